Source: an optimization exercise on an open RTL-to-GDS flow (aim: small area, a short achievable clock period and few clock cycles). Production flows keep margins and buffers that such runs may drop.
Where RTL was checked, it was by simulation tests only, not by an equivalence proof against the original.
Runs are listed by start time; runs that overlapped did not see each other's results, and the first one shown may already differ from the original design.
The series may have gaps, and a smaller design here may also do less where the tests do not look.
Only the layout flow was run in runs 3 to 5; the RTL was not checked for function there.
No activity file was given, so power comes from the tool's default toggle rates.

==> flow/design.v <==
`default_nettype none
package gdfs_pkg;
   localparam int MAX_VERTICES = 16;
   localparam int MAX_DEGREE   = 8;
   localparam int OP_W     = 2;
   localparam int VERTEX_W = $clog2(MAX_VERTICES);
   localparam int SLOT_W   = $clog2(MAX_DEGREE);
   localparam int DEG_W    = $clog2(MAX_DEGREE + 1);
   localparam int DEPTH_W  = $clog2(MAX_VERTICES + 1);
   localparam int CFG_W    = 5;
   localparam int STATUS_W = 2;
   localparam int ADJ_AW   = VERTEX_W + SLOT_W;
   localparam int ADJ_DEPTH = MAX_VERTICES * MAX_DEGREE;
   localparam logic [CFG_W-1:0] VCOUNT_RESET = CFG_W'(16);
   localparam logic [OP_W-1:0] OP_CLEAR = 2'd0;
   localparam logic [OP_W-1:0] OP_ADD   = 2'd1;
   localparam logic [OP_W-1:0] OP_TRAV  = 2'd2;
   localparam logic [OP_W-1:0] OP_PATH  = 2'd3;
   localparam logic [STATUS_W-1:0] ST_OK      = 2'd0;
   localparam logic [STATUS_W-1:0] ST_NO_PATH = 2'd1;
   localparam logic [STATUS_W-1:0] ST_RANGE   = 2'd2;
   localparam logic [STATUS_W-1:0] ST_FULL    = 2'd3;
   typedef struct packed {
      logic                latch_req;
      logic                clear_deg;
      logic                load_da;
      logic                load_db;
      logic                edge_wr1;
      logic                edge_wr2;
      logic                start;
      logic                fetch;
      logic                pop;
      logic                push;
      logic                out_load;
      logic                out_status_only;
      logic [STATUS_W-1:0] out_status;
   } gdfs_cmd_type;
   typedef struct packed {
      logic [OP_W-1:0] opcode;
      logic            a_ok;
      logic            b_ok;
      logic            edge_full;
      logic            start_is_target;
      logic            stack_empty;
      logic            has_next;
      logic            nb_new;
      logic            nb_is_target;
      logic            emit_last;
      logic            out_free;
   } gdfs_stat_type;
endpackage
`default_nettype wire
`default_nettype none
module gdfs_ram #(
   parameter int WIDTH = 4,
   parameter int DEPTH = 128
) (
   input  wire logic                     clock,
   input  wire logic                     wr_en,
   input  wire logic [$clog2(DEPTH)-1:0] wr_addr,
   input  wire logic [WIDTH-1:0]         wr_data,
   input  wire logic                     rd_en,
   input  wire logic [$clog2(DEPTH)-1:0] rd_addr,
   output      logic [WIDTH-1:0]         rd_data
);
   logic [WIDTH-1:0] mem_ff [DEPTH];
   logic [WIDTH-1:0] rd_data_ff;
   always_ff @(posedge clock) begin
      if (wr_en) begin
         mem_ff[wr_addr] <= wr_data;
      end
      if (rd_en) begin
         rd_data_ff <= mem_ff[rd_addr];
      end
   end
   assign rd_data = rd_data_ff;
endmodule
`default_nettype wire
`default_nettype none
import gdfs_pkg::*;
module gdfs_ctrl (
   input  wire logic          clock,
   input  wire logic          reset,
   input  wire logic          req_valid,
   output      logic          req_ready,
   input  gdfs_pkg::gdfs_stat_type      stat,
   output      gdfs_pkg::gdfs_cmd_type  cmd
);
   localparam logic [3:0] S_IDLE      = 4'd0;
   localparam logic [3:0] S_DECODE    = 4'd1;
   localparam logic [3:0] S_RESULT    = 4'd2;
   localparam logic [3:0] S_EDGE_RD_A = 4'd3;
   localparam logic [3:0] S_EDGE_RD_B = 4'd4;
   localparam logic [3:0] S_EDGE_CHK  = 4'd5;
   localparam logic [3:0] S_EDGE_WR1  = 4'd6;
   localparam logic [3:0] S_EDGE_WR2  = 4'd7;
   localparam logic [3:0] S_START     = 4'd8;
   localparam logic [3:0] S_FETCH     = 4'd9;
   localparam logic [3:0] S_CHECK     = 4'd10;
   localparam logic [3:0] S_EMIT      = 4'd11;
   logic [3:0]          state_ff;
   logic [3:0]          state_in;
   logic [STATUS_W-1:0] status_ff;
   logic [STATUS_W-1:0] status_in;
   logic                is_path;
   assign is_path   = (stat.opcode == OP_PATH);
   assign req_ready = (state_ff == S_IDLE);
   always_comb begin
      state_in  = state_ff;
      status_in = status_ff;
      cmd       = '0;
      case (state_ff)
         S_IDLE: begin
            if (req_valid) begin
               cmd.latch_req = 1'b1;
               state_in      = S_DECODE;
            end
         end
         S_DECODE: begin
            case (stat.opcode)
               OP_CLEAR: begin
                  cmd.clear_deg = 1'b1;
                  status_in     = ST_OK;
                  state_in      = S_RESULT;
               end
               OP_ADD: begin
                  if (!stat.a_ok || !stat.b_ok) begin
                     status_in = ST_RANGE;
                     state_in  = S_RESULT;
                  end else begin
                     state_in = S_EDGE_RD_A;
                  end
               end
               OP_TRAV: begin
                  if (!stat.a_ok) begin
                     status_in = ST_RANGE;
                     state_in  = S_RESULT;
                  end else begin
                     state_in = S_START;
                  end
               end
               default: begin
                  if (!stat.a_ok || !stat.b_ok) begin
                     status_in = ST_RANGE;
                     state_in  = S_RESULT;
                  end else begin
                     state_in = S_START;
                  end
               end
            endcase
         end
         S_RESULT: begin
            if (stat.out_free) begin
               cmd.out_load        = 1'b1;
               cmd.out_status_only = 1'b1;
               cmd.out_status      = status_ff;
               state_in            = S_IDLE;
            end
         end
         S_EDGE_RD_A: begin
            cmd.load_da = 1'b1;
            state_in    = S_EDGE_RD_B;
         end
         S_EDGE_RD_B: begin
            cmd.load_db = 1'b1;
            state_in    = S_EDGE_CHK;
         end
         S_EDGE_CHK: begin
            if (stat.edge_full) begin
               status_in = ST_FULL;
               state_in  = S_RESULT;
            end else begin
               state_in = S_EDGE_WR1;
            end
         end
         S_EDGE_WR1: begin
            cmd.edge_wr1 = 1'b1;
            state_in     = S_EDGE_WR2;
         end
         S_EDGE_WR2: begin
            cmd.edge_wr2 = 1'b1;
            status_in    = ST_OK;
            state_in     = S_RESULT;
         end
         S_START: begin
            cmd.start = 1'b1;
            if (is_path && stat.start_is_target) begin
               state_in = S_EMIT;
            end else begin
               state_in = S_FETCH;
            end
         end
         S_FETCH: begin
            if (stat.stack_empty) begin
               if (is_path) begin
                  status_in = ST_NO_PATH;
                  state_in  = S_RESULT;
               end else begin
                  state_in = S_EMIT;
               end
            end else if (stat.has_next) begin
               cmd.fetch = 1'b1;
               state_in  = S_CHECK;
            end else begin
               cmd.pop = 1'b1;
            end
         end
         S_CHECK: begin
            state_in = S_FETCH;
            if (stat.nb_new) begin
               cmd.push = 1'b1;
               if (is_path && stat.nb_is_target) begin
                  state_in = S_EMIT;
               end
            end
         end
         S_EMIT: begin
            if (stat.out_free) begin
               cmd.out_load   = 1'b1;
               cmd.out_status = ST_OK;
               if (stat.emit_last) begin
                  state_in = S_IDLE;
               end
            end
         end
         default: begin
            state_in = S_IDLE;
         end
      endcase
   end
   always_ff @(posedge clock) begin
      if (reset) begin
         state_ff  <= S_IDLE;
         status_ff <= ST_OK;
      end else begin
         state_ff  <= state_in;
         status_ff <= status_in;
      end
   end
endmodule
`default_nettype wire
`default_nettype none
import gdfs_pkg::*;
module gdfs_datapath (
   input  wire logic                clock,
   input  wire logic                reset,
   input  wire logic [OP_W-1:0]     req_opcode,
   input  wire logic [VERTEX_W-1:0] req_vertex_a,
   input  wire logic [VERTEX_W-1:0] req_vertex_b,
   input  wire logic                csr_valid,
   input  wire logic [CFG_W-1:0]    csr_vertex_count,
   input  wire logic                rsp_ready,
   output      logic                rsp_valid,
   output      logic [VERTEX_W-1:0] rsp_vertex_out,
   output      logic                rsp_last_of_run,
   output      logic [STATUS_W-1:0] rsp_status,
   input  gdfs_pkg::gdfs_cmd_type             cmd,
   output      gdfs_pkg::gdfs_stat_type       stat
);
   logic [OP_W-1:0]         op_ff;
   logic [VERTEX_W-1:0]     a_ff;
   logic [VERTEX_W-1:0]     b_ff;
   logic [CFG_W-1:0]        vcount_ff;
   logic [DEG_W-1:0]        deg_ff [MAX_VERTICES];
   logic [DEG_W-1:0]        da_ff;
   logic [DEG_W-1:0]        db_ff;
   logic [MAX_VERTICES-1:0] visited_ff;
   logic [VERTEX_W-1:0]     stk_v_ff [MAX_VERTICES];
   logic [DEG_W-1:0]        stk_i_ff [MAX_VERTICES];
   logic [VERTEX_W-1:0]     order_ff [MAX_VERTICES];
   logic [DEPTH_W-1:0]      depth_ff;
   logic [DEPTH_W-1:0]      n_ff;
   logic [VERTEX_W-1:0]     emit_ff;
   logic                    rsp_valid_ff;
   logic [VERTEX_W-1:0]     rsp_vertex_ff;
   logic                    rsp_last_ff;
   logic [STATUS_W-1:0]     rsp_status_ff;
   logic [CFG_W-1:0]    lim;
   logic                self_loop;
   logic                is_path;
   logic [DEG_W:0]      da_plus2;
   logic [VERTEX_W-1:0] top;
   logic [VERTEX_W-1:0] stk_rv;
   logic [DEG_W-1:0]    top_idx;
   logic [DEG_W-1:0]    deg_rd;
   logic [DEPTH_W-1:0]  emit_count;
   logic [VERTEX_W-1:0] emit_vertex;
   logic                ram_we;
   logic [ADJ_AW-1:0]   ram_waddr;
   logic [VERTEX_W-1:0] ram_wdata;
   logic [ADJ_AW-1:0]   ram_raddr;
   logic [VERTEX_W-1:0] nb;
   always_ff @(posedge clock) begin
      if (cmd.latch_req) begin
         op_ff <= req_opcode;
         a_ff  <= req_vertex_a;
         b_ff  <= req_vertex_b;
      end
   end
   always_ff @(posedge clock) begin
      if (reset) begin
         vcount_ff <= VCOUNT_RESET;
      end else if (csr_valid) begin
         vcount_ff <= csr_vertex_count;
      end
   end
   assign lim       = (vcount_ff > CFG_W'(MAX_VERTICES)) ? CFG_W'(MAX_VERTICES) : vcount_ff;
   assign self_loop = (a_ff == b_ff);
   assign is_path   = (op_ff == OP_PATH);
   assign da_plus2  = (DEG_W+1)'(da_ff) + (DEG_W+1)'(2);
   assign top     = VERTEX_W'(depth_ff - DEPTH_W'(1));
   assign stk_rv  = stk_v_ff[top];
   assign top_idx = stk_i_ff[top];
   assign deg_rd  = deg_ff[stk_rv];
   always_ff @(posedge clock) begin
      if (cmd.load_da) begin
         da_ff <= deg_ff[a_ff];
      end
      if (cmd.load_db) begin
         db_ff <= deg_ff[b_ff];
      end
   end
   always_ff @(posedge clock) begin
      if (reset || cmd.clear_deg) begin
         for (int k = 0; k < MAX_VERTICES; k++) begin
            deg_ff[k] <= '0;
         end
      end else begin
         if (cmd.edge_wr1) begin
            deg_ff[a_ff] <= self_loop ? DEG_W'(da_plus2) : DEG_W'(da_ff + DEG_W'(1));
         end
         if (cmd.edge_wr2 && !self_loop) begin
            deg_ff[b_ff] <= DEG_W'(db_ff + DEG_W'(1));
         end
      end
   end
   always_comb begin
      ram_we    = cmd.edge_wr1 || cmd.edge_wr2;
      ram_waddr = {a_ff, da_ff[SLOT_W-1:0]};
      ram_wdata = b_ff;
      if (cmd.edge_wr2) begin
         ram_wdata = a_ff;
         if (self_loop) begin
            ram_waddr = {a_ff, SLOT_W'(da_ff[SLOT_W-1:0] + SLOT_W'(1))};
         end else begin
            ram_waddr = {b_ff, db_ff[SLOT_W-1:0]};
         end
      end
   end
   assign ram_raddr = {stk_rv, top_idx[SLOT_W-1:0]};
   gdfs_ram #(
      .WIDTH (VERTEX_W),
      .DEPTH (ADJ_DEPTH)
   ) u_adj_ram (
      .clock   (clock),
      .wr_en   (ram_we),
      .wr_addr (ram_waddr),
      .wr_data (ram_wdata),
      .rd_en   (cmd.fetch),
      .rd_addr (ram_raddr),
      .rd_data (nb)
   );
   always_ff @(posedge clock) begin
      if (reset) begin
         visited_ff <= '0;
         depth_ff   <= '0;
         n_ff       <= '0;
         emit_ff    <= '0;
      end else if (cmd.start) begin
         visited_ff <= {{(MAX_VERTICES-1){1'b0}}, 1'b1} << a_ff;
         depth_ff   <= DEPTH_W'(1);
         n_ff       <= DEPTH_W'(1);
         emit_ff    <= '0;
      end else begin
         if (cmd.pop) begin
            depth_ff <= depth_ff - DEPTH_W'(1);
         end
         if (cmd.push) begin
            visited_ff[nb] <= 1'b1;
            depth_ff       <= depth_ff + DEPTH_W'(1);
            if (!is_path) begin
               n_ff <= n_ff + DEPTH_W'(1);
            end
         end
         if (cmd.out_load && !cmd.out_status_only) begin
            emit_ff <= emit_ff + VERTEX_W'(1);
         end
      end
   end
   always_ff @(posedge clock) begin
      if (cmd.start) begin
         stk_v_ff[0] <= a_ff;
         stk_i_ff[0] <= '0;
         order_ff[0] <= a_ff;
      end else begin
         if (cmd.fetch) begin
            stk_i_ff[top] <= top_idx + DEG_W'(1);
         end
         if (cmd.push) begin
            stk_v_ff[depth_ff[VERTEX_W-1:0]] <= nb;
            stk_i_ff[depth_ff[VERTEX_W-1:0]] <= '0;
            if (!is_path) begin
               order_ff[n_ff[VERTEX_W-1:0]] <= nb;
            end
         end
      end
   end
   assign emit_count  = is_path ? depth_ff : n_ff;
   assign emit_vertex = is_path ? stk_v_ff[emit_ff] : order_ff[emit_ff];
   always_ff @(posedge clock) begin
      if (reset) begin
         rsp_valid_ff <= 1'b0;
      end else if (cmd.out_load) begin
         rsp_valid_ff <= 1'b1;
      end else if (rsp_ready) begin
         rsp_valid_ff <= 1'b0;
      end
   end
   always_ff @(posedge clock) begin
      if (cmd.out_load) begin
         rsp_vertex_ff <= cmd.out_status_only ? '0 : emit_vertex;
         rsp_last_ff   <= cmd.out_status_only ? 1'b1 : stat.emit_last;
         rsp_status_ff <= cmd.out_status;
      end
   end
   assign rsp_valid       = rsp_valid_ff;
   assign rsp_vertex_out  = rsp_vertex_ff;
   assign rsp_last_of_run = rsp_last_ff;
   assign rsp_status      = rsp_status_ff;
   always_comb begin
      stat.opcode          = op_ff;
      stat.a_ok            = CFG_W'(a_ff) < lim;
      stat.b_ok            = CFG_W'(b_ff) < lim;
      stat.edge_full       = self_loop ? (da_plus2 > (DEG_W+1)'(MAX_DEGREE))
                                       : (da_ff >= DEG_W'(MAX_DEGREE) ||
                                          db_ff >= DEG_W'(MAX_DEGREE));
      stat.start_is_target = self_loop;
      stat.stack_empty     = (depth_ff == '0);
      stat.has_next        = (top_idx < deg_rd);
      stat.nb_new          = !visited_ff[nb];
      stat.nb_is_target    = (nb == b_ff);
      stat.emit_last       = ((DEPTH_W'(emit_ff) + DEPTH_W'(1)) == emit_count);
      stat.out_free        = !rsp_valid_ff || rsp_ready;
   end
endmodule
`default_nettype wire
`default_nettype none
import gdfs_pkg::*;
module graph_depth_first_search_core (
   input  wire logic                clock,
   input  wire logic                reset,
   input  wire logic                req_valid,
   output      logic                req_ready,
   input  wire logic [OP_W-1:0]     req_opcode,
   input  wire logic [VERTEX_W-1:0] req_vertex_a,
   input  wire logic [VERTEX_W-1:0] req_vertex_b,
   output      logic                rsp_valid,
   input  wire logic                rsp_ready,
   output      logic [VERTEX_W-1:0] rsp_vertex_out,
   output      logic                rsp_last_of_run,
   output      logic [STATUS_W-1:0] rsp_status,
   input  wire logic                csr_valid,
   output      logic                csr_ready,
   input  wire logic [CFG_W-1:0]    csr_vertex_count
);
   gdfs_pkg::gdfs_cmd_type  cmd;
   gdfs_pkg::gdfs_stat_type stat;
   assign csr_ready = 1'b1;
   gdfs_ctrl u_ctrl (
      .clock     (clock),
      .reset     (reset),
      .req_valid (req_valid),
      .req_ready (req_ready),
      .stat      (stat),
      .cmd       (cmd)
   );
   gdfs_datapath u_datapath (
      .clock            (clock),
      .reset            (reset),
      .req_opcode       (req_opcode),
      .req_vertex_a     (req_vertex_a),
      .req_vertex_b     (req_vertex_b),
      .csr_valid        (csr_valid),
      .csr_vertex_count (csr_vertex_count),
      .rsp_ready        (rsp_ready),
      .rsp_valid        (rsp_valid),
      .rsp_vertex_out   (rsp_vertex_out),
      .rsp_last_of_run  (rsp_last_of_run),
      .rsp_status       (rsp_status),
      .cmd              (cmd),
      .stat             (stat)
   );
endmodule
`default_nettype wire
==> flow/run.sh <==
#!/bin/bash
# synth_recipe.tcl (not shown) runs the flow's synth.tcl, then flattens the netlist and writes it again
# the make line also repeats each setting of config.mk as NAME=value (left out here)
make -C /OpenROAD-flow-scripts/flow DESIGN_CONFIG=/design/flow/config.mk WORK_HOME=/design/flow/orfs CLKGATE_MAP_FILE= SYNTH_SCRIPT=/design/flow/synth_recipe.tcl finish
==> flow/config.mk <==
export PLATFORM = sky130hd
export DESIGN_NAME = graph_depth_first_search_core
export DESIGN_NICKNAME = graph_depth_first_search_core
export VERILOG_FILES = /design/flow/design.v
export SDC_FILE = /design/flow/constraint.sdc
export NUM_CORES = 4
export LEC_CHECK = 0
export CAP_MARGIN = 20
export CORE_MARGIN = 2
export CORE_UTILIZATION = 40
export SLEW_MARGIN = 20
==> flow/constraint.sdc <==
create_clock -name core_clock -period 10.0 [get_ports {clock}]
set_input_delay 2.0000 -clock core_clock [delete_from_list [all_inputs] [get_ports {clock}]]
set_output_delay 2.0000 -clock core_clock [all_outputs]
set_load 0.01 [all_outputs]
==> results.sh, run 1 <==
export IMPL_status="complete, no violations"
export IMPL_cts_buffer_depth=3
export IMPL_tritoncts="built"
export IMPL_rows=113
export IMPL_crit_chain="buf_4, inv_1, ha_1, mux2i_1, mux4_2, nand2_1, o21a_2, nand2_1, and3_1, a211oi_1, a311oi_1, or2_2, ha_1, a21o_1, a21oi_1, inv_1, o211ai_1, nand2_1, nor2_1"
export IMPL_period_share_pct=80.7
export IMPL_dieWidth_um=314
export IMPL_async_flop_share_pct=0
export IMPL_setup_ws_ns=1.93
export IMPL_synth_distinct_cells=67
export IMPL_min_from="u_datapath.visited_ff[3]"
export IMPL_tightest_slew_ns=1.08
export IMPL_max_clock_freq_ghz=0.124
export IMPL_antenna_found_initial=0
export IMPL_worstHoldPathType="reg2reg"
export IMPL_post_cts_resized=0
export IMPL_ys_ff_latch=843
export IMPL_finalHoldViolCount=0
export IMPL_synth_area_sq_um=38400
export IMPL_r2r_end="u_datapath.stk_i_ff[4][3]"
export IMPL_cp_required_ns=10.28
export IMPL_power_density_nw_per_um2=185
export IMPL_grt_pass1_wl_mm=144
export IMPL_hold_end="u_datapath.visited_ff[3]"
export IMPL_synth_edff_count=797
export IMPL_slew_violations=0
export IMPL_cap_violations=0
export IMPL_chipHeight_um=314
export IMPL_crit_slowest_cell="ha_1"
export IMPL_yosysSeqAreaShare_pct=64.7
export IMPL_period_needed_ns=8.07
export IMPL_synthCells=2700
export IMPL_synth_area_per_cell_sq_um=14.2
export IMPL_ctsRootBufferMaster="clkbuf_16"
export IMPL_start_util_pct=40.4
export IMPL_final_nets=2720
export IMPL_holdPathStages=2
export IMPL_rsz0062_at_grt="no"
export IMPL_dpl_hpwl_mm=60.7
export IMPL_vias=23072
export IMPL_antenna_cells=0
export IMPL_gp_congestion=0.885
export IMPL_wl_mm=94.7
export IMPL_r2r_slack_ns=1.93
export IMPL_final_layout_size_suffix_gt1_share_pct=13.2
export IMPL_drt_iter0_drc=2447
export IMPL_yosys_warnings=3
export IMPL_io_pins=30
export IMPL_critPathMaxFanout=49
export IMPL_dieArea_sq_um=98600
export IMPL_arrival_ns=8.35
export IMPL_power_w=0.00790
export IMPL_cts_htree_levels=3
export IMPL_vias_per_cell=5.75
export IMPL_core_area_sq_um=95200
export IMPL_clock_skew_ns=0.0287
export IMPL_endpoint_kind="flop"
export IMPL_path_clk_slew_ns=0.06
export IMPL_p_leak_nw=14.3
export IMPL_critPathKind="reg2reg"
export IMPL_io_buffers=28
export IMPL_max_slew_margin_pct=27.4
export IMPL_overflow=0
export IMPL_track_usage_pct=19.2
export IMPL_first_global_vias=23448
export IMPL_cts_num_sinks=843
export IMPL_synth_top_flop_cell="edfxtp_1"
export IMPL_drt_wirelength_per_cell_um=23.6
export IMPL_fin_tns_setup_ns=0
export IMPL_synth_nets=2745
export IMPL_cts_made_buffers=87
export IMPL_worst_skew_pair_late_latency_ns=0.65
export IMPL_drc_errors=0
export IMPL_cp_common_cell="nand2_1"
export IMPL_ff2ff_path_depth=19
export IMPL_worst_ir_drop_vdd_mv=0.162
export IMPL_post_cts_repair_setup_buffers=0
export IMPL_cts_hold_buffers_added=0
export IMPL_drtPass1Iterations=6
export IMPL_placed_cells=3851
export IMPL_cpPeakStageDelay_ns=1.01
export IMPL_area_growth_pct=10.9
export IMPL_grt_max_degree=129
export IMPL_layout_cells_non_filler=4012
export IMPL_setup_viol=0
export IMPL_startpoint_type="flop"
export IMPL_ant_nets=0
export IMPL_dp_slack_ns=2.01
export IMPL_r2r_start="u_datapath.depth_ff[0]"
-- cells in the mapped netlist (25+ instances only) --
library cell | instances | area share, %
edfxtp_1 | 797 | 62
nor2_1 | 331 | 3.2
mux2i_1 | 243 | 6.3
nand2_1 | 149 | 1.5
a211oi_1 | 121 | 2.4
a21oi_1 | 116 | 1.5
mux4_2 | 109 | 6.4
clkbuf_1 | 96 | 0.94
nor2b_1 | 66 | 1.1
o21ai_0 | 58 | 0.76
nor3_1 | 49 | 0.64
dfxtp_1 | 46 | 2.4
buf_2 | 42 | 0.55
o211ai_1 | 37 | 0.72
nand3_1 | 26 | 0.34
ha_1 | 25 | 0.81
mux2_2 | 25 | 0.73
-- how the worst max path moves through the flow --
stage               slack, ns                                 to                   start
floorplan                2.54  u_datapath.u_adj_ram.mem_ff[0][2]      u_ctrl.state_ff[3]
global placement         2.21          u_datapath.stk_i_ff[5][2]  u_datapath.depth_ff[0]
detailed placement       2.01          u_datapath.stk_i_ff[9][2]  u_datapath.depth_ff[0]
CTS                      1.97          u_datapath.stk_i_ff[4][3]  u_datapath.depth_ff[0]
global route             1.31          u_datapath.stk_i_ff[4][3]  u_datapath.depth_ff[0]
finish                   1.93          u_datapath.stk_i_ff[4][3]  u_datapath.depth_ff[0]
-- cell families (layout without fill, tap and decap cells) --
logic type,count (synthesis),after routing,share of synthesized area (%)
flops,843,843,64.7
simple gates,737,737,8.71
compound gates,458,458,7.96
mux,390,390,14.3
buf+inv,213,260,2.74
xor+xnor,33,33,0.771
fa+ha+maj,25,25,0.814
other cells,1,1,0.00976
-- stage by stage --
stage                     cell area [sq um]  utilization [%]  hold WS [ns]
final                                 42600             44.8         0.499
after global routing                  42600             44.8         0.526
after CTS                             42600             44.8         0.495
after detailed placement              39800             41.8         0.481
after global placement                39800             41.8         0.469
after floorplan                       38400                -         0.451
-- flip-flops by register name, indices dropped and copies added (netlist names), 5 cells and up, named ones only --
register / count
u_datapath.deg_ff: 64
u_datapath.depth_ff: 5
u_datapath.n_ff: 5
u_datapath.order_ff: 64
u_datapath.stk_i_ff: 64
u_datapath.stk_v_ff: 64
u_datapath.u_adj_ram.mem_ff: 512
u_datapath.vcount_ff: 5
u_datapath.visited_ff: 16
-- where the power goes --
group / switching [W] / internal, W
combinational: 0.000479 / 0.000250
sequential: 0.0000483 / 0.00396
clock: 0.00135 / 0.00181
-- area by class of cell --
type	count	area [sq um]
well taps	1265	1580
multi-input cells	1644	12700
clock inverters	49	444
clock buffers	112	2350
inverters	27	101
fillers	8270	52500
flip-flops and latches	843	24900
repair buffers	72	614
-- per-layer routing --
layer / track usage (%) / wire length, um / share of wire (%)
met1: 26.4 / 40700 / 43
met2: 30.9 / 44800 / 47
met3: 2.75 / 6210 / 6.6
met4: 7.13 / 3000 / 3.2
met5: 0 / 0 / 0
-- cell usage in the layout (no fill, tap or decap), types with 44 or more instances in the layout --
master     instances
a211oi_1         121
a21oi_1          115
clkbuf_16         90
dfxtp_1           44
edfxtp_1         797
mux2i_1          241
mux4_2           107
nand2_1          143
nor2_1           330
nor2b_1           66
nor3_1            48
o21ai_0           53
-- critical path, delay by kind of cell, from the launching register on --
family / cells / cell delay, ns
AO/OA/AOI/OAI: 6 / 2.33
AND/OR/NAND/NOR: 6 / 1.97
adder cells (fa/ha/maj): 2 / 1.32
buffers and inverters: 3 / 1.00
multiplexers: 2 / 0.71
flip-flops: 1 / 0.31
Testbench counts, summed over its fixed seeds: cycles 76,498.
==> inputs of run 2 (changes only) <==
==> flow/design.v (replaced) <==
`default_nettype none
package gdfs_pkg;
   localparam int MAX_VERTICES = 16;
   localparam int MAX_DEGREE   = 8;
   localparam int OP_W     = 2;
   localparam int VERTEX_W = $clog2(MAX_VERTICES);
   localparam int SLOT_W   = $clog2(MAX_DEGREE);
   localparam int DEG_W    = $clog2(MAX_DEGREE + 1);
   localparam int DEPTH_W  = $clog2(MAX_VERTICES + 1);
   localparam int CFG_W    = 5;
   localparam int STATUS_W = 2;
   localparam int ADJ_AW   = VERTEX_W + SLOT_W;
   localparam int ADJ_DEPTH = MAX_VERTICES * MAX_DEGREE;
   localparam logic [CFG_W-1:0] VCOUNT_RESET = CFG_W'(16);
   localparam logic [OP_W-1:0] OP_CLEAR = 2'd0;
   localparam logic [OP_W-1:0] OP_ADD   = 2'd1;
   localparam logic [OP_W-1:0] OP_TRAV  = 2'd2;
   localparam logic [OP_W-1:0] OP_PATH  = 2'd3;
   localparam logic [STATUS_W-1:0] ST_OK      = 2'd0;
   localparam logic [STATUS_W-1:0] ST_NO_PATH = 2'd1;
   localparam logic [STATUS_W-1:0] ST_RANGE   = 2'd2;
   localparam logic [STATUS_W-1:0] ST_FULL    = 2'd3;
   typedef struct packed {
      logic                latch_req;
      logic                clear_deg;
      logic                load_da;
      logic                load_db;
      logic                edge_wr1;
      logic                edge_wr2;
      logic                start;
      logic                fetch;
      logic                pop;
      logic                push;
      logic                out_load;
      logic                out_status_only;
      logic [STATUS_W-1:0] out_status;
   } gdfs_cmd_type;
   typedef struct packed {
      logic [OP_W-1:0] opcode;
      logic            a_ok;
      logic            b_ok;
      logic            edge_full;
      logic            start_is_target;
      logic            stack_empty;
      logic            has_next;
      logic            nb_new;
      logic            nb_is_target;
      logic            emit_last;
      logic            out_free;
   } gdfs_stat_type;
endpackage
`default_nettype wire
`default_nettype none
module gdfs_ram (
   input  wire logic         clock,
   input  wire logic [15:0]  wr_en,      
   input  wire logic [63:0]  wr_data,    
   input  wire logic [15:0]  rd_sel,     
   output      logic [31:0]  rd_list
);
   logic [31:0] mem_ff [16];
   always_ff @(posedge clock) begin
      for (int u = 0; u < 16; u++) begin
         if (wr_en[u]) begin
            mem_ff[u] <= {mem_ff[u][27:0], wr_data[u*4 +: 4]};
         end
      end
   end
   always_comb begin
      rd_list = '0;
      for (int u = 0; u < 16; u++) begin
         rd_list = rd_list | ({32{rd_sel[u]}} & mem_ff[u]);
      end
   end
endmodule
`default_nettype wire
`default_nettype none
import gdfs_pkg::*;
module graph_depth_first_search_core (
   input  wire logic                clock,
   input  wire logic                reset,
   input  wire logic                req_valid,
   output      logic                req_ready,
   input  wire logic [OP_W-1:0]     req_opcode,
   input  wire logic [VERTEX_W-1:0] req_vertex_a,
   input  wire logic [VERTEX_W-1:0] req_vertex_b,
   output      logic                rsp_valid,
   input  wire logic                rsp_ready,
   output      logic [VERTEX_W-1:0] rsp_vertex_out,
   output      logic                rsp_last_of_run,
   output      logic [STATUS_W-1:0] rsp_status,
   input  wire logic                csr_valid,
   output      logic                csr_ready,
   input  wire logic [CFG_W-1:0]    csr_vertex_count
);
   localparam logic [1:0] E_IDLE = 2'd0;
   localparam logic [1:0] E_ONE  = 2'd1;
   localparam logic [1:0] E_WALK = 2'd2;
   localparam logic [1:0] E_EMIT = 2'd3;
   logic [CFG_W-1:0] vcount_ff;
   always_ff @(posedge clock) begin
      if (reset) begin
         vcount_ff <= VCOUNT_RESET;
      end else if (csr_valid) begin
         vcount_ff <= csr_vertex_count;
      end
   end
   assign csr_ready = 1'b1;
   logic       qv_ff;
   logic [1:0] qop_ff;
   logic [3:0] qa_ff;
   logic [3:0] qb_ff;
   logic       req_fire;
   logic       take;
   assign req_ready = !qv_ff;
   assign req_fire  = req_valid && !qv_ff;
   always_ff @(posedge clock) begin
      if (reset) begin
         qv_ff <= 1'b0;
      end else if (take) begin
         qv_ff <= 1'b0;
      end else if (req_fire) begin
         qv_ff <= 1'b1;
      end
   end
   always_ff @(posedge clock) begin
      if (req_fire) begin
         qop_ff <= req_opcode;
         qa_ff  <= req_vertex_a;
         qb_ff  <= req_vertex_b;
      end
   end
   logic [1:0] nop;
   logic [3:0] na;
   logic [3:0] nb;
   logic       na_ok;
   logic       nb_ok;
   logic       n_walk;
   assign nop    = qv_ff ? qop_ff : req_opcode;
   assign na     = qv_ff ? qa_ff : req_vertex_a;
   assign nb     = qv_ff ? qb_ff : req_vertex_b;
   assign na_ok  = vcount_ff[4] || (na < vcount_ff[3:0]);
   assign nb_ok  = vcount_ff[4] || (nb < vcount_ff[3:0]);
   assign n_walk = na_ok && ((nop == OP_TRAV) || (nop == OP_PATH && nb_ok && na != nb));
   logic [1:0]  est_ff;
   logic [1:0]  cop_ff;
   logic [3:0]  ca_ff;
   logic [3:0]  cb_ff;
   logic        cok_ff;        
   logic [3:0]  deg_ff [16];
   logic [15:0] vis_ff;
   logic [3:0]  stk_ff [16];
   logic [15:0] live_ff;
   logic [3:0]  pend_ff;       
   logic [3:0]  e_ff;          
   logic [3:0]  top_ff;        
   logic       hv_ff;
   logic       tv_ff;
   logic [6:0] h_ff;
   logic [6:0] t_ff;
   logic       en;
   assign en = !tv_ff;
   logic [15:0] wr_en;
   logic [63:0] wr_data;
   logic [31:0] row;
   logic [15:0] curv_oh;       
   gdfs_ram u_adj (
      .clock   (clock),
      .wr_en   (wr_en),
      .wr_data (wr_data),
      .rd_sel  (curv_oh),
      .rd_list (row)
   );
   logic [15:0] a_oh;
   logic [15:0] b_oh;
   logic [15:0] d_full;        
   logic [15:0] d_ge7;         
   logic [15:0] d_zero;
   logic [15:0] d_gt1;
   logic        self_loop;
   logic        add_full;
   logic        add_do;
   logic        add_fin;
   logic        clr_do;
   logic        half_ff;
   always_comb begin
      for (int u = 0; u < 16; u++) begin
         a_oh[u]   = (ca_ff == 4'(u));
         b_oh[u]   = (cb_ff == 4'(u));
         d_full[u] = deg_ff[u][3];
         d_ge7[u]  = deg_ff[u][3] || (deg_ff[u][2:0] == 3'd7);
         d_zero[u] = (deg_ff[u] == 4'd0);
         d_gt1[u]  = (deg_ff[u] > 4'd1);
      end
   end
   assign self_loop = (ca_ff == cb_ff);
   assign add_full  = self_loop ? |(a_oh & d_ge7) : |((a_oh | b_oh) & d_full);
   assign add_do    = en && (est_ff == E_ONE) && (cop_ff == OP_ADD) && cok_ff &&
                      (half_ff || !add_full);
   assign add_fin   = !self_loop || half_ff;
   assign clr_do    = en && (est_ff == E_ONE) && (cop_ff == OP_CLEAR);
   always_comb begin
      for (int u = 0; u < 16; u++) begin
         wr_data[u*4 +: 4] = a_oh[u] ? cb_ff : ca_ff;
         wr_en[u]          = add_do && (a_oh[u] || b_oh[u]);
      end
   end
   always_ff @(posedge clock) begin
      for (int u = 0; u < 16; u++) begin
         if (reset || clr_do) begin
            deg_ff[u] <= 4'd0;
         end else if (wr_en[u]) begin
            deg_ff[u] <= deg_ff[u] + 4'd1;
         end
      end
   end
   always_ff @(posedge clock) begin
      if (take) begin
         half_ff <= 1'b0;
      end else if (add_do) begin
         half_ff <= 1'b1;
      end
   end
   logic [3:0]  dv;
   logic [7:0]  unv;
   logic [7:0]  sel;
   logic [7:0]  nbr_tgt;
   logic [3:0]  w;
   logic [15:0] w_oh;
   logic        push;
   logic        w_live;
   logic        v_live;
   logic        found;
   logic [15:0] jh;            
   logic [15:0] live_rest;     
   logic [15:0] j2h;           
   logic [3:0]  jpos;          
   logic [15:0] lvl_sel;       
   logic [3:0]  stk_rd;
   logic        any_live;
   logic        b_isolated;
   always_comb begin
      dv = '0;
      for (int u = 0; u < 16; u++) begin
         dv = dv | ({4{curv_oh[u]}} & deg_ff[u]);
      end
   end
   always_comb begin
      for (int k = 0; k < 8; k++) begin
         unv[k]     = (4'(k) < dv) && !vis_ff[row[k*4 +: 4]];
         nbr_tgt[k] = (row[k*4 +: 4] == cb_ff);
      end
      for (int k = 0; k < 8; k++) begin
         sel[k] = unv[k] && ((unv >> (k + 1)) == 8'd0);
      end
      w = '0;
      for (int k = 0; k < 8; k++) begin
         w = w | ({4{sel[k]}} & row[k*4 +: 4]);
      end
      for (int u = 0; u < 16; u++) begin
         w_oh[u] = (w == 4'(u));
      end
   end
   assign push   = |unv;
   assign v_live = |(unv & ~sel);
   assign w_live = |(w_oh & d_gt1);
   assign found  = (cop_ff == OP_PATH) && |(sel & nbr_tgt);
   always_comb begin
      jh   = '0;
      jpos = '0;
      for (int i = 0; i < 16; i++) begin
         if (live_ff[i]) begin
            jh   = 16'(1) << i;
            jpos = 4'(i + 1);
         end
      end
      live_rest = live_ff & ~jh;
      j2h       = '0;
      for (int i = 0; i < 16; i++) begin
         if (live_rest[i]) begin
            j2h = 16'(1) << i;
         end
      end
      lvl_sel = (est_ff == E_EMIT) ? (16'(1) << e_ff) : j2h;
      stk_rd  = '0;
      for (int i = 0; i < 16; i++) begin
         stk_rd = stk_rd | ({4{lvl_sel[i]}} & stk_ff[i]);
      end
   end
   assign any_live   = |live_ff;
   assign b_isolated = (cop_ff == OP_PATH) && |(b_oh & d_zero);
   logic       fin;            
   logic       tok_v;
   logic [3:0] tok_vx;
   logic       tok_last;
   logic [1:0] tok_st;
   logic [3:0] emit_vx;
   logic       walk_end;
   assign emit_vx  = stk_rd;
   assign walk_end = !any_live || b_isolated || (!push && (live_rest == '0));
   always_comb begin
      fin      = 1'b0;
      tok_v    = 1'b0;
      tok_vx   = '0;
      tok_last = 1'b1;
      tok_st   = ST_OK;
      case (est_ff)
         E_IDLE: begin
            fin = 1'b1;
         end
         E_ONE: begin
            fin   = (cop_ff != OP_ADD) || !cok_ff || (add_full && !half_ff) || add_fin;
            tok_v = fin;
            if (!cok_ff) begin
               tok_st = ST_RANGE;
            end else if (cop_ff == OP_ADD && add_full && !half_ff) begin
               tok_st = ST_FULL;
            end else if (cop_ff == OP_PATH) begin
               tok_vx = ca_ff;
            end
         end
         E_WALK: begin
            if (walk_end) begin
               fin   = 1'b1;
               tok_v = 1'b1;
               if (cop_ff == OP_PATH) begin
                  tok_st = ST_NO_PATH;
               end else begin
                  tok_vx = pend_ff;
               end
            end else if (push) begin
               if (cop_ff == OP_TRAV) begin
                  tok_v    = 1'b1;
                  tok_vx   = pend_ff;
                  tok_last = 1'b0;
               end else if (found) begin
                  tok_v    = 1'b1;
                  tok_vx   = stk_ff[0];
                  tok_last = 1'b0;
               end
            end
         end
         default: begin
            tok_v    = 1'b1;
            tok_vx   = emit_vx;
            tok_last = (e_ff == top_ff);
            fin      = tok_last;
         end
      endcase
      if (!en && est_ff != E_IDLE) begin
         fin   = 1'b0;
         tok_v = 1'b0;
      end
   end
   assign take = fin && (qv_ff || req_valid);
   always_ff @(posedge clock) begin
      if (reset) begin
         est_ff <= E_IDLE;
      end else if (fin) begin
         est_ff <= take ? (n_walk ? E_WALK : E_ONE) : E_IDLE;
      end else if (en && est_ff == E_WALK && push && found) begin
         est_ff <= E_EMIT;
      end
   end
   always_ff @(posedge clock) begin
      if (take) begin
         cop_ff <= nop;
         ca_ff  <= na;
         cb_ff  <= nb;
         cok_ff <= (nop == OP_CLEAR) || (na_ok && (nb_ok || nop == OP_TRAV));
      end
   end
   always_ff @(posedge clock) begin
      if (take) begin
         vis_ff    <= 16'(1) << na;
         live_ff   <= 16'd1;
         curv_oh   <= 16'(1) << na;
         pend_ff   <= na;
         stk_ff[0] <= na;
         e_ff      <= 4'd1;
      end else if (en && est_ff == E_WALK) begin
         if (push) begin
            vis_ff  <= vis_ff | (16'(1) << w);
            pend_ff <= w;
            for (int i = 0; i < 16; i++) begin
               if (jh[i]) begin
                  live_ff[i] <= v_live;
               end
               if (i > 0 && jh[i-1]) begin
                  live_ff[i] <= w_live;
                  stk_ff[i]  <= w;
               end
            end
            curv_oh <= w_live ? w_oh : (v_live ? curv_oh : (16'(1) << stk_rd));
            top_ff  <= jpos;
         end else begin
            live_ff <= live_rest;
            curv_oh <= 16'(1) << stk_rd;
         end
      end else if (en && est_ff == E_EMIT) begin
         e_ff <= e_ff + 4'd1;
      end
   end
   logic pop;
   assign pop = hv_ff && rsp_ready;
   always_ff @(posedge clock) begin
      if (reset) begin
         hv_ff <= 1'b0;
         tv_ff <= 1'b0;
      end else begin
         if (pop) begin
            if (tv_ff) begin
               tv_ff <= 1'b0;
            end else begin
               hv_ff <= tok_v;
            end
         end else if (!hv_ff) begin
            hv_ff <= tok_v;
         end else if (tok_v) begin
            tv_ff <= 1'b1;
         end
      end
   end
   always_ff @(posedge clock) begin
      if (pop) begin
         h_ff <= tv_ff ? t_ff : {tok_vx, tok_last, tok_st};
      end else if (!hv_ff) begin
         h_ff <= {tok_vx, tok_last, tok_st};
      end
      if (!pop && hv_ff && tok_v) begin
         t_ff <= {tok_vx, tok_last, tok_st};
      end
   end
   assign rsp_valid       = hv_ff;
   assign rsp_vertex_out  = h_ff[6:3];
   assign rsp_last_of_run = h_ff[2];
   assign rsp_status      = h_ff[1:0];
endmodule
`default_nettype wire
==> run 2 against run 1 <==
Net effect: global-route usage up 5.2 points; critical path type unchanged; critical endpoint is now curv_oh[0]; still clean on timing, DRC and antenna; sequential share of layout area down 2.7 points; sequential power down 11%; register-to-register slack better by 0.73 ns; power down 6.7%; synthesized cell count up 0.15%; critical path depth down 3; worst setup slack better by 0.73 ns.
==> results.sh, run 2 <==
export IMPL_fin_tns_setup_ns=0
export IMPL_critPathKind="reg2reg"
export IMPL_vias_per_cell=6.23
export IMPL_p_int_w=0.00535
export IMPL_final_layout_size_suffix_gt1_share_pct=9.07
export IMPL_first_global_vias=23798
export IMPL_power_w=0.00736
export IMPL_max_flop_register="u_adj.mem_ff"
export IMPL_dpl_hpwl_mm=73.2
export IMPL_synth_top_flop_cell="edfxtp_1"
export IMPL_critPathMaxFanout=29
export IMPL_fin_worst_hold_slack_ns=0.422
export IMPL_p_clk_share_pct=39.0
export IMPL_io_pins=30
export IMPL_cts_hold_buffers_added=0
export IMPL_cts_htree_levels=3
export IMPL_rows=108
export IMPL_synthCells=2704
export IMPL_finalHoldViolCount=0
export IMPL_area_growth_pct=10.4
export IMPL_ctsRootBufferMaster="clkbuf_16"
export IMPL_dieArea_sq_um=89200
export IMPL_swShare_pct=27.4
export IMPL_async_flop_share_pct=0
export IMPL_dpl_cell_area_sq_um=35800
export IMPL_synth_most_common_cell="edfxtp_1"
export IMPL_gp_congestion=0.942
export IMPL_startpoint_type="flop"
export IMPL_grt_pass1_wl_mm=162
export IMPL_yosysTopAreaCell="edfxtp_1"
export IMPL_cp_required_ns=10.19
export IMPL_max_slew_margin_pct=23.3
export IMPL_crit_chain="buf_4, a22o_1, a221oi_1, and4_1, mux2i_1, a22oi_1, nand2_1, a22oi_2, nand4_1, or3_1, nand2_2, nor2_1, a32o_1, or4b_4, o21ai_0, nand2_1"
export IMPL_period_share_pct=73.4
export IMPL_yosys_warnings=6
export IMPL_synth_common_cells="edfxtp_1 (647), nor2_1 (215), nand2_1 (156)"
export IMPL_final_nets=2772
export IMPL_vias=24219
export IMPL_critical_path_buf_inv_count=1
export IMPL_crit_slowest_cell="or4b_4"
export IMPL_rsz0062_at_grt="no"
export IMPL_dieWidth_um=299
export IMPL_drt_wirelength_per_cell_um=28.3
export IMPL_drc_errors=0
export IMPL_tightest_slew_ns=1.14
export IMPL_cpPeakStageDelay_ns=0.73
export IMPL_synth_distinct_cells=96
export IMPL_cap_violations=0
export IMPL_max_clock_freq_ghz=0.136
export IMPL_core_area_sq_um=86300
export IMPL_antenna_found_initial=0
export IMPL_ys_ff_latch=742
export IMPL_chipHeight_um=299
export IMPL_start_util_pct=40.2
export IMPL_wl_mm=110
export IMPL_ant_nets=0
export IMPL_track_usage_pct=24.3
export IMPL_drt_iter0_drc=3126
export IMPL_synth_edff_count=647
export IMPL_worstHoldPathType="reg2reg"
export IMPL_seqPwrFrac_pct=48.3
export IMPL_cp_common_cell="nand2_1"
export IMPL_top_regs="u_adj.mem_ff: 512 flops, deg_ff: 64 flops, stk_ff: 60 flops"
export IMPL_arrival_ns=7.53
export IMPL_synth_area_per_cell_sq_um=12.8
export IMPL_post_cts_repair_setup_buffers=0
export IMPL_combinationalPowerShare_pct=12.7
export IMPL_clock_skew_ns=0.0462
export IMPL_final_common_cell="edfxtp_1"
export IMPL_grt_max_degree=65
export IMPL_cts_made_buffers=79
export IMPL_worst_skew_pair_late_latency_ns=0.66
export IMPL_slew_violations=0
export IMPL_path_delay_family="simple AND/OR/NAND/NOR gates"
export IMPL_overflow=0
export IMPL_ys_top_cells_by_area="edfxtp_1 (56%), dfxtp_1 (5.5%), ha_1 (2.9%)"
export IMPL_io_buffers=28
export IMPL_largest_reg_flops=512
export IMPL_antenna_cells=0
export IMPL_endpoint_kind="flop"
export IMPL_postLayoutCellArea_sq_um=38300
export IMPL_status="complete, no violations"
export IMPL_tritoncts="built"
export IMPL_synth_top_area_share_pct=55.9
export IMPL_final_cell_mix="edfxtp_1 (647), nor2_1 (212), nand2_1 (156), a22o_1 (114), a221oi_1 (108)"
export IMPL_worst_ir_drop_vdd_mv=0.148
export IMPL_setup_viol=0
export IMPL_p_leak_nw=12.7
export IMPL_power_density_nw_per_um2=192
export IMPL_path_clk_slew_ns=0.06
export IMPL_yosysSeqAreaShare_pct=61.4
export IMPL_cts_num_sinks=742
export IMPL_cts_buffer_depth=3
export IMPL_p_sw_w=0.00201
export IMPL_multi_input_area_sq_um=12000
export IMPL_post_cts_resized=0
export IMPL_n_fill_cell=7812
export IMPL_period_needed_ns=7.34
export IMPL_drtPass1Iterations=6
export IMPL_synth_nets=2804
export IMPL_seq_area_sq_um=21300
export IMPL_synth_area_sq_um=34700
## run 2: per-stage QoR
| step | instances | utilization (%) | setup slack, ns |
|---|---|---|---|
| global placement | 3745 | 41.5 | 2.56 |
| finish | 3888 | 44.4 | 2.66 |
| detailed placement | 3745 | 41.5 | 2.41 |
| global route | 3888 | 44.4 | 2.26 |
| CTS | 3887 | 44.4 | 2.36 |
| floorplan | 2704 | - | 4.63 |
## run 2: layout make-up
type | instances | share of cell area [%]
flip-flops and latches | 742 | 55.6
multi-input cells | 1687 | 31.3
clock buffers | 95 | 5.37
well taps | 1155 | 3.77
repair buffers | 87 | 1.91
clock inverters | 47 | 1.24
inverters | 75 | 0.747
## run 2: path summary, 6_finish.rpt
path / startpoint / end / slack (ns) / depth (start not counted)
worst max-delay path: curv_oh[14] / curv_oh[0] / 2.66 / 16
worst min-delay path: u_adj.mem_ff[11][9] / u_adj.mem_ff[11][13] / 0.42 / 0
worst max register to register: curv_oh[14] / curv_oh[0] / 2.66 / 16
worst min register to register: u_adj.mem_ff[11][9] / u_adj.mem_ff[11][13] / 0.42 / 0
## run 2: kinds of logic after synthesis
kind of cell	after synthesis	share of synthesized area, %
multiplexers	118	3.47
other	1	0.0108
AO/OA/AOI/OAI	711	15.9
adder cells (fa/ha/maj)	85	3.03
XOR/XNOR	87	2.19
buffers and inverters	275	4.31
AND/OR/NAND/NOR	685	9.71
flip-flops	742	61.4
## run 2: power groups by stage
stage          Sequential [W]  Clock (W)  Combinational [W]
3_5_place_dp          0.00362          0           0.000915
4_1_cts               0.00355    0.00290           0.000919
2_1_floorplan         0.00351          0           0.000703
6_report              0.00356    0.00287           0.000935
3_3_place_gp          0.00361          0           0.000903
5_1_grt               0.00356    0.00302           0.000993
## run 2: routing by layer
metal | global-route usage [%] | vias to the layer above | part of all wire (%)
met2 | 36.5 | 1383 | 44
li1 | - | 10479 | -
met4 | 8.97 | 0 | 3.7
met3 | 4.92 | 243 | 9.3
met1 | 34.9 | 12114 | 43
met5 | 0 | - | 0
Testbench counts for the RTL of run 2, summed over its fixed seeds: cycles 13,807.
==> inputs of run 3 (changes only) <==
--- a/flow/design.v
+++ b/flow/design.v
@@ -97,5 +97,4 @@
    localparam logic [1:0] E_ONE  = 2'd1;
    localparam logic [1:0] E_WALK = 2'd2;
-   localparam logic [1:0] E_EMIT = 2'd3;
    logic [CFG_W-1:0] vcount_ff;
    always_ff @(posedge clock) begin
@@ -148,21 +147,21 @@
    logic [3:0]  cb_ff;
    logic        cok_ff;        
+   logic        half_ff;       
    logic [3:0]  deg_ff [16];
    logic [15:0] vis_ff;
    logic [3:0]  stk_ff [16];
    logic [15:0] live_ff;
+   logic [15:0] curv_oh;       
    logic [3:0]  pend_ff;       
+   logic        em_ff;
    logic [3:0]  e_ff;          
-   logic [3:0]  top_ff;        
+   logic [3:0]  etop_ff;       
    logic       hv_ff;
    logic       tv_ff;
    logic [6:0] h_ff;
    logic [6:0] t_ff;
-   logic       en;
-   assign en = !tv_ff;
    logic [15:0] wr_en;
    logic [63:0] wr_data;
    logic [31:0] row;
-   logic [15:0] curv_oh;       
    gdfs_ram u_adj (
       .clock   (clock),
@@ -172,4 +171,5 @@
       .rd_list (row)
    );
+   logic go;
    logic [15:0] a_oh;
    logic [15:0] b_oh;
@@ -181,7 +181,5 @@
    logic        add_full;
    logic        add_do;
-   logic        add_fin;
    logic        clr_do;
-   logic        half_ff;
    always_comb begin
       for (int u = 0; u < 16; u++) begin
@@ -195,9 +193,7 @@
    end
    assign self_loop = (ca_ff == cb_ff);
-   assign add_full  = self_loop ? |(a_oh & d_ge7) : |((a_oh | b_oh) & d_full);
-   assign add_do    = en && (est_ff == E_ONE) && (cop_ff == OP_ADD) && cok_ff &&
-                      (half_ff || !add_full);
-   assign add_fin   = !self_loop || half_ff;
-   assign clr_do    = en && (est_ff == E_ONE) && (cop_ff == OP_CLEAR);
+   assign add_full  = !half_ff && (self_loop ? |(a_oh & d_ge7) : |((a_oh | b_oh) & d_full));
+   assign add_do    = go && (est_ff == E_ONE) && (cop_ff == OP_ADD) && cok_ff && !add_full;
+   assign clr_do    = go && (est_ff == E_ONE) && (cop_ff == OP_CLEAR);
    always_comb begin
       for (int u = 0; u < 16; u++) begin
@@ -226,4 +222,5 @@
    logic [7:0]  sel;
    logic [7:0]  nbr_tgt;
+   logic [7:0]  nbr_w;
    logic [3:0]  w;
    logic [15:0] w_oh;
@@ -234,8 +231,6 @@
    logic [15:0] jh;            
    logic [15:0] live_rest;     
-   logic [15:0] j2h;           
    logic [3:0]  jpos;          
-   logic [15:0] lvl_sel;       
-   logic [3:0]  stk_rd;
+   logic [3:0]  stk_j2;        
    logic        any_live;
    logic        b_isolated;
@@ -258,4 +253,7 @@
          w = w | ({4{sel[k]}} & row[k*4 +: 4]);
       end
+      for (int k = 0; k < 8; k++) begin
+         nbr_w[k] = (row[k*4 +: 4] == w);
+      end
       for (int u = 0; u < 16; u++) begin
          w_oh[u] = (w == 4'(u));
@@ -263,5 +261,5 @@
    end
    assign push   = |unv;
-   assign v_live = |(unv & ~sel);
+   assign v_live = |(unv & ~nbr_w);
    assign w_live = |(w_oh & d_gt1);
    assign found  = (cop_ff == OP_PATH) && |(sel & nbr_tgt);
@@ -276,46 +274,36 @@
       end
       live_rest = live_ff & ~jh;
-      j2h       = '0;
+      stk_j2    = '0;
       for (int i = 0; i < 16; i++) begin
          if (live_rest[i]) begin
-            j2h = 16'(1) << i;
+            stk_j2 = stk_ff[i];
          end
       end
-      lvl_sel = (est_ff == E_EMIT) ? (16'(1) << e_ff) : j2h;
-      stk_rd  = '0;
-      for (int i = 0; i < 16; i++) begin
-         stk_rd = stk_rd | ({4{lvl_sel[i]}} & stk_ff[i]);
-      end
    end
    assign any_live   = |live_ff;
    assign b_isolated = (cop_ff == OP_PATH) && |(b_oh & d_zero);
    logic       fin;            
-   logic       tok_v;
-   logic [3:0] tok_vx;
-   logic       tok_last;
-   logic [1:0] tok_st;
-   logic [3:0] emit_vx;
+   logic       eng_v;
+   logic [3:0] eng_vx;
+   logic       eng_last;
+   logic [1:0] eng_st;
    logic       walk_end;
-   assign emit_vx  = stk_rd;
    assign walk_end = !any_live || b_isolated || (!push && (live_rest == '0));
    always_comb begin
       fin      = 1'b0;
-      tok_v    = 1'b0;
-      tok_vx   = '0;
-      tok_last = 1'b1;
-      tok_st   = ST_OK;
+      eng_v    = 1'b0;
+      eng_vx   = '0;
+      eng_last = 1'b1;
+      eng_st   = ST_OK;
       case (est_ff)
-         E_IDLE: begin
-            fin = 1'b1;
-         end
          E_ONE: begin
-            fin   = (cop_ff != OP_ADD) || !cok_ff || (add_full && !half_ff) || add_fin;
-            tok_v = fin;
+            fin   = (cop_ff != OP_ADD) || !cok_ff || add_full || !self_loop || half_ff;
+            eng_v = fin;
             if (!cok_ff) begin
-               tok_st = ST_RANGE;
-            end else if (cop_ff == OP_ADD && add_full && !half_ff) begin
-               tok_st = ST_FULL;
+               eng_st = ST_RANGE;
+            end else if (cop_ff == OP_ADD && add_full) begin
+               eng_st = ST_FULL;
             end else if (cop_ff == OP_PATH) begin
-               tok_vx = ca_ff;
+               eng_vx = ca_ff;
             end
          end
@@ -323,42 +311,35 @@
             if (walk_end) begin
                fin   = 1'b1;
-               tok_v = 1'b1;
+               eng_v = 1'b1;
                if (cop_ff == OP_PATH) begin
-                  tok_st = ST_NO_PATH;
+                  eng_st = ST_NO_PATH;
                end else begin
-                  tok_vx = pend_ff;
+                  eng_vx = pend_ff;
                end
             end else if (push) begin
                if (cop_ff == OP_TRAV) begin
-                  tok_v    = 1'b1;
-                  tok_vx   = pend_ff;
-                  tok_last = 1'b0;
+                  eng_v    = 1'b1;
+                  eng_vx   = pend_ff;
+                  eng_last = 1'b0;
                end else if (found) begin
-                  tok_v    = 1'b1;
-                  tok_vx   = stk_ff[0];
-                  tok_last = 1'b0;
+                  fin      = 1'b1;
+                  eng_v    = 1'b1;
+                  eng_vx   = stk_ff[0];
+                  eng_last = 1'b0;
                end
             end
          end
          default: begin
-            tok_v    = 1'b1;
-            tok_vx   = emit_vx;
-            tok_last = (e_ff == top_ff);
-            fin      = tok_last;
+            fin = 1'b1;
          end
       endcase
-      if (!en && est_ff != E_IDLE) begin
-         fin   = 1'b0;
-         tok_v = 1'b0;
-      end
    end
-   assign take = fin && (qv_ff || req_valid);
+   assign go   = !tv_ff && !(em_ff && eng_v);
+   assign take = go && fin && (qv_ff || req_valid);
    always_ff @(posedge clock) begin
       if (reset) begin
          est_ff <= E_IDLE;
-      end else if (fin) begin
+      end else if (go && fin) begin
          est_ff <= take ? (n_walk ? E_WALK : E_ONE) : E_IDLE;
-      end else if (en && est_ff == E_WALK && push && found) begin
-         est_ff <= E_EMIT;
       end
    end
@@ -377,9 +358,7 @@
          curv_oh   <= 16'(1) << na;
          pend_ff   <= na;
-         stk_ff[0] <= na;
-         e_ff      <= 4'd1;
-      end else if (en && est_ff == E_WALK) begin
+      end else if (go && est_ff == E_WALK) begin
          if (push) begin
-            vis_ff  <= vis_ff | (16'(1) << w);
+            vis_ff  <= vis_ff | w_oh;
             pend_ff <= w;
             for (int i = 0; i < 16; i++) begin
@@ -389,19 +368,51 @@
                if (i > 0 && jh[i-1]) begin
                   live_ff[i] <= w_live;
-                  stk_ff[i]  <= w;
                end
             end
-            curv_oh <= w_live ? w_oh : (v_live ? curv_oh : (16'(1) << stk_rd));
-            top_ff  <= jpos;
+            curv_oh <= w_live ? w_oh : (v_live ? curv_oh : (16'(1) << stk_j2));
          end else begin
             live_ff <= live_rest;
-            curv_oh <= 16'(1) << stk_rd;
+            curv_oh <= 16'(1) << stk_j2;
          end
-      end else if (en && est_ff == E_EMIT) begin
-         e_ff <= e_ff + 4'd1;
       end
    end
-   logic pop;
-   assign pop = hv_ff && rsp_ready;
+   always_ff @(posedge clock) begin
+      if (take) begin
+         stk_ff[0] <= na;
+      end
+      if (go && est_ff == E_WALK && push) begin
+         for (int i = 1; i < 16; i++) begin
+            if (jh[i-1]) begin
+               stk_ff[i] <= w;
+            end
+         end
+      end
+   end
+   logic       em_last;
+   logic [3:0] em_vx;
+   assign em_vx   = stk_ff[e_ff];
+   assign em_last = (e_ff == etop_ff);
+   always_ff @(posedge clock) begin
+      if (reset) begin
+         em_ff <= 1'b0;
+      end else if (!tv_ff) begin
+         if (em_ff) begin
+            e_ff <= e_ff + 4'd1;
+            if (em_last) begin
+               em_ff <= 1'b0;
+            end
+         end else if (go && est_ff == E_WALK && !walk_end && push && found) begin
+            em_ff   <= 1'b1;
+            e_ff    <= 4'd1;
+            etop_ff <= jpos;
+         end
+      end
+   end
+   logic       tok_v;
+   logic [6:0] tok;
+   logic       pop;
+   assign tok_v = !tv_ff && (em_ff || eng_v);
+   assign tok   = em_ff ? {em_vx, em_last, ST_OK} : {eng_vx, eng_last, eng_st};
+   assign pop   = hv_ff && rsp_ready;
    always_ff @(posedge clock) begin
       if (reset) begin
@@ -424,10 +435,10 @@
    always_ff @(posedge clock) begin
       if (pop) begin
-         h_ff <= tv_ff ? t_ff : {tok_vx, tok_last, tok_st};
+         h_ff <= tv_ff ? t_ff : tok;
       end else if (!hv_ff) begin
-         h_ff <= {tok_vx, tok_last, tok_st};
+         h_ff <= tok;
       end
       if (!pop && hv_ff && tok_v) begin
-         t_ff <= {tok_vx, tok_last, tok_st};
+         t_ff <= tok;
       end
    end
--- a/flow/config.mk
+++ b/flow/config.mk
@@ -8,4 +8,6 @@
 export CAP_MARGIN = 20
 export CORE_MARGIN = 2
-export CORE_UTILIZATION = 40
+export CORE_UTILIZATION = 55
+export SETUP_SLACK_MARGIN = 3.5
 export SLEW_MARGIN = 20
+export TNS_END_PERCENT = 100
==> run 3 against run 2 <==
Net effect: still clean; sequential cell count increased by 1; count of clock-buffer cells in the layout increased by 3; sequential power about the same; maximum frequency increased by 16%; register-to-register slack improved by 1.0 ns; critical path type unchanged; highest routed layer unchanged.
==> results.sh, run 3 <==
export IMPL_status="complete, no violations"
export IMPL_synth_top_area_share_pct=54.6
export IMPL_layout_cells_non_filler=3697
export IMPL_final_common_cell="edfxtp_1"
export IMPL_grt_max_degree=65
export IMPL_dpl_hpwl_mm=76.9
export IMPL_cts_buffer_depth=3
export IMPL_cap_violations=0
export IMPL_tritoncts="built"
export IMPL_routed_top_layer="met4"
export IMPL_p_leak_nw=12.9
export IMPL_startpoint_type="flop"
export IMPL_first_global_vias=25054
export IMPL_p_sw_w=0.00210
export IMPL_chipHeight_um=259
export IMPL_synth_compound_area_share_pct=16.5
export IMPL_multi_input_area_sq_um=13000
export IMPL_largest_reg_flops=512
export IMPL_antenna_found_initial=0
export IMPL_dp_slack_ns=2.66
export IMPL_synth_nets=2911
export IMPL_swShare_pct=27.4
export IMPL_io_pins=30
export IMPL_synthMuxAreaShare_pct=3.87
export IMPL_clock_skew_ns=0.0449
export IMPL_synthSimpleGateAreaFrac_pct=10.2
export IMPL_final_cell_mix="edfxtp_1 (651), nor2_1 (212), nand2_1 (143), a22o_1 (138), a221oi_1 (126)"
export IMPL_track_usage_pct=35.6
export IMPL_slew_violations=0
export IMPL_synth_area_per_cell_sq_um=12.7
export IMPL_dieWidth_um=259
export IMPL_cts_made_buffers=79
export IMPL_setup_ws_ns=3.68
export IMPL_fin_worst_hold_slack_ns=0.446
export IMPL_top_regs="u_adj.mem_ff: 512 flops, deg_ff: 64 flops, stk_ff: 64 flops"
export IMPL_wl_met3_mm=14.7
export IMPL_setup_viol=0
export IMPL_placed_cells=3538
export IMPL_start_util_pct=55.6
export IMPL_postLayoutCellArea_sq_um=39300
export IMPL_yosysTopAreaCell="edfxtp_1"
export IMPL_antenna_cells=0
export IMPL_cp_required_ns=10.42
export IMPL_grt_pass1_wl_mm=174
export IMPL_async_flop_share_pct=0
export IMPL_synth_area_sq_um=35800
export IMPL_tightest_slew_ns=1.03
export IMPL_synthAdderAreaFrac_pct=2.82
export IMPL_worstHoldPathType="reg2reg"
export IMPL_yosys_warnings=6
export IMPL_wl_met2_mm=50.5
export IMPL_synth_xor_area_share_pct=2.54
export IMPL_yosysSeqAreaShare_pct=59.7
export IMPL_ys_ff_latch=743
export IMPL_dieArea_sq_um=67200
export IMPL_wl_mm=120
export IMPL_drc_errors=0
export IMPL_max_clock_freq_ghz=0.158
export IMPL_synth_comb_area_leader="compound AO/OA/AOI/OAI gates"
export IMPL_worst_skew_pair_late_latency_ns=0.66
export IMPL_vias=25990
export IMPL_p_clk_share_pct=40.2
export IMPL_m1WireLength_mm=50.3
export IMPL_synthCells=2815
export IMPL_ant_nets=0
export IMPL_arrival_ns=6.74
export IMPL_seqPwrFrac_pct=46.2
export IMPL_finalHoldViolCount=0
export IMPL_cpPeakStageDelay_ns=0.61
export IMPL_synth_most_common_cell="edfxtp_1"
export IMPL_critPathMaxFanout=28
export IMPL_drtPass1Iterations=7
export IMPL_area_growth_pct=9.85
export IMPL_combinationalPowerShare_pct=13.5
export IMPL_cts_num_sinks=743
export IMPL_n_fill_cell=5017
export IMPL_ys_top_cells_by_area="edfxtp_1 (55%), dfxtp_1 (5.1%), a22o_1 (3.4%)"
export IMPL_critPathKind="reg2reg"
export IMPL_worst_ir_drop_vdd_mv=0.139
export IMPL_crit_slowest_cell="a2111o_1"
export IMPL_crit_chain="buf_4, a22o_1, a221oi_1, and4_4, mux2_2, or3_1, nand4_1, a32oi_4, a32o_1, a22oi_1, and2_2, inv_6, and2_1, a221o_1, a32oi_2, nand4_2, a2111o_1, o22ai_1"
export IMPL_max_flop_register="u_adj.mem_ff"
export IMPL_core_area_sq_um=64500
export IMPL_cts_htree_levels=3
export IMPL_power_density_nw_per_um2=195
export IMPL_period_needed_ns=6.32
export IMPL_ctsRootBufferMaster="clkbuf_16"
export IMPL_dpl_cell_area_sq_um=36400
export IMPL_overflow=0
export IMPL_p_int_w=0.00556
export IMPL_endpoint_kind="flop"
export IMPL_synth_top_flop_cell="edfxtp_1"
export IMPL_max_slew_margin_pct=30.5
export IMPL_drt_wirelength_per_cell_um=32.4
export IMPL_path_clk_slew_ns=0.06
export IMPL_fin_tns_setup_ns=0
export IMPL_final_nets=2872
export IMPL_rows=93
export IMPL_io_buffers=28
export IMPL_synth_edff_count=651
export IMPL_cts_hold_buffers_added=0
export IMPL_period_share_pct=63.2
export IMPL_final_layout_size_suffix_gt1_share_pct=11.4
export IMPL_synth_common_cells="edfxtp_1 (651), nor2_1 (213), nand2_1 (146)"
export IMPL_seq_area_sq_um=21400
export IMPL_vias_per_cell=7.03
export IMPL_gp_congestion=0.973
export IMPL_rsz0062_at_grt="no"
export IMPL_synth_distinct_cells=101
export IMPL_drt_iter0_drc=4114
-- run 3: cell families after synthesis --
family / after synthesis
other: 1
AND/OR/NAND/NOR: 689
multiplexers: 135
AO/OA/AOI/OAI: 770
flip-flops: 743
buffers and inverters: 291
XOR/XNOR: 104
adder cells (fa/ha/maj): 82
-- run 3: final timing paths --
check / from / end / slack (ns) / cells after the start
worst min register to register: u_adj.mem_ff[10][27] / u_adj.mem_ff[10][31] / 0.45 / 0
worst max register to register: curv_oh[14] / curv_oh[14] / 3.68 / 18
worst max-delay path: curv_oh[14] / curv_oh[14] / 3.68 / 18
worst min-delay path: u_adj.mem_ff[10][27] / u_adj.mem_ff[10][31] / 0.45 / 0
-- run 3: worst max-delay path, delay by kind of cell (launching register included) --
kind,cells,cell delay [ns]
AO/OA/AOI/OAI,9,2.67
buffers and inverters,2,0.58
flip-flops,1,0.60
multiplexers,1,0.35
AND/OR/NAND/NOR,6,1.89
-- run 3: final cells by class --
cell class | instances | share of cell area [%]
repair buffers | 101 | 2.16
clock buffers | 98 | 5.31
clock inverters | 49 | 1.71
inverters | 70 | 0.681
multi-input cells | 1781 | 33.1
well taps | 855 | 2.72
flip-flops and latches | 743 | 54.4
-- run 3: timing repair --
action	in CTS	in global routing
resized for setup	14	28
endpoints found under the setup margin	584	307
pin swaps	1	0
setup buffers	1	10
-- run 3: through the flow --
step           util, %  power [W]
2_1_floorplan        -    0.00425
3_3_place_gp      56.4    0.00457
3_5_place_dp      56.4    0.00458
4_1_cts           60.8    0.00762
5_1_grt           61.0    0.00786
6_report          61.0    0.00766
-- run 3: power groups by stage --
stage / Clock (W) / Sequential, W / Combinational [W]
floorplan: 0 / 0.00350 / 0.000747
global placement: 0 / 0.00361 / 0.000964
detailed placement: 0 / 0.00361 / 0.000974
CTS: 0.00310 / 0.00354 / 0.000980
global route: 0.00323 / 0.00354 / 0.00109
finish: 0.00308 / 0.00354 / 0.00104
-- run 3: metal layers --
layer	up-vias	track usage (%)
li1	10946	-
met1	12843	53.1
met2	1921	51.0
met3	280	8.17
met4	0	12.9
met5	-	0
==> inputs of run 4 (changes only) <==
--- a/flow/config.mk
+++ b/flow/config.mk
@@ -6,4 +6,5 @@
 export NUM_CORES = 4
 export LEC_CHECK = 0
+export ABC_CLOCK_PERIOD_IN_PS = 5000
 export CAP_MARGIN = 20
 export CORE_MARGIN = 2
==> run 4 against run 3 <==
Net effect: critical endpoint unchanged; maximum frequency unchanged; sequential share of layout area unchanged; still clean; clock skew unchanged; cell area unchanged; clock power about the same; combinational power about the same; synthesized area unchanged; worst setup slack unchanged.
==> results.sh, run 4 <==
export IMPL_status="complete, no violations"
export IMPL_cts_buffer_depth=3
export IMPL_antenna_cells=0
export IMPL_gp_congestion=0.973
export IMPL_final_util_pct=61.0
export IMPL_tightest_slew_ns=1.03
export IMPL_yosysSeqAreaShare_pct=59.7
export IMPL_vias_per_cell=7.03
export IMPL_ant_nets=0
export IMPL_cp_required_ns=10.42
export IMPL_seq_area_sq_um=21400
export IMPL_cts_made_buffers=79
export IMPL_worst_skew_pair_late_latency_ns=0.66
export IMPL_cts_num_sinks=743
export IMPL_multi_input_area_sq_um=13000
export IMPL_final_common_cell="edfxtp_1"
export IMPL_synth_area_sq_um=35800
export IMPL_synth_area_per_cell_sq_um=12.7
export IMPL_final_cell_mix="edfxtp_1 (651), nor2_1 (212), nand2_1 (143), a22o_1 (138), a221oi_1 (126)"
export IMPL_vias=25990
export IMPL_drt_iter0_drc=4114
export IMPL_power_density_nw_per_um2=195
export IMPL_drt_wirelength_per_cell_um=32.4
export IMPL_start_util_pct=55.6
export IMPL_synth_edff_count=651
export IMPL_cap_violations=0
export IMPL_final_nets=2872
export IMPL_ys_ff_latch=743
export IMPL_synth_top_flop_cell="edfxtp_1"
export IMPL_track_usage_pct=35.6
export IMPL_io_pins=30
export IMPL_final_layout_size_suffix_gt1_share_pct=11.4
export IMPL_top_regs="u_adj.mem_ff: 512 flops, deg_ff: 64 flops, stk_ff: 64 flops"
export IMPL_drc_errors=0
export IMPL_largest_reg_flops=512
export IMPL_dieWidth_um=259
export IMPL_max_flop_register="u_adj.mem_ff"
export IMPL_grt_max_degree=65
export IMPL_core_area_sq_um=64500
export IMPL_cts_htree_levels=3
export IMPL_worst_ir_drop_vdd_mv=0.139
export IMPL_critPathKind="reg2reg"
export IMPL_rsz0062_at_grt="no"
export IMPL_synth_most_common_cell="edfxtp_1"
export IMPL_r2r_slack_ns=3.68
export IMPL_fin_worst_hold_slack_ns=0.446
export IMPL_synthCells=2815
export IMPL_rows=93
export IMPL_cts_hold_buffers_added=0
export IMPL_ctsRootBufferMaster="clkbuf_16"
export IMPL_area_growth_pct=9.85
export IMPL_chipHeight_um=259
export IMPL_dpl_hpwl_mm=76.9
export IMPL_endpoint_kind="flop"
export IMPL_grt_pass1_wl_mm=174
export IMPL_fin_tns_setup_ns=0
export IMPL_wl_mm=120
export IMPL_overflow=0
export IMPL_max_clock_freq_ghz=0.158
export IMPL_n_fill_cell=5017
export IMPL_synth_distinct_cells=101
export IMPL_period_share_pct=63.2
export IMPL_period_needed_ns=6.32
export IMPL_critPathMaxFanout=28
export IMPL_tritoncts="built"
export IMPL_first_global_vias=25054
export IMPL_synth_nets=2911
export IMPL_synth_top_area_share_pct=54.6
export IMPL_worstHoldPathType="reg2reg"
export IMPL_setup_viol=0
export IMPL_drtPass1Iterations=7
export IMPL_startpoint_type="flop"
export IMPL_yosysTopAreaCell="edfxtp_1"
export IMPL_arrival_ns=6.74
export IMPL_slew_violations=0
export IMPL_yosys_warnings=6
export IMPL_path_clk_slew_ns=0.06
export IMPL_io_buffers=28
export IMPL_ys_top_cells_by_area="edfxtp_1 (55%), dfxtp_1 (5.1%), a22o_1 (3.4%)"
export IMPL_async_flop_share_pct=0
export IMPL_p_leak_nw=12.9
export IMPL_clock_skew_ns=0.0449
export IMPL_finalHoldViolCount=0
export IMPL_antenna_found_initial=0
export IMPL_synth_common_cells="edfxtp_1 (651), nor2_1 (213), nand2_1 (146)"
export IMPL_max_slew_margin_pct=30.5
export IMPL_dieArea_sq_um=67200
-- run 4: cell counts in the layout (fill, tap and decap cells not counted) --
Identical to the previous run, type by type.
-- run 4: timing repair --
action / CTS / global route
gates cloned: 0 / 0
pin swaps: 1 / 0
setup buffers: 1 / 10
gates resized for setup: 14 / 28
setup endpoints to repair: 584 / 307
-- run 4: final cells by class --
type,count,area share (%)
Clock buffer,98,5.31
Clock inverter,49,1.71
Inverter,70,0.681
Multi-Input combinational cell,1781,33.1
Sequential cell,743,54.4
Tap cell,855,2.72
Timing Repair Buffer,101,2.16
-- run 4: where the power goes --
part	leakage (nW)	switching [W]	internal, W
Clock	1.32	0.00128	0.00180
Sequential	6.68	0.000117	0.00342
Combinational	4.87	0.000700	0.000338
-- run 4: layer usage --
metal | GRT usage (%) | wire length, um
met1 | 53.1 | 50300
met2 | 51.0 | 50500
met3 | 8.17 | 14700
met4 | 12.9 | 4380
met5 | 0 | 0
-- run 4: cells by family (layout without fill, tap and decap cells) --
group | after synthesis | count (layout) | synth area share (%)
xor+xnor | 104 | 104 | 2.54
other cells | 1 | 1 | 0.0105
flops | 743 | 743 | 59.7
buf+inv | 291 | 318 | 4.28
mux | 135 | 135 | 3.87
compound gates | 770 | 770 | 16.5
simple gates | 689 | 689 | 10.2
fa+ha+maj | 82 | 82 | 2.82
-- run 4: path summary, 6_finish.rpt --
kind | from | depth (start not counted) | end
worst min register to register | u_adj.mem_ff[10][27] | 0 | u_adj.mem_ff[10][31]
worst min-delay path | u_adj.mem_ff[10][27] | 0 | u_adj.mem_ff[10][31]
worst max-delay path | curv_oh[14] | 18 | curv_oh[14]
worst max register to register | curv_oh[14] | 18 | curv_oh[14]
-- run 4: stage by stage --
stage,setup WS (ns),instances,power [W],cell area (sq um)
floorplan,4.02,2815,0.00425,35800
global placement,2.67,3538,0.00457,36400
detailed placement,2.66,3538,0.00458,36400
CTS,3.54,3686,0.00762,39200
global route,3.54,3697,0.00786,39300
finish,3.68,3697,0.00766,39300
-- run 4: worst max-delay path, cell delays in order, from the launching register on --
cell and delay, ns:
edfxtp_1 0.60, buf_4 0.40, a22o_1 0.26, a221oi_1 0.24
and4_4 0.40, mux2_2 0.35, or3_1 0.30, nand4_1 0.17
a32oi_4 0.13, a32o_1 0.28, a22oi_1 0.28, and2_2 0.38
inv_6 0.18, and2_1 0.30, a221o_1 0.36, a32oi_2 0.23
nand4_2 0.34, a2111o_1 0.61, o22ai_1 0.28
==> inputs of run 5 (changes only) <==
--- a/flow/config.mk
+++ b/flow/config.mk
@@ -6,9 +6,9 @@
 export NUM_CORES = 4
 export LEC_CHECK = 0
-export ABC_CLOCK_PERIOD_IN_PS = 5000
+export ABC_AREA = 1
 export CAP_MARGIN = 20
 export CORE_MARGIN = 2
 export CORE_UTILIZATION = 55
-export SETUP_SLACK_MARGIN = 3.5
+export SETUP_SLACK_MARGIN = 5
 export SLEW_MARGIN = 20
 export TNS_END_PERCENT = 100
==> run 5 against run 4 <==
Net effect: non-clock buffer count is 148 higher; count of clock-buffer cells in the layout rose by 2; worst setup slack improved by 1.3 ns; sequential cell count is the same; first-iteration DRC count is 31% higher; sequential share of layout area is 5.8 points lower; critical path type unchanged.
==> results.sh, run 5 <==
export IMPL_synth_most_common_cell="nand2_1"
export IMPL_ys_top_cells_by_area="edfxtp_1 (52%), nand2_1 (12%), dfxtp_1 (4.9%)"
export IMPL_grt_pass1_wl_mm=194
export IMPL_max_slew_margin_pct=20.5
export IMPL_dpl_cell_area_sq_um=38300
export IMPL_period_needed_ns=5.03
export IMPL_final_nets=4258
export IMPL_start_util_pct=55.7
export IMPL_core_area_sq_um=67400
export IMPL_antenna_found_initial=0
export IMPL_setup_viol=0
export IMPL_synthCells=3950
export IMPL_clock_skew_ns=0.0805
export IMPL_endpoint_kind="flop"
export IMPL_fin_tns_setup_ns=0
export IMPL_synth_distinct_cells=67
export IMPL_max_clock_freq_ghz=0.199
export IMPL_dpl_hpwl_mm=93.8
export IMPL_synth_nets=4046
export IMPL_chipHeight_um=265
export IMPL_tightest_slew_ns=1.18
export IMPL_antenna_cells=0
export IMPL_tritoncts="built"
export IMPL_ctsRootBufferMaster="clkbuf_16"
export IMPL_dp_slack_ns=2.41
export IMPL_grt_max_degree=61
export IMPL_drt_iter0_drc=5385
export IMPL_dieWidth_um=265
export IMPL_synth_edff_count=651
export IMPL_yosysSeqAreaShare_pct=57.0
export IMPL_synth_common_cells="nand2_1 (1150), edfxtp_1 (651), nor2_1 (415)"
export IMPL_worst_skew_pair_late_latency_ns=0.70
export IMPL_io_pins=30
export IMPL_cts_num_sinks=743
export IMPL_critPathKind="reg2reg"
export IMPL_finalHoldViolCount=0
export IMPL_max_flop_register="u_adj.mem_ff"
export IMPL_gp_congestion=1.07
export IMPL_worst_ir_drop_vdd_mv=0.142
export IMPL_seq_area_sq_um=21400
export IMPL_drtPass1Iterations=9
export IMPL_drt_wirelength_per_cell_um=27.2
export IMPL_first_global_vias=29459
export IMPL_period_share_pct=50.3
export IMPL_synth_area_sq_um=37500
export IMPL_top_regs="u_adj.mem_ff: 512 flops, deg_ff: 64 flops, stk_ff: 64 flops"
export IMPL_yosys_warnings=6
export IMPL_async_flop_share_pct=0
export IMPL_area_growth_pct=17.4
export IMPL_arrival_ns=5.41
export IMPL_worstHoldPathType="reg2reg"
export IMPL_p_leak_nw=17.2
export IMPL_cts_hold_buffers_added=0
export IMPL_synth_top_flop_cell="edfxtp_1"
export IMPL_rows=95
export IMPL_cts_htree_levels=3
export IMPL_vias_per_cell=6.28
export IMPL_overflow=0
export IMPL_cts_buffer_depth=3
export IMPL_slew_violations=0
export IMPL_ys_ff_latch=743
export IMPL_postLayoutCellArea_sq_um=44000
export IMPL_n_fill_cell=5300
export IMPL_vias=32017
export IMPL_multi_input_area_sq_um=14900
export IMPL_path_clk_slew_ns=0.06
export IMPL_status="complete, no violations"
export IMPL_cts_made_buffers=80
export IMPL_final_layout_size_suffix_gt1_share_pct=14.9
export IMPL_rsz0062_at_grt="no"
export IMPL_track_usage_pct=37.7
export IMPL_synth_area_per_cell_sq_um=9.50
export IMPL_final_cell_mix="nand2_1 (1134), edfxtp_1 (651), nor2_1 (353), inv_1 (277), nand3_1 (252)"
export IMPL_dieArea_sq_um=70300
export IMPL_cp_required_ns=10.38
export IMPL_wl_mm=138
export IMPL_io_buffers=28
export IMPL_final_common_cell="nand2_1"
export IMPL_drc_errors=0
export IMPL_setup_ws_ns=4.97
export IMPL_synth_top_area_share_pct=52.1
export IMPL_largest_reg_flops=512
export IMPL_power_density_nw_per_um2=215
export IMPL_critPathMaxFanout=15
export IMPL_cap_violations=0
export IMPL_ant_nets=0
export IMPL_yosysTopAreaCell="edfxtp_1"
export IMPL_startpoint_type="flop"
## run 5: changes by cell type after synthesis, moves of 75 or more
cell      delta
nand2_1   +1004
inv_1      +211
nor2_1     +202
nand3_1    +191
a221oi_1   -117
mux2i_1    -116
o21ai_0    +115
a22oi_1     -89
a22o_1      -81
clkbuf_1    -75
## run 5: worst max-delay path, cell delays in order, from the launching register on
cell       delay [ns]
edfxtp_1         0.36
buf_4            0.26
clkinv_2         0.31
nor2_1           0.07
inv_1            0.25
nor2_1           0.12
nor2_2           0.27
o22ai_1          0.19
nor4_2           0.37
nand3_1          0.30
o21ai_2          0.25
nand3_1          0.12
o21ai_0          0.30
o21ai_1          0.15
inv_2            0.09
nand2_2          0.07
nand3_4          0.13
nand4_4          0.27
buf_12           0.28
nor2_4           0.14
buf_12           0.19
clkbuf_16        0.20
## run 5: through the flow
step	instances	total power [W]	hold slack, ns	utilization, %
final	5097	0.00946	0.392	65.4
after global routing	5097	0.00976	0.401	65.4
after CTS	4986	0.00912	0.391	62.9
after detailed placement	4760	0.00604	0.432	56.8
after global placement	4758	0.00603	0.430	56.8
after floorplan	3950	0.00530	0.426	-
## run 5: area by class of cell
| class | count | area share (%) |
|---|---|---|
| clock buffers | 100 | 4.81 |
| clock inverters | 44 | 1.12 |
| inverters | 322 | 2.90 |
| multi-input cells | 2766 | 33.8 |
| flip-flops and latches | 743 | 48.6 |
| well taps | 873 | 2.48 |
| repair buffers | 249 | 6.37 |
## run 5: timing repair
action,in CTS,in global routing
setup buffers,73,88
pin swaps,40,57
gates resized for setup,153,97
setup endpoints to repair,768,740
gates cloned,9,23
## run 5: logic make-up after synthesis
| family | count (synthesis) | share of synthesized area, % |
|---|---|---|
| other | 1 | 0.0100 |
| muxes | 2 | 0.0600 |
| buffers and inverters | 456 | 6.08 |
| adders and majority gates | 76 | 2.54 |
| DFF | 743 | 57.0 |
| xor gates and xnor gates | 56 | 1.31 |
| and+or+nand+nor | 2115 | 25.0 |
| AOI/OAI and AO/OA | 501 | 8.03 |
## run 5: routing by layer
layer	share of wire (%)	up-vias	global-route usage, %	wire (um)
met1	39	15245	53.1	53900
li1	-	13945	-	-
met4	6.1	0	19.9	8510
met3	13	441	7.64	17600
met2	42	2386	55.4	58400
met5	0	-	0	0
## run 5: power by group
part / switching (W) / internal [W]
Sequential: 0.0000984 / 0.00349
Clock: 0.00130 / 0.00163
Combinational: 0.00208 / 0.000863
Total: 0.00348 / 0.00598
## run 5: path summary, 6_finish.rpt
kind,startpoint,end,slack [ns],depth (start not counted)
max,cb_ff[1],u_adj.mem_ff[7][0],4.97,21
min,u_adj.mem_ff[6][25],u_adj.mem_ff[6][29],0.39,0
max reg2reg,cb_ff[1],u_adj.mem_ff[7][0],4.97,21
min reg2reg,u_adj.mem_ff[6][25],u_adj.mem_ff[6][29],0.39,0
==> inputs of run 6 (changes only) <==
--- a/flow/design.v
+++ b/flow/design.v
@@ -155,4 +155,8 @@
    logic [3:0]  pend_ff;       
    logic        em_ff;
+   logic        pv_ff;
+   logic [6:0]  ptok_ff;
+   logic        pem_ff;        
+   logic [3:0]  petop_ff;
    logic [3:0]  e_ff;          
    logic [3:0]  etop_ff;       
@@ -335,5 +339,5 @@
       endcase
    end
-   assign go   = !tv_ff && !(em_ff && eng_v);
+   assign go   = !tv_ff && !pv_ff;
    assign take = go && fin && (qv_ff || req_valid);
    always_ff @(posedge clock) begin
@@ -391,9 +395,12 @@
    logic       em_last;
    logic [3:0] em_vx;
-   assign em_vx   = stk_ff[e_ff];
-   assign em_last = (e_ff == etop_ff);
+   logic       found_evt;
+   assign em_vx     = stk_ff[e_ff];
+   assign em_last   = (e_ff == etop_ff);
+   assign found_evt = go && (est_ff == E_WALK) && !walk_end && push && found;
    always_ff @(posedge clock) begin
       if (reset) begin
          em_ff <= 1'b0;
+         pv_ff <= 1'b0;
       end else if (!tv_ff) begin
          if (em_ff) begin
@@ -402,5 +409,15 @@
                em_ff <= 1'b0;
             end
-         end else if (go && est_ff == E_WALK && !walk_end && push && found) begin
+            if (go && eng_v) begin
+               pv_ff <= 1'b1;
+            end
+         end else if (pv_ff) begin
+            pv_ff <= 1'b0;
+            if (pem_ff) begin
+               em_ff   <= 1'b1;
+               e_ff    <= 4'd1;
+               etop_ff <= petop_ff;
+            end
+         end else if (found_evt) begin
             em_ff   <= 1'b1;
             e_ff    <= 4'd1;
@@ -409,9 +426,17 @@
       end
    end
+   always_ff @(posedge clock) begin
+      if (em_ff && go && eng_v) begin
+         ptok_ff  <= {eng_vx, eng_last, eng_st};
+         pem_ff   <= found_evt;
+         petop_ff <= jpos;
+      end
+   end
    logic       tok_v;
    logic [6:0] tok;
    logic       pop;
-   assign tok_v = !tv_ff && (em_ff || eng_v);
-   assign tok   = em_ff ? {em_vx, em_last, ST_OK} : {eng_vx, eng_last, eng_st};
+   assign tok_v = !tv_ff && (em_ff || pv_ff || (go && eng_v));
+   assign tok   = em_ff ? {em_vx, em_last, ST_OK} :
+                  pv_ff ? ptok_ff : {eng_vx, eng_last, eng_st};
    assign pop   = hv_ff && rsp_ready;
    always_ff @(posedge clock) begin
==> run 6 against run 5 <==
Net effect: still clean; wire length decreased by 5.2%; maximum frequency grew 2.5%; first-iteration DRC count is 6.7% lower; power down 2.3%; worst hold slack better by 0.048 ns; critical path depth grew 5; via count decreased by 1.8%; worst setup slack better by 0.12 ns; cell area is 4.0% lower; cell count fell by 1.0%; global-route usage fell by 0.99 points; synthesized area increased by 0.44%; largest cell class unchanged; largest power group unchanged; highest routed layer unchanged.
==> results.sh, run 6 <==
export IMPL_final_nets=4201
export IMPL_path_delay_family="simple AND/OR/NAND/NOR gates"
export IMPL_met2_usage_pct=51.5
export IMPL_startpoint_type="flop"
export IMPL_dieArea_sq_um=70600
export IMPL_endpoint_kind="flop"
export IMPL_max_clock_freq_ghz=0.204
export IMPL_grt_pass1_wl_mm=190
export IMPL_antenna_found_initial=0
export IMPL_wl_mm=131
export IMPL_cp_required_ns=10.38
export IMPL_max_slew_margin_pct=29.0
export IMPL_io_buffers=28
export IMPL_yosysTopAreaCell="edfxtp_1"
export IMPL_synth_nets=4105
export IMPL_chipHeight_um=266
export IMPL_slew_violations=0
export IMPL_vias=31455
export IMPL_cp_common_cell="nand2_1"
export IMPL_grt_use_met1_pct=55.0
export IMPL_drt_wirelength_per_cell_um=26.0
export IMPL_ant_nets=0
export IMPL_setup_viol=0
export IMPL_vias_per_cell=6.24
export IMPL_dp_slack_ns=3.65
export IMPL_ctsRootBufferMaster="clkbuf_16"
export IMPL_synth_top_area_share_pct=52.8
export IMPL_core_area_sq_um=67500
export IMPL_clock_skew_ns=0.0269
export IMPL_synth_top_flop_cell="edfxtp_1"
export IMPL_worst_ir_drop_vdd_mv=0.172
export IMPL_overflow=0
export IMPL_finalHoldViolCount=0
export IMPL_final_layout_size_suffix_gt1_share_pct=10.2
export IMPL_p_leak_nw=16.8
export IMPL_ys_top_cells_by_area="edfxtp_1 (53%), nand2_1 (13%), dfxtp_1 (4.9%)"
export IMPL_largest_reg_flops=512
export IMPL_period_needed_ns=4.91
export IMPL_crit_slowest_cell="clkinvlp_4"
export IMPL_final_cell_mix="nand2_1 (1259), edfxtp_1 (663), nor2_1 (359), inv_1 (310), nand3_1 (266)"
export IMPL_synth_area_sq_um=37700
export IMPL_holdPathStages=0
export IMPL_synth_distinct_cells=59
export IMPL_top_regs="u_adj.mem_ff: 512 flops, deg_ff: 64 flops, stk_ff: 64 flops"
export IMPL_start_util_pct=55.8
export IMPL_cts_num_sinks=756
export IMPL_period_share_pct=49.1
export IMPL_met3_usage_pct=9.38
export IMPL_cts_hold_buffers_added=0
export IMPL_max_flop_register="u_adj.mem_ff"
export IMPL_dieWidth_um=266
export IMPL_first_global_vias=29062
export IMPL_synthCells=4009
export IMPL_synth_most_common_cell="nand2_1"
export IMPL_io_pins=30
export IMPL_cts_htree_levels=3
export IMPL_critical_path_buf_inv_count=2
export IMPL_gp_congestion=1.04
export IMPL_worstHoldPathType="reg2reg"
export IMPL_cts_buffer_depth=3
export IMPL_yosysSeqAreaShare_pct=57.8
export IMPL_cts_made_buffers=80
export IMPL_synth_common_cells="nand2_1 (1264), edfxtp_1 (663), nor2_1 (388)"
export IMPL_rows=95
export IMPL_critPathKind="reg2reg"
export IMPL_setup_ws_ns=5.09
export IMPL_dpl_hpwl_mm=91.4
export IMPL_tightest_slew_ns=1.05
export IMPL_rsz0062_at_grt="yes"
export IMPL_synth_area_per_cell_sq_um=9.40
export IMPL_fin_tns_setup_ns=0
export IMPL_grt_busiest_layer="met1"
export IMPL_status="complete, no violations"
export IMPL_ff2ff_path_depth=26
export IMPL_critPathMaxFanout=35
export IMPL_tritoncts="built"
export IMPL_final_common_cell="nand2_1"
export IMPL_arrival_ns=5.29
export IMPL_async_flop_share_pct=0
export IMPL_cpPeakStageDelay_ns=0.37
export IMPL_drt_iter0_drc=5026
export IMPL_drtPass1Iterations=9
export IMPL_power_density_nw_per_um2=219
export IMPL_area_growth_pct=12.2
export IMPL_drc_errors=0
export IMPL_worst_skew_pair_late_latency_ns=0.65
export IMPL_yosys_warnings=6
export IMPL_track_usage_pct=36.7
export IMPL_synth_edff_count=663
export IMPL_cap_violations=0
export IMPL_crit_cells=26
export IMPL_grt_max_degree=50
export IMPL_path_clk_slew_ns=0.06
export IMPL_ys_ff_latch=756
==> run 6: changes by cell type after synthesis, sizes merged, moves of 12 or more <==
cell,previous run,this run
nor3,58,37
a22o,57,34
a21oi,120,155
xor2,49,30
inv,313,340
buf,110,91
nand3,283,296
nand2,1174,1281
nor3b,0,13
edfxtp,651,663
nand4,91,77
nor2,476,433
o22ai,38,21
==> run 6: stage by stage <==
stage / total power [W] / std cells / area, sq um / hold WS (ns) / util, %
global route: 0.00953 / 5042 / 42300 / 0.441 / 62.6
finish: 0.00925 / 5044 / 42300 / 0.440 / 62.6
detailed placement: 0.00602 / 4835 / 38600 / 0.432 / 57.2
global placement: 0.00600 / 4835 / 38600 / 0.431 / 57.2
floorplan: 0.00525 / 4009 / 37700 / 0.426 / -
CTS: 0.00905 / 5007 / 41700 / 0.439 / 61.8
==> run 6: worst register-to-register path, delay by kind of cell (launching register included) <==
| family | cells | cell delay [ns] |
|---|---|---|
| buffers and inverters | 2 | 0.74 |
| AO/OA/AOI/OAI | 2 | 0.66 |
| flip-flops | 1 | 0.36 |
| AND/OR/NAND/NOR | 22 | 2.89 |
==> run 6: layout make-up <==
class,instances,area (sq um)
Antenna cell,2,5.00
Clock buffer,98,2130
Clock inverter,48,494
Fill cell,5695,25200
Inverter,348,1340
Multi-Input combinational cell,2784,14200
Sequential cell,756,21800
Tap cell,873,1090
Timing Repair Buffer,135,1290
==> run 6: power breakdown <==
group          switching [W]  internal [W]  total, W  leakage [nW]
Sequential         0.0000821       0.00355   0.00363          6.77
Clock                0.00129       0.00169   0.00298          1.27
Combinational        0.00195      0.000685   0.00264          8.71
==> run 6: layer usage <==
layer	part of all wire [%]	vias to the layer above
met2	41	2230
met5	0	-
li1	-	13839
met3	13	347
met4	4.4	0
met1	42	15039
==> run 6: logic make-up (layout without fill, tap and decap cells) <==
logic type      count (synthesis)  in the layout  synth area share [%]
simple gates                 2158           2160                  25.1
flops                         756            756                  57.8
fa+ha+maj                      76             76                  2.52
compound gates                514            514                  7.93
xor+xnor                       33             33                 0.767
buf+inv                       471            629                  5.93
other cells                     1              3               0.00995
==> run 6: worst paths after layout <==
kind	startpoint	slack, ns	end
worst max-delay path	curv_oh[6]	5.09	curv_oh[10]
worst min-delay path	u_adj.mem_ff[11][1]	0.44	u_adj.mem_ff[11][5]
worst max register to register	curv_oh[6]	5.09	curv_oh[10]
worst min register to register	u_adj.mem_ff[11][1]	0.44	u_adj.mem_ff[11][5]
==> run 6: timing repair <==
item | in CTS | in global routing
cloned | 1 | 1
setup endpoints to repair | 684 | 190
pin swaps | 10 | 20
gates resized for setup | 56 | 61
setup buffers | 25 | 34
endpoints found under the hold margin | 0 | 0
Testbench counts for the RTL of run 6, summed over its fixed seeds: cycles 12,998.
==> inputs of run 7 (changes only) <==
--- a/flow/config.mk
+++ b/flow/config.mk
@@ -9,5 +9,5 @@
 export CAP_MARGIN = 20
 export CORE_MARGIN = 2
-export CORE_UTILIZATION = 55
+export CORE_UTILIZATION = 45
 export SETUP_SLACK_MARGIN = 5
 export SLEW_MARGIN = 20
==> run 7 against run 6 <==
Net effect: global-route usage shrank 8.6 points; maximum frequency up 1.7%; synthesized area did not move.
==> results.sh, run 7 <==
export IMPL_io_pins=30
export IMPL_ff2ff_path_depth=27
export IMPL_arrival_ns=5.16
export IMPL_vias_per_cell=5.71
export IMPL_final_cell_mix="nand2_1 (1260), edfxtp_1 (663), nor2_1 (360), inv_1 (312), nand3_1 (265)"
export IMPL_yosysSeqAreaShare_pct=57.8
export IMPL_tritoncts="built"
export IMPL_track_usage_pct=28.2
export IMPL_synth_distinct_cells=59
export IMPL_drc_errors=0
export IMPL_gp_congestion=0.966
export IMPL_cts_made_buffers=84
export IMPL_dpl_hpwl_mm=82.9
export IMPL_cap_violations=0
export IMPL_power_w=0.00941
export IMPL_antenna_found_initial=0
export IMPL_power_density_nw_per_um2=221
export IMPL_placed_cells=5041
export IMPL_first_global_vias=28071
export IMPL_synth_edff_count=663
export IMPL_worst_ir_drop_vdd_mv=0.146
export IMPL_endpoint_kind="flop"
export IMPL_synth_area_sq_um=37700
export IMPL_ys_top_cells_by_area="edfxtp_1 (53%), nand2_1 (13%), dfxtp_1 (4.9%)"
export IMPL_core_area_sq_um=83300
export IMPL_top_regs="u_adj.mem_ff: 512 flops, deg_ff: 64 flops, stk_ff: 64 flops"
export IMPL_cts_hold_buffers_added=0
export IMPL_dpl_cell_area_sq_um=38900
export IMPL_fin_tns_setup_ns=0
export IMPL_startpoint_type="flop"
export IMPL_cp_required_ns=10.33
export IMPL_yosys_warnings=6
export IMPL_critPathKind="reg2reg"
export IMPL_ctsRootBufferMaster="clkbuf_16"
export IMPL_max_clock_freq_ghz=0.207
export IMPL_tightest_slew_ns=0.957
export IMPL_cts_htree_levels=3
export IMPL_critPathMaxFanout=35
export IMPL_worst_skew_pair_late_latency_ns=0.67
export IMPL_drt_iter0_drc=4056
export IMPL_dp_slack_ns=3.79
export IMPL_final_nets=4190
export IMPL_period_needed_ns=4.82
export IMPL_async_flop_share_pct=0
export IMPL_cts_buffer_depth=3
export IMPL_vias=29967
export IMPL_layout_cells_non_filler=5244
export IMPL_max_slew_margin_pct=35.5
export IMPL_postLayoutCellArea_sq_um=42600
export IMPL_final_common_cell="nand2_1"
export IMPL_grt_pass1_wl_mm=181
export IMPL_dieWidth_um=293
export IMPL_synthCells=4009
export IMPL_clock_skew_ns=0.0664
export IMPL_synth_area_per_cell_sq_um=9.40
export IMPL_rows=106
export IMPL_setup_viol=0
export IMPL_chipHeight_um=293
export IMPL_ys_ff_latch=756
export IMPL_synth_most_common_cell="nand2_1"
export IMPL_synth_top_area_share_pct=52.8
export IMPL_synth_common_cells="nand2_1 (1264), edfxtp_1 (663), nor2_1 (388)"
export IMPL_io_buffers=28
export IMPL_synth_nets=4105
export IMPL_worstHoldPathType="reg2reg"
export IMPL_max_flop_register="u_adj.mem_ff"
export IMPL_p_leak_nw=16.8
export IMPL_synth_top_flop_cell="edfxtp_1"
export IMPL_holdPathStages=0
export IMPL_period_share_pct=48.2
export IMPL_drtPass1Iterations=6
export IMPL_slew_violations=0
export IMPL_ant_nets=0
export IMPL_area_growth_pct=13.1
export IMPL_largest_reg_flops=512
export IMPL_start_util_pct=45.2
export IMPL_setup_ws_ns=5.18
export IMPL_grt_max_degree=39
export IMPL_overflow=0
export IMPL_cts_num_sinks=756
export IMPL_path_clk_slew_ns=0.06
export IMPL_yosysTopAreaCell="edfxtp_1"
export IMPL_wl_mm=123
export IMPL_drt_wirelength_per_cell_um=23.4
export IMPL_dieArea_sq_um=86100
export IMPL_final_layout_size_suffix_gt1_share_pct=9.85
export IMPL_status="complete, no violations"
export IMPL_finalHoldViolCount=0
export IMPL_rsz0062_at_grt="yes"
export IMPL_n_fill_cell=7632
-- run 7: path summary, 6_finish.rpt --
check | from | to | slack (ns)
hold / removal | u_adj.mem_ff[14][6] | u_adj.mem_ff[14][10] | 0.43
setup reg to reg | curv_oh[4] | curv_oh[0] | 5.18
setup / recovery | curv_oh[4] | curv_oh[0] | 5.18
hold reg to reg | u_adj.mem_ff[14][6] | u_adj.mem_ff[14][10] | 0.43
-- run 7: per-layer routing --
metal	vias to the layer above	wire (um)	share of wire (%)	track usage (%)
met5	-	0	0	0
met4	0	4440	3.6	9.96
met3	233	12100	9.9	4.85
met2	1638	52500	43	42.1
met1	14267	53700	44	41.4
li1	13829	-	-	-
-- run 7: cell type report --
class,instances,area (sq um),area share [%]
sequential,756,21800,51.1
tap,1080,1350,3.17
clock inverter,50,731,1.72
antenna,1,2.50,0.00587
multi-input combinational,2787,14100,33.1
inverter,348,1330,3.13
clock buffer,105,2250,5.28
timing repair buffer,117,1070,2.52
-- run 7: power breakdown --
group	switching [W]	internal (W)
logic	0.00182	0.000643
clock network	0.00132	0.00200
registers	0.0000842	0.00355
total	0.00322	0.00619
-- run 7: kinds of logic (layout without fill, tap and decap cells) --
kind of cell             count (synthesis)  count (layout)  share of synthesized area (%)
AND/OR/NAND/NOR                       2158            2163                           25.1
flip-flops                             756             756                           57.8
AO/OA/AOI/OAI                          514             514                           7.93
buffers and inverters                  471             620                           5.93
adder cells (fa/ha/maj)                 76              76                           2.52
XOR/XNOR                                33              33                          0.767
other                                    1               2                        0.00995
-- run 7: what timing repair did --
action                                  4_1_cts  5_1_grt
endpoints found under the hold margin         0        0
resized for setup                            40       46
pin swaps                                     3       17
gates cloned                                  0        5
endpoints found under the setup margin      184      143
setup buffers                                17       25
-- run 7: metrics by stage --
step	util (%)	hold slack, ns
after floorplan	-	0.426
after global placement	46.7	0.429
after detailed placement	46.7	0.433
after CTS	50.6	0.434
after global routing	51.1	0.452
final	51.1	0.435
-- run 7: worst max-delay path, stage by stage (launching register included) --
cell	delay [ns]
edfxtp_1	0.38
buf_6	0.26
inv_1	0.29
o22ai_1	0.15
nor2_1	0.15
nand4_2	0.28
inv_1	0.25
nand3_1	0.10
nand3_1	0.15
nand3_2	0.15
nand2_4	0.15
nor2_4	0.07
buf_4	0.13
nand4_1	0.06
nand2_1	0.09
inv_2	0.27
nand2_8	0.20
nand2_1	0.10
nand2_1	0.05
nor2_1	0.18
nand2_1	0.08
nand2_1	0.06
nand2_1	0.06
nor2_2	0.18
nand2_4	0.18
inv_1	0.13
o21ai_2	0.11
nand2_2	0.23
==> inputs of run 8 (changes only) <==
--- a/flow/config.mk
+++ b/flow/config.mk
@@ -9,5 +9,5 @@
 export CAP_MARGIN = 20
 export CORE_MARGIN = 2
-export CORE_UTILIZATION = 45
+export CORE_UTILIZATION = 35
 export SETUP_SLACK_MARGIN = 5
 export SLEW_MARGIN = 20
==> run 8 against run 7 <==
Net effect: register-to-register slack better by 0.02 ns; core utilization decreased by 11 points; via count decreased by 0.64%; die area rose by 28%; combinational power is essentially flat; clock skew is 0.033 ns lower; maximum frequency rose by 0.32%; synthesized cell count unchanged; power down 2.7%; still clean on timing, DRC and antenna; cell area increased by 0.45%; largest power group unchanged; clock power is 8.4% lower.
==> results.sh, run 8 <==
export IMPL_status="complete, no violations"
export IMPL_cap_violations=0
export IMPL_p_leak_nw=16.7
export IMPL_final_cell_mix="nand2_1 (1260), edfxtp_1 (663), nor2_1 (361), inv_1 (311), nand3_1 (264)"
export IMPL_core_area_sq_um=107000
export IMPL_antenna_found_initial=0
export IMPL_worst_ir_drop_vdd_mv=0.130
export IMPL_wl_mm=123
export IMPL_worstHoldPathType="reg2reg"
export IMPL_top_regs="u_adj.mem_ff: 512 flops, deg_ff: 64 flops, stk_ff: 64 flops"
export IMPL_synth_common_cells="nand2_1 (1264), edfxtp_1 (663), nor2_1 (388)"
export IMPL_max_slew_margin_pct=30.2
export IMPL_cts_made_buffers=80
export IMPL_rsz0062_at_grt="yes"
export IMPL_area_growth_pct=13.6
export IMPL_r2r_end="curv_oh[9]"
export IMPL_worst_skew_pair_late_latency_ns=0.65
export IMPL_min_from="u_adj.mem_ff[13][10]"
export IMPL_dieArea_sq_um=110000
export IMPL_setup_viol=0
export IMPL_final_util_pct=40.0
export IMPL_endpoint_kind="flop"
export IMPL_path_delay_family="simple AND/OR/NAND/NOR gates"
export IMPL_drt_iter0_drc=3644
export IMPL_power_density_nw_per_um2=214
export IMPL_synthCells=4009
export IMPL_grt_pass1_wl_mm=182
export IMPL_start_util_pct=35.2
export IMPL_arrival_ns=5.19
export IMPL_multi_input_area_sq_um=14100
export IMPL_period_needed_ns=4.81
export IMPL_seq_area_sq_um=21800
export IMPL_yosysTopAreaCell="edfxtp_1"
export IMPL_synth_top_flop_cell="edfxtp_1"
export IMPL_max_clock_freq_ghz=0.208
export IMPL_ctsRootBufferMaster="clkbuf_16"
export IMPL_holdPathStages=0
export IMPL_r2r_start="curv_oh[12]"
export IMPL_rows=120
export IMPL_chipHeight_um=332
export IMPL_dieWidth_um=332
export IMPL_hold_end="u_adj.mem_ff[13][14]"
export IMPL_fin_tns_setup_ns=0
export IMPL_drtPass1Iterations=6
export IMPL_synth_top_area_share_pct=52.8
export IMPL_path_clk_slew_ns=0.06
export IMPL_critical_path_buf_inv_count=2
export IMPL_ys_top_cells_by_area="edfxtp_1 (53%), nand2_1 (13%), dfxtp_1 (4.9%)"
export IMPL_crit_slowest_cell="edfxtp_1"
export IMPL_cp_required_ns=10.38
export IMPL_ff2ff_path_depth=27
export IMPL_r2r_slack_ns=5.19
export IMPL_track_usage_pct=21.8
export IMPL_overflow=0
export IMPL_critPathMaxFanout=25
export IMPL_vias=29776
export IMPL_tightest_slew_ns=1.04
export IMPL_yosysSeqAreaShare_pct=57.8
export IMPL_critPathKind="reg2reg"
export IMPL_synth_most_common_cell="nand2_1"
export IMPL_ys_ff_latch=756
export IMPL_vias_per_cell=5.36
export IMPL_finalHoldViolCount=0
export IMPL_grt_max_degree=52
export IMPL_async_flop_share_pct=0
export IMPL_final_nets=4189
export IMPL_n_fill_cell=10515
export IMPL_largest_reg_flops=512
export IMPL_synth_nets=4105
export IMPL_antenna_cells=0
export IMPL_tritoncts="built"
export IMPL_io_buffers=28
export IMPL_period_share_pct=48.1
export IMPL_ant_nets=0
export IMPL_drc_errors=0
export IMPL_cts_buffer_depth=3
export IMPL_first_global_vias=28191
export IMPL_dpl_hpwl_mm=84.2
export IMPL_final_layout_size_suffix_gt1_share_pct=9.73
export IMPL_slew_violations=0
export IMPL_clock_skew_ns=0.0334
export IMPL_synth_edff_count=663
export IMPL_io_pins=30
export IMPL_startpoint_type="flop"
export IMPL_yosys_warnings=6
export IMPL_synth_area_sq_um=37700
export IMPL_synth_area_per_cell_sq_um=9.40
export IMPL_synth_distinct_cells=59
export IMPL_gp_congestion=0.958
export IMPL_cts_htree_levels=3
export IMPL_drt_wirelength_per_cell_um=22.2
export IMPL_final_common_cell="nand2_1"
export IMPL_max_flop_register="u_adj.mem_ff"
export IMPL_cpPeakStageDelay_ns=0.52
export IMPL_cts_num_sinks=756
export IMPL_cp_common_cell="nand2_1"
## run 8: cell type report
type	count	area share [%]
clock buffer	105	5.18
inverter	348	3.12
timing repair buffer	124	2.70
clock inverter	34	1.08
multi-input combinational	2783	32.9
tap	1403	4.10
sequential	756	50.9
## run 8: metrics by stage
step	setup slack [ns]	cells	power (W)	hold WS, ns	cell area (sq um)
floorplan	5.60	4009	0.00525	0.426	37700
global placement	3.82	5366	0.00600	0.429	39300
detailed placement	3.78	5366	0.00600	0.432	39300
CTS	5.02	5523	0.00908	0.416	42300
global route	4.99	5553	0.00952	0.433	42800
finish	5.19	5553	0.00916	0.426	42800
## run 8: layer usage
layer	up-vias	GRT usage (%)	wire [um]
met1	14268	31.1	53500
met5	-	0	0
met3	245	3.04	10700
li1	13806	-	-
met2	1457	33.7	54400
met4	0	7.97	4500
## run 8: repair_timing
item                       in CTS  in global routing
setup buffers                  18                 29
resized for setup              43                 52
gates cloned                    0                  1
setup endpoints to repair     650                151
pin swaps                       5                 16
hold buffers                    0                  0
## run 8: worst max-delay path by stage
stage	startpoint	slack, ns	depth (start not counted)	endpoint
global route	curv_oh[4]	4.99	28	curv_oh[8]
finish	curv_oh[12]	5.19	27	curv_oh[9]
global placement	curv_oh[12]	3.82	26	vis_ff[3]
detailed placement	curv_oh[12]	3.78	26	vis_ff[9]
floorplan	stk_ff[0][1]	5.60	18	deg_ff[5][3]
CTS	curv_oh[12]	5.02	27	curv_oh[9]
## run 8: logic make-up after synthesis
group,synth area share [%]
flip-flops,57.8
XOR/XNOR,0.767
adder cells (fa/ha/maj),2.52
buffers and inverters,5.93
other,0.00995
AO/OA/AOI/OAI,7.93
AND/OR/NAND/NOR,25.1
## run 8: power by group
group	internal [W]	switching [W]
combinational	0.000657	0.00184
clock	0.00176	0.00129
sequential	0.00354	0.0000756
==> inputs of run 9 (changes only) <==
--- a/flow/design.v
+++ b/flow/design.v
@@ -162,7 +162,7 @@
    logic [3:0]  etop_ff;       
    logic       hv_ff;
-   logic       tv_ff;
    logic [6:0] h_ff;
-   logic [6:0] t_ff;
+   logic       oadv;
+   assign oadv = !hv_ff || rsp_ready;
    logic [15:0] wr_en;
    logic [63:0] wr_data;
@@ -339,5 +339,5 @@
       endcase
    end
-   assign go   = !tv_ff && !pv_ff;
+   assign go   = oadv && !pv_ff;
    assign take = go && fin && (qv_ff || req_valid);
    always_ff @(posedge clock) begin
@@ -403,5 +403,5 @@
          em_ff <= 1'b0;
          pv_ff <= 1'b0;
-      end else if (!tv_ff) begin
+      end else if (oadv) begin
          if (em_ff) begin
             e_ff <= e_ff + 4'd1;
@@ -435,36 +435,18 @@
    logic       tok_v;
    logic [6:0] tok;
-   logic       pop;
-   assign tok_v = !tv_ff && (em_ff || pv_ff || (go && eng_v));
+   assign tok_v = em_ff || pv_ff || (go && eng_v);
    assign tok   = em_ff ? {em_vx, em_last, ST_OK} :
                   pv_ff ? ptok_ff : {eng_vx, eng_last, eng_st};
-   assign pop   = hv_ff && rsp_ready;
    always_ff @(posedge clock) begin
       if (reset) begin
          hv_ff <= 1'b0;
-         tv_ff <= 1'b0;
-      end else begin
-         if (pop) begin
-            if (tv_ff) begin
-               tv_ff <= 1'b0;
-            end else begin
-               hv_ff <= tok_v;
-            end
-         end else if (!hv_ff) begin
-            hv_ff <= tok_v;
-         end else if (tok_v) begin
-            tv_ff <= 1'b1;
-         end
+      end else if (oadv) begin
+         hv_ff <= tok_v;
       end
    end
    always_ff @(posedge clock) begin
-      if (pop) begin
-         h_ff <= tv_ff ? t_ff : tok;
-      end else if (!hv_ff) begin
+      if (oadv) begin
          h_ff <= tok;
       end
-      if (!pop && hv_ff && tok_v) begin
-         t_ff <= tok;
-      end
    end
    assign rsp_valid       = hv_ff;
--- a/flow/config.mk
+++ b/flow/config.mk
@@ -9,5 +9,6 @@
 export CAP_MARGIN = 20
 export CORE_MARGIN = 2
-export CORE_UTILIZATION = 35
+export CORE_UTILIZATION = 45
+export CTS_BUF_LIST = sky130_fd_sc_hd__clkbuf_4 sky130_fd_sc_hd__clkbuf_8
 export SETUP_SLACK_MARGIN = 5
 export SLEW_MARGIN = 20
==> run 9 against run 8 <==
Net effect: still clean; die area shrank 23%; clock power shrank 7.6%; count of clock-buffer cells in the layout grew 66; synthesized area shrank 1.4%; sequential power is essentially flat; register-to-register slack lost 0.08 ns; sequential cell count shrank 8; core utilization grew 11 points; via count shrank 0.69%; critical path type unchanged; critical endpoint is now curv_oh[15].
==> results.sh, run 9 <==
export IMPL_cap_violations=0
export IMPL_dpl_hpwl_mm=82.4
export IMPL_final_nets=4153
export IMPL_worst_skew_pair_late_latency_ns=0.80
export IMPL_period_needed_ns=4.89
export IMPL_p_clk_share_pct=30.0
export IMPL_fin_worst_hold_slack_ns=0.421
export IMPL_drt_iter0_drc=3467
export IMPL_critPathKind="reg2reg"
export IMPL_power_density_nw_per_um2=224
export IMPL_startpoint_type="flop"
export IMPL_path_delay_family="simple AND/OR/NAND/NOR gates"
export IMPL_slew_violations=0
export IMPL_n_fill_cell=7482
export IMPL_postLayoutCellArea_sq_um=41800
export IMPL_track_usage_pct=28.1
export IMPL_antenna_found_initial=3
export IMPL_synth_edff_count=656
export IMPL_ctsRootBufferMaster="clkbuf_8"
export IMPL_tritoncts="built"
export IMPL_combinationalPowerShare_pct=31.4
export IMPL_start_util_pct=45.4
export IMPL_chipHeight_um=291
export IMPL_cp_required_ns=10.45
export IMPL_synth_top_flop_cell="edfxtp_1"
export IMPL_critical_path_buf_inv_count=3
export IMPL_async_flop_share_pct=0
export IMPL_p_int_w=0.00580
export IMPL_cts_hold_buffers_added=0
export IMPL_rows=105
export IMPL_rsz0062_at_grt="yes"
export IMPL_cts_htree_levels=3
export IMPL_max_slew_margin_pct=30.2
export IMPL_yosysSeqAreaShare_pct=58.0
export IMPL_top_regs="u_adj.mem_ff: 512 flops, deg_ff: 64 flops, stk_ff: 64 flops"
export IMPL_ant_nets=0
export IMPL_dpl_cell_area_sq_um=38400
export IMPL_setup_ws_ns=5.11
export IMPL_io_buffers=28
export IMPL_max_flop_register="u_adj.mem_ff"
export IMPL_drtPass1Iterations=6
export IMPL_synthCells=3924
export IMPL_dieWidth_um=291
export IMPL_crit_slowest_cell="buf_4"
export IMPL_synth_common_cells="nand2_1 (1191), edfxtp_1 (656), nor2_1 (366)"
export IMPL_seqPwrFrac_pct=38.6
export IMPL_period_share_pct=48.9
export IMPL_cts_num_sinks=748
export IMPL_wl_mm=120
export IMPL_cpPeakStageDelay_ns=0.51
export IMPL_grt_max_degree=50
export IMPL_p_leak_nw=16.4
export IMPL_tightest_slew_ns=1.04
export IMPL_critPathMaxFanout=34
export IMPL_max_clock_freq_ghz=0.204
export IMPL_ys_ff_latch=748
export IMPL_drt_wirelength_per_cell_um=23.0
export IMPL_status="complete, no violations"
export IMPL_vias_per_cell=5.65
export IMPL_worstHoldPathType="reg2reg"
export IMPL_synth_top_area_share_pct=53.0
export IMPL_final_util_pct=51.0
export IMPL_area_growth_pct=12.5
export IMPL_yosysTopAreaCell="edfxtp_1"
export IMPL_dieArea_sq_um=84900
export IMPL_first_global_vias=27789
export IMPL_path_clk_slew_ns=0.06
export IMPL_dp_slack_ns=3.74
export IMPL_final_cell_mix="nand2_1 (1187), edfxtp_1 (656), nor2_1 (337), inv_1 (310)"
export IMPL_finalHoldViolCount=0
export IMPL_p_sw_w=0.00356
export IMPL_final_layout_size_suffix_gt1_share_pct=12.0
export IMPL_setup_viol=0
export IMPL_gp_congestion=0.979
export IMPL_vias=29570
export IMPL_yosys_warnings=6
export IMPL_endpoint_kind="flop"
export IMPL_cts_made_buffers=121
export IMPL_cp_common_cell="nand2_1"
export IMPL_clock_skew_ns=0.0766
export IMPL_io_pins=30
export IMPL_core_area_sq_um=81800
export IMPL_fin_tns_setup_ns=0
export IMPL_ys_top_cells_by_area="edfxtp_1 (53%), nand2_1 (12%), dfxtp_1 (5.0%)"
export IMPL_synth_nets=4020
export IMPL_crit_chain="buf_4, inv_2, o21ai_0, nor3_1, nand2_1, nand2_1, o21ai_1, nand3_2, nand2_4, inv_2, nand4_1, nand4_1, nor2_1, nor2_4, nand3_1, nand2_1, nor2_1, nand2_2, nor2_2, nand2_1, nand2_1, nand2_4"
export IMPL_worst_ir_drop_vdd_mv=0.155
export IMPL_synth_area_per_cell_sq_um=9.47
export IMPL_overflow=0
export IMPL_largest_reg_flops=512
export IMPL_synth_most_common_cell="nand2_1"
export IMPL_drc_errors=0
export IMPL_grt_pass1_wl_mm=178
export IMPL_synth_area_sq_um=37100
export IMPL_cts_buffer_depth=3
export IMPL_swShare_pct=38.0
export IMPL_final_common_cell="nand2_1"
export IMPL_synth_distinct_cells=57
export IMPL_arrival_ns=5.34
[run 9: changes by cell type after synthesis, moves of 8 or more]
cell	before	now
nor2_1	388	366
nand2_1	1264	1191
o21ai_0	210	247
clkbuf_1	32	41
o21ai_1	20	12
nand3_1	271	247
a21oi_1	153	145
[run 9: final cells by class]
cell class              instances  area [sq um]  area share, %
repair buffers                130          1160           2.78
flip-flops and latches        748         21500           51.6
repair inverters                1          7.51         0.0180
multi-input cells            2706         13800           33.0
inverters                     349          1340           3.20
diodes                          1          2.50        0.00599
clock buffers                 171          2170           5.20
clock inverters                56           423           1.01
well taps                    1070          1340           3.21
[run 9: metrics by stage]
step	power, W	cells
global placement	0.00640	4948
global route	0.00977	5232
detailed placement	0.00641	4948
floorplan	0.00553	3924
CTS	0.00928	5195
finish	0.00937	5232
[run 9: what timing repair did]
action,in CTS,in global routing
cloned,1,1
resized for setup,55,34
pin swaps,4,17
endpoints found under the setup margin,396,218
setup buffers,19,35
[run 9: path summary, 6_finish.rpt]
check / from / endpoint / slack [ns] / cells past startpoint
worst min-delay path: u_adj.mem_ff[7][4] / u_adj.mem_ff[7][8] / 0.42 / 0
worst max register to register: curv_oh[15] / curv_oh[15] / 5.11 / 22
worst min register to register: u_adj.mem_ff[7][4] / u_adj.mem_ff[7][8] / 0.42 / 0
worst max-delay path: curv_oh[15] / curv_oh[15] / 5.11 / 22
[run 9: power groups by stage]
stage	registers [W]	clock network, W	logic (W)
after floorplan	0.00364	0	0.00189
after global placement	0.00368	0	0.00272
after detailed placement	0.00369	0	0.00272
after CTS	0.00361	0.00284	0.00283
after global routing	0.00362	0.00298	0.00317
final	0.00361	0.00281	0.00294
[run 9: logic make-up (layout without fill, tap and decap cells)]
kind of cell    Yosys count  count (layout)  share of synthesized area [%]
buf+inv                 471             707                           5.94
simple gates           2060            2061                           24.4
flops                   748             748                           58.0
compound gates          537             537                           8.40
other cells               1               2                         0.0101
fa+ha+maj                76              76                           2.56
xor+xnor                 31              31                          0.731
[run 9: layer usage]
metal | routed length, um | track usage, % | vias up
met4 | 5070 | 11.3 | 6
met2 | 49800 | 40.7 | 1547
li1 | - | - | 13687
met3 | 12100 | 5.39 | 285
met5 | 38 | 0 | -
met1 | 53400 | 41.3 | 14045
[run 9: worst reg2reg max path, delay by kind of cell (launching register included)]
family,cells,cell delay (ns)
buffers and inverters,3,0.84
DFF,1,0.32
and+or+nand+nor,17,2.86
AOI/OAI and AO/OA,2,0.61
Testbench counts for the RTL of run 9, summed over its fixed seeds: cycles 12,998.
==> inputs of run 10 (changes only) <==
--- a/flow/design.v
+++ b/flow/design.v
@@ -293,5 +293,6 @@
    logic [1:0] eng_st;
    logic       walk_end;
-   assign walk_end = !any_live || b_isolated || (!push && (live_rest == '0));
+   assign walk_end = !any_live || b_isolated || ((vis_ff | d_zero) == 16'hffff) ||
+                     (!push && (live_rest == '0));
    always_comb begin
       fin      = 1'b0;
--- a/flow/config.mk
+++ b/flow/config.mk
@@ -9,6 +9,7 @@
 export CAP_MARGIN = 20
 export CORE_MARGIN = 2
-export CORE_UTILIZATION = 45
-export CTS_BUF_LIST = sky130_fd_sc_hd__clkbuf_4 sky130_fd_sc_hd__clkbuf_8
+export CORE_UTILIZATION = 40
+export CTS_CLUSTER_DIAMETER = 100
+export CTS_CLUSTER_SIZE = 30
 export SETUP_SLACK_MARGIN = 5
 export SLEW_MARGIN = 20
==> run 10 against run 9 <==
Net effect: die area grew 12%; synthesized cell count is 0.25% lower; sequential cell count unchanged; count of clock-buffer cells in the layout down 129; cell count down 1.2%; clock skew is 0.025 ns lower; cell area shrank 2.8%; critical endpoint is now curv_oh[14].
==> results.sh, run 10 <==
export IMPL_path_clk_slew_ns=0.12
export IMPL_vias_per_cell=5.72
export IMPL_largest_reg_flops=512
export IMPL_startpoint_type="flop"
export IMPL_yosysSeqAreaShare_pct=58.3
export IMPL_max_slew_margin_pct=35.7
export IMPL_cts_htree_levels=2
export IMPL_chipHeight_um=308
export IMPL_drc_errors=0
export IMPL_ys_ff_latch=748
export IMPL_synth_top_area_share_pct=53.3
export IMPL_clock_skew_ns=0.0517
export IMPL_grt_max_degree=50
export IMPL_fin_worst_hold_slack_ns=0.424
export IMPL_ff2ff_path_depth=23
export IMPL_ctsRootBufferMaster="clkbuf_16"
export IMPL_cp_required_ns=10.37
export IMPL_status="complete, no violations"
export IMPL_r2r_end="curv_oh[14]"
export IMPL_worst_ir_drop_vdd_mv=0.139
export IMPL_final_nets=4060
export IMPL_setup_viol=0
export IMPL_track_usage_pct=26.0
export IMPL_endpoint_kind="flop"
export IMPL_synthCells=3914
export IMPL_synth_compound_area_share_pct=9.19
export IMPL_vias=29582
export IMPL_max_flop_register="u_adj.mem_ff"
export IMPL_cap_violations=0
export IMPL_drt_iter0_drc=4305
export IMPL_synth_area_sq_um=37000
export IMPL_synth_most_common_cell="nand2_1"
export IMPL_r2r_start="curv_oh[13]"
export IMPL_cts_buffer_depth=3
export IMPL_antenna_found_initial=1
export IMPL_top_regs="u_adj.mem_ff: 512 flops, deg_ff: 64 flops, stk_ff: 64 flops"
export IMPL_tightest_slew_ns=0.955
export IMPL_cpPeakStageDelay_ns=0.54
export IMPL_wl_mm=125
export IMPL_p_leak_nw=15.5
export IMPL_period_share_pct=49.0
export IMPL_rsz0062_at_grt="yes"
export IMPL_synthAdderAreaFrac_pct=2.57
export IMPL_finalHoldViolCount=0
export IMPL_cts_num_sinks=748
export IMPL_crit_end="curv_oh[14]"
export IMPL_crit_slowest_cell="nor2_1"
export IMPL_final_layout_size_suffix_gt1_share_pct=8.66
export IMPL_power_density_nw_per_um2=206
export IMPL_synthMuxAreaShare_pct=0
export IMPL_rows=111
export IMPL_r2r_slack_ns=5.10
export IMPL_dpl_hpwl_mm=85.7
export IMPL_synth_top_flop_cell="edfxtp_1"
export IMPL_first_global_vias=27586
export IMPL_synth_comb_area_leader="simple AND/OR/NAND/NOR gates"
export IMPL_worstSetupStartpoint="curv_oh[13]"
export IMPL_synth_xor_area_share_pct=0.592
export IMPL_overflow=0
export IMPL_async_flop_share_pct=0
export IMPL_critPathMaxFanout=33
export IMPL_io_buffers=28
export IMPL_drtPass1Iterations=6
export IMPL_synth_edff_count=656
export IMPL_grt_pass1_wl_mm=183
export IMPL_area_growth_pct=9.77
export IMPL_arrival_ns=5.27
export IMPL_final_common_cell="nand2_1"
export IMPL_crit_chain="buf_6, inv_2, o22ai_1, inv_1, nand4_1, nand2_1, o21ai_2, nand3_2, nand2_4, inv_2, nand4_2, nand4_1, nor2_1, nor2_4, nand3_1, nand2_1, nor2_1, nand2_4, nor2_8, inv_2, o21ai_0, nand2_2, buf_12"
export IMPL_cts_made_buffers=35
export IMPL_yosysTopAreaCell="edfxtp_1"
export IMPL_synth_nets=4010
export IMPL_period_needed_ns=4.90
export IMPL_synth_common_cells="nand2_1 (1190), edfxtp_1 (656), nor2_1 (358)"
export IMPL_core_area_sq_um=91700
export IMPL_yosys_warnings=6
export IMPL_antenna_cells=0
export IMPL_synthSimpleGateAreaFrac_pct=23.8
export IMPL_slew_violations=0
export IMPL_fin_tns_setup_ns=0
export IMPL_ant_nets=0
export IMPL_dieWidth_um=308
export IMPL_worst_skew_pair_late_latency_ns=0.63
export IMPL_worstHoldPathType="reg2reg"
export IMPL_synth_area_per_cell_sq_um=9.45
export IMPL_start_util_pct=40.3
export IMPL_gp_congestion=0.978
export IMPL_tritoncts="built"
export IMPL_synth_distinct_cells=59
export IMPL_drt_wirelength_per_cell_um=24.2
export IMPL_max_clock_freq_ghz=0.204
export IMPL_cp_common_cell="inv_2"
export IMPL_final_cell_mix="nand2_1 (1184), edfxtp_1 (656), nor2_1 (331), inv_1 (308), o21ai_0 (241)"
export IMPL_io_pins=30
export IMPL_final_util_pct=44.3
export IMPL_critPathKind="reg2reg"
export IMPL_ys_top_cells_by_area="edfxtp_1 (53%), nand2_1 (12%), dfxtp_1 (5.0%)"
export IMPL_dieArea_sq_um=94900
==> run 10: cells by family (layout without fill, tap and decap cells) <==
family | count (synthesis) | in the layout
and+or+nand+nor | 2015 | 2018
AOI/OAI and AO/OA | 573 | 573
xor gates and xnor gates | 25 | 25
adders and majority gates | 76 | 76
DFF | 748 | 748
other | 1 | 1
buffers and inverters | 476 | 542
==> run 10: what timing repair did <==
| action | in CTS | in global routing |
|---|---|---|
| resized for setup | 64 | 47 |
| endpoints found under the setup margin | 448 | 364 |
| hold buffers | 0 | 0 |
| setup buffers | 33 | 22 |
| gates cloned | 0 | 3 |
| pin swaps | 13 | 15 |
==> run 10: power breakdown <==
group | internal (W) | leakage (nW) | switching (W) | total (W)
Clock | 0.000740 | 0.565 | 0.00108 | 0.00182
Sequential | 0.00353 | 6.72 | 0.0000986 | 0.00362
Combinational | 0.000779 | 8.22 | 0.00212 | 0.00290
Total | 0.00504 | 15.5 | 0.00330 | 0.00835
==> run 10: worst max-delay path: cells and delay by family (launching register included) <==
kind | cells | cell delay, ns
AND/OR/NAND/NOR | 14 | 2.43
buffers and inverters | 6 | 1.05
AO/OA/AOI/OAI | 3 | 0.75
flip-flops | 1 | 0.36
==> run 10: area by class of cell <==
type / instances / area (sq um)
clock buffer: 42 / 923
clock inverter: 14 / 253
fill: 8826 / 51100
inverter: 356 / 1370
multi-input combinational: 2693 / 13800
sequential: 748 / 21500
tap: 1186 / 1480
timing repair buffer: 130 / 1200
==> run 10: routing by layer <==
metal	global-route usage (%)	share of wire, %	vias up
li1	-	-	13439
met1	38.6	43	14228
met2	38.9	43	1685
met3	3.73	10	230
met4	9.00	3.7	0
met5	0	0	-
==> run 10: worst min path at each step <==
stage	startpoint	endpoint	slack (ns)	depth (start not counted)
3_3_place_gp	u_adj.mem_ff[4][22]	u_adj.mem_ff[4][26]	0.43	0
6_report	u_adj.mem_ff[5][2]	u_adj.mem_ff[5][6]	0.42	0
3_5_place_dp	u_adj.mem_ff[7][10]	u_adj.mem_ff[7][14]	0.43	0
5_1_grt	u_adj.mem_ff[5][2]	u_adj.mem_ff[5][6]	0.43	0
4_1_cts	u_adj.mem_ff[5][2]	u_adj.mem_ff[5][6]	0.42	0
2_1_floorplan	u_adj.mem_ff[13][22]	u_adj.mem_ff[13][26]	0.43	0
==> run 10: metrics by stage <==
step,std cells,power [W],area (sq um),setup slack (ns)
global route,5169,0.00868,40600,4.99
global placement,5055,0.00631,38500,3.81
finish,5169,0.00835,40600,5.10
floorplan,3914,0.00540,37000,4.91
detailed placement,5055,0.00631,38500,3.82
CTS,5144,0.00823,40200,5.00
Testbench counts for the RTL of run 10, summed over its fixed seeds: cycles 12,069.
==> inputs of run 11 (changes only) <==
--- a/flow/design.v
+++ b/flow/design.v
@@ -227,4 +227,5 @@
    logic [7:0]  nbr_tgt;
    logic [7:0]  nbr_w;
+   logic [7:0]  nbr_gt1;
    logic [3:0]  w;
    logic [15:0] w_oh;
@@ -260,11 +261,13 @@
          nbr_w[k] = (row[k*4 +: 4] == w);
       end
-      for (int u = 0; u < 16; u++) begin
-         w_oh[u] = (w == 4'(u));
+      w_oh = '0;
+      for (int k = 0; k < 8; k++) begin
+         w_oh = w_oh | ({16{sel[k]}} & (16'(1) << row[k*4 +: 4]));
+         nbr_gt1[k] = d_gt1[row[k*4 +: 4]];
       end
    end
    assign push   = |unv;
    assign v_live = |(unv & ~nbr_w);
-   assign w_live = |(w_oh & d_gt1);
+   assign w_live = |(sel & nbr_gt1);
    assign found  = (cop_ff == OP_PATH) && |(sel & nbr_tgt);
    always_comb begin
==> run 11 against run 10 <==
Net effect: still clean; via count up 9.4%; wire length up 8.7%; power down 1.5%; critical path depth down 7; combinational power down 2%; cell area up 5.5%; synthesized cell count up 11%; synthesized area up 5.6%; count of clock-buffer cells in the layout down 1; clock skew down 0.0045 ns; first-iteration DRC count down 12%; core utilization about the same; critical endpoint is now u_adj.mem_ff[2][24].
==> results.sh, run 11 <==
export IMPL_status="complete, no violations"
export IMPL_drt_wirelength_per_cell_um=24.0
export IMPL_final_nets=4486
export IMPL_antenna_found_initial=1
export IMPL_ff2ff_path_depth=16
export IMPL_gp_congestion=0.990
export IMPL_arrival_ns=5.13
export IMPL_cts_num_sinks=748
export IMPL_r2r_slack_ns=5.11
export IMPL_ys_ff_latch=748
export IMPL_cts_htree_levels=2
export IMPL_synth_common_cells="nand2_1 (1303), edfxtp_1 (656), nor2_1 (442)"
export IMPL_dieWidth_um=316
export IMPL_setup_viol=0
export IMPL_yosys_warnings=6
export IMPL_max_flop_register="u_adj.mem_ff"
export IMPL_max_slew_margin_pct=17.5
export IMPL_slew_violations=0
export IMPL_antenna_cells=0
export IMPL_worst_skew_pair_late_latency_ns=0.62
export IMPL_async_flop_share_pct=0
export IMPL_cpPeakStageDelay_ns=0.81
export IMPL_yosysTopAreaCell="edfxtp_1"
export IMPL_finalHoldViolCount=0
export IMPL_io_buffers=28
export IMPL_drc_errors=0
export IMPL_tightest_slew_ns=1.24
export IMPL_rows=114
export IMPL_worstHoldPathType="reg2reg"
export IMPL_cts_buffer_depth=3
export IMPL_fin_tns_setup_ns=0
export IMPL_core_area_sq_um=96700
export IMPL_r2r_start="stk_ff[0][0]"
export IMPL_holdPathStages=0
export IMPL_worst_ir_drop_vdd_mv=0.120
export IMPL_grt_max_degree=50
export IMPL_crit_slowest_cell="edfxtp_1"
export IMPL_io_pins=30
export IMPL_period_share_pct=48.9
export IMPL_drt_iter0_drc=3776
export IMPL_dpl_hpwl_mm=94.2
export IMPL_crit_chain="nor2_1, inv_1, nor2_1, inv_1, o21ai_0, inv_1, o22ai_1, nor4_1, nand2_1, o21ai_1, nand3_1, nor2_1, inv_1, buf_4, nor2_4, buf_4"
export IMPL_synthCells=4334
export IMPL_synth_area_sq_um=39000
export IMPL_final_common_cell="nand2_1"
export IMPL_synth_most_common_cell="nand2_1"
export IMPL_endpoint_kind="flop"
export IMPL_synth_nets=4430
export IMPL_track_usage_pct=26.7
export IMPL_drtPass1Iterations=8
export IMPL_final_cell_mix="nand2_1 (1298), edfxtp_1 (656), nor2_1 (419), inv_1 (345), o21ai_0 (239)"
export IMPL_tritoncts="built"
export IMPL_synth_area_per_cell_sq_um=9.01
export IMPL_vias_per_cell=5.69
export IMPL_startpoint_type="flop"
export IMPL_start_util_pct=40.4
export IMPL_period_needed_ns=4.89
export IMPL_synth_top_flop_cell="edfxtp_1"
export IMPL_first_global_vias=29727
export IMPL_ctsRootBufferMaster="clkbuf_16"
export IMPL_final_util_pct=44.3
export IMPL_final_layout_size_suffix_gt1_share_pct=8.91
export IMPL_rsz0062_at_grt="yes"
export IMPL_n_fill_cell=9476
export IMPL_top_regs="u_adj.mem_ff: 512 flops, deg_ff: 64 flops, stk_ff: 64 flops"
export IMPL_ant_nets=0
export IMPL_path_clk_slew_ns=0.11
export IMPL_cap_violations=0
export IMPL_cts_made_buffers=34
export IMPL_grt_pass1_wl_mm=198
export IMPL_overflow=0
export IMPL_chipHeight_um=316
export IMPL_max_clock_freq_ghz=0.204
export IMPL_synth_distinct_cells=66
export IMPL_dieArea_sq_um=100000
export IMPL_critPathMaxFanout=24
export IMPL_critPathKind="reg2reg"
export IMPL_p_leak_nw=16.3
export IMPL_power_density_nw_per_um2=192
export IMPL_clock_skew_ns=0.0472
export IMPL_cp_common_cell="inv_1"
export IMPL_ys_top_cells_by_area="edfxtp_1 (50%), nand2_1 (13%), dfxtp_1 (4.7%)"
export IMPL_synth_edff_count=656
export IMPL_cp_required_ns=10.23
export IMPL_largest_reg_flops=512
export IMPL_r2r_end="u_adj.mem_ff[2][24]"
export IMPL_yosysSeqAreaShare_pct=55.2
export IMPL_wl_mm=136
export IMPL_min_from="u_adj.mem_ff[5][20]"
export IMPL_synth_top_area_share_pct=50.5
export IMPL_hold_end="u_adj.mem_ff[5][24]"
export IMPL_vias=32353
export IMPL_area_growth_pct=9.69
==> run 11: cells by family (layout without fill, tap and decap cells) <==
| logic type | Yosys count | after routing | synth area share (%) |
|---|---|---|---|
| and+or+nand+nor | 2233 | 2238 | 24.8 |
| DFF | 748 | 748 | 55.2 |
| AOI/OAI and AO/OA | 690 | 690 | 10.6 |
| buffers and inverters | 549 | 620 | 6.16 |
| adders and majority gates | 76 | 76 | 2.44 |
| xor gates and xnor gates | 37 | 37 | 0.830 |
| other | 1 | 1 | 0.00960 |
==> run 11: per-stage QoR <==
step / cells / setup slack (ns) / power (W) / area, sq um / hold WS [ns]
6_report: 5686 / 5.11 / 0.00822 / 42800 / 0.430
5_1_grt: 5686 / 4.94 / 0.00858 / 42800 / 0.435
3_3_place_gp: 5549 / 3.66 / 0.00630 / 40600 / 0.428
4_1_cts: 5631 / 4.94 / 0.00808 / 42100 / 0.421
3_5_place_dp: 5549 / 3.62 / 0.00631 / 40600 / 0.432
2_1_floorplan: 4334 / 4.81 / 0.00546 / 39000 / 0.426
==> run 11: routing by layer <==
| layer | GRT usage (%) | wire (um) |
|---|---|---|
| met4 | 9.10 | 4960 |
| met3 | 3.87 | 13100 |
| met2 | 39.3 | 57500 |
| met5 | 0 | 0 |
| met1 | 40.1 | 60700 |
==> run 11: critical path: cells and delay by family, from the launching register on <==
family | cells | cell delay, ns
AOI/OAI and AO/OA | 3 | 0.63
buffers and inverters | 6 | 1.38
DFF | 1 | 0.81
and+or+nand+nor | 7 | 1.68
==> run 11: layout make-up <==
class	instances	area, sq um	share of cell area [%]
Sequential cell	748	21500	50.3
Tap cell	1276	1600	3.73
Timing Repair Buffer	161	1460	3.42
Timing Repair inverter	2	16.3	0.0380
Multi-Input combinational cell	3042	15500	36.3
Clock inverter	15	205	0.479
Clock buffer	41	898	2.10
Inverter	401	1560	3.65
==> run 11: worst max-delay path by stage <==
stage	startpoint	to	slack, ns	depth (start not counted)
after floorplan	rsp_ready	deg_ff[1][3]	4.81	12
after global placement	curv_oh[9]	curv_oh[9]	3.66	25
after detailed placement	curv_oh[9]	curv_oh[9]	3.62	25
after CTS	curv_oh[5]	vis_ff[6]	4.94	22
after global routing	curv_oh[9]	etop_ff[1]	4.94	24
final	stk_ff[0][0]	u_adj.mem_ff[2][24]	5.11	16
==> run 11: report_power, final <==
group          leakage (nW)  internal, W  total (W)  switching (W)
Sequential             6.74      0.00352    0.00365       0.000138
Clock                 0.527     0.000687    0.00174        0.00105
Combinational          9.01     0.000786    0.00283        0.00204
Total                  16.3      0.00499    0.00822        0.00323
==> run 11: what timing repair did <==
action	4_1_cts	5_1_grt
pin swaps	6	24
setup endpoints to repair	300	322
hold buffers	0	0
hold endpoints to repair	0	0
gates resized for setup	36	62
setup buffers	23	51
gates cloned	3	4
Testbench counts for the RTL of run 11, summed over its fixed seeds: cycles 12,069.
==> inputs of run 12 (changes only) <==
--- a/flow/design.v
+++ b/flow/design.v
@@ -227,5 +227,4 @@
    logic [7:0]  nbr_tgt;
    logic [7:0]  nbr_w;
-   logic [7:0]  nbr_gt1;
    logic [3:0]  w;
    logic [15:0] w_oh;
@@ -261,13 +260,11 @@
          nbr_w[k] = (row[k*4 +: 4] == w);
       end
-      w_oh = '0;
-      for (int k = 0; k < 8; k++) begin
-         w_oh = w_oh | ({16{sel[k]}} & (16'(1) << row[k*4 +: 4]));
-         nbr_gt1[k] = d_gt1[row[k*4 +: 4]];
+      for (int u = 0; u < 16; u++) begin
+         w_oh[u] = (w == 4'(u));
       end
    end
    assign push   = |unv;
    assign v_live = |(unv & ~nbr_w);
-   assign w_live = |(sel & nbr_gt1);
+   assign w_live = |(w_oh & d_gt1);
    assign found  = (cop_ff == OP_PATH) && |(sel & nbr_tgt);
    always_comb begin
--- a/flow/config.mk
+++ b/flow/config.mk
@@ -14,3 +14,3 @@
 export SETUP_SLACK_MARGIN = 5
 export SLEW_MARGIN = 20
-export TNS_END_PERCENT = 100
+export TNS_END_PERCENT = 20
==> run 12 against run 11 <==
Net effect: sequential power barely moved; critical path type unchanged; count of clock-buffer cells in the layout increased by 1; worst hold slack got worse by 0.0022 ns; sequential share of layout area increased by 2.8 points; clock power is 5% higher; first-iteration DRC count up 8.8%; synthesized area is 5.3% lower; clock skew increased by 0.0082 ns; still clean; critical path depth is 7 higher; via count decreased by 8.9%; combinational power rose by 2%.
==> results.sh, run 12 <==
export IMPL_status="complete, no violations"
export IMPL_io_buffers=28
export IMPL_placed_cells=5055
export IMPL_cts_hold_buffers_added=0
export IMPL_chipHeight_um=308
export IMPL_start_util_pct=40.3
export IMPL_rsz0062_at_grt="yes"
export IMPL_area_growth_pct=9.77
export IMPL_synth_top_flop_cell="edfxtp_1"
export IMPL_top_regs="u_adj.mem_ff: 512 flops, deg_ff: 64 flops, stk_ff: 64 flops"
export IMPL_largest_reg_flops=512
export IMPL_max_flop_register="u_adj.mem_ff"
export IMPL_gp_congestion=0.978
export IMPL_final_common_cell="nand2_1"
export IMPL_overflow=0
export IMPL_synth_most_common_cell="nand2_1"
export IMPL_cap_violations=0
export IMPL_grt_max_degree=50
export IMPL_fin_tns_setup_ns=0
export IMPL_path_clk_slew_ns=0.12
export IMPL_cts_htree_levels=2
export IMPL_synth_edff_count=656
export IMPL_critPathKind="reg2reg"
export IMPL_period_needed_ns=4.92
export IMPL_p_leak_nw=15.5
export IMPL_crit_slowest_cell="nor2_1"
export IMPL_dpl_hpwl_mm=85.7
export IMPL_ys_top_cells_by_area="edfxtp_1 (53%), nand2_1 (12%), dfxtp_1 (5.0%)"
export IMPL_endpoint_kind="flop"
export IMPL_rows=111
export IMPL_dieArea_sq_um=94900
export IMPL_final_cell_mix="nand2_1 (1184), edfxtp_1 (656), nor2_1 (331), inv_1 (308), o21ai_0 (241)"
export IMPL_drt_wirelength_per_cell_um=24.2
export IMPL_ctsRootBufferMaster="clkbuf_16"
export IMPL_antenna_cells=0
export IMPL_cp_required_ns=10.38
export IMPL_yosysSeqAreaShare_pct=58.3
export IMPL_yosysTopAreaCell="edfxtp_1"
export IMPL_drtPass1Iterations=6
export IMPL_synth_nets=4010
export IMPL_synth_top_area_share_pct=53.3
export IMPL_wl_mm=125
export IMPL_vias_per_cell=5.70
export IMPL_power_w=0.00835
export IMPL_first_global_vias=27591
export IMPL_slew_violations=0
export IMPL_max_clock_freq_ghz=0.203
export IMPL_crit_chain="buf_8, inv_2, o21ai_0, nor2_1, nand3_1, nand2_1, o21ai_2, nand3_2, nand2_4, inv_2, nand4_2, nand4_1, nor2_1, nor2_4, nand3_1, nand2_1, nor2_1, nand2_4, nor2_8, inv_2, o21ai_0, nand2_2, buf_12"
export IMPL_track_usage_pct=26.0
export IMPL_drt_iter0_drc=4108
export IMPL_ant_nets=0
export IMPL_critPathMaxFanout=31
export IMPL_dp_slack_ns=3.82
export IMPL_grt_pass1_wl_mm=183
export IMPL_antenna_found_initial=1
export IMPL_max_slew_margin_pct=34.7
export IMPL_cpPeakStageDelay_ns=0.56
export IMPL_tightest_slew_ns=0.975
export IMPL_cts_buffer_depth=3
export IMPL_vias=29489
export IMPL_final_util_pct=44.3
export IMPL_async_flop_share_pct=0
export IMPL_dieWidth_um=308
export IMPL_synth_area_sq_um=37000
export IMPL_power_density_nw_per_um2=206
export IMPL_setup_viol=0
export IMPL_arrival_ns=5.30
export IMPL_startpoint_type="flop"
export IMPL_synth_distinct_cells=59
export IMPL_worst_skew_pair_late_latency_ns=0.64
export IMPL_layout_cells_non_filler=5169
export IMPL_final_nets=4060
export IMPL_final_layout_size_suffix_gt1_share_pct=8.66
export IMPL_core_area_sq_um=91700
export IMPL_setup_ws_ns=5.08
export IMPL_ys_ff_latch=748
export IMPL_worstHoldPathType="reg2reg"
export IMPL_finalHoldViolCount=0
export IMPL_yosys_warnings=6
export IMPL_synthCells=3914
export IMPL_synth_common_cells="nand2_1 (1190), edfxtp_1 (656), nor2_1 (358)"
export IMPL_synth_area_per_cell_sq_um=9.45
export IMPL_drc_errors=0
export IMPL_clock_skew_ns=0.0554
export IMPL_worst_ir_drop_vdd_mv=0.139
export IMPL_cts_made_buffers=35
export IMPL_io_pins=30
export IMPL_period_share_pct=49.2
export IMPL_cts_num_sinks=748
export IMPL_tritoncts="built"
[run 12: cell count changes after synthesis, sizes merged, moves of 18 or more]
cell and change:
nand2 -115, nor2 -75, o21ai -45, inv -42
o22ai -24, buf -21, nand4 -18
[run 12: power by group]
part	total, W	switching (W)	internal (W)
logic	0.00290	0.00212	0.000779
clock network	0.00182	0.00108	0.000739
registers	0.00362	0.0000980	0.00353
[run 12: final cells by class]
type                       count  area (sq um)
multi-input combinational   2693         13800
inverter                     356          1370
sequential                   748         21500
clock inverter                14           253
clock buffer                  42           923
timing repair buffer         130          1200
tap                         1186          1480
fill                        8826         51100
[run 12: cell families after synthesis]
logic type / Yosys count / synth area share (%)
AOI/OAI and AO/OA: 573 / 9.19
other: 1 / 0.0101
DFF: 748 / 58.3
buffers and inverters: 476 / 5.60
xor gates and xnor gates: 25 / 0.592
adders and majority gates: 76 / 2.57
and+or+nand+nor: 2015 / 23.8
[run 12: path summary, 6_finish.rpt]
kind | from | to | slack (ns) | depth (start not counted)
worst max register to register | curv_oh[15] | curv_oh[14] | 5.08 | 23
worst max-delay path | curv_oh[15] | curv_oh[14] | 5.08 | 23
worst min register to register | u_adj.mem_ff[5][2] | u_adj.mem_ff[5][6] | 0.43 | 0
worst min-delay path | u_adj.mem_ff[5][2] | u_adj.mem_ff[5][6] | 0.43 | 0
[run 12: worst max-delay path, delay by kind of cell, from the launching register on]
kind / cells / cell delay [ns]
buffers and inverters: 5 / 0.91
AND/OR/NAND/NOR: 15 / 2.48
flip-flops: 1 / 0.43
AO/OA/AOI/OAI: 3 / 0.80
[run 12: what timing repair did]
| action | 4_1_cts | 5_1_grt |
|---|---|---|
| gates cloned | 0 | 3 |
| setup endpoints to repair | 448 | 382 |
| pin swaps | 12 | 16 |
| setup buffers | 32 | 23 |
| resized for setup | 64 | 47 |
[run 12: routing by layer]
| layer | wire length [um] | part of all wire (%) | vias to the layer above | GRT usage [%] |
|---|---|---|---|---|
| li1 | - | - | 13450 | - |
| met1 | 54300 | 43 | 14120 | 38.6 |
| met2 | 53500 | 43 | 1687 | 38.9 |
| met3 | 12700 | 10 | 232 | 3.73 |
| met4 | 4680 | 3.7 | 0 | 9.00 |
| met5 | 0 | 0 | - | 0 |
[run 12: stage by stage]
| stage | instance area [sq um] | hold slack [ns] |
|---|---|---|
| 2_1_floorplan | 37000 | 0.426 |
| 3_3_place_gp | 38500 | 0.428 |
| 3_5_place_dp | 38500 | 0.433 |
| 4_1_cts | 40200 | 0.422 |
| 5_1_grt | 40600 | 0.428 |
| 6_report | 40600 | 0.428 |
Testbench counts for the RTL of run 12, summed over its fixed seeds: cycles 12,069.
==> inputs of run 13 (changes only) <==
--- a/flow/config.mk
+++ b/flow/config.mk
@@ -11,6 +11,6 @@
 export CORE_UTILIZATION = 40
 export CTS_CLUSTER_DIAMETER = 100
-export CTS_CLUSTER_SIZE = 30
-export SETUP_SLACK_MARGIN = 5
+export CTS_CLUSTER_SIZE = 20
+export SETUP_SLACK_MARGIN = 4.5
 export SLEW_MARGIN = 20
-export TNS_END_PERCENT = 20
+export TNS_END_PERCENT = 100
==> run 13 against run 12 <==
Net effect: largest cell class unchanged; first-iteration DRC count up 2.1%; critical path type unchanged; non-clock buffer count fell by 23; sequential share of layout area grew 0.45 points; core utilization is 0.37 points lower; global-route usage hardly changed; sequential cell count did not move.
==> results.sh, run 13 <==
export IMPL_status="complete, no violations"
export IMPL_vias=29531
export IMPL_arrival_ns=5.64
export IMPL_finalHoldViolCount=0
export IMPL_cts_htree_levels=2
export IMPL_dpl_cell_area_sq_um=38500
export IMPL_track_usage_pct=26.1
export IMPL_met2_usage_pct=38.8
export IMPL_fin_tns_setup_ns=0
export IMPL_critPathKind="reg2reg"
export IMPL_io_pins=30
export IMPL_fin_worst_hold_slack_ns=0.448
export IMPL_synthCells=3914
export IMPL_gp_congestion=0.978
export IMPL_start_util_pct=40.3
export IMPL_overflow=0
export IMPL_ys_ff_latch=748
export IMPL_ant_nets=0
export IMPL_cts_buffer_depth=3
export IMPL_max_slew_margin_pct=31.1
export IMPL_cts_made_buffers=45
export IMPL_io_buffers=28
export IMPL_synth_area_per_cell_sq_um=9.45
export IMPL_grt_pass1_wl_mm=183
export IMPL_synth_common_cells="nand2_1 (1190), edfxtp_1 (656), nor2_1 (358)"
export IMPL_synth_nets=4010
export IMPL_ctsRootBufferMaster="clkbuf_16"
export IMPL_r2r_slack_ns=4.72
export IMPL_drtPass1Iterations=6
export IMPL_yosysTopAreaCell="edfxtp_1"
export IMPL_synth_edff_count=656
export IMPL_ff2ff_path_depth=26
export IMPL_synth_top_flop_cell="edfxtp_1"
export IMPL_yosys_warnings=6
export IMPL_path_clk_slew_ns=0.09
export IMPL_n_fill_cell=8844
export IMPL_chipHeight_um=308
export IMPL_drt_iter0_drc=4195
export IMPL_layout_cells_non_filler=5159
export IMPL_max_clock_freq_ghz=0.190
export IMPL_critPathMaxFanout=34
export IMPL_top_regs="u_adj.mem_ff: 512 flops, deg_ff: 64 flops, stk_ff: 64 flops"
export IMPL_path_delay_family="simple AND/OR/NAND/NOR gates"
export IMPL_final_common_cell="nand2_1"
export IMPL_area_growth_pct=8.85
export IMPL_final_nets=4044
export IMPL_final_util_pct=43.9
export IMPL_dieWidth_um=308
export IMPL_synth_top_area_share_pct=53.3
export IMPL_cp_common_cell="nand2_1"
export IMPL_critical_path_buf_inv_count=4
export IMPL_wl_mm=125
export IMPL_min_from="u_adj.mem_ff[7][24]"
export IMPL_final_cell_mix="nand2_1 (1187), edfxtp_1 (656), nor2_1 (338), inv_1 (311), o21ai_0 (242)"
export IMPL_core_area_sq_um=91700
export IMPL_power_density_nw_per_um2=208
export IMPL_max_flop_register="u_adj.mem_ff"
export IMPL_grt_busiest_layer="met2"
export IMPL_synth_area_sq_um=37000
export IMPL_r2r_end="curv_oh[2]"
export IMPL_drc_errors=0
export IMPL_period_share_pct=52.8
export IMPL_synth_most_common_cell="nand2_1"
export IMPL_vias_per_cell=5.72
export IMPL_cpPeakStageDelay_ns=0.52
export IMPL_postLayoutCellArea_sq_um=40200
export IMPL_crit_slowest_cell="buf_4"
export IMPL_cts_hold_buffers_added=0
export IMPL_period_needed_ns=5.28
export IMPL_clock_skew_ns=0.0338
export IMPL_cp_required_ns=10.36
export IMPL_hold_end="u_adj.mem_ff[7][28]"
export IMPL_cts_num_sinks=748
export IMPL_tritoncts="built"
export IMPL_cap_violations=0
export IMPL_dpl_hpwl_mm=85.7
export IMPL_rows=111
export IMPL_tightest_slew_ns=1.03
export IMPL_p_leak_nw=15.4
export IMPL_worstHoldPathType="reg2reg"
export IMPL_largest_reg_flops=512
export IMPL_dieArea_sq_um=94900
export IMPL_grt_use_met1_pct=38.4
export IMPL_first_global_vias=27420
export IMPL_startpoint_type="flop"
export IMPL_yosysSeqAreaShare_pct=58.3
export IMPL_antenna_found_initial=1
export IMPL_worst_skew_pair_late_latency_ns=0.64
export IMPL_crit_cells=26
export IMPL_drt_wirelength_per_cell_um=24.2
export IMPL_final_layout_size_suffix_gt1_share_pct=7.60
export IMPL_rsz0062_at_grt="yes"
export IMPL_setup_viol=0
export IMPL_worst_ir_drop_vdd_mv=0.123
export IMPL_async_flop_share_pct=0
export IMPL_grt_max_degree=50
export IMPL_met3_usage_pct=4.03
export IMPL_antenna_cells=0
export IMPL_holdPathStages=0
export IMPL_r2r_start="curv_oh[0]"
export IMPL_ys_top_cells_by_area="edfxtp_1 (53%), nand2_1 (12%), dfxtp_1 (5.0%)"
export IMPL_placed_cells=5055
export IMPL_synth_distinct_cells=59
export IMPL_slew_violations=0
export IMPL_endpoint_kind="flop"
## run 13: cell counts after synthesis
No cell type changed its count.
## run 13: cell families after synthesis
family	count (synthesis)	synth area share, %
XOR/XNOR	25	0.592
buffers and inverters	476	5.60
adder cells (fa/ha/maj)	76	2.57
AND/OR/NAND/NOR	2015	23.8
other	1	0.0101
AO/OA/AOI/OAI	573	9.19
flip-flops	748	58.3
## run 13: power breakdown
| group | internal, W | total, W | switching, W |
|---|---|---|---|
| clock | 0.000857 | 0.00193 | 0.00107 |
| combinational | 0.000725 | 0.00280 | 0.00207 |
| sequential | 0.00353 | 0.00362 | 0.0000984 |
## run 13: per-stage QoR
stage	total power (W)	worst slack, ns
global route	0.00869	4.46
floorplan	0.00540	4.91
global placement	0.00631	3.81
CTS	0.00825	4.51
detailed placement	0.00631	3.82
finish	0.00835	4.72
## run 13: what timing repair did
item | CTS | global route
pin swaps | 1 | 8
endpoints found under the setup margin | 121 | 111
hold endpoints to repair | 0 | 0
setup buffers | 11 | 21
gates resized for setup | 13 | 29
## run 13: area by class of cell
cell class / count / area (sq um) / share of cell area (%)
flip-flops and latches: 748 / 21500 / 53.5
clock inverters: 6 / 106 / 0.264
multi-input cells: 2690 / 13600 / 33.9
well taps: 1186 / 1480 / 3.69
clock buffers: 66 / 1200 / 2.99
inverters: 356 / 1350 / 3.35
repair buffers: 107 / 916 / 2.28
## run 13: how the worst max path moves through the flow
stage	start	endpoint
final	curv_oh[0]	curv_oh[2]
after detailed placement	curv_oh[2]	vis_ff[2]
after global routing	curv_oh[4]	curv_oh[14]
after global placement	curv_oh[2]	vis_ff[1]
after floorplan	rsp_ready	deg_ff[11][3]
after CTS	curv_oh[2]	curv_oh[10]
## run 13: layer usage
metal / part of all wire, % / up-vias
met1: 44 / 14169
met4: 3.9 / 2
li1: - / 13423
met2: 43 / 1687
met5: 0.0080 / -
met3: 10 / 250
==> inputs of run 14 (changes only) <==
==> flow/flow/run.sh (new file) <==
#!/bin/bash
set -euo pipefail
sed 's/"\${@:-finish}"/SETUP_SLACK_MARGIN=6 "${@:-finish}"/' standard.sh > standard_margin.sh
grep -q 'SETUP_SLACK_MARGIN=6' standard_margin.sh
bash standard_margin.sh > layout.log 2>&1
==> flow/standard.sh (new file) <==
#!/bin/bash
# synth_recipe.tcl (not shown) runs the flow's synth.tcl, then flattens the netlist and writes it again
# the make line also repeats each setting of config.mk as NAME=value (left out here)
make -C /OpenROAD-flow-scripts/flow DESIGN_CONFIG=/design/flow/config.mk WORK_HOME=/design/flow/orfs CLKGATE_MAP_FILE= SYNTH_SCRIPT=/design/flow/synth_recipe.tcl "${@:-finish}"
--- a/flow/config.mk
+++ b/flow/config.mk
@@ -11,6 +11,6 @@
 export CORE_UTILIZATION = 40
 export CTS_CLUSTER_DIAMETER = 100
-export CTS_CLUSTER_SIZE = 20
-export SETUP_SLACK_MARGIN = 4.5
+export CTS_CLUSTER_SIZE = 30
+export SETUP_SLACK_MARGIN = 5
 export SLEW_MARGIN = 20
 export TNS_END_PERCENT = 100
removed: flow/run.sh
==> run 14 against run 13 <==
Net effect: clock skew grew 0.021 ns; core utilization grew 6.6 points; critical path depth grew 6.
==> results.sh, run 14 <==
export IMPL_critPathKind="reg2reg"
export IMPL_drc_errors=0
export IMPL_wl_mm=141
export IMPL_r2r_slack_ns=5.39
export IMPL_p_int_w=0.00571
export IMPL_worst_ir_drop_vdd_mv=0.150
export IMPL_endpoint_kind="flop"
export IMPL_n_fill_cell=8184
export IMPL_p_leak_nw=17.9
export IMPL_synth_common_cells="nand2_1 (1190), edfxtp_1 (656), nor2_1 (358)"
export IMPL_tightest_slew_ns=0.975
export IMPL_worstHoldPathType="reg2reg"
export IMPL_dp_slack_ns=4.04
export IMPL_max_slew_margin_pct=34.4
export IMPL_r2r_start="curv_oh[12]"
export IMPL_cap_violations=0
export IMPL_power_density_nw_per_um2=208
export IMPL_antenna_found_initial=3
export IMPL_overflow=0
export IMPL_rsz0062_at_grt="yes"
export IMPL_crit_end="curv_oh[8]"
export IMPL_cts_made_buffers=35
export IMPL_seqPwrFrac_pct=37.9
export IMPL_final_common_cell="nand2_1"
export IMPL_area_growth_pct=25.1
export IMPL_worst_skew_pair_late_latency_ns=0.63
export IMPL_dpl_hpwl_mm=87.4
export IMPL_drt_wirelength_per_cell_um=25.8
export IMPL_holdPathStages=0
export IMPL_yosysSeqAreaShare_pct=58.3
export IMPL_power_w=0.00960
export IMPL_final_nets=4362
export IMPL_synthCells=3914
export IMPL_fin_tns_setup_ns=0
export IMPL_grt_pass1_wl_mm=196
export IMPL_cts_num_sinks=748
export IMPL_cts_htree_levels=2
export IMPL_crit_slowest_cell="edfxtp_1"
export IMPL_startpoint_type="flop"
export IMPL_final_layout_size_suffix_gt1_share_pct=22.9
export IMPL_ctsRootBufferMaster="clkbuf_16"
export IMPL_cpPeakStageDelay_ns=0.52
export IMPL_path_clk_slew_ns=0.12
export IMPL_status="complete, no violations"
export IMPL_synth_nets=4010
export IMPL_path_delay_family="simple AND/OR/NAND/NOR gates"
export IMPL_clock_skew_ns=0.0550
export IMPL_ff2ff_path_depth=32
export IMPL_max_flop_register="u_adj.mem_ff"
export IMPL_swShare_pct=40.5
export IMPL_start_util_pct=40.3
export IMPL_drtPass1Iterations=6
export IMPL_period_needed_ns=4.61
export IMPL_vias_per_cell=5.81
export IMPL_chipHeight_um=308
export IMPL_r2r_end="curv_oh[8]"
export IMPL_yosysTopAreaCell="edfxtp_1"
export IMPL_largest_reg_flops=512
export IMPL_ant_nets=0
export IMPL_critical_path_buf_inv_count=6
export IMPL_cp_required_ns=10.38
export IMPL_slew_violations=0
export IMPL_async_flop_share_pct=0
export IMPL_postLayoutCellArea_sq_um=46300
export IMPL_finalHoldViolCount=0
export IMPL_top_regs="u_adj.mem_ff: 512 flops, deg_ff: 64 flops, stk_ff: 64 flops"
export IMPL_cts_buffer_depth=3
export IMPL_dieArea_sq_um=94900
export IMPL_final_util_pct=50.5
export IMPL_period_share_pct=46.1
export IMPL_io_pins=30
export IMPL_arrival_ns=4.99
export IMPL_final_cell_mix="nand2_1 (1085), edfxtp_1 (656), inv_1 (279), nor2_1 (264), buf_4 (219)"
export IMPL_cp_common_cell="nand2_1"
export IMPL_vias=31797
export IMPL_grt_max_degree=50
export IMPL_track_usage_pct=28.2
export IMPL_synth_distinct_cells=59
export IMPL_core_area_sq_um=91700
export IMPL_rows=111
export IMPL_max_clock_freq_ghz=0.217
export IMPL_gp_congestion=0.968
export IMPL_synth_top_flop_cell="edfxtp_1"
export IMPL_ys_ff_latch=748
export IMPL_worstSetupStartpoint="curv_oh[12]"
export IMPL_dieWidth_um=308
export IMPL_p_clk_share_pct=19.2
export IMPL_io_buffers=28
export IMPL_synth_most_common_cell="nand2_1"
export IMPL_first_global_vias=29304
export IMPL_setup_ws_ns=5.39
export IMPL_crit_cells=32
export IMPL_p_sw_w=0.00389
export IMPL_drt_iter0_drc=4531
export IMPL_critPathMaxFanout=9
export IMPL_ys_top_cells_by_area="edfxtp_1 (53%), nand2_1 (12%), dfxtp_1 (5.0%)"
export IMPL_yosys_warnings=6
export IMPL_setup_viol=0
export IMPL_synth_top_area_share_pct=53.3
export IMPL_dpl_cell_area_sq_um=38500
export IMPL_synth_area_per_cell_sq_um=9.45
export IMPL_combinationalPowerShare_pct=43.0
export IMPL_synth_area_sq_um=37000
export IMPL_tritoncts="built"
export IMPL_synth_edff_count=656
[run 14: cell counts after synthesis]
No cell type changed its count.
[run 14: per-stage QoR]
stage,std cells,hold slack (ns)
final,5472,0.420
after global placement,5056,0.429
after CTS,5349,0.423
after detailed placement,5056,0.432
after global routing,5469,0.421
after floorplan,3914,0.426
[run 14: power by group through the flow]
stage | Combinational (W) | Sequential [W] | Clock (W)
floorplan | 0.00177 | 0.00364 | 0
global placement | 0.00267 | 0.00369 | 0
detailed placement | 0.00266 | 0.00369 | 0
CTS | 0.00354 | 0.00362 | 0.00186
global route | 0.00431 | 0.00364 | 0.00195
finish | 0.00413 | 0.00363 | 0.00184
[run 14: kinds of logic after synthesis]
kind of cell	Yosys count	synth area share, %
buf+inv	476	5.60
flops	748	58.3
compound gates	573	9.19
other cells	1	0.0101
simple gates	2015	23.8
fa+ha+maj	76	2.57
xor+xnor	25	0.592
[run 14: routing by layer]
layer / part of all wire, % / global-route usage, % / vias up / wire (um)
met2: 43 / 43.3 / 1932 / 60700
met1: 40 / 38.9 / 15310 / 56500
met4: 5.7 / 12.9 / 2 / 8010
li1: - / - / 14099 / -
met5: 0.0092 / 0 / - / 13
met3: 11 / 4.95 / 454 / 16200
[run 14: final cells by class]
type / instances / area (sq um) / share of cell area, %
flip-flops and latches: 748 / 21500 / 46.6
diodes: 3 / 7.51 / 0.0162
repair inverters: 2 / 16.3 / 0.0352
multi-input cells: 2705 / 15600 / 33.7
inverters: 356 / 1480 / 3.20
clock buffers: 40 / 937 / 2.03
repair buffers: 418 / 4930 / 10.7
clock inverters: 14 / 260 / 0.563
well taps: 1186 / 1480 / 3.21
[run 14: what timing repair did]
item | CTS | global route
cloned | 29 | 19
setup endpoints to repair | 837 | 758
hold buffers | 0 | 0
hold endpoints to repair | 0 | 0
pin swaps | 107 | 137
resized for setup | 460 | 302
setup buffers | 210 | 101
[run 14: how the worst min path moves through the flow]
stage | startpoint | end | slack, ns
2_1_floorplan | u_adj.mem_ff[13][22] | u_adj.mem_ff[13][26] | 0.43
5_1_grt | u_adj.mem_ff[4][1] | u_adj.mem_ff[4][5] | 0.42
3_5_place_dp | u_adj.mem_ff[14][1] | u_adj.mem_ff[14][5] | 0.43
4_1_cts | u_adj.mem_ff[4][1] | u_adj.mem_ff[4][5] | 0.42
3_3_place_gp | u_adj.mem_ff[8][15] | u_adj.mem_ff[8][19] | 0.43
6_report | u_adj.mem_ff[4][1] | u_adj.mem_ff[4][5] | 0.42
==> inputs of run 15 (changes only) <==
==> flow/run.sh (new file) <==
#!/bin/bash
# synth_recipe.tcl (not shown) runs the flow's synth.tcl, then flattens the netlist and writes it again
# the make line also repeats each setting of config.mk as NAME=value (left out here)
make -C /OpenROAD-flow-scripts/flow DESIGN_CONFIG=/design/flow/config.mk WORK_HOME=/design/flow/orfs CLKGATE_MAP_FILE= SYNTH_SCRIPT=/design/flow/synth_recipe.tcl finish
--- a/flow/config.mk
+++ b/flow/config.mk
@@ -11,5 +11,5 @@
 export CORE_UTILIZATION = 40
 export CTS_CLUSTER_DIAMETER = 100
-export CTS_CLUSTER_SIZE = 30
+export CTS_CLUSTER_SIZE = 20
 export SETUP_SLACK_MARGIN = 5
 export SLEW_MARGIN = 20
removed: flow/flow/run.sh
removed: flow/standard.sh
==> run 15 against run 14 <==
Net effect: count of clock-buffer cells in the layout is 26 higher; synthesized area stayed put; via count is 6.2% lower; critical endpoint is now curv_oh[2]; largest power group is now sequential cells; die area stayed put; sequential share of layout area is 6.1 points higher.
==> results.sh, run 15 <==
export IMPL_slew_violations=0
export IMPL_cpPeakStageDelay_ns=0.43
export IMPL_dieWidth_um=308
export IMPL_synth_area_sq_um=37000
export IMPL_synth_area_per_cell_sq_um=9.45
export IMPL_synth_common_cells="nand2_1 (1190), edfxtp_1 (656), nor2_1 (358)"
export IMPL_period_needed_ns=4.84
export IMPL_tritoncts="built"
export IMPL_top_regs="u_adj.mem_ff: 512 flops, deg_ff: 64 flops, stk_ff: 64 flops"
export IMPL_synth_edff_count=656
export IMPL_path_delay_family="simple AND/OR/NAND/NOR gates"
export IMPL_crit_slowest_cell="nor2_1"
export IMPL_cts_htree_levels=2
export IMPL_cts_buffer_depth=3
export IMPL_io_pins=30
export IMPL_wl_met2_mm=53.5
export IMPL_overflow=0
export IMPL_tightest_slew_ns=1.05
export IMPL_startpoint_type="flop"
export IMPL_vias=29830
export IMPL_cts_hold_buffers_added=0
export IMPL_async_flop_share_pct=0
export IMPL_cp_common_cell="nand2_1"
export IMPL_cts_num_sinks=748
export IMPL_path_clk_slew_ns=0.09
export IMPL_critical_path_buf_inv_count=3
export IMPL_cap_violations=0
export IMPL_final_cell_mix="nand2_1 (1184), edfxtp_1 (656), nor2_1 (327), inv_1 (308), o21ai_0 (241)"
export IMPL_max_flop_register="u_adj.mem_ff"
export IMPL_largest_reg_flops=512
export IMPL_synth_distinct_cells=59
export IMPL_drtPass1Iterations=9
export IMPL_wl_met3_mm=12.8
export IMPL_endpoint_kind="flop"
export IMPL_arrival_ns=5.32
export IMPL_clock_skew_ns=0.0386
export IMPL_power_density_nw_per_um2=208
export IMPL_final_layout_size_suffix_gt1_share_pct=9.27
export IMPL_synth_top_flop_cell="edfxtp_1"
export IMPL_cts_made_buffers=45
export IMPL_vias_per_cell=5.73
export IMPL_n_fill_cell=8795
export IMPL_grt_max_degree=50
export IMPL_setup_viol=0
export IMPL_track_usage_pct=26.1
export IMPL_core_area_sq_um=91700
export IMPL_final_nets=4093
export IMPL_io_buffers=28
export IMPL_first_global_vias=27634
export IMPL_finalHoldViolCount=0
export IMPL_synth_top_area_share_pct=53.3
export IMPL_max_clock_freq_ghz=0.207
export IMPL_grt_pass1_wl_mm=184
export IMPL_seq_area_sq_um=21500
export IMPL_rows=111
export IMPL_wl_mm=126
export IMPL_status="complete, no violations"
export IMPL_antenna_cells=0
export IMPL_synth_most_common_cell="nand2_1"
export IMPL_max_slew_margin_pct=30.2
export IMPL_gp_congestion=0.978
export IMPL_period_share_pct=48.4
export IMPL_synth_nets=4010
export IMPL_ys_top_cells_by_area="edfxtp_1 (53%), nand2_1 (12%), dfxtp_1 (5.0%)"
export IMPL_area_growth_pct=10.6
export IMPL_drc_errors=0
export IMPL_cp_required_ns=10.48
export IMPL_critPathMaxFanout=31
export IMPL_fin_tns_setup_ns=0
export IMPL_m1WireLength_mm=54.7
export IMPL_worst_skew_pair_late_latency_ns=0.65
export IMPL_synthCells=3914
export IMPL_worstHoldPathType="reg2reg"
export IMPL_ctsRootBufferMaster="clkbuf_16"
export IMPL_drt_iter0_drc=3982
export IMPL_critPathKind="reg2reg"
export IMPL_yosysTopAreaCell="edfxtp_1"
export IMPL_routed_top_layer="met4"
export IMPL_yosysSeqAreaShare_pct=58.3
export IMPL_start_util_pct=40.3
export IMPL_rsz0062_at_grt="yes"
export IMPL_worst_ir_drop_vdd_mv=0.125
export IMPL_multi_input_area_sq_um=13800
export IMPL_ant_nets=0
export IMPL_yosys_warnings=6
export IMPL_ys_ff_latch=748
export IMPL_dpl_hpwl_mm=85.7
export IMPL_chipHeight_um=308
export IMPL_antenna_found_initial=0
export IMPL_final_common_cell="nand2_1"
export IMPL_power_w=0.00849
export IMPL_drt_wirelength_per_cell_um=24.2
export IMPL_dieArea_sq_um=94900
export IMPL_p_leak_nw=15.7
==> run 15: changes by cell type in the layout (fill, tap and decap cells not counted), moves of 48 or more <==
| cell | change |
|---|---|
| nand2_1 | +99 |
| buf_12 | -54 |
| nand2_2 | -71 |
| nand3_1 | +61 |
| nand3_2 | -48 |
| buf_4 | -125 |
| nor2_1 | +63 |
==> run 15: layout make-up <==
| cell class | instances | share of cell area, % |
|---|---|---|
| sequential | 748 | 52.7 |
| multi-input combinational | 2695 | 33.8 |
| tap | 1186 | 3.63 |
| inverter | 356 | 3.35 |
| timing repair buffer | 151 | 3.30 |
| clock buffer | 66 | 2.95 |
| clock inverter | 6 | 0.260 |
==> run 15: per-stage QoR <==
stage | utilization (%) | setup WS (ns) | std cells | cell area, sq um | hold slack [ns]
after CTS | 44.0 | 5.00 | 5161 | 40300 | 0.443
final | 44.6 | 5.16 | 5208 | 40900 | 0.446
after global placement | 42.0 | 3.81 | 5055 | 38500 | 0.428
after detailed placement | 42.0 | 3.82 | 5055 | 38500 | 0.433
after global routing | 44.6 | 4.98 | 5208 | 40900 | 0.456
after floorplan | - | 4.91 | 3914 | 37000 | 0.426
==> run 15: cells by family after synthesis <==
kind of cell	Yosys count	share of synthesized area (%)
simple gates	2015	23.8
flops	748	58.3
compound gates	573	9.19
buf+inv	476	5.60
fa+ha+maj	76	2.57
xor+xnor	25	0.592
other cells	1	0.0101
==> run 15: path summary, 6_finish.rpt <==
kind	from	endpoint	slack, ns	cells after the start
setup / recovery	curv_oh[15]	curv_oh[2]	5.16	25
hold / removal	u_adj.mem_ff[7][24]	u_adj.mem_ff[7][28]	0.45	0
setup reg to reg	curv_oh[15]	curv_oh[2]	5.16	25
hold reg to reg	u_adj.mem_ff[7][24]	u_adj.mem_ff[7][28]	0.45	0
==> run 15: report_power, final <==
group,internal [W],total (W),switching (W),leakage [nW]
combinational,0.000802,0.00293,0.00213,8.35
clock,0.000857,0.00193,0.00107,0.625
sequential,0.00353,0.00363,0.000102,6.72
==> run 15: repair_timing <==
action,4_1_cts,5_1_grt
setup buffers,34,42
pin swaps,13,21
endpoints found under the setup margin,432,337
gates resized for setup,62,46
cloned,0,5
==> run 15: layer usage <==
metal | up-vias | GRT usage [%]
li1 | 13535 | -
met1 | 14285 | 38.7
met2 | 1730 | 38.8
met3 | 280 | 3.74
met4 | 0 | 9.71
met5 | - | 0
==> inputs of run 16 (changes only) <==
--- a/flow/config.mk
+++ b/flow/config.mk
@@ -9,5 +9,5 @@
 export CAP_MARGIN = 20
 export CORE_MARGIN = 2
-export CORE_UTILIZATION = 40
+export CORE_UTILIZATION = 30
 export CTS_CLUSTER_DIAMETER = 100
 export CTS_CLUSTER_SIZE = 20
==> run 16 against run 15 <==
Net effect: sequential cell count unchanged; still clean; highest routed layer unchanged; combinational power is essentially flat; critical endpoint is now curv_oh[3]; register-to-register slack worse by 0.02 ns; worst hold slack got worse by 0.019 ns; maximum frequency fell by 0.49%; cell area up 1.6%; largest power group unchanged; die area up 33%; via count fell by 0.40%.
==> results.sh, run 16 <==
export IMPL_status="complete, no violations"
export IMPL_ys_ff_latch=748
export IMPL_synth_compound_area_share_pct=9.19
export IMPL_clock_skew_ns=0.0459
export IMPL_synth_top_flop_cell="edfxtp_1"
export IMPL_dieArea_sq_um=126000
export IMPL_endpoint_kind="flop"
export IMPL_seqPwrFrac_pct=42.4
export IMPL_arrival_ns=5.25
export IMPL_final_nets=4093
export IMPL_dpl_hpwl_mm=86.8
export IMPL_track_usage_pct=19.4
export IMPL_p_sw_w=0.00336
export IMPL_period_needed_ns=4.86
export IMPL_rsz0062_at_grt="no"
export IMPL_path_clk_slew_ns=0.11
export IMPL_met3_usage_pct=3.20
export IMPL_crit_slowest_cell="edfxtp_1"
export IMPL_largest_reg_flops=512
export IMPL_synth_comb_area_leader="simple AND/OR/NAND/NOR gates"
export IMPL_max_clock_freq_ghz=0.206
export IMPL_vias=29712
export IMPL_p_leak_nw=15.7
export IMPL_layout_cells_non_filler=5645
export IMPL_critPathMaxFanout=23
export IMPL_synthAdderAreaFrac_pct=2.57
export IMPL_synthCells=3914
export IMPL_grt_use_met1_pct=27.4
export IMPL_power_density_nw_per_um2=206
export IMPL_wl_mm=127
export IMPL_antenna_found_initial=0
export IMPL_p_int_w=0.00519
export IMPL_placed_cells=5494
export IMPL_drtPass1Iterations=9
export IMPL_fin_tns_setup_ns=0
export IMPL_max_slew_margin_pct=33.2
export IMPL_synth_top_area_share_pct=53.3
export IMPL_synth_distinct_cells=59
export IMPL_n_fill_cell=12413
export IMPL_cp_common_cell="nand2_1"
export IMPL_startpoint_type="flop"
export IMPL_start_util_pct=30.3
export IMPL_slew_violations=0
export IMPL_antenna_cells=0
export IMPL_synthSimpleGateAreaFrac_pct=23.8
export IMPL_rows=128
export IMPL_cts_made_buffers=45
export IMPL_overflow=0
export IMPL_cp_required_ns=10.39
export IMPL_worst_skew_pair_late_latency_ns=0.67
export IMPL_grt_pass1_wl_mm=185
export IMPL_synth_most_common_cell="nand2_1"
export IMPL_grt_busiest_layer="met2"
export IMPL_drt_iter0_drc=4316
export IMPL_max_flop_register="u_adj.mem_ff"
export IMPL_synth_xor_area_share_pct=0.592
export IMPL_final_cell_mix="nand2_1 (1182), edfxtp_1 (656), nor2_1 (328), inv_1 (306), o21ai_0 (240)"
export IMPL_synthMuxAreaShare_pct=0
export IMPL_cpPeakStageDelay_ns=0.39
export IMPL_drt_wirelength_per_cell_um=22.5
export IMPL_core_area_sq_um=122000
export IMPL_first_global_vias=28068
export IMPL_yosysTopAreaCell="edfxtp_1"
export IMPL_cts_num_sinks=748
export IMPL_vias_per_cell=5.26
export IMPL_top_regs="u_adj.mem_ff: 512 flops, deg_ff: 64 flops, stk_ff: 64 flops"
export IMPL_period_share_pct=48.6
export IMPL_swShare_pct=39.3
export IMPL_tightest_slew_ns=0.976
export IMPL_ctsRootBufferMaster="clkbuf_16"
export IMPL_grt_max_degree=50
export IMPL_final_common_cell="nand2_1"
export IMPL_worstHoldPathType="reg2reg"
export IMPL_dieWidth_um=355
export IMPL_chipHeight_um=355
export IMPL_worst_ir_drop_vdd_mv=0.139
export IMPL_tritoncts="built"
export IMPL_yosys_warnings=6
export IMPL_io_pins=30
export IMPL_synth_nets=4010
export IMPL_finalHoldViolCount=0
export IMPL_cts_htree_levels=2
export IMPL_async_flop_share_pct=0
export IMPL_synth_edff_count=656
export IMPL_gp_congestion=0.976
export IMPL_critPathKind="reg2reg"
export IMPL_ant_nets=0
export IMPL_setup_viol=0
export IMPL_drc_errors=0
export IMPL_synth_area_sq_um=37000
export IMPL_p_clk_share_pct=23.0
export IMPL_cts_buffer_depth=3
export IMPL_cap_violations=0
export IMPL_combinationalPowerShare_pct=34.6
export IMPL_fin_worst_hold_slack_ns=0.427
export IMPL_holdPathStages=0
export IMPL_synth_common_cells="nand2_1 (1190), edfxtp_1 (656), nor2_1 (358)"
export IMPL_final_layout_size_suffix_gt1_share_pct=9.38
export IMPL_io_buffers=28
export IMPL_ff2ff_path_depth=30
export IMPL_synth_area_per_cell_sq_um=9.45
export IMPL_area_growth_pct=12.4
export IMPL_yosysSeqAreaShare_pct=58.3
export IMPL_met2_usage_pct=29.8
export IMPL_ys_top_cells_by_area="edfxtp_1 (53%), nand2_1 (12%), dfxtp_1 (5.0%)"
## run 16: changes by cell type in the layout (fill, tap and decap cells not counted), sizes merged
cell | previous run | this run
buf | 122 | 118
clkinv | 9 | 12
inv | 350 | 347
nor2 | 408 | 410
clkbuf | 67 | 66
clkdlybuf4s18 | 0 | 1
clkinvlp | 3 | 4
nand3 | 233 | 232
## run 16: through the flow
| stage | instance area, sq um | util (%) | worst slack, ns | total power, W |
|---|---|---|---|---|
| 6_report | 41600 | 34.1 | 5.14 | 0.00855 |
| 5_1_grt | 41600 | 34.1 | 5.00 | 0.00888 |
| 4_1_cts | 40900 | 33.5 | 5.00 | 0.00838 |
| 3_5_place_dp | 39000 | 32.0 | 3.57 | 0.00632 |
| 3_3_place_gp | 39000 | 32.0 | 3.59 | 0.00632 |
| 2_1_floorplan | 37000 | - | 4.91 | 0.00540 |
## run 16: per-layer routing
layer	part of all wire [%]	routed length [um]	up-vias
li1	-	-	13524
met3	9.4	12000	264
met1	43	54200	14343
met5	0	0	-
met4	4.1	5270	0
met2	44	55700	1581
## run 16: path summary, 6_finish.rpt
kind	startpoint	slack [ns]	to
max	curv_oh[5]	5.14	curv_oh[3]
min	u_adj.mem_ff[4][1]	0.43	u_adj.mem_ff[4][5]
max reg2reg	curv_oh[5]	5.14	curv_oh[3]
min reg2reg	u_adj.mem_ff[4][1]	0.43	u_adj.mem_ff[4][5]
## run 16: logic make-up after synthesis
logic type / count (synthesis)
other cells: 1
simple gates: 2015
flops: 748
buf+inv: 476
compound gates: 573
fa+ha+maj: 76
xor+xnor: 25
## run 16: cell type report
class                      count  area, sq um  area share, %
timing repair buffer         150         1390           3.34
tap                         1625         2030           4.89
clock buffer                  63         1200           2.90
multi-input combinational   2696        13900           33.4
sequential                   748        21500           51.8
clock inverter                 7          141          0.340
inverter                     356         1370           3.30
## run 16: what timing repair did
item,in CTS,in global routing
endpoints found under the setup margin,650,140
pin swaps,12,20
gates resized for setup,67,59
hold buffers,0,0
setup buffers,34,40
hold endpoints to repair,0,0
gates cloned,0,7
## run 16: power groups by stage
stage	clock network, W	registers [W]	logic [W]
2_1_floorplan	0	0.00364	0.00177
3_3_place_gp	0	0.00374	0.00258
3_5_place_dp	0	0.00374	0.00259
4_1_cts	0.00199	0.00362	0.00276
5_1_grt	0.00209	0.00363	0.00317
6_report	0.00197	0.00363	0.00296
## run 16: worst max-delay path: cells and delay by family, from the launching register on
kind                   cells  cell delay [ns]
and+or+nand+nor           20             2.32
buffers and inverters      9             1.74
DFF                        1             0.39
AOI/OAI and AO/OA          1             0.09
==> inputs of run 17 (changes only) <==
--- a/flow/config.mk
+++ b/flow/config.mk
@@ -9,7 +9,7 @@
 export CAP_MARGIN = 20
 export CORE_MARGIN = 2
-export CORE_UTILIZATION = 30
-export CTS_CLUSTER_DIAMETER = 100
-export CTS_CLUSTER_SIZE = 20
+export CORE_UTILIZATION = 40
+export CTS_CLUSTER_DIAMETER = 150
+export CTS_CLUSTER_SIZE = 25
 export SETUP_SLACK_MARGIN = 5
 export SLEW_MARGIN = 20
==> run 17 against run 16 <==
Net effect: still clean; cell area shrank 2.4%; die area down 25%; non-clock buffer count down 9; largest power group unchanged; highest routed layer is now met5.
==> results.sh, run 17 <==
export IMPL_min_from="u_adj.mem_ff[7][24]"
export IMPL_synth_common_cells="nand2_1 (1190), edfxtp_1 (656), nor2_1 (358)"
export IMPL_r2r_slack_ns=5.11
export IMPL_cap_violations=0
export IMPL_clock_skew_ns=0.0484
export IMPL_crit_chain="nor2_1, inv_1, nor2_1, a2111oi_0, nand4_1, nor3_1, o32ai_1, a31oi_1, nand2_2, inv_2, nand2_1, nand2_1, nand3_1, nand3_4, buf_12, inv_1, buf_12, o21ai_0"
export IMPL_cts_htree_levels=2
export IMPL_core_area_sq_um=91700
export IMPL_async_flop_share_pct=0
export IMPL_p_leak_nw=15.5
export IMPL_start_util_pct=40.3
export IMPL_r2r_start="cb_ff[2]"
export IMPL_first_global_vias=27604
export IMPL_synth_area_per_cell_sq_um=9.45
export IMPL_cp_required_ns=10.46
export IMPL_tritoncts="built"
export IMPL_period_share_pct=48.9
export IMPL_area_growth_pct=9.71
export IMPL_critPathKind="reg2reg"
export IMPL_synth_top_area_share_pct=53.3
export IMPL_cts_num_sinks=748
export IMPL_fin_tns_setup_ns=0
export IMPL_track_usage_pct=26.1
export IMPL_drc_errors=0
export IMPL_dieArea_sq_um=94900
export IMPL_yosysTopAreaCell="edfxtp_1"
export IMPL_ys_top_cells_by_area="edfxtp_1 (53%), nand2_1 (12%), dfxtp_1 (5.0%)"
export IMPL_dpl_hpwl_mm=85.7
export IMPL_yosysSeqAreaShare_pct=58.3
export IMPL_vias_per_cell=5.70
export IMPL_chipHeight_um=308
export IMPL_r2r_end="vis_ff[7]"
export IMPL_finalHoldViolCount=0
export IMPL_ff2ff_path_depth=18
export IMPL_seq_area_sq_um=21500
export IMPL_setup_viol=0
export IMPL_drt_iter0_drc=4210
export IMPL_max_slew_margin_pct=29.0
export IMPL_postLayoutCellArea_sq_um=40600
export IMPL_final_common_cell="nand2_1"
export IMPL_n_fill_cell=8865
export IMPL_antenna_found_initial=2
export IMPL_synth_area_sq_um=37000
export IMPL_slew_violations=0
export IMPL_holdPathStages=0
export IMPL_period_needed_ns=4.89
export IMPL_worst_ir_drop_vdd_mv=0.137
export IMPL_cpPeakStageDelay_ns=1.07
export IMPL_ant_nets=0
export IMPL_io_pins=30
export IMPL_yosys_warnings=6
export IMPL_synth_edff_count=656
export IMPL_wl_mm=125
export IMPL_vias=29511
export IMPL_worst_skew_pair_late_latency_ns=0.63
export IMPL_cts_buffer_depth=3
export IMPL_power_density_nw_per_um2=204
export IMPL_final_nets=4073
export IMPL_synthCells=3914
export IMPL_grt_max_degree=50
export IMPL_worstHoldPathType="reg2reg"
export IMPL_cts_made_buffers=36
export IMPL_placed_cells=5055
export IMPL_path_clk_slew_ns=0.11
export IMPL_endpoint_kind="flop"
export IMPL_antenna_cells=0
export IMPL_overflow=0
export IMPL_synth_distinct_cells=59
export IMPL_dieWidth_um=308
export IMPL_gp_congestion=0.978
export IMPL_multi_input_area_sq_um=13800
export IMPL_final_cell_mix="nand2_1 (1183), edfxtp_1 (656), nor2_1 (330), inv_1 (308), o21ai_0 (241)"
export IMPL_arrival_ns=5.35
export IMPL_drtPass1Iterations=6
export IMPL_hold_end="u_adj.mem_ff[7][28]"
export IMPL_grt_pass1_wl_mm=184
export IMPL_fin_worst_hold_slack_ns=0.445
export IMPL_final_layout_size_suffix_gt1_share_pct=8.74
export IMPL_critPathMaxFanout=38
export IMPL_rsz0062_at_grt="yes"
export IMPL_ys_ff_latch=748
export IMPL_layout_cells_non_filler=5181
export IMPL_synth_nets=4010
export IMPL_status="complete, no violations"
export IMPL_largest_reg_flops=512
export IMPL_io_buffers=28
export IMPL_power_w=0.00827
export IMPL_crit_slowest_cell="edfxtp_1"
export IMPL_rows=111
export IMPL_tightest_slew_ns=1.06
export IMPL_top_regs="u_adj.mem_ff: 512 flops, deg_ff: 64 flops, stk_ff: 64 flops"
export IMPL_startpoint_type="flop"
export IMPL_synth_top_flop_cell="edfxtp_1"
export IMPL_dpl_cell_area_sq_um=38500
export IMPL_ctsRootBufferMaster="clkbuf_16"
export IMPL_drt_wirelength_per_cell_um=24.2
export IMPL_synth_most_common_cell="nand2_1"
export IMPL_max_clock_freq_ghz=0.205
export IMPL_max_flop_register="u_adj.mem_ff"
[run 17: kinds of logic after synthesis]
group,count (synthesis),share of synthesized area [%]
adders and majority gates,76,2.57
other,1,0.0101
xor gates and xnor gates,25,0.592
AOI/OAI and AO/OA,573,9.19
buffers and inverters,476,5.60
and+or+nand+nor,2015,23.8
DFF,748,58.3
[run 17: metrics by stage]
step           util, %  setup WS (ns)
2_1_floorplan        -           4.91
3_3_place_gp      42.0           3.81
3_5_place_dp      42.0           3.82
4_1_cts           43.7           5.02
5_1_grt           44.3           4.96
6_report          44.3           5.11
[run 17: cell type report]
cell class / count / share of cell area, %
Timing Repair Buffer: 141 / 3.20
Clock inverter: 5 / 0.259
Multi-Input combinational cell: 2694 / 34.0
Clock buffer: 51 / 2.36
Tap cell: 1186 / 3.66
Sequential cell: 748 / 53.1
Inverter: 356 / 3.37
[run 17: power by group]
part | internal [W] | switching (W) | total (W)
clock | 0.000694 | 0.00102 | 0.00172
sequential | 0.00353 | 0.000103 | 0.00363
combinational | 0.000801 | 0.00212 | 0.00292
[run 17: worst max-delay path by stage]
stage,slack (ns),start,endpoint,depth (start not counted)
2_1_floorplan,4.91,rsp_ready,deg_ff[11][3],12
3_3_place_gp,3.81,curv_oh[2],vis_ff[1],28
3_5_place_dp,3.82,curv_oh[2],vis_ff[2],28
4_1_cts,5.02,curv_oh[15],vis_ff[1],28
5_1_grt,4.96,curv_oh[2],vis_ff[6],29
6_report,5.11,cb_ff[2],vis_ff[7],18
[run 17: critical path: cells and delay by family (launching register included)]
family | cells | cell delay (ns)
flip-flops | 1 | 1.07
AND/OR/NAND/NOR | 9 | 1.43
AO/OA/AOI/OAI | 4 | 1.33
buffers and inverters | 5 | 0.86
[run 17: timing repair]
item / 4_1_cts / 5_1_grt
hold buffers: 0 / 0
gates resized for setup: 60 / 50
setup buffers: 30 / 36
gates cloned: 1 / 3
endpoints found under the setup margin: 433 / 359
pin swaps: 11 / 19
[run 17: metal layers]
| layer | share of wire [%] | track usage, % | routed length [um] | vias to the layer above |
|---|---|---|---|---|
| met5 | 0.010 | 0 | 13 | - |
| met1 | 43 | 38.5 | 54000 | 14087 |
| met2 | 43 | 39.1 | 53600 | 1690 |
| li1 | - | - | - | 13477 |
| met3 | 10 | 3.85 | 13000 | 255 |
| met4 | 3.8 | 8.87 | 4720 | 2 |
==> inputs of run 18 (changes only) <==
--- a/flow/config.mk
+++ b/flow/config.mk
@@ -6,10 +6,9 @@
 export NUM_CORES = 4
 export LEC_CHECK = 0
-export ABC_AREA = 1
 export CAP_MARGIN = 20
 export CORE_MARGIN = 2
 export CORE_UTILIZATION = 40
-export CTS_CLUSTER_DIAMETER = 150
-export CTS_CLUSTER_SIZE = 25
+export CTS_CLUSTER_DIAMETER = 100
+export CTS_CLUSTER_SIZE = 20
 export SETUP_SLACK_MARGIN = 5
 export SLEW_MARGIN = 20
==> run 18 against run 17 <==
Net effect: clock skew up 0.045 ns; global-route usage up 0.99 points; combinational power down about 40%; synthesized cell count down 24%; sequential power about the same; cell area up 3.7%; worst hold slack worse by 0.043 ns; wire length up 4.2%; sequential cell count unchanged; critical path depth up 4; critical path type unchanged.
==> results.sh, run 18 <==
export IMPL_status="complete, no violations"
export IMPL_crit_slowest_cell="or4b_4"
export IMPL_cts_made_buffers=44
export IMPL_drtPass1Iterations=7
export IMPL_rsz0062_at_grt="yes"
export IMPL_placed_cells=4004
export IMPL_p_clk_share_pct=26.0
export IMPL_vias=27979
export IMPL_startpoint_type="flop"
export IMPL_area_growth_pct=15.9
export IMPL_chipHeight_um=305
export IMPL_power_w=0.00726
export IMPL_start_util_pct=40.3
export IMPL_io_pins=30
export IMPL_path_clk_slew_ns=0.10
export IMPL_grt_max_degree=65
export IMPL_tritoncts="built"
export IMPL_setup_viol=0
export IMPL_synth_area_sq_um=36300
export IMPL_dieWidth_um=305
export IMPL_swShare_pct=32.0
export IMPL_synth_edff_count=656
export IMPL_vias_per_cell=6.58
export IMPL_drc_errors=0
export IMPL_dieArea_sq_um=93200
export IMPL_critPathMaxFanout=9
export IMPL_p_leak_nw=13.9
export IMPL_final_common_cell="edfxtp_1"
export IMPL_dpl_hpwl_mm=79.2
export IMPL_worstHoldPathType="reg2reg"
export IMPL_yosysSeqAreaShare_pct=59.3
export IMPL_rows=110
export IMPL_cpPeakStageDelay_ns=0.58
export IMPL_cts_buffer_depth=3
export IMPL_combinationalPowerShare_pct=24.1
export IMPL_ys_ff_latch=748
export IMPL_largest_reg_flops=512
export IMPL_top_regs="u_adj.mem_ff: 512 flops, deg_ff: 64 flops, stk_ff: 64 flops"
export IMPL_finalHoldViolCount=0
export IMPL_arrival_ns=5.94
export IMPL_io_buffers=28
export IMPL_p_sw_w=0.00233
export IMPL_cp_required_ns=10.43
export IMPL_yosysTopAreaCell="edfxtp_1"
export IMPL_drt_iter0_drc=4245
export IMPL_cts_num_sinks=748
export IMPL_worst_ir_drop_vdd_mv=0.131
export IMPL_final_nets=3150
export IMPL_path_delay_family="compound AO/OA/AOI/OAI gates"
export IMPL_final_layout_size_suffix_gt1_share_pct=18.7
export IMPL_core_area_sq_um=90000
export IMPL_critPathKind="reg2reg"
export IMPL_synth_nets=3070
export IMPL_worst_skew_pair_late_latency_ns=0.65
export IMPL_period_share_pct=55.2
export IMPL_first_global_vias=26969
export IMPL_seqPwrFrac_pct=49.9
export IMPL_synth_distinct_cells=106
export IMPL_max_clock_freq_ghz=0.181
export IMPL_setup_ws_ns=4.48
export IMPL_synth_most_common_cell="edfxtp_1"
export IMPL_clock_skew_ns=0.0938
export IMPL_synth_top_flop_cell="edfxtp_1"
export IMPL_dp_slack_ns=2.73
export IMPL_max_slew_margin_pct=33.5
export IMPL_track_usage_pct=27.1
export IMPL_final_cell_mix="edfxtp_1 (656), nor2_1 (219), buf_4 (172), nand2_1 (156), a21oi_1 (122)"
export IMPL_ant_nets=0
export IMPL_yosys_warnings=6
export IMPL_ctsRootBufferMaster="clkbuf_16"
export IMPL_tightest_slew_ns=0.996
export IMPL_period_needed_ns=5.52
export IMPL_slew_violations=0
export IMPL_gp_congestion=0.975
export IMPL_p_int_w=0.00494
export IMPL_synth_common_cells="edfxtp_1 (656), nor2_1 (234), nand2_1 (179)"
export IMPL_cts_htree_levels=2
export IMPL_wl_mm=131
export IMPL_layout_cells_non_filler=4255
export IMPL_max_flop_register="u_adj.mem_ff"
export IMPL_drt_wirelength_per_cell_um=30.7
export IMPL_ys_top_cells_by_area="edfxtp_1 (54%), dfxtp_1 (5.1%), mux2i_1 (3.3%)"
export IMPL_critical_path_buf_inv_count=6
export IMPL_synth_top_area_share_pct=54.3
export IMPL_overflow=0
export IMPL_grt_pass1_wl_mm=187
export IMPL_endpoint_kind="flop"
export IMPL_crit_chain="buf_8, buf_12, buf_16, a22o_1, a221oi_2, and4_4, buf_4, mux2i_1, nand3_1, a311o_1, o211ai_4, or3_4, o21bai_1, a21o_2, buf_12, mux2_2, and3_4, a2111oi_4, buf_4, a21oi_4, or4b_4, o211ai_1"
export IMPL_cts_hold_buffers_added=0
export IMPL_synthCells=2974
export IMPL_antenna_found_initial=0
export IMPL_power_density_nw_per_um2=173
export IMPL_cap_violations=0
export IMPL_async_flop_share_pct=0
export IMPL_fin_tns_setup_ns=0
export IMPL_synth_area_per_cell_sq_um=12.2
## run 18: per-stage QoR
stage                     hold WS (ns)  instance area [sq um]  utilization, %
after floorplan                  0.427                  36300               -
after global placement           0.428                  37400            41.6
after detailed placement         0.434                  37400            41.6
after CTS                        0.400                  41200            45.7
after global routing             0.408                  42100            46.7
final                            0.402                  42100            46.7
## run 18: final cells by class
cell class | count | area [sq um]
Inverter | 71 | 305
Tap cell | 1176 | 1470
Fill cell | 7988 | 47900
Multi-Input combinational cell | 1929 | 14800
Sequential cell | 748 | 21500
Antenna cell | 1 | 2.50
Clock inverter | 6 | 97.6
Timing Repair Buffer | 258 | 2610
Timing Repair inverter | 2 | 25.0
Clock buffer | 64 | 1180
## run 18: path summary, 6_finish.rpt
path / startpoint / endpoint / slack (ns) / cells past startpoint
max: curv_oh[13] / curv_oh[1] / 4.48 / 22
min: u_adj.mem_ff[13][5] / u_adj.mem_ff[13][9] / 0.40 / 0
max reg2reg: curv_oh[13] / curv_oh[1] / 4.48 / 22
min reg2reg: u_adj.mem_ff[13][5] / u_adj.mem_ff[13][9] / 0.40 / 0
## run 18: cells by family (layout without fill, tap and decap cells)
logic type               after synthesis  after routing  share of synthesized area [%]
AO/OA/AOI/OAI                        829            830                           16.9
AND/OR/NAND/NOR                      779            787                           10.8
other                                  1              2                         0.0103
XOR/XNOR                              96             96                           2.32
multiplexers                         137            137                           3.90
adder cells (fa/ha/maj)               78             78                           2.67
buffers and inverters                306            401                           4.11
flip-flops                           748            748                           59.3
## run 18: routing by layer
layer	track usage, %	vias to the layer above	routed length, um
met4	12.4	0	7030
met2	41.0	2016	57400
li1	-	11702	-
met5	0	-	0
met3	4.87	369	13800
met1	37.8	13892	52400
## run 18: what timing repair did
item | CTS | global route
pin swaps | 53 | 54
setup buffers | 114 | 44
setup endpoints to repair | 807 | 371
gates cloned | 17 | 5
gates resized for setup | 256 | 112
## run 18: power by group through the flow
| stage | clock (W) | combinational [W] | sequential [W] |
|---|---|---|---|
| after floorplan | 0 | 0.000946 | 0.00355 |
| after global placement | 0 | 0.00124 | 0.00370 |
| after detailed placement | 0 | 0.00126 | 0.00370 |
| after CTS | 0.00191 | 0.00162 | 0.00361 |
| after global routing | 0.00201 | 0.00182 | 0.00362 |
| final | 0.00189 | 0.00175 | 0.00362 |

-- afterwards: timing with drivers on the ports --
No port has a modelled driver above. Below, the same layouts with a new extraction and two added sets of constraints. Step 1 (the two cells are an assumption about what drives the block):
set clk [get_ports {clock}]
set_driving_cell -lib_cell sky130_fd_sc_hd__clkbuf_16 $clk
set_driving_cell -lib_cell sky130_fd_sc_hd__buf_2 [delete_from_list [all_inputs] $clk]
Step 2 moves the port delays by t, midway between the first and last clock arrival at a register: inputs arrive t later, outputs are due t later. That takes back most of the time a late clock gives input paths. Three values: no drivers, after step 1, after step 2; two values: the first two.
run | t (ns) | setup WS [ns] | hold WS [ns] | worst slew at a driven data input, ns
run 1 | 0.712 | 1.929 / 1.929 / 1.929 | 0.499 / 0.499 / 0.499 | 0.04
run 2 | 0.701 | 2.660 / 2.660 / 2.660 | 0.422 / 0.422 / 0.422 | 0.06
run 3 | 0.703 | 3.678 / 3.678 / 3.678 | 0.446 / 0.446 / 0.446 | 0.04
run 4 | 0.703 | 3.678 / 3.678 / 3.678 | 0.446 / 0.446 / 0.446 | 0.04
run 5 | 0.732 | 4.972 / 4.972 / 4.972 | 0.392 / 0.392 / 0.392 | 0.03
run 6 | 0.704 | 5.092 / 5.092 / 5.092 | 0.440 / 0.440 / 0.440 | 0.14
run 7 | 0.708 | 5.176 / 5.176 / 5.176 | 0.435 / 0.435 / 0.435 | 0.03
run 8 | 0.700 | 5.192 / 5.192 / 5.190 | 0.426 / 0.426 / 0.426 | 0.04
run 9 | 0.819 | 5.107 / 5.107 / 4.797 | 0.421 / 0.421 / 0.421 | 0.03
run 10 | 0.678 | 5.104 / 5.104 / 4.869 | 0.424 / 0.424 / 0.424 | 0.03
run 11 | 0.660 | 5.105 / 5.105 / 4.636 | 0.430 / 0.430 / 0.430 | 0.03
run 12 | 0.682 | 5.083 / 5.083 / 4.864 | 0.428 / 0.428 / 0.428 | 0.03
run 13 | 0.696 | 4.723 / 4.723 / 4.723 | 0.448 / 0.448 / 0.448 | 0.03
run 14 | 0.680 | 5.387 / 5.387 / 5.134 | 0.420 / 0.420 / 0.420 | 0.03
run 15 | 0.704 | 5.163 / 5.163 / 4.710 | 0.446 / 0.446 / 0.446 | 0.03
run 16 | 0.713 | 5.140 / 5.140 / 4.738 | 0.427 / 0.427 / 0.427 | 0.03
run 17 | 0.674 | 5.113 / 5.113 / 4.856 | 0.445 / 0.445 / 0.445 | 0.03
run 18 | 0.670 | 4.483 / 4.483 / 4.306 | 0.402 / 0.402 / 0.402 | 0.04
After both steps setup and hold are still met in every run listed. The setup slack of run 11, which loses most, moves by 0.000 ns with the drivers and by -0.469 ns with both steps.
